From an optimization exercise on the open Yosys and OpenROAD flow, aimed at small area, a short achievable clock period and few clock cycles per item; shortcuts taken in it are not production practice. The RTL was checked by simulation tests, not by an equivalence proof against the original design. Runs are listed by start time; runs that overlapped did not see each other's results, and the first one shown may already differ from the original design. Some runs may be left out. An edit can pass the tests and still lose a function that they never use. Power is estimated from default activity; no workload was simulated.

==> flow/config.mk <==
export PLATFORM = sky130hd
export DESIGN_NAME = mag_calibrate_heading
export DESIGN_NICKNAME = mag_calibrate_heading
export VERILOG_FILES = /design/flow/design.v
export SDC_FILE = /design/flow/constraint.sdc
export NUM_CORES = 4
export LEC_CHECK = 0
export CAP_MARGIN = 20
export CORE_MARGIN = 2
export CORE_UTILIZATION = 40
export SLEW_MARGIN = 20
==> flow/design.v <==
package mcal_pkg;
  localparam int RAW_W        = 16;
  localparam int CAL_W        = 20;
  localparam int HEADING_W    = 15;
  localparam int GAIN_W       = 16;
  localparam int CENTRE_W     = 17;
  localparam int ANGLE_FRAC   = 16;
  localparam int ANGLE_W      = 27;
  localparam int ROT_W        = 32;
  localparam int DEF_CORDIC_STEPS      = 16;
  localparam int DEF_HEADING_FRAC_BITS = 6;
  localparam int DEF_GAIN_FRAC_BITS    = 14;
  typedef enum logic [1:0] {
    REQ_MEASURE = 2'd0,
    REQ_SAMPLE  = 2'd1,
    REQ_FINISH  = 2'd2,
    REQ_SPARE   = 2'd3
  } req_t;
  typedef enum logic [1:0] {
    STAT_MEASURED = 2'd0,
    STAT_TRACKED  = 2'd1,
    STAT_CAL_DONE = 2'd2,
    STAT_CAL_FAIL = 2'd3
  } status_t;
  typedef enum logic [3:0] {
    ST_IDLE,
    ST_PREP,
    ST_DIV_START,
    ST_DIV_WAIT,
    ST_MUL_START,
    ST_MUL_RUN,
    ST_MUL_END,
    ST_ROT_START,
    ST_ROT_RUN,
    ST_ROT_END,
    ST_DONE
  } state_t;
  function automatic logic [21:0] atan_step(input logic [4:0] idx);
    logic [21:0] a;
    case (idx)
      5'd0:  a = 22'd2949120;
      5'd1:  a = 22'd1740967;
      5'd2:  a = 22'd919879;
      5'd3:  a = 22'd466945;
      5'd4:  a = 22'd234379;
      5'd5:  a = 22'd117304;
      5'd6:  a = 22'd58666;
      5'd7:  a = 22'd29335;
      5'd8:  a = 22'd14668;
      5'd9:  a = 22'd7334;
      5'd10: a = 22'd3667;
      5'd11: a = 22'd1833;
      5'd12: a = 22'd917;
      5'd13: a = 22'd458;
      5'd14: a = 22'd229;
      5'd15: a = 22'd115;
      5'd16: a = 22'd57;
      5'd17: a = 22'd29;
      5'd18: a = 22'd14;
      5'd19: a = 22'd7;
      5'd20: a = 22'd4;
      5'd21: a = 22'd2;
      5'd22: a = 22'd1;
      default: a = 22'd0;
    endcase
    atan_step = a;
  endfunction
endpackage
module mcal_div #(
  parameter int NUM_W = 32,
  parameter int DEN_W = 18
) (
  input  logic             clk,
  input  logic             rst,
  input  logic             start,
  input  logic [NUM_W-1:0] num,
  input  logic [DEN_W-1:0] den,
  output logic             done,
  output logic [NUM_W-1:0] quo
);
  localparam int CNT_W = $clog2(NUM_W + 1);
  logic [DEN_W-1:0] rem;
  logic [NUM_W-1:0] q;
  logic [CNT_W-1:0] cnt;
  logic             busy;
  logic [DEN_W:0]   trial;
  logic [DEN_W:0]   diff;
  logic             ge;
  assign trial = {rem, q[NUM_W-1]};
  assign diff  = trial - {1'b0, den};
  assign ge    = trial >= {1'b0, den};
  assign quo   = q;
  always_ff @(posedge clk) begin
    if (rst) begin
      busy <= 1'b0;
      done <= 1'b0;
      cnt  <= '0;
    end else begin
      done <= 1'b0;
      if (start) begin
        busy <= 1'b1;
        cnt  <= CNT_W'(NUM_W);
      end else if (busy) begin
        cnt <= cnt - 1'b1;
        if (cnt == CNT_W'(1)) begin
          busy <= 1'b0;
          done <= 1'b1;
        end
      end
    end
  end
  always_ff @(posedge clk) begin
    if (start) begin
      rem <= '0;
      q   <= num;
    end else if (busy) begin
      rem <= ge ? diff[DEN_W-1:0] : trial[DEN_W-1:0];
      q   <= {q[NUM_W-2:0], ge};
    end
  end
endmodule
import mcal_pkg::*;
module mag_calibrate_heading #(
  parameter int CORDIC_STEPS      = mcal_pkg::DEF_CORDIC_STEPS,
  parameter int HEADING_FRAC_BITS = mcal_pkg::DEF_HEADING_FRAC_BITS,
  parameter int GAIN_FRAC_BITS    = mcal_pkg::DEF_GAIN_FRAC_BITS
) (
  input  logic                                clk,
  input  logic                                rst,
  input  logic                                in_valid,
  output logic                                in_stall,
  input  logic [1:0]                          req_type,
  input  logic signed [mcal_pkg::RAW_W-1:0]   raw_x,
  input  logic signed [mcal_pkg::RAW_W-1:0]   raw_y,
  input  logic signed [mcal_pkg::RAW_W-1:0]   raw_z,
  output logic                                out_valid,
  input  logic                                out_stall,
  output logic [mcal_pkg::HEADING_W-1:0]      heading,
  output logic signed [mcal_pkg::CAL_W-1:0]   cal_x,
  output logic signed [mcal_pkg::CAL_W-1:0]   cal_y,
  output logic signed [mcal_pkg::CAL_W-1:0]   cal_z,
  output logic [1:0]                          status,
  output logic                                calibrated
);
  localparam int GF      = GAIN_FRAC_BITS;
  localparam int SUM_W   = RAW_W + 2;
  localparam int DEN_W   = RAW_W + 2;
  localparam int NUM_W   = SUM_W + GF;
  localparam int D_W     = RAW_W + 2;
  localparam int P_W     = D_W + GAIN_W + 1;
  localparam int MC_W    = $clog2(GAIN_W + 1);
  localparam int STEP_W  = $clog2(CORDIC_STEPS + 1);
  localparam int SH      = ANGLE_FRAC - HEADING_FRAC_BITS;
  localparam int UNIT_G  = (GF >= GAIN_W) ? 65535 : (1 << GF);
  localparam logic signed [ANGLE_W-1:0] DEG180 = ANGLE_W'(180 << ANGLE_FRAC);
  localparam logic signed [ANGLE_W-1:0] DEG360 = ANGLE_W'(360 << ANGLE_FRAC);
  localparam logic [ANGLE_W-1:0] HFULL = ANGLE_W'(360 << HEADING_FRAC_BITS);
  logic [3:0] state, state_next;
  logic [1:0]                 req;
  logic signed [RAW_W-1:0]    rx, ry, rz;
  logic signed [RAW_W-1:0]    low_x, low_y, low_z, high_x, high_y, high_z;
  logic signed [CENTRE_W-1:0] centre_x, centre_y, centre_z;
  logic [GAIN_W-1:0]          gain_x, gain_y, gain_z;
  logic                       cal_valid, any_sample;
  logic [RAW_W-1:0]           rng_x, rng_y, rng_z;
  logic [SUM_W-1:0]           rng_sum;
  logic [1:0]                 axis;
  logic [1:0]                 stat;
  logic signed [CAL_W-1:0]    cx, cy, cz;
  logic signed [D_W-1:0]      mul_d;
  logic [GAIN_W-1:0]          mul_g;
  logic signed [P_W-1:0]      acc;
  logic [MC_W-1:0]            mul_cnt;
  logic signed [ROT_W-1:0]    rot_x, rot_y;
  logic signed [ANGLE_W-1:0]  rot_z;
  logic [STEP_W-1:0]          step;
  logic                       zero_vec;
  logic signed [RAW_W:0]      dx, dy, dz;
  logic                       fin_fail;
  logic [RAW_W-1:0]           div_r;
  logic [DEN_W-1:0]           div_den;
  logic [NUM_W-1:0]           div_num;
  logic [NUM_W-1:0]           div_quo;
  logic                       div_done;
  logic [GAIN_W-1:0]          gain_new;
  logic signed [RAW_W-1:0]    sel_raw;
  logic signed [CENTRE_W-1:0] sel_centre;
  logic [GAIN_W-1:0]          sel_gain;
  logic signed [P_W-1:0]      p_round;
  logic signed [P_W-1:0]      p_shift;
  logic signed [CAL_W-1:0]    p_sat;
  logic                       p_in_range;
  logic signed [ROT_W-1:0]    xs, ys;
  logic signed [ANGLE_W-1:0]  z_wrap;
  logic [ANGLE_W-1:0]         h_raw;
  logic [ANGLE_W-1:0]         h_fix;
  logic                       out_load;
  logic [21:0]                atan_val;
  assign dx = {high_x[RAW_W-1], high_x} - {low_x[RAW_W-1], low_x};
  assign dy = {high_y[RAW_W-1], high_y} - {low_y[RAW_W-1], low_y};
  assign dz = {high_z[RAW_W-1], high_z} - {low_z[RAW_W-1], low_z};
  assign fin_fail = !any_sample || dx <= 0 || dy <= 0 || dz <= 0;
  always_comb begin
    case (axis)
      2'd0:    div_r = rng_x;
      2'd1:    div_r = rng_y;
      default: div_r = rng_z;
    endcase
  end
  assign div_den = {2'b00, div_r} + {1'b0, div_r, 1'b0};
  assign div_num = {rng_sum, {GF{1'b0}}} + NUM_W'(div_den >> 1);
  assign gain_new = (div_quo > NUM_W'(65535)) ? GAIN_W'(65535) : div_quo[GAIN_W-1:0];
  always_comb begin
    case (axis)
      2'd0: begin
        sel_raw = rx; sel_centre = centre_x; sel_gain = gain_x;
      end
      2'd1: begin
        sel_raw = ry; sel_centre = centre_y; sel_gain = gain_y;
      end
      default: begin
        sel_raw = rz; sel_centre = centre_z; sel_gain = gain_z;
      end
    endcase
  end
  assign p_round = acc + (P_W'(1) <<< (GF - 2));
  assign p_shift = p_round >>> (GF - 1);
  assign p_in_range = &p_shift[P_W-1:CAL_W-1] || !(|p_shift[P_W-1:CAL_W-1]);
  assign p_sat = p_in_range    ? p_shift[CAL_W-1:0] :
                 p_shift[P_W-1] ? {1'b1, {(CAL_W-1){1'b0}}} : {1'b0, {(CAL_W-1){1'b1}}};
  always_comb begin
    case (5'(step))
      5'd0:  atan_val = 22'd2949120;
      5'd1:  atan_val = 22'd1740967;
      5'd2:  atan_val = 22'd919879;
      5'd3:  atan_val = 22'd466945;
      5'd4:  atan_val = 22'd234379;
      5'd5:  atan_val = 22'd117304;
      5'd6:  atan_val = 22'd58666;
      5'd7:  atan_val = 22'd29335;
      5'd8:  atan_val = 22'd14668;
      5'd9:  atan_val = 22'd7334;
      5'd10: atan_val = 22'd3667;
      5'd11: atan_val = 22'd1833;
      5'd12: atan_val = 22'd917;
      5'd13: atan_val = 22'd458;
      5'd14: atan_val = 22'd229;
      5'd15: atan_val = 22'd115;
      5'd16: atan_val = 22'd57;
      5'd17: atan_val = 22'd29;
      5'd18: atan_val = 22'd14;
      5'd19: atan_val = 22'd7;
      5'd20: atan_val = 22'd4;
      5'd21: atan_val = 22'd2;
      5'd22: atan_val = 22'd1;
      default: atan_val = 22'd0;
    endcase
  end
  assign xs = rot_x >>> step;
  assign ys = rot_y >>> step;
  assign z_wrap = rot_z[ANGLE_W-1] ? rot_z + DEG360 : rot_z;
  assign h_raw = (ANGLE_W'(z_wrap) + (ANGLE_W'(1) << (SH - 1))) >> SH;
  assign h_fix = (h_raw >= HFULL) ? h_raw - HFULL : h_raw;
  assign in_stall = state != ST_IDLE;
  assign out_load = state == ST_DONE && (!out_valid || !out_stall);
  always_ff @(posedge clk) begin
    if (rst) begin
      state <= ST_IDLE;
    end else begin
      state <= state_next;
    end
  end
  always_comb begin
    state_next = state;
    case (state)
      ST_IDLE: begin
        if (in_valid) state_next = ST_PREP;
      end
      ST_PREP: begin
        if (req == REQ_FINISH && !fin_fail) state_next = ST_DIV_START;
        else state_next = ST_MUL_START;
      end
      ST_DIV_START: state_next = ST_DIV_WAIT;
      ST_DIV_WAIT: begin
        if (div_done) state_next = (axis == 2'd2) ? ST_MUL_START : ST_DIV_START;
      end
      ST_MUL_START: state_next = ST_MUL_RUN;
      ST_MUL_RUN: begin
        if (mul_cnt == MC_W'(1)) state_next = ST_MUL_END;
      end
      ST_MUL_END: state_next = (axis == 2'd2) ? ST_ROT_START : ST_MUL_START;
      ST_ROT_START: state_next = ST_ROT_RUN;
      ST_ROT_RUN: begin
        if (step == STEP_W'(CORDIC_STEPS - 1)) state_next = ST_ROT_END;
      end
      ST_ROT_END: state_next = ST_DONE;
      ST_DONE: begin
        if (out_load) state_next = ST_IDLE;
      end
      default: state_next = ST_IDLE;
    endcase
  end
  always_ff @(posedge clk) begin
    if (rst) begin
      low_x <= RAW_W'(32767); low_y <= RAW_W'(32767); low_z <= RAW_W'(32767);
      high_x <= -RAW_W'(32768); high_y <= -RAW_W'(32768); high_z <= -RAW_W'(32768);
      centre_x <= '0; centre_y <= '0; centre_z <= '0;
      gain_x <= GAIN_W'(UNIT_G); gain_y <= GAIN_W'(UNIT_G); gain_z <= GAIN_W'(UNIT_G);
      cal_valid <= 1'b0;
      any_sample <= 1'b0;
    end else if (state == ST_PREP) begin
      if (req == REQ_SAMPLE) begin
        if (rx < low_x) low_x <= rx;
        if (rx > high_x) high_x <= rx;
        if (ry < low_y) low_y <= ry;
        if (ry > high_y) high_y <= ry;
        if (rz < low_z) low_z <= rz;
        if (rz > high_z) high_z <= rz;
        any_sample <= 1'b1;
      end else if (req == REQ_FINISH) begin
        if (!fin_fail) begin
          centre_x <= {low_x[RAW_W-1], low_x} + {high_x[RAW_W-1], high_x};
          centre_y <= {low_y[RAW_W-1], low_y} + {high_y[RAW_W-1], high_y};
          centre_z <= {low_z[RAW_W-1], low_z} + {high_z[RAW_W-1], high_z};
          cal_valid <= 1'b1;
        end
        low_x <= RAW_W'(32767); low_y <= RAW_W'(32767); low_z <= RAW_W'(32767);
        high_x <= -RAW_W'(32768); high_y <= -RAW_W'(32768); high_z <= -RAW_W'(32768);
        any_sample <= 1'b0;
      end
    end else if (state == ST_DIV_WAIT && div_done) begin
      case (axis)
        2'd0:    gain_x <= gain_new;
        2'd1:    gain_y <= gain_new;
        default: gain_z <= gain_new;
      endcase
    end
  end
  always_ff @(posedge clk) begin
    case (state)
      ST_IDLE: begin
        if (in_valid) begin
          req <= req_type;
          rx <= raw_x; ry <= raw_y; rz <= raw_z;
        end
        axis <= 2'd0;
      end
      ST_PREP: begin
        rng_x <= dx[RAW_W-1:0];
        rng_y <= dy[RAW_W-1:0];
        rng_z <= dz[RAW_W-1:0];
        rng_sum <= SUM_W'(dx[RAW_W-1:0]) + SUM_W'(dy[RAW_W-1:0]) + SUM_W'(dz[RAW_W-1:0]);
        case (req)
          REQ_SAMPLE: stat <= STAT_TRACKED;
          REQ_FINISH: stat <= fin_fail ? STAT_CAL_FAIL : STAT_CAL_DONE;
          default:    stat <= STAT_MEASURED;
        endcase
      end
      ST_DIV_WAIT: begin
        if (div_done) axis <= (axis == 2'd2) ? 2'd0 : axis + 2'd1;
      end
      ST_MUL_START: begin
        mul_d <= {sel_raw[RAW_W-1], sel_raw, 1'b0} - {sel_centre[CENTRE_W-1], sel_centre};
        mul_g <= sel_gain;
        acc <= '0;
        mul_cnt <= MC_W'(GAIN_W);
      end
      ST_MUL_RUN: begin
        acc <= (acc <<< 1) + (mul_g[GAIN_W-1] ? P_W'(mul_d) : P_W'(0));
        mul_g <= {mul_g[GAIN_W-2:0], 1'b0};
        mul_cnt <= mul_cnt - 1'b1;
      end
      ST_MUL_END: begin
        case (axis)
          2'd0:    cx <= p_sat;
          2'd1:    cy <= p_sat;
          default: cz <= p_sat;
        endcase
        axis <= (axis == 2'd2) ? 2'd0 : axis + 2'd1;
      end
      ST_ROT_START: begin
        zero_vec <= cx == '0 && cy == '0;
        step <= '0;
        if (cx[CAL_W-1]) begin
          rot_x <= -(ROT_W'(cx) <<< 8);
          rot_y <= -(ROT_W'(cy) <<< 8);
          rot_z <= DEG180;
        end else begin
          rot_x <= ROT_W'(cx) <<< 8;
          rot_y <= ROT_W'(cy) <<< 8;
          rot_z <= '0;
        end
      end
      ST_ROT_RUN: begin
        step <= step + 1'b1;
        if (!rot_y[ROT_W-1]) begin
          rot_x <= rot_x + ys;
          rot_y <= rot_y - xs;
          rot_z <= rot_z + ANGLE_W'(atan_val);
        end else begin
          rot_x <= rot_x - ys;
          rot_y <= rot_y + xs;
          rot_z <= rot_z - ANGLE_W'(atan_val);
        end
      end
      ST_ROT_END: begin
        rot_z <= zero_vec ? '0 : signed'(h_fix);
      end
      default: begin
      end
    endcase
  end
  mcal_div #(
    .NUM_W(NUM_W),
    .DEN_W(DEN_W)
  ) u_div (
    .clk  (clk),
    .rst  (rst),
    .start(state == ST_DIV_START),
    .num  (div_num),
    .den  (div_den),
    .done (div_done),
    .quo  (div_quo)
  );
  always_ff @(posedge clk) begin
    if (rst) begin
      out_valid <= 1'b0;
    end else if (out_load) begin
      out_valid <= 1'b1;
    end else if (!out_stall) begin
      out_valid <= 1'b0;
    end
  end
  always_ff @(posedge clk) begin
    if (out_load) begin
      heading    <= rot_z[HEADING_W-1:0];
      cal_x      <= cx;
      cal_y      <= cy;
      cal_z      <= cz;
      status     <= stat;
      calibrated <= cal_valid;
    end
  end
endmodule
==> flow/run.sh <==
#!/bin/bash
# synth_recipe.tcl (not shown) runs the flow's synth.tcl, then flattens the netlist and writes it again
# the make line also repeats each setting of config.mk as NAME=value (left out here)
make -C /OpenROAD-flow-scripts/flow DESIGN_CONFIG=/design/flow/config.mk WORK_HOME=/design/flow/orfs CLKGATE_MAP_FILE= SYNTH_SCRIPT=/design/flow/synth_recipe.tcl finish
==> flow/constraint.sdc <==
create_clock -name core_clock -period 7.0 [get_ports {clk}]
set_input_delay 1.4000 -clock core_clock [delete_from_list [all_inputs] [get_ports {clk}]]
set_output_delay 1.4000 -clock core_clock [all_outputs]
set_load 0.01 [all_outputs]
==> results of run 1 <==
[cell type report]
type / count / area (µm²)
diodes: 1 / 2.50
multi-input cells: 4137 / 30000
repair buffers: 202 / 1920
flip-flops and latches: 711 / 18800
clock buffers: 106 / 2290
fillers: 12100 / 69300
well taps: 1650 / 2060
inverters: 299 / 1120
clock inverters: 44 / 488
[per-layer routing]
| metal | share of wire | wire, µm | up-vias | global-route usage |
|---|---|---|---|---|
| li1 | - | - | 20100 | - |
| met1 | 0.45 | 66300 | 20000 | 0.297 |
| met2 | 0.47 | 69100 | 1155 | 0.363 |
| met3 | 0.046 | 6830 | 220 | 0.0287 |
| met4 | 0.037 | 5410 | 0 | 0.0776 |
| met5 | 0 | 0 | - | 0 |
[kinds of logic (layout without fill, tap and decap cells)]
logic type,Yosys count,in the layout,share of synthesized area
other,0,1,0
xor gates and xnor gates,393,393,0.0675
DFF,711,711,0.370
AOI/OAI and AO/OA,1479,1479,0.188
muxes,206,206,0.0657
buffers and inverters,575,651,0.0448
and+or+nand+nor,1623,1623,0.153
adders and majority gates,436,436,0.111
[through the flow]
step                 util  hold WS [ps]  std cells  instance area (µm²)  power [mW]
finish              0.450           411       7150                56700        15.2
global route        0.450           425       7149                56700        16.0
CTS                 0.450           408       7148                56700        15.2
detailed placement  0.427           405       6998                53900        10.7
global placement    0.427           401       6998                53900        10.7
floorplan               -           400       5423                51000        9.22
[state kept, by name (all words and copies together) (netlist names), 17 cells and up]
register	flops
u_div.q	32
rot_z	27
cal_z	20
acc	35
mul_d	18
cy	20
rot_y	32
rng_sum	18
centre_z	17
centre_y	17
centre_x	17
cx	20
rot_x	32
u_div.rem	18
cal_x	20
cz	20
atan_val	22
cal_y	20
[timing repair]
item / 4_1_cts / 5_1_grt
resized for setup: 0 / 6
setup endpoints to repair: 0 / 13
endpoints found under the hold margin: 0 / 0
[cell usage in the layout, fill, tap and decap left out, types with 33 or more instances in the layout]
cell	count
nand3_1	111
clkbuf_16	87
ha_1	398
o21bai_1	44
a211oi_1	138
or3_1	39
o21a_1	52
buf_4	64
and2_1	44
a21o_1	119
mux2i_1	81
clkdlybuf4s50_1	132
nand2_1	396
a31oi_1	103
inv_1	294
nand2b_1	90
nor4_1	33
edfxtp_1	461
nor2_1	483
nor3_1	172
a21oi_1	381
dfxtp_1	250
o31ai_1	38
and3_1	45
xor2_1	134
nand4_1	34
a22oi_1	55
xnor2_1	259
o21ai_0	277
nor2b_1	52
mux4_2	69
[power breakdown]
| group | total (mW) | internal [mW] | switching [mW] |
|---|---|---|---|
| clock network | 4.47 | 2.62 | 1.85 |
| logic | 5.57 | 2.21 | 3.37 |
| registers | 5.12 | 4.84 | 0.286 |
[worst reg2reg max path: cells and delay by family (launching register included)]
kind / cells / cell delay, ps
DFF: 1 / 370
and+or+nand+nor: 6 / 1870
adders and majority gates: 1 / 340
buffers and inverters: 1 / 350
AOI/OAI and AO/OA: 12 / 2170
muxes: 2 / 1280
[worst min path at each step]
stage                startpoint  slack [ps]                   to  depth (start not counted)
6_report        cz[3]$_DFFE_PP_         410   cal_z[3]$_DFFE_PP_                          0
4_1_cts         cz[3]$_DFFE_PP_         410   cal_z[3]$_DFFE_PP_                          0
2_1_floorplan   cz[0]$_DFFE_PP_         400   cal_z[0]$_DFFE_PP_                          0
5_1_grt        cz[10]$_DFFE_PP_         430  cal_z[10]$_DFFE_PP_                          0
3_3_place_gp    cz[3]$_DFFE_PP_         400   cal_z[3]$_DFFE_PP_                          0
3_5_place_dp    cz[1]$_DFFE_PP_         400   cal_z[1]$_DFFE_PP_                          0
==> results by group, run 1 <==
STA
  – Fmax: 0.153 GHz
  – Tmin final: 6550 ps
  – Period utilisation layout: 0.935
  – Worst Clk Skew: between 20 and 25 ps
  – Fin worst setup slack: 454 ps
  – RSZ-0062 raised after global routing: no
  – Setup TNS: 0 ps
  – Pins Over Slew Limit: 0
  – Relative slew slack: 0.273
  – Worst Max-Slew Pin Slew: approximately 1100 ps
  – Hold Vio Cnt, Final: 0
  – Final setup viols: 0

Clock network
  – Clk buf depth: 3
  – # hold bufs at CTS: 0
  – CTS tree: done
  – Clock sink count: 711
  – Clock slew at reported path FFs: 70 ps
  – Total CTS buffers: 82
  – Clock root buffer: clkbuf_16
  – Clk latency of the worst-skew pair: 680 ps
  – H-Tree Depth: 3
  – Postcts setup bufs: 0

Drt
  – Routed Antenna Nets: 0
  – DRC: 0
  – Routed WL: 148000 µm
  – Vias: ~41000
  – TritonRoute pass-1 iters: 7
  – Iteration-0 DRC Markers: 3788
  – Vias per cell: 5.79
  – Drt wl/cell: 20.6 µm

Global route
  – First-pass GRT wire length: roughly 230000 µm
  – Vias in the first global route: between 30000 and 40000
  – Total congestion overflow: 0
  – Pin count of the biggest net entering global routing: around 140
  – Initial antenna violation count: 1
  – GRT Total Usage: 0.221

Pwr
  – Leak: 21.7 nW
  – Pwr Density: 267 mW/mm²
  – Peak supply drop: around 310 µV

Setup path
  – Critical Path Source Type: flop
  – Slowest CP cell: mux4_1
  – CP endpoint: rot_x[31]$_DFFE_PN_
  – WP buf/inv: 1
  – R2R cell count: 22
  – FF-to-FF End: rot_x[31]$_DFFE_PN_
  – Setup crit end kind: flop
  – CP Depth: 22
  – Maximum fanout along the worst path: between 60 and 70
  – Worst path cell trace: clkbuf_16 -> mux4_1 -> mux4_2 -> or3_1 -> o31a_2 -> nor4_4 -> nand3_1 -> nor2_1 -> a211oi_1 -> a21oi_1 -> o21ai_0 -> ha_1 -> a21oi_1 -> o21ai_0 -> a21o_1 -> or2_2 -> a31oi_1 -> o21ai_0 -> a21boi_0 -> o211ai_1 -> or3_1 -> a21oi_1
  – R2r startpoint: step[0]$_DFFE_PN_
  – Crit path largest cell delay: about 730 ps
  – CP required: 7500 ps
  – Top Family by Delay on Critical Path: compound AO/OA/AOI/OAI gates
  – Critical path arrival: 7040 ps
  – Critical Path Source: step[0]$_DFFE_PN_
  – WS Path Type: reg2reg
  – Register-to-Register Setup Slack: roughly 450 ps

Logic synthesis
  – Synth Register Bits: 711
  – Synthesized area: ~0.051 mm²
  – Synth Flop Type: edfxtp_1
  – Synth Warn #: 2
  – Top post-synthesis cells by area: edfxtp_1, ha_1, dfxtp_1, xnor2_1, a21oi_1
  – Commonest cells post-synth: nor2_1, edfxtp_1, ha_1
  – Post-synth top area cell: edfxtp_1
  – Mean Syn Cell Area: between 9 and 10 µm²
  – Count leader, synth: nor2_1
  – Number of synthesized flops with an enable pin: 461
  – Share of flip-flops with an asynchronous set or reset: 0
  – Sequential element share of the synthesized area: 0.370
  – Cells after Synth: 5423
  – Yosys cell types: 95
  – Post-synth top area share: 0.272

Die
  – Number of core rows: 130
  – Die area: 0.130 mm²
  – Core Box Area: about 0.13 mm²
  – Die width: 361 µm
  – Initial core utilization: 0.404
  – # IOs: 134
  – DIE HEIGHT: 361 µm

Min path
  – Hold Path Class: reg2reg

Placed design
  – RD Place Congestion: roughly 0.94
  – Worst slack, placed: 404 ps
  – Port Buffers: 133
  – Dpl hpwl: 110000 µm

Layout
  – Layout Nets: 5919
  – Ratio of cells with drive above 1 in the final layout: 0.0687
  – Area grow syn2layout: 11.3%

Outcome
  – Status: timing/DRC/antenna clean

Flow run
  – Maxcap violations: 0
Testbench counts, summed over its fixed seeds: cycles 241,640, items 3,200.
==> run 2, diff against run 1 <==
==> flow/design.v (replaced) <==
package mcal_pkg;
  localparam int RAW_W        = 16;
  localparam int CAL_W        = 20;
  localparam int HEADING_W    = 15;
  localparam int GAIN_W       = 16;
  localparam int CENTRE_W     = 17;
  localparam int ANGLE_FRAC   = 16;
  localparam int ANGLE_W      = 27;
  localparam int ROT_W        = 32;
  localparam int DEF_CORDIC_STEPS      = 16;
  localparam int DEF_HEADING_FRAC_BITS = 6;
  localparam int DEF_GAIN_FRAC_BITS    = 14;
  typedef enum logic [1:0] {
    REQ_MEASURE = 2'd0,
    REQ_SAMPLE  = 2'd1,
    REQ_FINISH  = 2'd2,
    REQ_SPARE   = 2'd3
  } req_t;
  typedef enum logic [1:0] {
    STAT_MEASURED = 2'd0,
    STAT_TRACKED  = 2'd1,
    STAT_CAL_DONE = 2'd2,
    STAT_CAL_FAIL = 2'd3
  } status_t;
  typedef enum logic [3:0] {
    ST_IDLE,
    ST_PREP,
    ST_DIV_START,
    ST_DIV_WAIT,
    ST_MUL_START,
    ST_MUL_RUN,
    ST_MUL_END,
    ST_ROT_START,
    ST_ROT_RUN,
    ST_ROT_END,
    ST_DONE
  } state_t;
  function automatic logic [21:0] atan_step(input logic [4:0] idx);
    logic [21:0] a;
    case (idx)
      5'd0:  a = 22'd2949120;
      5'd1:  a = 22'd1740967;
      5'd2:  a = 22'd919879;
      5'd3:  a = 22'd466945;
      5'd4:  a = 22'd234379;
      5'd5:  a = 22'd117304;
      5'd6:  a = 22'd58666;
      5'd7:  a = 22'd29335;
      5'd8:  a = 22'd14668;
      5'd9:  a = 22'd7334;
      5'd10: a = 22'd3667;
      5'd11: a = 22'd1833;
      5'd12: a = 22'd917;
      5'd13: a = 22'd458;
      5'd14: a = 22'd229;
      5'd15: a = 22'd115;
      5'd16: a = 22'd57;
      5'd17: a = 22'd29;
      5'd18: a = 22'd14;
      5'd19: a = 22'd7;
      5'd20: a = 22'd4;
      5'd21: a = 22'd2;
      5'd22: a = 22'd1;
      default: a = 22'd0;
    endcase
    atan_step = a;
  endfunction
endpackage
module mcal_div (
  input  logic        clk,
  input  logic        step,      
  input  logic [4:0]  cnt,       
  input  logic [16:0] d_x,       
  input  logic [16:0] d_y,
  input  logic [16:0] d_z,
  output logic        bad,       
  output logic [15:0] g_x,       
  output logic [15:0] g_y,
  output logic [15:0] g_z
);
  logic [17:0] den_x, den_y, den_z;    
  logic [17:0] rem_x, rem_y, rem_z;
  logic [15:0] quo_x, quo_y, quo_z;
  logic        ovf_x, ovf_y, ovf_z;
  logic [17:0] sum;
  function automatic logic [33:0] n_init(input logic [17:0] s, input logic [17:0] den);
    logic [31:0] n;
    n = {s[17:0], 14'b0} + {15'b0, den[17:1]};
    n_init = {2'b00, n};
  endfunction
  function automatic logic [34:0] div_step(input logic [17:0] rem, input logic [15:0] quo,
                                           input logic [17:0] den);
    logic [18:0] trial, diff;
    logic        ge;
    trial = {rem, quo[15]};
    diff  = trial - {1'b0, den};
    ge    = !diff[18];
    div_step = {ge ? diff[17:0] : trial[17:0], quo[14:0], ge};
  endfunction
  assign bad = den_x[17] || den_x == 18'd0 || den_y[17] || den_y == 18'd0 ||
               den_z[17] || den_z == 18'd0;
  always_ff @(posedge clk) begin
    if (step) begin
      if (cnt == 5'd0) begin
        den_x <= {d_x[16], d_x}; den_y <= {d_y[16], d_y}; den_z <= {d_z[16], d_z};
      end
      if (cnt == 5'd1) begin
        den_x <= den_x + {den_x[16:0], 1'b0};
        den_y <= den_y + {den_y[16:0], 1'b0};
        den_z <= den_z + {den_z[16:0], 1'b0};
        sum   <= den_x + den_y + den_z;
      end
      if (cnt == 5'd2) begin
        {rem_x, quo_x} <= n_init(sum, den_x);
        {rem_y, quo_y} <= n_init(sum, den_y);
        {rem_z, quo_z} <= n_init(sum, den_z);
      end
      if (cnt == 5'd3) begin
        ovf_x <= rem_x >= den_x;
        ovf_y <= rem_y >= den_y;
        ovf_z <= rem_z >= den_z;
      end
      if (cnt >= 5'd3) begin
        {rem_x, quo_x} <= div_step(rem_x, quo_x, den_x);
        {rem_y, quo_y} <= div_step(rem_y, quo_y, den_y);
        {rem_z, quo_z} <= div_step(rem_z, quo_z, den_z);
      end
    end
  end
  assign g_x = ovf_x ? 16'hffff : quo_x;
  assign g_y = ovf_y ? 16'hffff : quo_y;
  assign g_z = ovf_z ? 16'hffff : quo_z;
endmodule
import mcal_pkg::*;
module mag_calibrate_heading (
  input  logic               clk,
  input  logic               rst,
  input  logic               in_valid,
  output logic               in_stall,
  input  logic [1:0]         req_type,
  input  logic signed [15:0] raw_x,
  input  logic signed [15:0] raw_y,
  input  logic signed [15:0] raw_z,
  output logic               out_valid,
  input  logic               out_stall,
  output logic [14:0]        heading,
  output logic signed [19:0] cal_x,
  output logic signed [19:0] cal_y,
  output logic signed [19:0] cal_z,
  output logic [1:0]         status,
  output logic               calibrated
);
  localparam int XW = 29;               
  localparam int PW = 66;               
  logic adv;                  
  logic fin_busy;             
  logic [4:0] fcnt;
  logic in_stall_r;           
  logic fstep;
  assign adv = ~(out_valid & out_stall);
  assign in_stall_r = ~adv | fin_busy;
  assign in_stall = in_stall_r;
  assign fstep = fin_busy & adv;
  logic        v0;
  logic [1:0]  q0;
  logic signed [15:0] r0x, r0y, r0z;
  always_ff @(posedge clk) begin
    if (rst) v0 <= 1'b0;
    else if (!in_stall_r) v0 <= in_valid;
    if (!in_stall_r) begin
      q0 <= req_type;
      r0x <= raw_x; r0y <= raw_y; r0z <= raw_z;
    end
  end
  logic signed [15:0] lo_x, lo_y, lo_z, hi_x, hi_y, hi_z;
  logic               seen;
  logic signed [16:0] c_x, c_y, c_z;
  logic [15:0]        g_x, g_y, g_z;
  logic               cal_valid;
  logic               fin_fail;
  logic signed [16:0] dx, dy, dz;
  logic               bad, fail;
  logic [15:0]        gn_x, gn_y, gn_z;
  assign dx = 17'(hi_x) - 17'(lo_x);
  assign dy = 17'(hi_y) - 17'(lo_y);
  assign dz = 17'(hi_z) - 17'(lo_z);
  assign fail = !seen || bad;
  mcal_div u_div (
    .clk (clk), .step(fstep), .cnt(fcnt),
    .d_x(dx), .d_y(dy), .d_z(dz), .bad(bad),
    .g_x(gn_x), .g_y(gn_y), .g_z(gn_z)
  );
  always_ff @(posedge clk) begin
    if (rst) begin
      lo_x <= 16'sd32767; lo_y <= 16'sd32767; lo_z <= 16'sd32767;
      hi_x <= -16'sd32768; hi_y <= -16'sd32768; hi_z <= -16'sd32768;
      seen <= 1'b0;
      c_x <= '0; c_y <= '0; c_z <= '0;
      g_x <= 16'd16384; g_y <= 16'd16384; g_z <= 16'd16384;
      cal_valid <= 1'b0;
      fin_busy <= 1'b0;
      fcnt <= '0;
    end else begin
      if (v0 && q0 == 2'd1) begin
        if (r0x < lo_x) lo_x <= r0x;
        if (r0x > hi_x) hi_x <= r0x;
        if (r0y < lo_y) lo_y <= r0y;
        if (r0y > hi_y) hi_y <= r0y;
        if (r0z < lo_z) lo_z <= r0z;
        if (r0z > hi_z) hi_z <= r0z;
        seen <= 1'b1;
      end
      if (!in_stall_r && in_valid && req_type == 2'd2) begin
        fin_busy <= 1'b1;
        fcnt <= '0;
      end
      if (fstep) begin
        fcnt <= fcnt + 5'd1;
        if (fcnt == 5'd1) begin
          fin_fail <= fail;
          if (!fail) begin
            c_x <= 17'(lo_x) + 17'(hi_x);
            c_y <= 17'(lo_y) + 17'(hi_y);
            c_z <= 17'(lo_z) + 17'(hi_z);
            cal_valid <= 1'b1;
          end else begin
            fin_busy <= 1'b0;
          end
          lo_x <= 16'sd32767; lo_y <= 16'sd32767; lo_z <= 16'sd32767;
          hi_x <= -16'sd32768; hi_y <= -16'sd32768; hi_z <= -16'sd32768;
          seen <= 1'b0;
        end
        if (fcnt == 5'd19) begin
          g_x <= gn_x; g_y <= gn_y; g_z <= gn_z;
          fin_busy <= 1'b0;
        end
      end
    end
  end
  logic        v1;
  logic signed [17:0] a1x, a1y, a1z;
  logic [1:0]  st1;
  logic        cv1;
  always_ff @(posedge clk) begin
    if (rst) v1 <= 1'b0;
    else if (adv) v1 <= v0 & ~fin_busy;
    if (adv) begin
      a1x <= {r0x[15], r0x, 1'b0} - 18'(c_x);
      a1y <= {r0y[15], r0y, 1'b0} - 18'(c_y);
      a1z <= {r0z[15], r0z, 1'b0} - 18'(c_z);
      st1 <= (q0 == 2'd1) ? 2'd1 : (q0 == 2'd2) ? (fin_fail ? 2'd3 : 2'd2) : 2'd0;
      cv1 <= cal_valid;
    end
  end
  function automatic logic [34:0] brow(input logic signed [17:0] a, input logic [15:0] g,
                                       input int j);
    logic [17:0] ge;
    logic        b0, b1, b2, one, two, ng;
    logic [19:0] m, e;
    ge = {2'b00, g};
    b0 = (j == 0) ? 1'b0 : ge[2*j-1];
    b1 = ge[2*j];
    b2 = ge[2*j+1];
    one = b1 ^ b0;
    two = (b2 & ~b1 & ~b0) | (~b2 & b1 & b0);
    ng  = b2;
    m = one ? {a[17], a[17], a} : two ? {a[17], a, 1'b0} : 20'd0;
    e = ng ? ~m : m;
    brow = 35'({~e[19], e[18:0]}) << (2 * j);
  endfunction
  function automatic logic [34:0] bneg(input logic [15:0] g);
    logic [17:0] ge;
    ge = {2'b00, g};
    bneg = '0;
    for (int j = 0; j < 9; j++) bneg[2*j] = ge[2*j+1];
  endfunction
  logic [34:0] bm_x [0:8], bm_y [0:8], bm_z [0:8];
  logic [34:0] bn_x, bn_y, bn_z;
  logic [34:0] mt_x_s0, mt_x_c0;
  logic [34:0] mt_x_s1, mt_x_c1;
  logic [34:0] mt_x_s2, mt_x_c2;
  logic [34:0] mt_x_s3, mt_x_c3;
  logic [34:0] mt_x_s4, mt_x_c4;
  logic [34:0] mt_x_s5, mt_x_c5;
  logic [34:0] mt_x_s6, mt_x_c6;
  logic [34:0] mt_x_s7, mt_x_c7;
  logic [34:0] mt_x_s8, mt_x_c8;
  logic [34:0] mt_y_s0, mt_y_c0;
  logic [34:0] mt_y_s1, mt_y_c1;
  logic [34:0] mt_y_s2, mt_y_c2;
  logic [34:0] mt_y_s3, mt_y_c3;
  logic [34:0] mt_y_s4, mt_y_c4;
  logic [34:0] mt_y_s5, mt_y_c5;
  logic [34:0] mt_y_s6, mt_y_c6;
  logic [34:0] mt_y_s7, mt_y_c7;
  logic [34:0] mt_y_s8, mt_y_c8;
  logic [34:0] mt_z_s0, mt_z_c0;
  logic [34:0] mt_z_s1, mt_z_c1;
  logic [34:0] mt_z_s2, mt_z_c2;
  logic [34:0] mt_z_s3, mt_z_c3;
  logic [34:0] mt_z_s4, mt_z_c4;
  logic [34:0] mt_z_s5, mt_z_c5;
  logic [34:0] mt_z_s6, mt_z_c6;
  logic [34:0] mt_z_s7, mt_z_c7;
  logic [34:0] mt_z_s8, mt_z_c8;
  always_comb begin
    for (int j = 0; j < 9; j++) begin
      bm_x[j] = brow(a1x, g_x, j);
      bm_y[j] = brow(a1y, g_y, j);
      bm_z[j] = brow(a1z, g_z, j);
    end
    bn_x = bneg(g_x);
    bn_y = bneg(g_y);
    bn_z = bneg(g_z);
    mt_x_s0 = bm_x[0] ^ bm_x[1] ^ bm_x[2];
    mt_x_c0 = {((bm_x[0]) & (bm_x[1]) | (bm_x[0]) & (bm_x[2]) | (bm_x[1]) & (bm_x[2])), 1'b0};
    mt_x_s1 = bm_x[3] ^ bm_x[4] ^ bm_x[5];
    mt_x_c1 = {((bm_x[3]) & (bm_x[4]) | (bm_x[3]) & (bm_x[5]) | (bm_x[4]) & (bm_x[5])), 1'b0};
    mt_x_s2 = bm_x[6] ^ bm_x[7] ^ bm_x[8];
    mt_x_c2 = {((bm_x[6]) & (bm_x[7]) | (bm_x[6]) & (bm_x[8]) | (bm_x[7]) & (bm_x[8])), 1'b0};
    mt_x_s3 = mt_x_s0 ^ mt_x_c0 ^ mt_x_s1;
    mt_x_c3 = {((mt_x_s0) & (mt_x_c0) | (mt_x_s0) & (mt_x_s1) | (mt_x_c0) & (mt_x_s1)), 1'b0};
    mt_x_s4 = mt_x_c1 ^ mt_x_s2 ^ mt_x_c2;
    mt_x_c4 = {((mt_x_c1) & (mt_x_s2) | (mt_x_c1) & (mt_x_c2) | (mt_x_s2) & (mt_x_c2)), 1'b0};
    mt_x_s5 = mt_x_s3 ^ mt_x_c3 ^ mt_x_s4;
    mt_x_c5 = {((mt_x_s3) & (mt_x_c3) | (mt_x_s3) & (mt_x_s4) | (mt_x_c3) & (mt_x_s4)), 1'b0};
    mt_x_s6 = mt_x_c4 ^ bn_x ^ 35'h555581000;
    mt_x_c6 = {((mt_x_c4) & (bn_x) | (mt_x_c4) & (35'h555581000) | (bn_x) & (35'h555581000)), 1'b0};
    mt_x_s7 = mt_x_s5 ^ mt_x_c5 ^ mt_x_s6;
    mt_x_c7 = {((mt_x_s5) & (mt_x_c5) | (mt_x_s5) & (mt_x_s6) | (mt_x_c5) & (mt_x_s6)), 1'b0};
    mt_x_s8 = mt_x_s7 ^ mt_x_c7 ^ mt_x_c6;
    mt_x_c8 = {((mt_x_s7) & (mt_x_c7) | (mt_x_s7) & (mt_x_c6) | (mt_x_c7) & (mt_x_c6)), 1'b0};
    mt_y_s0 = bm_y[0] ^ bm_y[1] ^ bm_y[2];
    mt_y_c0 = {((bm_y[0]) & (bm_y[1]) | (bm_y[0]) & (bm_y[2]) | (bm_y[1]) & (bm_y[2])), 1'b0};
    mt_y_s1 = bm_y[3] ^ bm_y[4] ^ bm_y[5];
    mt_y_c1 = {((bm_y[3]) & (bm_y[4]) | (bm_y[3]) & (bm_y[5]) | (bm_y[4]) & (bm_y[5])), 1'b0};
    mt_y_s2 = bm_y[6] ^ bm_y[7] ^ bm_y[8];
    mt_y_c2 = {((bm_y[6]) & (bm_y[7]) | (bm_y[6]) & (bm_y[8]) | (bm_y[7]) & (bm_y[8])), 1'b0};
    mt_y_s3 = mt_y_s0 ^ mt_y_c0 ^ mt_y_s1;
    mt_y_c3 = {((mt_y_s0) & (mt_y_c0) | (mt_y_s0) & (mt_y_s1) | (mt_y_c0) & (mt_y_s1)), 1'b0};
    mt_y_s4 = mt_y_c1 ^ mt_y_s2 ^ mt_y_c2;
    mt_y_c4 = {((mt_y_c1) & (mt_y_s2) | (mt_y_c1) & (mt_y_c2) | (mt_y_s2) & (mt_y_c2)), 1'b0};
    mt_y_s5 = mt_y_s3 ^ mt_y_c3 ^ mt_y_s4;
    mt_y_c5 = {((mt_y_s3) & (mt_y_c3) | (mt_y_s3) & (mt_y_s4) | (mt_y_c3) & (mt_y_s4)), 1'b0};
    mt_y_s6 = mt_y_c4 ^ bn_y ^ 35'h555581000;
    mt_y_c6 = {((mt_y_c4) & (bn_y) | (mt_y_c4) & (35'h555581000) | (bn_y) & (35'h555581000)), 1'b0};
    mt_y_s7 = mt_y_s5 ^ mt_y_c5 ^ mt_y_s6;
    mt_y_c7 = {((mt_y_s5) & (mt_y_c5) | (mt_y_s5) & (mt_y_s6) | (mt_y_c5) & (mt_y_s6)), 1'b0};
    mt_y_s8 = mt_y_s7 ^ mt_y_c7 ^ mt_y_c6;
    mt_y_c8 = {((mt_y_s7) & (mt_y_c7) | (mt_y_s7) & (mt_y_c6) | (mt_y_c7) & (mt_y_c6)), 1'b0};
    mt_z_s0 = bm_z[0] ^ bm_z[1] ^ bm_z[2];
    mt_z_c0 = {((bm_z[0]) & (bm_z[1]) | (bm_z[0]) & (bm_z[2]) | (bm_z[1]) & (bm_z[2])), 1'b0};
    mt_z_s1 = bm_z[3] ^ bm_z[4] ^ bm_z[5];
    mt_z_c1 = {((bm_z[3]) & (bm_z[4]) | (bm_z[3]) & (bm_z[5]) | (bm_z[4]) & (bm_z[5])), 1'b0};
    mt_z_s2 = bm_z[6] ^ bm_z[7] ^ bm_z[8];
    mt_z_c2 = {((bm_z[6]) & (bm_z[7]) | (bm_z[6]) & (bm_z[8]) | (bm_z[7]) & (bm_z[8])), 1'b0};
    mt_z_s3 = mt_z_s0 ^ mt_z_c0 ^ mt_z_s1;
    mt_z_c3 = {((mt_z_s0) & (mt_z_c0) | (mt_z_s0) & (mt_z_s1) | (mt_z_c0) & (mt_z_s1)), 1'b0};
    mt_z_s4 = mt_z_c1 ^ mt_z_s2 ^ mt_z_c2;
    mt_z_c4 = {((mt_z_c1) & (mt_z_s2) | (mt_z_c1) & (mt_z_c2) | (mt_z_s2) & (mt_z_c2)), 1'b0};
    mt_z_s5 = mt_z_s3 ^ mt_z_c3 ^ mt_z_s4;
    mt_z_c5 = {((mt_z_s3) & (mt_z_c3) | (mt_z_s3) & (mt_z_s4) | (mt_z_c3) & (mt_z_s4)), 1'b0};
    mt_z_s6 = mt_z_c4 ^ bn_z ^ 35'h555581000;
    mt_z_c6 = {((mt_z_c4) & (bn_z) | (mt_z_c4) & (35'h555581000) | (bn_z) & (35'h555581000)), 1'b0};
    mt_z_s7 = mt_z_s5 ^ mt_z_c5 ^ mt_z_s6;
    mt_z_c7 = {((mt_z_s5) & (mt_z_c5) | (mt_z_s5) & (mt_z_s6) | (mt_z_c5) & (mt_z_s6)), 1'b0};
    mt_z_s8 = mt_z_s7 ^ mt_z_c7 ^ mt_z_c6;
    mt_z_c8 = {((mt_z_s7) & (mt_z_c7) | (mt_z_s7) & (mt_z_c6) | (mt_z_c7) & (mt_z_c6)), 1'b0};
  end
  logic        v2;
  logic [34:0] hs_x, hc_x, hs_y, hc_y, hs_z, hc_z;
  logic [1:0]  st2;
  logic        cv2;
  always_ff @(posedge clk) begin
    if (rst) v2 <= 1'b0;
    else if (adv) v2 <= v1;
    if (adv) begin
      hs_x <= mt_x_s8; hc_x <= mt_x_c8;
      hs_y <= mt_y_s8; hc_y <= mt_y_c8;
      hs_z <= mt_z_s8; hc_z <= mt_z_c8;
      st2 <= st1;
      cv2 <= cv1;
    end
  end
  function automatic logic signed [19:0] sat20(input logic [34:0] s, input logic [34:0] c);
    logic [34:0] p;
    p = s + c;
    if (!p[34] && p[33:32] != 2'b00) sat20 = 20'sd524287;
    else if (p[34] && p[33:32] != 2'b11) sat20 = -20'sd524288;
    else sat20 = p[32:13];
  endfunction
  logic        v3;
  logic signed [19:0] c3x, c3y, c3z;
  logic [1:0]  st3;
  logic        cv3;
  always_ff @(posedge clk) begin
    if (rst) v3 <= 1'b0;
    else if (adv) v3 <= v2;
    if (adv) begin
      c3x <= sat20(hs_x, hc_x);
      c3y <= sat20(hs_y, hc_y);
      c3z <= sat20(hs_z, hc_z);
      st3 <= st2;
      cv3 <= cv2;
    end
  end
  logic [PW-1:0] bun [0:15];
  logic [XW-1:0] xs  [0:15];
  logic signed [28:0] ys [0:15];    
  logic [15:0]   ds  [0:15];
  logic        sx, sy, neg0, zero0, yz, exc, d0;
  logic [28:0] xa, xb, xc, ya, yb, yc, x1s, x1c, y1s, y1c;
  assign sx = c3x[19];
  assign sy = c3y[19];
  assign neg0  = sx;
  assign yz = c3y == 20'sd0;
  assign zero0 = yz && c3x == 20'sd0;
  assign exc = yz && sx;
  assign d0 = !(sx ^ sy) || yz;
  assign xa = {({c3x[19], c3x} ^ {21{sx}}), 8'b0};
  assign xb = {({c3y[19], c3y} ^ {21{sy}}), 8'b0};
  assign xc = 29'({(sx & sy), (sx ^ sy), 8'b0});
  assign ya = {({c3y[19], c3y} ^ {21{sx}}), 8'b0};
  assign yb = {({c3x[19], c3x} ^ {21{~sy}}), 8'b0};
  assign yc = 29'({(sx & ~sy), (sx ^ ~sy), 8'b0});
  assign x1s = xa ^ xb ^ xc;
  assign x1c = {(xa & xb | xa & xc | xb & xc), 1'b0} >> 0;
  assign y1s = ya ^ yb ^ yc;
  assign y1c = {(ya & yb | ya & yc | yb & yc), 1'b0} >> 0;
  logic [XW-1:0] xr1;
  logic [28:0]   yr1;
  logic          dr1;
  logic [PW-1:0] br1;
  always_ff @(posedge clk) begin
    if (rst) br1[0] <= 1'b0;
    else if (adv) br1[0] <= v3;
    if (adv) begin
      xr1 <= x1s + x1c;
      yr1 <= exc ? {c3x[19], c3x, 8'b0} : y1s + y1c;
      dr1 <= d0;
      br1[PW-1:1] <= {c3x, c3y, c3z, st3, cv3, neg0, zero0};
    end
  end
  assign xs[1] = xr1;
  assign ys[1] = yr1;
  assign ds[1] = 16'(dr1);
  assign bun[1] = br1;
  genvar i;
  generate
    for (i = 1; i < 13; i++) begin : it
      localparam int WI = (i <= 2) ? 29 : 31 - i;           
      localparam int WO = (i + 1 <= 2) ? 29 : 31 - (i + 1);  
      logic signed [WI-1:0] yi;
      logic [XW-1:0]        xi;
      logic                 d;
      logic [XW-1:0]        ysh;
      logic [WO-1:0]        xsh;
      logic [XW-1:0]        xn;
      logic [WO-1:0]        yn;
      assign yi  = ys[i][WI-1:0];
      assign xi  = xs[i];
      assign d   = !yi[WI-1];
      assign ysh = XW'(yi >>> i);
      assign xsh = WO'(xi >> i);
      assign xn  = xi + (ysh ^ {XW{~d}}) + {{(XW-1){1'b0}}, ~d};
      assign yn  = WO'(yi) + (xsh ^ {WO{d}}) + WO'(d);
      logic [XW-1:0] xr;
      logic [WO-1:0] yr;
      logic [i:0]    dr;
      logic [PW-1:0] br;
      always_ff @(posedge clk) begin
        if (rst) br[0] <= 1'b0;
        else if (adv) br[0] <= bun[i][0];
        if (adv) begin
          xr <= xn;
          yr <= yn;
          dr <= {d, ds[i][i-1:0]};
          br[PW-1:1] <= bun[i][PW-1:1];
        end
      end
      assign xs[i+1]  = xr;
      assign ys[i+1]  = {{(29-WO){yr[WO-1]}}, yr};
      assign ds[i+1]  = 16'(dr);
      assign bun[i+1] = br;
    end
  endgenerate
  function automatic logic [25:0] atan2x(input int k);    
    case (k)
      0: atan2x = 26'd5898240;
      1: atan2x = 26'd3481934;
      2: atan2x = 26'd1839758;
      3: atan2x = 26'd933890;
      4: atan2x = 26'd468758;
      5: atan2x = 26'd234608;
      6: atan2x = 26'd117332;
      7: atan2x = 26'd58670;
      8: atan2x = 26'd29336;
      9: atan2x = 26'd14668;
      10: atan2x = 26'd7334;
      11: atan2x = 26'd3666;
      12: atan2x = 26'd1834;
      13: atan2x = 26'd916;
      14: atan2x = 26'd458;
      15: atan2x = 26'd230;
      default: atan2x = 26'd0;
    endcase
  endfunction
  logic [26:0] y13;
  logic [28:0] x13;
  logic        d13;
  logic [13:0] d0_13;
  logic [25:0] zk;
  logic [25:0] zt [0:13];
  logic [28:0] x14n;
  logic [16:0] y14n;
  logic [25:0] zt_s0, zt_c0;
  logic [25:0] zt_s1, zt_c1;
  logic [25:0] zt_s2, zt_c2;
  logic [25:0] zt_s3, zt_c3;
  logic [25:0] zt_s4, zt_c4;
  logic [25:0] zt_s5, zt_c5;
  logic [25:0] zt_s6, zt_c6;
  logic [25:0] zt_s7, zt_c7;
  logic [25:0] zt_s8, zt_c8;
  logic [25:0] zt_s9, zt_c9;
  logic [25:0] zt_s10, zt_c10;
  logic [25:0] zt_s11, zt_c11;
  logic [25:0] zt_s12, zt_c12;
  assign y13 = ys[13][17:0];
  assign x13 = xs[13];
  assign d13 = !ys[13][17];
  assign d0_13 = {d13, ds[13][12:0]};
  assign x14n = x13 + (XW'(ys[13] >>> 13) ^ {XW{~d13}}) + {{(XW-1){1'b0}}, ~d13};
  assign y14n = ys[13][16:0] + (17'(x13 >> 13) ^ {17{d13}}) + {16'b0, d13};
  always_comb begin
    zk = bun[13][2] ? 26'd5251176 : 26'(-26'sd6545304);
    for (int k = 0; k < 14; k++) zt[k] = d0_13[k] ? atan2x(k) : 26'd0;
    zt_s0 = zk ^ zt[0] ^ zt[1];
    zt_c0 = {((zk) & (zt[0]) | (zk) & (zt[1]) | (zt[0]) & (zt[1])), 1'b0};
    zt_s1 = zt[2] ^ zt[3] ^ zt[4];
    zt_c1 = {((zt[2]) & (zt[3]) | (zt[2]) & (zt[4]) | (zt[3]) & (zt[4])), 1'b0};
    zt_s2 = zt[5] ^ zt[6] ^ zt[7];
    zt_c2 = {((zt[5]) & (zt[6]) | (zt[5]) & (zt[7]) | (zt[6]) & (zt[7])), 1'b0};
    zt_s3 = zt[8] ^ zt[9] ^ zt[10];
    zt_c3 = {((zt[8]) & (zt[9]) | (zt[8]) & (zt[10]) | (zt[9]) & (zt[10])), 1'b0};
    zt_s4 = zt[11] ^ zt[12] ^ zt[13];
    zt_c4 = {((zt[11]) & (zt[12]) | (zt[11]) & (zt[13]) | (zt[12]) & (zt[13])), 1'b0};
    zt_s5 = zt_s0 ^ zt_c0 ^ zt_s1;
    zt_c5 = {((zt_s0) & (zt_c0) | (zt_s0) & (zt_s1) | (zt_c0) & (zt_s1)), 1'b0};
    zt_s6 = zt_c1 ^ zt_s2 ^ zt_c2;
    zt_c6 = {((zt_c1) & (zt_s2) | (zt_c1) & (zt_c2) | (zt_s2) & (zt_c2)), 1'b0};
    zt_s7 = zt_s3 ^ zt_c3 ^ zt_s4;
    zt_c7 = {((zt_s3) & (zt_c3) | (zt_s3) & (zt_s4) | (zt_c3) & (zt_s4)), 1'b0};
    zt_s8 = zt_s5 ^ zt_c5 ^ zt_s6;
    zt_c8 = {((zt_s5) & (zt_c5) | (zt_s5) & (zt_s6) | (zt_c5) & (zt_s6)), 1'b0};
    zt_s9 = zt_c6 ^ zt_s7 ^ zt_c7;
    zt_c9 = {((zt_c6) & (zt_s7) | (zt_c6) & (zt_c7) | (zt_s7) & (zt_c7)), 1'b0};
    zt_s10 = zt_s8 ^ zt_c8 ^ zt_s9;
    zt_c10 = {((zt_s8) & (zt_c8) | (zt_s8) & (zt_s9) | (zt_c8) & (zt_s9)), 1'b0};
    zt_s11 = zt_s10 ^ zt_c10 ^ zt_c9;
    zt_c11 = {((zt_s10) & (zt_c10) | (zt_s10) & (zt_c9) | (zt_c10) & (zt_c9)), 1'b0};
    zt_s12 = zt_s11 ^ zt_c11 ^ zt_c4;
    zt_c12 = {((zt_s11) & (zt_c11) | (zt_s11) & (zt_c4) | (zt_c11) & (zt_c4)), 1'b0};
  end
  logic [28:0] x14;
  logic [16:0] y14r;
  logic [25:0] zs13, zc13;
  logic [PW-1:0] b14;
  always_ff @(posedge clk) begin
    if (rst) b14[0] <= 1'b0;
    else if (adv) b14[0] <= bun[13][0];
    if (adv) begin
      x14 <= x14n;
      y14r <= y14n;
      zs13 <= zt_s12;
      zc13 <= zt_c12;
      b14[PW-1:1] <= bun[13][PW-1:1];
    end
  end
  logic        d14, d15;
  logic [16:0] y15;
  logic [25:0] zt14, zt15;
  logic [25:0] zu_s0, zu_c0;
  logic [25:0] zu_s1, zu_c1;
  assign d14 = !y14r[16];
  assign y15 = d14 ? y14r - 17'(x14 >> 14) : y14r + 17'(x14 >> 14);
  assign d15 = !y15[16];
  assign zt14 = d14 ? 26'd458 : 26'd0;
  assign zt15 = d15 ? 26'd230 : 26'd0;
  always_comb begin
    zu_s0 = zs13 ^ zc13 ^ zt14;
    zu_c0 = {((zs13) & (zc13) | (zs13) & (zt14) | (zc13) & (zt14)), 1'b0};
    zu_s1 = zu_s0 ^ zu_c0 ^ zt15;
    zu_c1 = {((zu_s0) & (zu_c0) | (zu_s0) & (zt15) | (zu_c0) & (zt15)), 1'b0};
  end
  logic [25:0] zsr, zcr;
  logic [PW-1:0] bz;
  always_ff @(posedge clk) begin
    if (rst) bz[0] <= 1'b0;
    else if (adv) bz[0] <= b14[0];
    if (adv) begin
      zsr <= b14[1] ? 26'd0 : zu_s1;
      zcr <= b14[1] ? 26'd0 : zu_c1;
      bz[PW-1:1] <= b14[PW-1:1];
    end
  end
  logic [25:0] zf, zw, zws, zwc;
  logic [14:0] he;
  logic        ev;
  assign zws = zsr ^ zcr ^ 26'(23040 << 10);
  assign zwc = {(zsr & zcr | zsr & 26'(23040 << 10) | zcr & 26'(23040 << 10)), 1'b0} >> 0;
  assign zf = zsr + zcr;
  assign zw = zws + zwc;
  assign he = zf[25] ? zw[24:10] : zf[24:10];
  assign ev = bz[0];
  always_ff @(posedge clk) begin
    if (rst) out_valid <= 1'b0;
    else if (adv) out_valid <= ev;
    if (adv) {heading, cal_x, cal_y, cal_z, status, calibrated} <= {he, bz[65:3]};
  end
endmodule
--- a/flow/config.mk
+++ b/flow/config.mk
@@ -9,3 +9,4 @@
 export CORE_MARGIN = 2
-export CORE_UTILIZATION = 40
+export CORE_UTILIZATION = 55
+export SETUP_SLACK_MARGIN = 3.5
 export SLEW_MARGIN = 20
==> results by group, run 2 <==
Outcome
  – Status: timing/DRC/antenna clean

Global route
  – GR Util met1: 0.374 (+0.0772)
  – Total congestion overflow: 0 (unchanged)
  – Met2 Use GR: 0.483 (+0.119)
  – First-pass GRT wire length: 696000 µm (+200%)
  – Vias in the first global route: 120000 (+210%)
  – Met3 GRT Util: 0.0398 (+0.0110)
  – Initial antenna violation count: 13 (+12)
  – Busiest grt layer: met2
  – Pin count of the biggest net entering global routing: 222 (+54%)
  – GRT Total Usage: 0.289 (+0.0689)

Die
  – Die area: 0.308 mm² (+140%)
  – DIE HEIGHT: 555 µm (+54%)
  – # IOs: 134 (unchanged)
  – Number of core rows: 202 (+55%)
  – Initial core utilization: 0.552 (+0.148)
  – Core Box Area: 0.302 mm² (+140%)
  – Die width: 555 µm (+54%)

Logic synthesis
  – Mean Syn Cell Area: 11.0 µm² (+17%)
  – Top post-synthesis cells by area: edfxtp_1, ha_1, fa_1, xnor2_1, xor2_1
  – Yosys cell types: 97 (+2.1%)
  – Share of flip-flops with an asynchronous set or reset: 0 (unchanged)
  – Count leader, synth: edfxtp_1
  – Sequential element share of the synthesized area: 0.466 (+0.0964)
  – Commonest cells post-synth: edfxtp_1, ha_1, nor2_1
  – Post-synth top area cell: edfxtp_1
  – Synth Flop Type: edfxtp_1
  – Post-synth top area share: 0.439 (+0.168)
  – Cells after Synth: 15200 (+180%)
  – Synth Warn #: 10 (+8)
  – Number of synthesized flops with an enable pin: 2442 (+430%)
  – Synth Register Bits: 2665 (+270%)
  – Synthesized area: 0.167 mm² (+230%)

Setup path
  – Setup crit end kind: flop
  – Register-to-Register Setup Slack: 2740 ps (+2290 ps)
  – Top Family by Delay on Critical Path: adder cells
  – Critical Path Source Type: flop
  – Worst path cell trace: buf_12 -> buf_6 -> buf_8 -> o31ai_4 -> a21oi_2 -> fa_1 -> inv_2 -> fa_1 -> fa_1 -> inv_2 -> fa_1 -> inv_1 -> fa_1 -> inv_1
  – CP required: 7640 ps (+140 ps)
  – WS Path Type: reg2reg
  – Slowest CP cell: fa_1
  – WP buf/inv: 7 (+6)
  – Maximum fanout along the worst path: 6 (-90%)
  – Critical path arrival: 4890 ps (-2150 ps)
  – Critical path's most frequent cell: fa_1
  – Crit path largest cell delay: 530 ps (-200 ps)

STA
  – Fmax: 0.235 GHz (+54%)
  – Fin worst setup slack: 2740 ps (+2290 ps)
  – Hold Vio Cnt, Final: 0 (unchanged)
  – Relative slew slack: 0.248 (-0.0243)
  – Final setup viols: 0 (unchanged)
  – Period utilisation layout: 0.608 (-0.327)
  – RSZ-0062 raised after global routing: yes
  – Worst Max-Slew Pin Slew: 1130 ps (+44.2 ps)
  – Tmin final: 4260 ps (-2290 ps)
  – Pins Over Slew Limit: 0 (unchanged)
  – Worst Clk Skew: 109 ps (+85.0 ps)

Placed design
  – Port Buffers: 133 (unchanged)
  – Dpl hpwl: 303000 µm (+170%)
  – RD Place Congestion: 0.920 (-2.1%)
  – Placed cell count: 18700 (+170%)
  – Worst slack, placed: 1640 ps (+1230 ps)

Flow run
  – Maxcap violations: 0 (unchanged)

Clock network
  – Clk latency of the worst-skew pair: 960 ps (+280 ps)
  – Clock sink count: 2665 (+270%)
  – CTS tree: done
  – # hold bufs at CTS: 0 (unchanged)
  – Total CTS buffers: 300 (+270%)
  – Clock root buffer: clkbuf_16
  – H-Tree Depth: 5 (+2)
  – Clk buf depth: 4 (+1)
  – Clock slew at reported path FFs: 60 ps (about the same)

Drt
  – Routed WL: 469000 µm (+220%)
  – Vias per cell: 5.92 (+2.2%)
  – TritonRoute pass-1 iters: 7 (unchanged)
  – Drt wl/cell: 22.6 µm (+9.7%)
  – Iteration-0 DRC Markers: 10900 (+190%)
  – DRC: 0 (unchanged)
  – Routed Antenna Nets: 0 (unchanged)
  – Vias: 123000 (+200%)

Min path
  – Hold Path Class: reg2reg

Layout
  – Biggest regs: it.br: 780 flops, it.xr: 334 flops, it.yr: 268 flops
  – Finished Core Util: 0.691 (+0.241)
  – Layout Nets: 18500 (+210%)
  – Count of non-filler cells in the finished layout: 20700 (+190%)
  – Most common cell after layout, fill and taps aside: edfxtp_1
  – Area grow syn2layout: 25.1%
  – Commonest non-fill, non-tap cells in the layout: edfxtp_1, ha_1, nor2_1
  – Top reg by flops: it.br
  – Ratio of cells with drive above 1 in the final layout: 0.245 (+0.177)
  – Max FFs per register: 780 (+2100%)
run 2: cell types whose count changed after synthesis, sizes merged, moves of 477 or more:
cell and delta:
ha +1046, xnor2 +667, nor2 +689, fa +485, edfxtp +1981, xor2 +477
nand2 +493, inv +864, a21oi +669
run 2: logic make-up (layout without fill, tap and decap cells):
family | Yosys count | count (layout) | synth area share
AND/OR/NAND/NOR | 3412 | 3418 | 0.0938
adder cells (fa/ha/maj) | 2087 | 2087 | 0.178
buffers and inverters | 1932 | 3466 | 0.0436
XOR/XNOR | 1537 | 1537 | 0.0807
other | 0 | 4 | 0
flip-flops | 2665 | 2665 | 0.466
AO/OA/AOI/OAI | 3482 | 3484 | 0.133
multiplexers | 86 | 87 | 0.00526
run 2: worst reg2reg max path, stage by stage, from the launching register on:
cell,delay (ps)
edfxtp_1,500
buf_12,200
buf_6,110
buf_8,120
o31ai_4,220
a21oi_2,120
fa_1,530
inv_2,50
fa_1,480
fa_1,520
inv_2,40
fa_1,490
inv_1,50
fa_1,470
inv_1,50
run 2: layer usage:
metal	up-vias	share of wire	routed length, µm
met2	4321	0.47	223000
met5	-	0.000096	45
met3	1377	0.061	28800
met1	59800	0.41	191000
li1	57100	-	-
met4	6	0.058	27100
run 2: worst paths after layout:
check	startpoint	endpoint	cells after the start
worst max-delay path	a1y[6]$_DFFE_PN_	hs_y[13]$_DFFE_PN_	14
worst min-delay path	it[2].br[14]$_DFFE_PN_	it[3].br[14]$_DFFE_PN_	0
worst max register to register	a1y[6]$_DFFE_PN_	hs_y[13]$_DFFE_PN_	14
worst min register to register	it[2].br[14]$_DFFE_PN_	it[3].br[14]$_DFFE_PN_	0
run 2: area by class of cell:
cell class,count,area (µm²)
Fill cell,21700,93400
Multi-Input combinational cell,10600,92400
Sequential cell,2665,78000
Timing Repair Buffer,1751,19000
Clock buffer,348,7740
Tap cell,3978,4980
Inverter,1164,4500
Clock inverter,202,2250
Antenna cell,4,10.0
Timing Repair inverter,1,7.51
run 2: repair_timing:
action,4_1_cts,5_1_grt
gates cloned,76,36
pin swaps,897,864
setup buffers,898,420
endpoints found under the setup margin,1631,791
gates resized for setup,2134,1337
run 2: through the flow:
step	setup TNS (ps)	area [µm²]	hold WS, ps
3_3_place_gp	0	172000	400
4_1_cts	0	199000	338
5_1_grt	0	209000	350
6_report	0	209000	344
3_5_place_dp	0	172000	405
2_1_floorplan	-1002460	167000	400
Testbench counts for the RTL of run 2, summed over its fixed seeds: cycles 3,680, items 3,200.
Power of run 2 is not shown: the default activity estimate is doubtful for this run.
==> run 3, diff against run 2 <==
--- a/flow/design.v
+++ b/flow/design.v
@@ -70,12 +70,18 @@
   input  logic        clk,
-  input  logic        step,      
-  input  logic [4:0]  cnt,       
-  input  logic [16:0] d_x,       
-  input  logic [16:0] d_y,
-  input  logic [16:0] d_z,
-  output logic        bad,       
+  input  logic        restart,   
+  input  logic [15:0] lo_x,      
+  input  logic [15:0] lo_y,
+  input  logic [15:0] lo_z,
+  input  logic [15:0] hi_x,
+  input  logic [15:0] hi_y,
+  input  logic [15:0] hi_z,
+  output logic        done,
   output logic [15:0] g_x,       
   output logic [15:0] g_y,
-  output logic [15:0] g_z
+  output logic [15:0] g_z,
+  output logic [17:0] g3_x,      
+  output logic [17:0] g3_y,
+  output logic [17:0] g3_z
 );
+  logic [4:0]  cnt;
   logic [17:0] den_x, den_y, den_z;    
@@ -99,35 +105,110 @@
   endfunction
-  assign bad = den_x[17] || den_x == 18'd0 || den_y[17] || den_y == 18'd0 ||
-               den_z[17] || den_z == 18'd0;
+  assign done = cnt == 5'd21;
   always_ff @(posedge clk) begin
-    if (step) begin
-      if (cnt == 5'd0) begin
-        den_x <= {d_x[16], d_x}; den_y <= {d_y[16], d_y}; den_z <= {d_z[16], d_z};
-      end
-      if (cnt == 5'd1) begin
-        den_x <= den_x + {den_x[16:0], 1'b0};
-        den_y <= den_y + {den_y[16:0], 1'b0};
-        den_z <= den_z + {den_z[16:0], 1'b0};
-        sum   <= den_x + den_y + den_z;
-      end
-      if (cnt == 5'd2) begin
-        {rem_x, quo_x} <= n_init(sum, den_x);
-        {rem_y, quo_y} <= n_init(sum, den_y);
-        {rem_z, quo_z} <= n_init(sum, den_z);
-      end
-      if (cnt == 5'd3) begin
-        ovf_x <= rem_x >= den_x;
-        ovf_y <= rem_y >= den_y;
-        ovf_z <= rem_z >= den_z;
+    if (restart) cnt <= '0;
+    else if (!done) cnt <= cnt + 5'd1;
+    if (cnt == 5'd0) begin
+      den_x <= {{2{hi_x[15]}}, hi_x} - {{2{lo_x[15]}}, lo_x};
+      den_y <= {{2{hi_y[15]}}, hi_y} - {{2{lo_y[15]}}, lo_y};
+      den_z <= {{2{hi_z[15]}}, hi_z} - {{2{lo_z[15]}}, lo_z};
+    end
+    if (cnt == 5'd1) begin
+      den_x <= den_x + {den_x[16:0], 1'b0};
+      den_y <= den_y + {den_y[16:0], 1'b0};
+      den_z <= den_z + {den_z[16:0], 1'b0};
+      sum   <= den_x + den_y + den_z;
+    end
+    if (cnt == 5'd2) begin
+      {rem_x, quo_x} <= n_init(sum, den_x);
+      {rem_y, quo_y} <= n_init(sum, den_y);
+      {rem_z, quo_z} <= n_init(sum, den_z);
+    end
+    if (cnt == 5'd3) begin
+      ovf_x <= rem_x >= den_x;
+      ovf_y <= rem_y >= den_y;
+      ovf_z <= rem_z >= den_z;
+    end
+    if (cnt >= 5'd3 && cnt <= 5'd18) begin
+      {rem_x, quo_x} <= div_step(rem_x, quo_x, den_x);
+      {rem_y, quo_y} <= div_step(rem_y, quo_y, den_y);
+      {rem_z, quo_z} <= div_step(rem_z, quo_z, den_z);
+    end
+    if (cnt == 5'd19) begin
+      g_x <= ovf_x ? 16'hffff : quo_x;
+      g_y <= ovf_y ? 16'hffff : quo_y;
+      g_z <= ovf_z ? 16'hffff : quo_z;
+    end
+    if (cnt == 5'd20) begin
+      g3_x <= 18'(g_x) + {1'b0, g_x, 1'b0};
+      g3_y <= 18'(g_y) + {1'b0, g_y, 1'b0};
+      g3_z <= 18'(g_z) + {1'b0, g_z, 1'b0};
+    end
+  end
+endmodule
+module mcal_add #(
+  parameter int W = 16
+) (
+  input  logic [W-1:0] a,
+  input  logic [W-1:0] b,
+  input  logic         cin,
+  output logic [W-1:0] s
+);
+  localparam int L = $clog2(W);       
+  logic [W-1:0] g [0:L];
+  logic [W-1:0] p [0:L];
+  logic [W-1:0] gc;                   
+  logic [W-1:0] hp;
+  assign hp   = a ^ b;
+  assign g[0] = (a & b) | {{(W-1){1'b0}}, hp[0] & cin};
+  assign p[0] = hp;
+  genvar l, j;
+  generate
+    for (l = 0; l < L; l++) begin : lv
+      for (j = 0; j < W; j++) begin : bt
+        if (j % 2 == 1 && j >= (1 << l)) begin : node
+          if (j - (1 << l) < (1 << l)) begin : gonly
+            mcal_g u_g (.g1(g[l][j]), .p1(p[l][j]), .g0(g[l][j - (1 << l)]), .g(g[l+1][j]));
+            assign p[l+1][j] = 1'b0;
+          end else begin : full
+            mcal_pg u_pg (.g1(g[l][j]), .p1(p[l][j]), .g0(g[l][j - (1 << l)]),
+                          .p0(p[l][j - (1 << l)]), .g(g[l+1][j]), .p(p[l+1][j]));
+          end
+        end else begin : pass
+          assign g[l+1][j] = g[l][j];
+          assign p[l+1][j] = p[l][j];
+        end
       end
-      if (cnt >= 5'd3) begin
-        {rem_x, quo_x} <= div_step(rem_x, quo_x, den_x);
-        {rem_y, quo_y} <= div_step(rem_y, quo_y, den_y);
-        {rem_z, quo_z} <= div_step(rem_z, quo_z, den_z);
+    end
+    for (j = 0; j < W; j++) begin : ev
+      if (j % 2 == 1 || j == 0) begin : done
+        assign gc[j] = g[L][j];
+      end else begin : last
+        mcal_g u_g (.g1(g[0][j]), .p1(p[0][j]), .g0(g[L][j-1]), .g(gc[j]));
       end
     end
+  endgenerate
+  if (W > 1) begin : hi
+    assign s = hp ^ {gc[W-2:0], cin};
+  end else begin : one
+    assign s = hp ^ cin;
   end
-  assign g_x = ovf_x ? 16'hffff : quo_x;
-  assign g_y = ovf_y ? 16'hffff : quo_y;
-  assign g_z = ovf_z ? 16'hffff : quo_z;
+endmodule
+module mcal_pg (
+  input  logic g1,
+  input  logic p1,
+  input  logic g0,
+  input  logic p0,
+  output logic g,
+  output logic p
+);
+  assign g = g1 | (p1 & g0);
+  assign p = p1 & p0;
+endmodule
+module mcal_g (
+  input  logic g1,
+  input  logic p1,
+  input  logic g0,
+  output logic g
+);
+  assign g = g1 | (p1 & g0);
 endmodule
@@ -156,9 +237,3 @@
   logic fin_busy;             
-  logic [4:0] fcnt;
-  logic in_stall_r;           
-  logic fstep;
-  assign adv = ~(out_valid & out_stall);
-  assign in_stall_r = ~adv | fin_busy;
-  assign in_stall = in_stall_r;
-  assign fstep = fin_busy & adv;
+  logic s0_free;              
   logic        v0;
@@ -166,8 +241,29 @@
   logic signed [15:0] r0x, r0y, r0z;
+  logic        kv;            
+  logic [1:0]  kq;
+  logic signed [15:0] kx, ky, kz;
+  logic        acc;
+  assign adv = ~(out_valid & out_stall);
+  assign s0_free = ~v0 | (adv & ~fin_busy);
+  assign acc = in_valid & ~in_stall;
   always_ff @(posedge clk) begin
-    if (rst) v0 <= 1'b0;
-    else if (!in_stall_r) v0 <= in_valid;
-    if (!in_stall_r) begin
-      q0 <= req_type;
-      r0x <= raw_x; r0y <= raw_y; r0z <= raw_z;
+    if (rst) begin
+      v0 <= 1'b0;
+      kv <= 1'b0;
+      in_stall <= 1'b0;
+    end else begin
+      if (s0_free) v0 <= kv | acc;
+      if (kv) kv <= ~s0_free;
+      else kv <= acc & ~s0_free;
+      in_stall <= kv ? ~s0_free : (acc & ~s0_free);
+    end
+    if (s0_free) begin
+      if (kv) begin
+        q0 <= kq; r0x <= kx; r0y <= ky; r0z <= kz;
+      end else begin
+        q0 <= req_type; r0x <= raw_x; r0y <= raw_y; r0z <= raw_z;
+      end
+    end
+    if (!kv) begin
+      kq <= req_type; kx <= raw_x; ky <= raw_y; kz <= raw_z;
     end
@@ -178,15 +274,25 @@
   logic [15:0]        g_x, g_y, g_z;
+  logic [17:0]        g3_x, g3_y, g3_z;    
   logic               cal_valid;
   logic               fin_fail;
-  logic signed [16:0] dx, dy, dz;
-  logic               bad, fail;
+  logic               fail;
+  logic               trk_chg;    
+  logic               ddone;
   logic [15:0]        gn_x, gn_y, gn_z;
-  assign dx = 17'(hi_x) - 17'(lo_x);
-  assign dy = 17'(hi_y) - 17'(lo_y);
-  assign dz = 17'(hi_z) - 17'(lo_z);
-  assign fail = !seen || bad;
+  logic [17:0]        gn3_x, gn3_y, gn3_z;
+  logic               commit;
+  assign fail = !seen || hi_x <= lo_x || hi_y <= lo_y || hi_z <= lo_z;
+  assign commit = fin_busy && !v1 && (fail || ddone);
+  assign trk_chg = rst || commit ||
+                   (v0 && q0 == 2'd1 && (r0x < lo_x || r0x > hi_x || r0y < lo_y ||
+                                         r0y > hi_y || r0z < lo_z || r0z > hi_z));
+  logic [16:0] cn_x, cn_y, cn_z;
+  mcal_add #(17) u_cx (.a(17'(lo_x)), .b(17'(hi_x)), .cin(1'b0), .s(cn_x));
+  mcal_add #(17) u_cy (.a(17'(lo_y)), .b(17'(hi_y)), .cin(1'b0), .s(cn_y));
+  mcal_add #(17) u_cz (.a(17'(lo_z)), .b(17'(hi_z)), .cin(1'b0), .s(cn_z));
   mcal_div u_div (
-    .clk (clk), .step(fstep), .cnt(fcnt),
-    .d_x(dx), .d_y(dy), .d_z(dz), .bad(bad),
-    .g_x(gn_x), .g_y(gn_y), .g_z(gn_z)
+    .clk (clk), .restart(trk_chg),
+    .lo_x(lo_x), .lo_y(lo_y), .lo_z(lo_z), .hi_x(hi_x), .hi_y(hi_y), .hi_z(hi_z),
+    .done(ddone), .g_x(gn_x), .g_y(gn_y), .g_z(gn_z),
+    .g3_x(gn3_x), .g3_y(gn3_y), .g3_z(gn3_z)
   );
@@ -199,5 +305,5 @@
       g_x <= 16'd16384; g_y <= 16'd16384; g_z <= 16'd16384;
+      g3_x <= 18'd49152; g3_y <= 18'd49152; g3_z <= 18'd49152;
       cal_valid <= 1'b0;
       fin_busy <= 1'b0;
-      fcnt <= '0;
     end else begin
@@ -212,26 +318,17 @@
       end
-      if (!in_stall_r && in_valid && req_type == 2'd2) begin
-        fin_busy <= 1'b1;
-        fcnt <= '0;
-      end
-      if (fstep) begin
-        fcnt <= fcnt + 5'd1;
-        if (fcnt == 5'd1) begin
-          fin_fail <= fail;
-          if (!fail) begin
-            c_x <= 17'(lo_x) + 17'(hi_x);
-            c_y <= 17'(lo_y) + 17'(hi_y);
-            c_z <= 17'(lo_z) + 17'(hi_z);
-            cal_valid <= 1'b1;
-          end else begin
-            fin_busy <= 1'b0;
-          end
-          lo_x <= 16'sd32767; lo_y <= 16'sd32767; lo_z <= 16'sd32767;
-          hi_x <= -16'sd32768; hi_y <= -16'sd32768; hi_z <= -16'sd32768;
-          seen <= 1'b0;
-        end
-        if (fcnt == 5'd19) begin
+      if (s0_free && (kv ? kq == 2'd2 : acc && req_type == 2'd2)) fin_busy <= 1'b1;
+      if (commit) begin
+        fin_fail <= fail;
+        if (!fail) begin
+          c_x <= cn_x;
+          c_y <= cn_y;
+          c_z <= cn_z;
           g_x <= gn_x; g_y <= gn_y; g_z <= gn_z;
-          fin_busy <= 1'b0;
+          g3_x <= gn3_x; g3_y <= gn3_y; g3_z <= gn3_z;
+          cal_valid <= 1'b1;
         end
+        lo_x <= 16'sd32767; lo_y <= 16'sd32767; lo_z <= 16'sd32767;
+        hi_x <= -16'sd32768; hi_y <= -16'sd32768; hi_z <= -16'sd32768;
+        seen <= 1'b0;
+        fin_busy <= 1'b0;
       end
@@ -239,6 +336,31 @@
   end
+  function automatic logic [47:0] bsel(input logic [17:0] a);
+    logic [18:0] ae;
+    logic        b0, b1, b2, b3, t0, t1, t2;
+    logic        one, two, three, four;
+    ae = {a, 1'b0};
+    bsel = '0;
+    for (int j = 0; j < 6; j++) begin
+      b0 = ae[3*j];
+      b1 = ae[3*j+1];
+      b2 = ae[3*j+2];
+      b3 = ae[3*j+3];
+      t0 = b0 ^ b3;
+      t1 = b1 ^ b3;
+      t2 = b2 ^ b3;
+      one   = ~t2 & (t1 ^ t0);
+      two   = (~t2 & t1 & t0) | (t2 & ~t1 & ~t0);
+      three = t2 & (t1 ^ t0);
+      four  = t2 & t1 & t0;
+      bsel[8*j +: 8] = b3 ? {four, three, two, one, 4'b0000} : {4'b0000, four, three, two, one};
+    end
+  endfunction
   logic        v1;
-  logic signed [17:0] a1x, a1y, a1z;
+  logic [17:0] a0x, a0y, a0z;
+  logic [47:0] s1x, s1y, s1z;
   logic [1:0]  st1;
   logic        cv1;
+  mcal_add #(18) u_ax (.a({r0x[15], r0x, 1'b0}), .b(~(18'(c_x))), .cin(1'b1), .s(a0x));
+  mcal_add #(18) u_ay (.a({r0y[15], r0y, 1'b0}), .b(~(18'(c_y))), .cin(1'b1), .s(a0y));
+  mcal_add #(18) u_az (.a({r0z[15], r0z, 1'b0}), .b(~(18'(c_z))), .cin(1'b1), .s(a0z));
   always_ff @(posedge clk) begin
@@ -247,5 +369,5 @@
     if (adv) begin
-      a1x <= {r0x[15], r0x, 1'b0} - 18'(c_x);
-      a1y <= {r0y[15], r0y, 1'b0} - 18'(c_y);
-      a1z <= {r0z[15], r0z, 1'b0} - 18'(c_z);
+      s1x <= bsel(a0x);
+      s1y <= bsel(a0y);
+      s1z <= bsel(a0z);
       st1 <= (q0 == 2'd1) ? 2'd1 : (q0 == 2'd2) ? (fin_fail ? 2'd3 : 2'd2) : 2'd0;
@@ -254,25 +376,18 @@
   end
-  function automatic logic [34:0] brow(input logic signed [17:0] a, input logic [15:0] g,
-                                       input int j);
-    logic [17:0] ge;
-    logic        b0, b1, b2, one, two, ng;
-    logic [19:0] m, e;
-    ge = {2'b00, g};
-    b0 = (j == 0) ? 1'b0 : ge[2*j-1];
-    b1 = ge[2*j];
-    b2 = ge[2*j+1];
-    one = b1 ^ b0;
-    two = (b2 & ~b1 & ~b0) | (~b2 & b1 & b0);
-    ng  = b2;
-    m = one ? {a[17], a[17], a} : two ? {a[17], a, 1'b0} : 20'd0;
-    e = ng ? ~m : m;
-    brow = 35'({~e[19], e[18:0]}) << (2 * j);
+  function automatic logic [34:0] brow(input logic [7:0] sel, input logic [15:0] g,
+                                       input logic [17:0] g3, input int j);
+    logic [18:0] m1, m2, m3, m4, e;
+    m1 = {3'b000, g};
+    m2 = {2'b00, g, 1'b0};
+    m3 = {1'b0, g3};
+    m4 = {1'b0, g, 2'b00};
+    e = ({19{sel[0]}} & m1) | ({19{sel[1]}} & m2) | ({19{sel[2]}} & m3) | ({19{sel[3]}} & m4) |
+        ({19{sel[4]}} & ~m1) | ({19{sel[5]}} & ~m2) | ({19{sel[6]}} & ~m3) | ({19{sel[7]}} & ~m4);
+    brow = 35'({~e[18], e[17:0]}) << (3 * j);
   endfunction
-  function automatic logic [34:0] bneg(input logic [15:0] g);
-    logic [17:0] ge;
-    ge = {2'b00, g};
+  function automatic logic [34:0] bneg(input logic [47:0] sel);
     bneg = '0;
-    for (int j = 0; j < 9; j++) bneg[2*j] = ge[2*j+1];
+    for (int j = 0; j < 6; j++) bneg[3*j] = |sel[8*j+4 +: 4];
   endfunction
-  logic [34:0] bm_x [0:8], bm_y [0:8], bm_z [0:8];
+  logic [34:0] bm_x [0:5], bm_y [0:5], bm_z [0:5];
   logic [34:0] bn_x, bn_y, bn_z;
@@ -284,5 +399,2 @@
   logic [34:0] mt_x_s5, mt_x_c5;
-  logic [34:0] mt_x_s6, mt_x_c6;
-  logic [34:0] mt_x_s7, mt_x_c7;
-  logic [34:0] mt_x_s8, mt_x_c8;
   logic [34:0] mt_y_s0, mt_y_c0;
@@ -293,5 +405,2 @@
   logic [34:0] mt_y_s5, mt_y_c5;
-  logic [34:0] mt_y_s6, mt_y_c6;
-  logic [34:0] mt_y_s7, mt_y_c7;
-  logic [34:0] mt_y_s8, mt_y_c8;
   logic [34:0] mt_z_s0, mt_z_c0;
@@ -302,14 +411,11 @@
   logic [34:0] mt_z_s5, mt_z_c5;
-  logic [34:0] mt_z_s6, mt_z_c6;
-  logic [34:0] mt_z_s7, mt_z_c7;
-  logic [34:0] mt_z_s8, mt_z_c8;
   always_comb begin
-    for (int j = 0; j < 9; j++) begin
-      bm_x[j] = brow(a1x, g_x, j);
-      bm_y[j] = brow(a1y, g_y, j);
-      bm_z[j] = brow(a1z, g_z, j);
-    end
-    bn_x = bneg(g_x);
-    bn_y = bneg(g_y);
-    bn_z = bneg(g_z);
+    for (int j = 0; j < 6; j++) begin
+      bm_x[j] = brow(s1x[8*j +: 8], g_x, g3_x, j);
+      bm_y[j] = brow(s1y[8*j +: 8], g_y, g3_y, j);
+      bm_z[j] = brow(s1z[8*j +: 8], g_z, g3_z, j);
+    end
+    bn_x = bneg(s1x);
+    bn_y = bneg(s1y);
+    bn_z = bneg(s1z);
     mt_x_s0 = bm_x[0] ^ bm_x[1] ^ bm_x[2];
@@ -318,16 +424,10 @@
     mt_x_c1 = {((bm_x[3]) & (bm_x[4]) | (bm_x[3]) & (bm_x[5]) | (bm_x[4]) & (bm_x[5])), 1'b0};
-    mt_x_s2 = bm_x[6] ^ bm_x[7] ^ bm_x[8];
-    mt_x_c2 = {((bm_x[6]) & (bm_x[7]) | (bm_x[6]) & (bm_x[8]) | (bm_x[7]) & (bm_x[8])), 1'b0};
-    mt_x_s3 = mt_x_s0 ^ mt_x_c0 ^ mt_x_s1;
-    mt_x_c3 = {((mt_x_s0) & (mt_x_c0) | (mt_x_s0) & (mt_x_s1) | (mt_x_c0) & (mt_x_s1)), 1'b0};
-    mt_x_s4 = mt_x_c1 ^ mt_x_s2 ^ mt_x_c2;
-    mt_x_c4 = {((mt_x_c1) & (mt_x_s2) | (mt_x_c1) & (mt_x_c2) | (mt_x_s2) & (mt_x_c2)), 1'b0};
-    mt_x_s5 = mt_x_s3 ^ mt_x_c3 ^ mt_x_s4;
-    mt_x_c5 = {((mt_x_s3) & (mt_x_c3) | (mt_x_s3) & (mt_x_s4) | (mt_x_c3) & (mt_x_s4)), 1'b0};
-    mt_x_s6 = mt_x_c4 ^ bn_x ^ 35'h555581000;
-    mt_x_c6 = {((mt_x_c4) & (bn_x) | (mt_x_c4) & (35'h555581000) | (bn_x) & (35'h555581000)), 1'b0};
-    mt_x_s7 = mt_x_s5 ^ mt_x_c5 ^ mt_x_s6;
-    mt_x_c7 = {((mt_x_s5) & (mt_x_c5) | (mt_x_s5) & (mt_x_s6) | (mt_x_c5) & (mt_x_s6)), 1'b0};
-    mt_x_s8 = mt_x_s7 ^ mt_x_c7 ^ mt_x_c6;
-    mt_x_c8 = {((mt_x_s7) & (mt_x_c7) | (mt_x_s7) & (mt_x_c6) | (mt_x_c7) & (mt_x_c6)), 1'b0};
+    mt_x_s2 = mt_x_s0 ^ mt_x_c0 ^ mt_x_s1;
+    mt_x_c2 = {((mt_x_s0) & (mt_x_c0) | (mt_x_s0) & (mt_x_s1) | (mt_x_c0) & (mt_x_s1)), 1'b0};
+    mt_x_s3 = mt_x_c1 ^ bn_x ^ 35'h5b6dc1000;
+    mt_x_c3 = {((mt_x_c1) & (bn_x) | (mt_x_c1) & (35'h5b6dc1000) | (bn_x) & (35'h5b6dc1000)), 1'b0};
+    mt_x_s4 = mt_x_s2 ^ mt_x_c2 ^ mt_x_s3;
+    mt_x_c4 = {((mt_x_s2) & (mt_x_c2) | (mt_x_s2) & (mt_x_s3) | (mt_x_c2) & (mt_x_s3)), 1'b0};
+    mt_x_s5 = mt_x_s4 ^ mt_x_c4 ^ mt_x_c3;
+    mt_x_c5 = {((mt_x_s4) & (mt_x_c4) | (mt_x_s4) & (mt_x_c3) | (mt_x_c4) & (mt_x_c3)), 1'b0};
     mt_y_s0 = bm_y[0] ^ bm_y[1] ^ bm_y[2];
@@ -336,16 +436,10 @@
     mt_y_c1 = {((bm_y[3]) & (bm_y[4]) | (bm_y[3]) & (bm_y[5]) | (bm_y[4]) & (bm_y[5])), 1'b0};
-    mt_y_s2 = bm_y[6] ^ bm_y[7] ^ bm_y[8];
-    mt_y_c2 = {((bm_y[6]) & (bm_y[7]) | (bm_y[6]) & (bm_y[8]) | (bm_y[7]) & (bm_y[8])), 1'b0};
-    mt_y_s3 = mt_y_s0 ^ mt_y_c0 ^ mt_y_s1;
-    mt_y_c3 = {((mt_y_s0) & (mt_y_c0) | (mt_y_s0) & (mt_y_s1) | (mt_y_c0) & (mt_y_s1)), 1'b0};
-    mt_y_s4 = mt_y_c1 ^ mt_y_s2 ^ mt_y_c2;
-    mt_y_c4 = {((mt_y_c1) & (mt_y_s2) | (mt_y_c1) & (mt_y_c2) | (mt_y_s2) & (mt_y_c2)), 1'b0};
-    mt_y_s5 = mt_y_s3 ^ mt_y_c3 ^ mt_y_s4;
-    mt_y_c5 = {((mt_y_s3) & (mt_y_c3) | (mt_y_s3) & (mt_y_s4) | (mt_y_c3) & (mt_y_s4)), 1'b0};
-    mt_y_s6 = mt_y_c4 ^ bn_y ^ 35'h555581000;
-    mt_y_c6 = {((mt_y_c4) & (bn_y) | (mt_y_c4) & (35'h555581000) | (bn_y) & (35'h555581000)), 1'b0};
-    mt_y_s7 = mt_y_s5 ^ mt_y_c5 ^ mt_y_s6;
-    mt_y_c7 = {((mt_y_s5) & (mt_y_c5) | (mt_y_s5) & (mt_y_s6) | (mt_y_c5) & (mt_y_s6)), 1'b0};
-    mt_y_s8 = mt_y_s7 ^ mt_y_c7 ^ mt_y_c6;
-    mt_y_c8 = {((mt_y_s7) & (mt_y_c7) | (mt_y_s7) & (mt_y_c6) | (mt_y_c7) & (mt_y_c6)), 1'b0};
+    mt_y_s2 = mt_y_s0 ^ mt_y_c0 ^ mt_y_s1;
+    mt_y_c2 = {((mt_y_s0) & (mt_y_c0) | (mt_y_s0) & (mt_y_s1) | (mt_y_c0) & (mt_y_s1)), 1'b0};
+    mt_y_s3 = mt_y_c1 ^ bn_y ^ 35'h5b6dc1000;
+    mt_y_c3 = {((mt_y_c1) & (bn_y) | (mt_y_c1) & (35'h5b6dc1000) | (bn_y) & (35'h5b6dc1000)), 1'b0};
+    mt_y_s4 = mt_y_s2 ^ mt_y_c2 ^ mt_y_s3;
+    mt_y_c4 = {((mt_y_s2) & (mt_y_c2) | (mt_y_s2) & (mt_y_s3) | (mt_y_c2) & (mt_y_s3)), 1'b0};
+    mt_y_s5 = mt_y_s4 ^ mt_y_c4 ^ mt_y_c3;
+    mt_y_c5 = {((mt_y_s4) & (mt_y_c4) | (mt_y_s4) & (mt_y_c3) | (mt_y_c4) & (mt_y_c3)), 1'b0};
     mt_z_s0 = bm_z[0] ^ bm_z[1] ^ bm_z[2];
@@ -354,16 +448,10 @@
     mt_z_c1 = {((bm_z[3]) & (bm_z[4]) | (bm_z[3]) & (bm_z[5]) | (bm_z[4]) & (bm_z[5])), 1'b0};
-    mt_z_s2 = bm_z[6] ^ bm_z[7] ^ bm_z[8];
-    mt_z_c2 = {((bm_z[6]) & (bm_z[7]) | (bm_z[6]) & (bm_z[8]) | (bm_z[7]) & (bm_z[8])), 1'b0};
-    mt_z_s3 = mt_z_s0 ^ mt_z_c0 ^ mt_z_s1;
-    mt_z_c3 = {((mt_z_s0) & (mt_z_c0) | (mt_z_s0) & (mt_z_s1) | (mt_z_c0) & (mt_z_s1)), 1'b0};
-    mt_z_s4 = mt_z_c1 ^ mt_z_s2 ^ mt_z_c2;
-    mt_z_c4 = {((mt_z_c1) & (mt_z_s2) | (mt_z_c1) & (mt_z_c2) | (mt_z_s2) & (mt_z_c2)), 1'b0};
-    mt_z_s5 = mt_z_s3 ^ mt_z_c3 ^ mt_z_s4;
-    mt_z_c5 = {((mt_z_s3) & (mt_z_c3) | (mt_z_s3) & (mt_z_s4) | (mt_z_c3) & (mt_z_s4)), 1'b0};
-    mt_z_s6 = mt_z_c4 ^ bn_z ^ 35'h555581000;
-    mt_z_c6 = {((mt_z_c4) & (bn_z) | (mt_z_c4) & (35'h555581000) | (bn_z) & (35'h555581000)), 1'b0};
-    mt_z_s7 = mt_z_s5 ^ mt_z_c5 ^ mt_z_s6;
-    mt_z_c7 = {((mt_z_s5) & (mt_z_c5) | (mt_z_s5) & (mt_z_s6) | (mt_z_c5) & (mt_z_s6)), 1'b0};
-    mt_z_s8 = mt_z_s7 ^ mt_z_c7 ^ mt_z_c6;
-    mt_z_c8 = {((mt_z_s7) & (mt_z_c7) | (mt_z_s7) & (mt_z_c6) | (mt_z_c7) & (mt_z_c6)), 1'b0};
+    mt_z_s2 = mt_z_s0 ^ mt_z_c0 ^ mt_z_s1;
+    mt_z_c2 = {((mt_z_s0) & (mt_z_c0) | (mt_z_s0) & (mt_z_s1) | (mt_z_c0) & (mt_z_s1)), 1'b0};
+    mt_z_s3 = mt_z_c1 ^ bn_z ^ 35'h5b6dc1000;
+    mt_z_c3 = {((mt_z_c1) & (bn_z) | (mt_z_c1) & (35'h5b6dc1000) | (bn_z) & (35'h5b6dc1000)), 1'b0};
+    mt_z_s4 = mt_z_s2 ^ mt_z_c2 ^ mt_z_s3;
+    mt_z_c4 = {((mt_z_s2) & (mt_z_c2) | (mt_z_s2) & (mt_z_s3) | (mt_z_c2) & (mt_z_s3)), 1'b0};
+    mt_z_s5 = mt_z_s4 ^ mt_z_c4 ^ mt_z_c3;
+    mt_z_c5 = {((mt_z_s4) & (mt_z_c4) | (mt_z_s4) & (mt_z_c3) | (mt_z_c4) & (mt_z_c3)), 1'b0};
   end
@@ -377,5 +465,5 @@
     if (adv) begin
-      hs_x <= mt_x_s8; hc_x <= mt_x_c8;
-      hs_y <= mt_y_s8; hc_y <= mt_y_c8;
-      hs_z <= mt_z_s8; hc_z <= mt_z_c8;
+      hs_x <= mt_x_s5; hc_x <= mt_x_c5;
+      hs_y <= mt_y_s5; hc_y <= mt_y_c5;
+      hs_z <= mt_z_s5; hc_z <= mt_z_c5;
       st2 <= st1;
@@ -384,5 +472,3 @@
   end
-  function automatic logic signed [19:0] sat20(input logic [34:0] s, input logic [34:0] c);
-    logic [34:0] p;
-    p = s + c;
+  function automatic logic signed [19:0] sat20(input logic [34:0] p);
     if (!p[34] && p[33:32] != 2'b00) sat20 = 20'sd524287;
@@ -391,2 +477,6 @@
   endfunction
+  logic [34:0] p_x, p_y, p_z;
+  mcal_add #(35) u_px (.a(hs_x), .b(hc_x), .cin(1'b0), .s(p_x));
+  mcal_add #(35) u_py (.a(hs_y), .b(hc_y), .cin(1'b0), .s(p_y));
+  mcal_add #(35) u_pz (.a(hs_z), .b(hc_z), .cin(1'b0), .s(p_z));
   logic        v3;
@@ -399,5 +489,5 @@
     if (adv) begin
-      c3x <= sat20(hs_x, hc_x);
-      c3y <= sat20(hs_y, hc_y);
-      c3z <= sat20(hs_z, hc_z);
+      c3x <= sat20(p_x);
+      c3y <= sat20(p_y);
+      c3z <= sat20(p_z);
       st3 <= st2;
@@ -429,2 +519,5 @@
   assign y1c = {(ya & yb | ya & yc | yb & yc), 1'b0} >> 0;
+  logic [28:0] x1n, y1n;
+  mcal_add #(29) u_x1 (.a(x1s), .b(x1c), .cin(1'b0), .s(x1n));
+  mcal_add #(29) u_y1 (.a(y1s), .b(y1c), .cin(1'b0), .s(y1n));
   logic [XW-1:0] xr1;
@@ -437,4 +530,4 @@
     if (adv) begin
-      xr1 <= x1s + x1c;
-      yr1 <= exc ? {c3x[19], c3x, 8'b0} : y1s + y1c;
+      xr1 <= x1n;
+      yr1 <= exc ? {c3x[19], c3x, 8'b0} : y1n;
       dr1 <= d0;
@@ -464,4 +557,4 @@
       assign xsh = WO'(xi >> i);
-      assign xn  = xi + (ysh ^ {XW{~d}}) + {{(XW-1){1'b0}}, ~d};
-      assign yn  = WO'(yi) + (xsh ^ {WO{d}}) + WO'(d);
+      mcal_add #(XW) u_xa (.a(xi), .b(ysh ^ {XW{~d}}), .cin(~d), .s(xn));
+      mcal_add #(WO) u_ya (.a(WO'(yi)), .b(xsh ^ {WO{d}}), .cin(d), .s(yn));
       logic [XW-1:0] xr;
@@ -532,4 +625,4 @@
   assign d0_13 = {d13, ds[13][12:0]};
-  assign x14n = x13 + (XW'(ys[13] >>> 13) ^ {XW{~d13}}) + {{(XW-1){1'b0}}, ~d13};
-  assign y14n = ys[13][16:0] + (17'(x13 >> 13) ^ {17{d13}}) + {16'b0, d13};
+  mcal_add #(XW) u_x14 (.a(x13), .b(XW'(ys[13] >>> 13) ^ {XW{~d13}}), .cin(~d13), .s(x14n));
+  mcal_add #(17) u_y14 (.a(ys[13][16:0]), .b(17'(x13 >> 13) ^ {17{d13}}), .cin(d13), .s(y14n));
   always_comb begin
@@ -585,3 +678,3 @@
   assign d14 = !y14r[16];
-  assign y15 = d14 ? y14r - 17'(x14 >> 14) : y14r + 17'(x14 >> 14);
+  mcal_add #(17) u_y15 (.a(y14r), .b(17'(x14 >> 14) ^ {17{d14}}), .cin(d14), .s(y15));
   assign d15 = !y15[16];
@@ -611,4 +704,4 @@
   assign zwc = {(zsr & zcr | zsr & 26'(23040 << 10) | zcr & 26'(23040 << 10)), 1'b0} >> 0;
-  assign zf = zsr + zcr;
-  assign zw = zws + zwc;
+  mcal_add #(26) u_zf (.a(zsr), .b(zcr), .cin(1'b0), .s(zf));
+  mcal_add #(26) u_zw (.a(zws), .b(zwc), .cin(1'b0), .s(zw));
   assign he = zf[25] ? zw[24:10] : zf[24:10];
--- a/flow/config.mk
+++ b/flow/config.mk
@@ -10,3 +10,5 @@
 export CORE_UTILIZATION = 55
-export SETUP_SLACK_MARGIN = 3.5
+export SETUP_SLACK_MARGIN = 3.6
 export SLEW_MARGIN = 20
+export SYNTH_HIERARCHICAL = 1
+export SYNTH_MINIMUM_KEEP_SIZE = 0
==> results by group, run 3 <==
Drt
  – Drt wl/cell: 23.7 µm (+4.7%)
  – Iteration-0 DRC Markers: 10200 (-6.1%)
  – Vias: 129000 (+5.0%)
  – Routed Antenna Nets: 0 (unchanged)
  – Vias per cell: 5.83 (-1.4%)
  – Routed WL: 523000 µm (+11%)
  – Top sig layer: met5
  – Routed wl met2: 242000 µm (+8.6%)
  – M1 WL: 229000 µm (+20%)
  – TritonRoute pass-1 iters: 6 (-1)
  – Metal3 WL: 29000 µm (+0.73%)
  – DRC: 0 (unchanged)

Setup path
  – Register-to-Register Setup Slack: 3410 ps (+670 ps)
  – Maximum fanout along the worst path: 3 (-3)
  – R2R cell count: 9 (-5)
  – Top Family by Delay on Critical Path: adder cells
  – CP Depth: 9 (-5)
  – Worst path cell trace: mux2_2 -> a211oi_2 -> nand3_1 -> fa_1 -> fa_1 -> inv_2 -> fa_2 -> inv_2 -> fa_2
  – Setup crit end kind: flop
  – Critical Path Source Type: flop
  – CP required: 7640 ps (about the same)
  – Slowest CP cell: fa_2
  – Critical path arrival: 4230 ps (-660 ps)
  – Crit path largest cell delay: 570 ps (+40 ps)
  – WS Path Type: reg2reg
  – WP buf/inv: 2 (-5)

Die
  – Die area: 0.355 mm² (+15%)
  – Die width: 596 µm (+7.4%)
  – # IOs: 134 (unchanged)
  – DIE HEIGHT: 596 µm (+7.4%)
  – Number of core rows: 217 (+7.4%)
  – Initial core utilization: 0.552 (about the same)
  – Core Box Area: 0.349 mm² (+15%)

Global route
  – Pin count of the biggest net entering global routing: 187 (-16%)
  – First-pass GRT wire length: 781000 µm (+12%)
  – Initial antenna violation count: 20 (+7)
  – GRT Total Usage: 0.285 (-0.00452)
  – Vias in the first global route: 130000 (+7.9%)
  – Total congestion overflow: 0 (unchanged)

Outcome
  – Status: timing/DRC/antenna clean

Placed design
  – Dpl hpwl: 373000 µm (+23%)
  – Port Buffers: 133 (unchanged)
  – RD Place Congestion: 0.938 (+2.0%)
  – Placed cell count: 20700 (+11%)

Logic synthesis
  – Mean Syn Cell Area: 11.9 µm² (+8.1%)
  – Cells after Synth: 16200 (+6.7%)
  – Synthesized area: 0.193 mm² (+15%)
  – Synth Warn #: 95 (+85)

Layout
  – Ratio of cells with drive above 1 in the final layout: 0.135 (-0.111)
  – # fillers: 26700 (+23%)
  – Max FFs per register: 780 (unchanged)
  – Layout Nets: 19300 (+4.3%)
  – Commonest non-fill, non-tap cells in the layout: edfxtp_1, a21o_1, ha_1
  – Biggest regs: it.br: 780 flops, it.xr: 348 flops, it.yr: 282 flops
  – Count of non-filler cells in the finished layout: 22100 (+6.5%)
  – Area grow syn2layout: 15.2%
  – Top reg by flops: it.br
  – Most common cell after layout, fill and taps aside: edfxtp_1

Clock network
  – Clock root buffer: clkbuf_16
  – Clock sink count: 3007 (+13%)
  – Clock slew at reported path FFs: 60 ps (about the same)
  – # hold bufs at CTS: 0 (unchanged)
  – Clk latency of the worst-skew pair: 950 ps (about the same)
  – CTS tree: done
  – H-Tree Depth: 5 (unchanged)
  – Clk buf depth: 4 (unchanged)
  – Total CTS buffers: 325 (+8.3%)

STA
  – Final setup viols: 0 (unchanged)
  – Pins Over Slew Limit: 0 (unchanged)
  – Fmax: 0.279 GHz (+19%)
  – Worst Max-Slew Pin Slew: 1130 ps (-0.684 ps)
  – Relative slew slack: 0.249 (+0.000456)
  – Worst Clk Skew: 54.0 ps (-54.8 ps)
  – Period utilisation layout: 0.513 (-0.0952)
  – RSZ-0062 raised after global routing: yes
  – Tmin final: 3590 ps (-666 ps)
  – Hold Vio Cnt, Final: 0 (unchanged)

Min path
  – Hold Path Stages: 0 (unchanged)
  – Hold Path Class: reg2reg

Flow run
  – Maxcap violations: 0 (unchanged)
## run 3: cell count changes in the layout (fill, tap and decap cells not counted), sizes merged, moves of 238 or more
cell / change
a21o: +2041
a21oi: -806
and2: +1224
buf: -702
conb: +253
ha: +263
inv: -431
mux2: +238
mux2i: +1020
nand2: -356
nor2: -486
o21ai: -562
xnor2: -463
xor2: +598
## run 3: final timing paths
| path | startpoint | end |
|---|---|---|
| worst max register to register | s1x[24]$_SDFFCE_PP0N_ | hs_x[19]$_DFFE_PN_ |
| worst min-delay path | it[6].br[10]$_DFFE_PN_ | it[7].br[10]$_DFFE_PN_ |
| worst max-delay path | s1x[24]$_SDFFCE_PP0N_ | hs_x[19]$_DFFE_PN_ |
| worst min register to register | it[6].br[10]$_DFFE_PN_ | it[7].br[10]$_DFFE_PN_ |
## run 3: area by class of cell
cell class / count / area, µm² / area share
multi-input combinational: 12100 / 104000 / 0.470
sequential: 3007 / 87300 / 0.394
timing repair buffer: 1035 / 10800 / 0.0487
clock buffer: 401 / 8700 / 0.0392
tap: 4599 / 5750 / 0.0260
inverter: 698 / 2670 / 0.0120
clock inverter: 197 / 2280 / 0.0103
timing repair inverter: 1 / 11.3 / 0.0000508
antenna: 3 / 7.51 / 0.0000339
## run 3: layer usage
metal / vias to the layer above / global-route usage
met1: 63300 / 0.391
li1: 60300 / -
met4: 6 / 0.109
met3: 1183 / 0.0323
met5: - / 0
met2: 4086 / 0.465
## run 3: through the flow
stage	util	hold slack (ps)	setup slack (ps)	setup TNS, ps	instance area, µm²
6_report	0.636	390	3410	0	222000
5_1_grt	0.636	382	3340	0	222000
4_1_cts	0.623	364	3380	0	217000
3_5_place_dp	0.571	405	2470	0	199000
3_3_place_gp	0.571	400	2570	0	199000
2_1_floorplan	-	400	-780	-1839290	193000
## run 3: timing repair
action,in CTS,in global routing
pin swaps,188,256
gates resized for setup,612,474
setup buffers,497,203
gates cloned,25,27
setup endpoints to repair,748,888
Testbench counts for the RTL of run 3, summed over its fixed seeds: cycles 3,658, items 3,200.
Power of run 3 is not shown: the default activity estimate is doubtful for this run.
==> run 4, diff against run 3 <==
--- a/flow/design.v
+++ b/flow/design.v
@@ -80,6 +80,3 @@
   output logic [15:0] g_y,
-  output logic [15:0] g_z,
-  output logic [17:0] g3_x,      
-  output logic [17:0] g3_y,
-  output logic [17:0] g3_z
+  output logic [15:0] g_z
 );
@@ -105,3 +102,3 @@
   endfunction
-  assign done = cnt == 5'd21;
+  assign done = cnt == 5'd19;
   always_ff @(posedge clk) begin
@@ -135,13 +132,6 @@
     end
-    if (cnt == 5'd19) begin
-      g_x <= ovf_x ? 16'hffff : quo_x;
-      g_y <= ovf_y ? 16'hffff : quo_y;
-      g_z <= ovf_z ? 16'hffff : quo_z;
-    end
-    if (cnt == 5'd20) begin
-      g3_x <= 18'(g_x) + {1'b0, g_x, 1'b0};
-      g3_y <= 18'(g_y) + {1'b0, g_y, 1'b0};
-      g3_z <= 18'(g_z) + {1'b0, g_z, 1'b0};
-    end
   end
+  assign g_x = ovf_x ? 16'hffff : quo_x;
+  assign g_y = ovf_y ? 16'hffff : quo_y;
+  assign g_z = ovf_z ? 16'hffff : quo_z;
 endmodule
@@ -237,3 +227,2 @@
   logic fin_busy;             
-  logic s0_free;              
   logic        v0;
@@ -241,29 +230,11 @@
   logic signed [15:0] r0x, r0y, r0z;
-  logic        kv;            
-  logic [1:0]  kq;
-  logic signed [15:0] kx, ky, kz;
   logic        acc;
   assign adv = ~(out_valid & out_stall);
-  assign s0_free = ~v0 | (adv & ~fin_busy);
+  assign in_stall = ~adv | fin_busy;
   assign acc = in_valid & ~in_stall;
   always_ff @(posedge clk) begin
-    if (rst) begin
-      v0 <= 1'b0;
-      kv <= 1'b0;
-      in_stall <= 1'b0;
-    end else begin
-      if (s0_free) v0 <= kv | acc;
-      if (kv) kv <= ~s0_free;
-      else kv <= acc & ~s0_free;
-      in_stall <= kv ? ~s0_free : (acc & ~s0_free);
-    end
-    if (s0_free) begin
-      if (kv) begin
-        q0 <= kq; r0x <= kx; r0y <= ky; r0z <= kz;
-      end else begin
-        q0 <= req_type; r0x <= raw_x; r0y <= raw_y; r0z <= raw_z;
-      end
-    end
-    if (!kv) begin
-      kq <= req_type; kx <= raw_x; ky <= raw_y; kz <= raw_z;
+    if (rst) v0 <= 1'b0;
+    else if (!in_stall) v0 <= in_valid;
+    if (!in_stall) begin
+      q0 <= req_type; r0x <= raw_x; r0y <= raw_y; r0z <= raw_z;
     end
@@ -282,2 +253,5 @@
   logic [17:0]        gn3_x, gn3_y, gn3_z;
+  assign gn3_x = 18'(gn_x) + {1'b0, gn_x, 1'b0};
+  assign gn3_y = 18'(gn_y) + {1'b0, gn_y, 1'b0};
+  assign gn3_z = 18'(gn_z) + {1'b0, gn_z, 1'b0};
   logic               commit;
@@ -295,4 +269,3 @@
     .lo_x(lo_x), .lo_y(lo_y), .lo_z(lo_z), .hi_x(hi_x), .hi_y(hi_y), .hi_z(hi_z),
-    .done(ddone), .g_x(gn_x), .g_y(gn_y), .g_z(gn_z),
-    .g3_x(gn3_x), .g3_y(gn3_y), .g3_z(gn3_z)
+    .done(ddone), .g_x(gn_x), .g_y(gn_y), .g_z(gn_z)
   );
@@ -318,3 +291,3 @@
       end
-      if (s0_free && (kv ? kq == 2'd2 : acc && req_type == 2'd2)) fin_busy <= 1'b1;
+      if (acc && req_type == 2'd2) fin_busy <= 1'b1;
       if (commit) begin
--- a/flow/config.mk
+++ b/flow/config.mk
@@ -9,3 +9,3 @@
 export CORE_MARGIN = 2
-export CORE_UTILIZATION = 55
+export CORE_UTILIZATION = 60
 export SETUP_SLACK_MARGIN = 3.6
==> results by group, run 4 <==
Drt
  – DRC: 0 (unchanged)
  – Iteration-0 DRC Markers: 11700 (+14%)
  – Drt wl/cell: 24.5 µm (+3.6%)
  – Vias: 128000 (-0.45%)
  – Routed Antenna Nets: 0 (unchanged)
  – Routed WL: 519000 µm (-0.75%)
  – TritonRoute pass-1 iters: 6 (unchanged)
  – Vias per cell: 6.06 (+3.9%)

Logic synthesis
  – Synth Warn #: 95 (unchanged)
  – Cells after Synth: 15800 (-2.6%)
  – Mean Syn Cell Area: 11.8 µm² (-0.35%)
  – Synthesized area: 0.187 mm² (-3.0%)

Layout
  – Ratio of cells with drive above 1 in the final layout: 0.129 (-0.00526)
  – Area grow syn2layout: 14.9%
  – Count of non-filler cells in the finished layout: 21200 (-4.2%)
  – # fillers: 21800 (-18%)
  – Max FFs per register: 780 (unchanged)
  – Commonest non-fill, non-tap cells in the layout: edfxtp_1, a21o_1, ha_1
  – Layout Nets: 18900 (-2.3%)
  – Top reg by flops: it.br
  – Finished Core Util: 0.694 (+0.0581)
  – Biggest regs: it.br: 780 flops, it.xr: 348 flops, it.yr: 282 flops
  – Most common cell after layout, fill and taps aside: edfxtp_1

STA
  – Hold Vio Cnt, Final: 0 (unchanged)
  – Tightest hold margin: 402 ps (+11.9 ps)
  – Period utilisation layout: 0.514 (+0.00126)
  – Relative slew slack: 0.128 (-0.121)
  – Worst Max-Slew Pin Slew: 1310 ps (+181 ps)
  – Worst Clk Skew: 59.7 ps (+5.76 ps)
  – Fmax: 0.278 GHz (-0.24%)
  – Pins Over Slew Limit: 0 (unchanged)
  – RSZ-0062 raised after global routing: yes
  – Tmin final: 3600 ps (+8.81 ps)
  – Final setup viols: 0 (unchanged)

Outcome
  – Status: timing/DRC/antenna clean

Placed design
  – Port Buffers: 133 (unchanged)
  – Dpl hpwl: 367000 µm (-1.5%)
  – Placed cell count: 19800 (-4.4%)
  – RD Place Congestion: 0.963 (+2.7%)

Global route
  – Pin count of the biggest net entering global routing: 207 (+11%)
  – Vias in the first global route: 129000 (-0.64%)
  – First-pass GRT wire length: 773000 µm (-1.0%)
  – Initial antenna violation count: 22 (+10%)
  – GRT Total Usage: 0.318 (+0.0331)
  – Total congestion overflow: 0 (unchanged)

Setup path
  – Critical Path Source: s1z[19]$_SDFFCE_PP0N_
  – CP Depth: 11 (+2)
  – Critical Path Source Type: flop
  – WP buf/inv: 5 (+3)
  – R2R cell count: 11 (+2)
  – Top Family by Delay on Critical Path: adder cells
  – CP required: 7650 ps (about the same)
  – Slowest CP cell: fa_2
  – WS Path Type: reg2reg
  – Register-to-Register Setup Slack: 3400 ps (about the same)
  – Critical path arrival: 4240 ps (about the same)
  – FF-to-FF End: hs_z[13]$_DFFE_PN_
  – Crit path largest cell delay: 560 ps (about the same)
  – R2r startpoint: s1z[19]$_SDFFCE_PP0N_
  – Setup crit end kind: flop
  – CP endpoint: hs_z[13]$_DFFE_PN_
  – Worst path cell trace: buf_6 -> buf_6 -> mux2_4 -> a2111oi_4 -> fa_1 -> inv_2 -> fa_2 -> inv_2 -> fa_2 -> inv_2 -> fa_2
  – Maximum fanout along the worst path: 4 (+1)

Clock network
  – Clock root buffer: clkbuf_16
  – Clk buf depth: 4 (unchanged)
  – Clock slew at reported path FFs: 70 ps (about the same)
  – Clock sink count: 2851 (-5.2%)
  – Clk latency of the worst-skew pair: 960 ps (about the same)
  – H-Tree Depth: 5 (unchanged)
  – # hold bufs at CTS: 0 (unchanged)
  – CTS tree: done
  – Total CTS buffers: 312 (-4.0%)

Die
  – Die width: 562 µm (-5.7%)
  – Core Box Area: 0.309 mm² (-11%)
  – Number of core rows: 204 (-6.0%)
  – Initial core utilization: 0.604 (+0.0520)
  – Die area: 0.316 mm² (-11%)
  – # IOs: 134 (unchanged)
  – DIE HEIGHT: 562 µm (-5.7%)

Min path
  – Hold Path Class: reg2reg

Flow run
  – Maxcap violations: 0 (unchanged)
run 4: cell count changes in the layout (fill, tap and decap cells not counted), sizes merged, moves of 58 or more:
cell and change:
nand2 -124, nor2b -58, mux2i +65, mux2 -110, nand3 -77, nor2 -70
edfxtp -102, and4 +63
run 4: cell type report:
type	instances	area, µm²	area share
Antenna cell	9	22.5	0.000105
Inverter	705	2680	0.0125
Timing Repair Buffer	1014	10200	0.0476
Clock inverter	212	2490	0.0116
Tap cell	4120	5150	0.0240
Multi-Input combinational cell	11900	103000	0.479
Sequential cell	2851	83100	0.387
Clock buffer	362	8160	0.0380
run 4: worst min-delay path by stage:
stage,end,cells past startpoint,slack (ps),from
after floorplan,b14[10]$_DFFE_PN_,0,400,it[12].br[10]$_DFFE_PN_
final,bz[24]$_DFFE_PN_,0,400,b14[24]$_DFFE_PN_
after CTS,br1[9]$_DFFE_PN_,0,390,c3z[3]$_SDFFCE_PP1N_
after detailed placement,b14[30]$_DFFE_PN_,0,400,it[12].br[30]$_DFFE_PN_
after global routing,it[1].br[6]$_DFFE_PN_,0,390,br1[6]$_DFFE_PN_
after global placement,it[4].br[54]$_DFFE_PN_,0,400,it[3].br[54]$_DFFE_PN_
run 4: per-layer routing:
| layer | up-vias | share of wire | track usage |
|---|---|---|---|
| li1 | 58900 | - | - |
| met2 | 5155 | 0.45 | 0.501 |
| met5 | - | 0.000046 | 0 |
| met4 | 4 | 0.049 | 0.132 |
| met1 | 62700 | 0.43 | 0.439 |
| met3 | 1453 | 0.071 | 0.0505 |
run 4: timing repair:
action / in CTS / in global routing
gates resized for setup: 536 / 460
cloned: 25 / 12
pin swaps: 164 / 267
setup buffers: 551 / 175
setup endpoints to repair: 809 / 1061
run 4: stage by stage:
step | worst slack (ps) | setup TNS, ps | instance area, µm²
after floorplan | -786 | -1853250 | 188000
after global placement | 2490 | 0 | 193000
after detailed placement | 2400 | 0 | 193000
after CTS | 3420 | 0 | 211000
after global routing | 3340 | 0 | 215000
final | 3400 | 0 | 215000
Testbench counts for the RTL of run 4, summed over its fixed seeds: cycles 3,626, items 3,200.
Power of run 4 is not shown: the default activity estimate is doubtful for this run.
==> run 5, diff against run 4 <==
--- a/flow/design.v
+++ b/flow/design.v
@@ -231,4 +231,2 @@
   logic        acc;
-  assign adv = ~(out_valid & out_stall);
-  assign in_stall = ~adv | fin_busy;
   assign acc = in_valid & ~in_stall;
@@ -249,2 +247,4 @@
   logic               fail;
+  logic               fail_r;     
+  logic               fin_old;    
   logic               trk_chg;    
@@ -258,3 +258,3 @@
   assign fail = !seen || hi_x <= lo_x || hi_y <= lo_y || hi_z <= lo_z;
-  assign commit = fin_busy && !v1 && (fail || ddone);
+  assign commit = fin_busy && fin_old && !v1 && (fail_r || ddone);
   assign trk_chg = rst || commit ||
@@ -266,2 +266,3 @@
   mcal_add #(17) u_cz (.a(17'(lo_z)), .b(17'(hi_z)), .cin(1'b0), .s(cn_z));
+  always_ff @(posedge clk) fail_r <= fail;
   mcal_div u_div (
@@ -281,3 +282,5 @@
       fin_busy <= 1'b0;
+      fin_old <= 1'b0;
     end else begin
+      fin_old <= fin_busy & ~commit;
       if (v0 && q0 == 2'd1) begin
@@ -293,4 +296,4 @@
       if (commit) begin
-        fin_fail <= fail;
-        if (!fail) begin
+        fin_fail <= fail_r;
+        if (!fail_r) begin
           c_x <= cn_x;
@@ -474,3 +477,3 @@
   logic        sx, sy, neg0, zero0, yz, exc, d0;
-  logic [28:0] xa, xb, xc, ya, yb, yc, x1s, x1c, y1s, y1c;
+  logic [20:0] xa, xb, xc, ya, yb, yc, x1s, x1c, y1s, y1c;    
   assign sx = c3x[19];
@@ -482,8 +485,8 @@
   assign d0 = !(sx ^ sy) || yz;
-  assign xa = {({c3x[19], c3x} ^ {21{sx}}), 8'b0};
-  assign xb = {({c3y[19], c3y} ^ {21{sy}}), 8'b0};
-  assign xc = 29'({(sx & sy), (sx ^ sy), 8'b0});
-  assign ya = {({c3y[19], c3y} ^ {21{sx}}), 8'b0};
-  assign yb = {({c3x[19], c3x} ^ {21{~sy}}), 8'b0};
-  assign yc = 29'({(sx & ~sy), (sx ^ ~sy), 8'b0});
+  assign xa = {c3x[19], c3x} ^ {21{sx}};
+  assign xb = {c3y[19], c3y} ^ {21{sy}};
+  assign xc = 21'({(sx & sy), (sx ^ sy)});
+  assign ya = {c3y[19], c3y} ^ {21{sx}};
+  assign yb = {c3x[19], c3x} ^ {21{~sy}};
+  assign yc = 21'({(sx & ~sy), (sx ^ ~sy)});
   assign x1s = xa ^ xb ^ xc;
@@ -492,7 +495,7 @@
   assign y1c = {(ya & yb | ya & yc | yb & yc), 1'b0} >> 0;
-  logic [28:0] x1n, y1n;
-  mcal_add #(29) u_x1 (.a(x1s), .b(x1c), .cin(1'b0), .s(x1n));
-  mcal_add #(29) u_y1 (.a(y1s), .b(y1c), .cin(1'b0), .s(y1n));
-  logic [XW-1:0] xr1;
-  logic [28:0]   yr1;
+  logic [20:0] x1n, y1n;
+  mcal_add #(21) u_x1 (.a(x1s), .b(x1c), .cin(1'b0), .s(x1n));
+  mcal_add #(21) u_y1 (.a(y1s), .b(y1c), .cin(1'b0), .s(y1n));
+  logic [20:0]   xr1;
+  logic [20:0]   yr1;
   logic          dr1;
@@ -504,3 +507,3 @@
       xr1 <= x1n;
-      yr1 <= exc ? {c3x[19], c3x, 8'b0} : y1n;
+      yr1 <= exc ? {c3x[19], c3x} : y1n;
       dr1 <= d0;
@@ -509,6 +512,9 @@
   end
-  assign xs[1] = xr1;
-  assign ys[1] = yr1;
+  assign xs[1] = {xr1, 8'b0};
+  assign ys[1] = {yr1, 8'b0};
   assign ds[1] = 16'(dr1);
   assign bun[1] = br1;
+  function automatic int zb(input int k);
+    zb = (k == 1) ? 8 : (k == 2) ? 7 : (k == 3) ? 5 : (k == 4) ? 2 : 0;
+  endfunction
   genvar i;
@@ -518,2 +524,3 @@
       localparam int WO = (i + 1 <= 2) ? 29 : 31 - (i + 1);  
+      localparam int ZO = zb(i + 1);                         
       logic signed [WI-1:0] yi;
@@ -522,5 +529,5 @@
       logic [XW-1:0]        ysh;
-      logic [WO-1:0]        xsh;
-      logic [XW-1:0]        xn;
-      logic [WO-1:0]        yn;
+      logic [WO-1:0]        xsh, yiw;
+      logic [XW-1:ZO]       xn;
+      logic [WO-1:ZO]       yn;
       assign yi  = ys[i][WI-1:0];
@@ -530,6 +537,7 @@
       assign xsh = WO'(xi >> i);
-      mcal_add #(XW) u_xa (.a(xi), .b(ysh ^ {XW{~d}}), .cin(~d), .s(xn));
-      mcal_add #(WO) u_ya (.a(WO'(yi)), .b(xsh ^ {WO{d}}), .cin(d), .s(yn));
-      logic [XW-1:0] xr;
-      logic [WO-1:0] yr;
+      assign yiw = WO'(yi);
+      mcal_add #(XW-ZO) u_xa (.a(xi[XW-1:ZO]), .b(ysh[XW-1:ZO] ^ {(XW-ZO){~d}}), .cin(~d), .s(xn));
+      mcal_add #(WO-ZO) u_ya (.a(yiw[WO-1:ZO]), .b(xsh[WO-1:ZO] ^ {(WO-ZO){d}}), .cin(d), .s(yn));
+      logic [XW-1:ZO] xr;
+      logic [WO-1:ZO] yr;
       logic [i:0]    dr;
@@ -546,4 +554,9 @@
       end
-      assign xs[i+1]  = xr;
-      assign ys[i+1]  = {{(29-WO){yr[WO-1]}}, yr};
+      if (ZO > 0) begin : z
+        assign xs[i+1] = {xr, {ZO{1'b0}}};
+        assign ys[i+1] = {{(29-WO){yr[WO-1]}}, yr, {ZO{1'b0}}};
+      end else begin : nz
+        assign xs[i+1] = xr;
+        assign ys[i+1] = {{(29-WO){yr[WO-1]}}, yr};
+      end
       assign ds[i+1]  = 16'(dr);
@@ -552,21 +565,74 @@
   endgenerate
-  function automatic logic [25:0] atan2x(input int k);    
-    case (k)
-      0: atan2x = 26'd5898240;
-      1: atan2x = 26'd3481934;
-      2: atan2x = 26'd1839758;
-      3: atan2x = 26'd933890;
-      4: atan2x = 26'd468758;
-      5: atan2x = 26'd234608;
-      6: atan2x = 26'd117332;
-      7: atan2x = 26'd58670;
-      8: atan2x = 26'd29336;
-      9: atan2x = 26'd14668;
-      10: atan2x = 26'd7334;
-      11: atan2x = 26'd3666;
-      12: atan2x = 26'd1834;
-      13: atan2x = 26'd916;
-      14: atan2x = 26'd458;
-      15: atan2x = 26'd230;
-      default: atan2x = 26'd0;
+  function automatic logic [25:0] zlut0(input logic [2:0] s);
+    case (s)
+      3'd0: zlut0 = 26'd0;
+      3'd1: zlut0 = 26'd5898240;
+      3'd2: zlut0 = 26'd3481934;
+      3'd3: zlut0 = 26'd9380174;
+      3'd4: zlut0 = 26'd1839758;
+      3'd5: zlut0 = 26'd7737998;
+      3'd6: zlut0 = 26'd5321692;
+      3'd7: zlut0 = 26'd11219932;
+      default: zlut0 = 26'd0;
+    endcase
+  endfunction
+  function automatic logic [25:0] zlut1(input logic [2:0] s);
+    case (s)
+      3'd0: zlut1 = 26'd0;
+      3'd1: zlut1 = 26'd933890;
+      3'd2: zlut1 = 26'd468758;
+      3'd3: zlut1 = 26'd1402648;
+      3'd4: zlut1 = 26'd234608;
+      3'd5: zlut1 = 26'd1168498;
+      3'd6: zlut1 = 26'd703366;
+      3'd7: zlut1 = 26'd1637256;
+      default: zlut1 = 26'd0;
+    endcase
+  endfunction
+  function automatic logic [25:0] zlut2(input logic [2:0] s);
+    case (s)
+      3'd0: zlut2 = 26'd0;
+      3'd1: zlut2 = 26'd117332;
+      3'd2: zlut2 = 26'd58670;
+      3'd3: zlut2 = 26'd176002;
+      3'd4: zlut2 = 26'd29336;
+      3'd5: zlut2 = 26'd146668;
+      3'd6: zlut2 = 26'd88006;
+      3'd7: zlut2 = 26'd205338;
+      default: zlut2 = 26'd0;
+    endcase
+  endfunction
+  function automatic logic [25:0] zlut3(input logic [2:0] s);
+    case (s)
+      3'd0: zlut3 = 26'd0;
+      3'd1: zlut3 = 26'd14668;
+      3'd2: zlut3 = 26'd7334;
+      3'd3: zlut3 = 26'd22002;
+      3'd4: zlut3 = 26'd3666;
+      3'd5: zlut3 = 26'd18334;
+      3'd6: zlut3 = 26'd11000;
+      3'd7: zlut3 = 26'd25668;
+      default: zlut3 = 26'd0;
+    endcase
+  endfunction
+  function automatic logic [25:0] zlut4(input logic [2:0] s);
+    case (s)
+      3'd0: zlut4 = 26'd60563560;
+      3'd1: zlut4 = 26'd60565394;
+      3'd2: zlut4 = 26'd60564476;
+      3'd3: zlut4 = 26'd60566310;
+      3'd4: zlut4 = 26'd5251176;
+      3'd5: zlut4 = 26'd5253010;
+      3'd6: zlut4 = 26'd5252092;
+      3'd7: zlut4 = 26'd5253926;
+      default: zlut4 = 26'd0;
+    endcase
+  endfunction
+  function automatic logic [25:0] zlut5(input logic [1:0] s);
+    case (s)
+      2'd0: zlut5 = 26'd0;
+      2'd1: zlut5 = 26'd458;
+      2'd2: zlut5 = 26'd230;
+      2'd3: zlut5 = 26'd688;
+      default: zlut5 = 26'd0;
     endcase
@@ -577,4 +643,3 @@
   logic [13:0] d0_13;
-  logic [25:0] zk;
-  logic [25:0] zt [0:13];
+  logic [25:0] zr [0:4];
   logic [28:0] x14n;
@@ -584,12 +649,2 @@
   logic [25:0] zt_s2, zt_c2;
-  logic [25:0] zt_s3, zt_c3;
-  logic [25:0] zt_s4, zt_c4;
-  logic [25:0] zt_s5, zt_c5;
-  logic [25:0] zt_s6, zt_c6;
-  logic [25:0] zt_s7, zt_c7;
-  logic [25:0] zt_s8, zt_c8;
-  logic [25:0] zt_s9, zt_c9;
-  logic [25:0] zt_s10, zt_c10;
-  logic [25:0] zt_s11, zt_c11;
-  logic [25:0] zt_s12, zt_c12;
   assign y13 = ys[13][17:0];
@@ -601,30 +656,13 @@
   always_comb begin
-    zk = bun[13][2] ? 26'd5251176 : 26'(-26'sd6545304);
-    for (int k = 0; k < 14; k++) zt[k] = d0_13[k] ? atan2x(k) : 26'd0;
-    zt_s0 = zk ^ zt[0] ^ zt[1];
-    zt_c0 = {((zk) & (zt[0]) | (zk) & (zt[1]) | (zt[0]) & (zt[1])), 1'b0};
-    zt_s1 = zt[2] ^ zt[3] ^ zt[4];
-    zt_c1 = {((zt[2]) & (zt[3]) | (zt[2]) & (zt[4]) | (zt[3]) & (zt[4])), 1'b0};
-    zt_s2 = zt[5] ^ zt[6] ^ zt[7];
-    zt_c2 = {((zt[5]) & (zt[6]) | (zt[5]) & (zt[7]) | (zt[6]) & (zt[7])), 1'b0};
-    zt_s3 = zt[8] ^ zt[9] ^ zt[10];
-    zt_c3 = {((zt[8]) & (zt[9]) | (zt[8]) & (zt[10]) | (zt[9]) & (zt[10])), 1'b0};
-    zt_s4 = zt[11] ^ zt[12] ^ zt[13];
-    zt_c4 = {((zt[11]) & (zt[12]) | (zt[11]) & (zt[13]) | (zt[12]) & (zt[13])), 1'b0};
-    zt_s5 = zt_s0 ^ zt_c0 ^ zt_s1;
-    zt_c5 = {((zt_s0) & (zt_c0) | (zt_s0) & (zt_s1) | (zt_c0) & (zt_s1)), 1'b0};
-    zt_s6 = zt_c1 ^ zt_s2 ^ zt_c2;
-    zt_c6 = {((zt_c1) & (zt_s2) | (zt_c1) & (zt_c2) | (zt_s2) & (zt_c2)), 1'b0};
-    zt_s7 = zt_s3 ^ zt_c3 ^ zt_s4;
-    zt_c7 = {((zt_s3) & (zt_c3) | (zt_s3) & (zt_s4) | (zt_c3) & (zt_s4)), 1'b0};
-    zt_s8 = zt_s5 ^ zt_c5 ^ zt_s6;
-    zt_c8 = {((zt_s5) & (zt_c5) | (zt_s5) & (zt_s6) | (zt_c5) & (zt_s6)), 1'b0};
-    zt_s9 = zt_c6 ^ zt_s7 ^ zt_c7;
-    zt_c9 = {((zt_c6) & (zt_s7) | (zt_c6) & (zt_c7) | (zt_s7) & (zt_c7)), 1'b0};
-    zt_s10 = zt_s8 ^ zt_c8 ^ zt_s9;
-    zt_c10 = {((zt_s8) & (zt_c8) | (zt_s8) & (zt_s9) | (zt_c8) & (zt_s9)), 1'b0};
-    zt_s11 = zt_s10 ^ zt_c10 ^ zt_c9;
-    zt_c11 = {((zt_s10) & (zt_c10) | (zt_s10) & (zt_c9) | (zt_c10) & (zt_c9)), 1'b0};
-    zt_s12 = zt_s11 ^ zt_c11 ^ zt_c4;
-    zt_c12 = {((zt_s11) & (zt_c11) | (zt_s11) & (zt_c4) | (zt_c11) & (zt_c4)), 1'b0};
+    zr[0] = zlut0(d0_13[2:0]);
+    zr[1] = zlut1(d0_13[5:3]);
+    zr[2] = zlut2(d0_13[8:6]);
+    zr[3] = zlut3(d0_13[11:9]);
+    zr[4] = zlut4({bun[13][2], d0_13[13:12]});
+    zt_s0 = zr[0] ^ zr[1] ^ zr[2];
+    zt_c0 = {((zr[0]) & (zr[1]) | (zr[0]) & (zr[2]) | (zr[1]) & (zr[2])), 1'b0};
+    zt_s1 = zt_s0 ^ zt_c0 ^ zr[3];
+    zt_c1 = {((zt_s0) & (zt_c0) | (zt_s0) & (zr[3]) | (zt_c0) & (zr[3])), 1'b0};
+    zt_s2 = zt_s1 ^ zt_c1 ^ zr[4];
+    zt_c2 = {((zt_s1) & (zt_c1) | (zt_s1) & (zr[4]) | (zt_c1) & (zr[4])), 1'b0};
   end
@@ -640,4 +678,4 @@
       y14r <= y14n;
-      zs13 <= zt_s12;
-      zc13 <= zt_c12;
+      zs13 <= zt_s2;
+      zc13 <= zt_c2;
       b14[PW-1:1] <= bun[13][PW-1:1];
@@ -647,5 +685,4 @@
   logic [16:0] y15;
-  logic [25:0] zt14, zt15;
+  logic [25:0] zr5;
   logic [25:0] zu_s0, zu_c0;
-  logic [25:0] zu_s1, zu_c1;
   assign d14 = !y14r[16];
@@ -653,9 +690,6 @@
   assign d15 = !y15[16];
-  assign zt14 = d14 ? 26'd458 : 26'd0;
-  assign zt15 = d15 ? 26'd230 : 26'd0;
+  assign zr5 = zlut5({d15, d14});
   always_comb begin
-    zu_s0 = zs13 ^ zc13 ^ zt14;
-    zu_c0 = {((zs13) & (zc13) | (zs13) & (zt14) | (zc13) & (zt14)), 1'b0};
-    zu_s1 = zu_s0 ^ zu_c0 ^ zt15;
-    zu_c1 = {((zu_s0) & (zu_c0) | (zu_s0) & (zt15) | (zu_c0) & (zt15)), 1'b0};
+    zu_s0 = zs13 ^ zc13 ^ zr5;
+    zu_c0 = {((zs13) & (zc13) | (zs13) & (zr5) | (zc13) & (zr5)), 1'b0};
   end
@@ -667,4 +701,4 @@
     if (adv) begin
-      zsr <= b14[1] ? 26'd0 : zu_s1;
-      zcr <= b14[1] ? 26'd0 : zu_c1;
+      zsr <= b14[1] ? 26'd0 : zu_s0;
+      zcr <= b14[1] ? 26'd0 : zu_c0;
       bz[PW-1:1] <= b14[PW-1:1];
@@ -681,6 +715,37 @@
   assign ev = bz[0];
+  logic [77:0] sk;           
+  logic        sv;
+  logic [77:0] ein;
+  logic        take, arrive;
+  logic        ov_n, sv_n;
+  assign ein    = {he, bz[65:3]};
+  assign take   = out_valid & ~out_stall;
+  assign arrive = adv & ev;
+  always_comb begin
+    ov_n = out_valid;
+    sv_n = sv;
+    if (take) begin
+      if (sv) begin ov_n = 1'b1; sv_n = arrive; end
+      else begin ov_n = arrive; sv_n = 1'b0; end
+    end else begin
+      if (!out_valid) ov_n = arrive;
+      else if (arrive) sv_n = 1'b1;
+    end
+  end
   always_ff @(posedge clk) begin
-    if (rst) out_valid <= 1'b0;
-    else if (adv) out_valid <= ev;
-    if (adv) {heading, cal_x, cal_y, cal_z, status, calibrated} <= {he, bz[65:3]};
+    if (rst) begin
+      out_valid <= 1'b0;
+      sv <= 1'b0;
+      adv <= 1'b1;
+      in_stall <= 1'b0;
+    end else begin
+      out_valid <= ov_n;
+      sv <= sv_n;
+      adv <= ~sv_n;
+      in_stall <= sv_n | (fin_busy & ~commit) | (acc & req_type == 2'd2);
+    end
+    if ((take && sv) ? 1'b1 : (!out_valid || take) ? arrive : 1'b0) begin
+      {heading, cal_x, cal_y, cal_z, status, calibrated} <= (take && sv) ? sk : ein;
+    end
+    if ((take && sv) ? arrive : (out_valid && !take && arrive)) sk <= ein;
   end
==> results by group, run 5 <==
Logic synthesis
  – Synthesized area: 0.186 mm² (-0.32%)
  – Synth Warn #: 90 (-5.3%)
  – Mean Syn Cell Area: 11.7 µm² (-0.79%)
  – Cells after Synth: 15900 (+0.47%)

Drt
  – Vias: 125000 (-2.1%)
  – Iteration-0 DRC Markers: 10400 (-11%)
  – Routed Antenna Nets: 0 (unchanged)
  – DRC: 0 (unchanged)
  – Routed WL: 498000 µm (-4.1%)
  – TritonRoute pass-1 iters: 9 (+3)
  – Drt wl/cell: 23.7 µm (-3.5%)
  – Vias per cell: 5.97 (-1.5%)

STA
  – Tmin final: 3510 ps (-91.9 ps)
  – Setup TNS: 0 ps (unchanged)
  – Worst Max-Slew Pin Slew: 1150 ps (-156 ps)
  – Pins Over Slew Limit: 0 (unchanged)
  – Final setup viols: 0 (unchanged)
  – Fmax: 0.285 GHz (+2.6%)
  – RSZ-0062 raised after global routing: yes
  – Worst Clk Skew: 104 ps (+43.8 ps)
  – Period utilisation layout: 0.501 (-0.0131)
  – Relative slew slack: 0.232 (+0.104)
  – Hold Vio Cnt, Final: 0 (unchanged)

Setup path
  – Register-to-Register Setup Slack: 3490 ps (+90 ps)
  – WS Path Type: reg2reg
  – Setup crit end kind: flop
  – Crit path largest cell delay: 620 ps (+60 ps)
  – Worst path cell trace: buf_4 -> mux2_2 -> a211oi_2 -> nand3_1 -> fa_2 -> fa_2 -> fa_2 -> fa_1
  – Critical path's most frequent cell: fa_2
  – Maximum fanout along the worst path: 6 (+2)
  – Critical path arrival: 4160 ps (-80 ps)
  – CP required: 7650 ps (about the same)
  – R2R cell count: 8 (-3)
  – Critical Path Source Type: flop
  – Slowest CP cell: fa_2

Layout
  – Most common cell after layout, fill and taps aside: edfxtp_1
  – Top reg by flops: it.br
  – # fillers: 22400 (+2.5%)
  – Final Instance Area: 0.211 mm² (-1.8%)
  – Layout Nets: 18600 (-1.4%)
  – Commonest non-fill, non-tap cells in the layout: edfxtp_1, a21o_1, ha_1
  – Biggest regs: it.br: 780 flops, it.xr: 334 flops, it.yr: 268 flops
  – Area grow syn2layout: 13.1%
  – Ratio of cells with drive above 1 in the final layout: 0.111 (-0.0179)
  – Max FFs per register: 780 (unchanged)

Global route
  – Total congestion overflow: 0 (unchanged)
  – Busiest grt layer: met2
  – Vias in the first global route: 127000 (-2.0%)
  – First-pass GRT wire length: 753000 µm (-2.6%)
  – GR Util met1: 0.410 (-0.0292)
  – Met2 Use GR: 0.511 (+0.0102)
  – Pin count of the biggest net entering global routing: 191 (-7.7%)
  – GRT Total Usage: 0.310 (-0.00828)
  – Initial antenna violation count: 18 (-18%)
  – Met3 GRT Util: 0.0444 (-0.00605)

Placed design
  – Placed Area: 0.192 mm² (-0.34%)
  – Dpl hpwl: 354000 µm (-3.6%)
  – RD Place Congestion: 0.964 (+0.15%)
  – Port Buffers: 133 (unchanged)

Die
  – Core Box Area: 0.309 mm² (-0.17%)
  – DIE HEIGHT: 561 µm (-0.16%)
  – Number of core rows: 204 (unchanged)
  – Initial core utilization: 0.603 (-0.000959)
  – Die width: 561 µm (-0.16%)
  – # IOs: 134 (unchanged)
  – Die area: 0.315 mm² (-0.32%)

Clock network
  – H-Tree Depth: 5 (unchanged)
  – CTS tree: done
  – Clk latency of the worst-skew pair: 960 ps (about the same)
  – Clock slew at reported path FFs: 70 ps (about the same)
  – Clock root buffer: clkbuf_16
  – Total CTS buffers: 315 (+0.96%)
  – Clock sink count: 2945 (+3.3%)
  – Clk buf depth: 4 (unchanged)

Min path
  – Hold Path Stages: 0 (unchanged)
  – Hold Path Class: reg2reg

Outcome
  – Status: timing/DRC/antenna clean

Flow run
  – Maxcap violations: 0 (unchanged)
==> run 5: cell types whose count changed in the layout (fill, tap and decap cells not counted), moves of 50 or more <==
cell / previous run / this run
nand2_1: 405 / 772
ha_4: 67 / 10
a211oi_1: 62 / 112
xor2_1: 1182 / 1119
buf_4: 652 / 529
a21oi_1: 240 / 379
mux2_2: 118 / 235
and2_1: 1324 / 1241
nand3_1: 134 / 202
and4_1: 63 / 8
mux2i_1: 1150 / 976
a21o_1: 2308 / 2175
dfxtp_1: 181 / 256
==> run 5: area by class of cell <==
class,count,area [µm²],share of cell area
repair buffers,866,8890,0.0422
clock buffers,400,8440,0.0401
inverters,627,2360,0.0112
flip-flops and latches,2945,85300,0.405
multi-input cells,11900,98600,0.468
clock inverters,175,1920,0.00914
diodes,7,17.5,0.0000832
well taps,4120,5150,0.0245
==> run 5: what timing repair did <==
item | in CTS | in global routing
pin swaps | 83 | 150
endpoints found under the setup margin | 336 | 291
hold buffers | 0 | 0
resized for setup | 337 | 277
setup buffers | 425 | 146
gates cloned | 17 | 11
==> run 5: final timing paths <==
check / from / to
setup / recovery: s1y[30]$_SDFFCE_PN0P_ / hs_y[23]$_DFFE_PP_
hold / removal: it[10].br[4]$_DFFE_PP_ / it[11].br[4]$_DFFE_PP_
setup reg to reg: s1y[30]$_SDFFCE_PN0P_ / hs_y[23]$_DFFE_PP_
hold reg to reg: it[10].br[4]$_DFFE_PP_ / it[11].br[4]$_DFFE_PP_
==> run 5: per-layer routing <==
layer | routed length [µm] | vias to the layer above
li1 | - | 58500
met1 | 209000 | 61200
met2 | 234000 | 4513
met3 | 30700 | 1343
met4 | 25100 | 8
met5 | 56 | -
==> run 5: worst max-delay path, delay by kind of cell, from the launching register on <==
| kind | cells | cell delay [ps] |
|---|---|---|
| adder cells (fa/ha/maj) | 4 | 1930 |
| flip-flops | 1 | 510 |
| multiplexers | 1 | 270 |
| AO/OA/AOI/OAI | 1 | 210 |
| buffers and inverters | 1 | 200 |
| AND/OR/NAND/NOR | 1 | 160 |
==> run 5: per-stage QoR <==
step | hold WS (ps) | std cells | utilization | setup slack, ps
6_report | 370 | 21000 | 0.682 | 3490
5_1_grt | 388 | 21000 | 0.682 | 3390
4_1_cts | 368 | 20900 | 0.674 | 3470
3_5_place_dp | 405 | 19800 | 0.623 | 2840
3_3_place_gp | 401 | 19800 | 0.623 | 2860
2_1_floorplan | 400 | 16100 | - | -11380
Testbench counts for the RTL of run 5, summed over its fixed seeds: cycles 3,626, items 3,200.
Power of run 5 is not shown: the default activity estimate is doubtful for this run.
==> run 6, diff against run 5 <==
--- a/flow/config.mk
+++ b/flow/config.mk
@@ -9,3 +9,3 @@
 export CORE_MARGIN = 2
-export CORE_UTILIZATION = 60
+export CORE_UTILIZATION = 65
 export SETUP_SLACK_MARGIN = 3.6
==> results by group, run 6 <==
Outcome
  – Status: complete, but fails checks
  – Layout check fault list: capacitance limit, slew limit

Flow run
  – Maxcap violations: 1 (+1)

Min path
  – Hold Path Class: reg2reg

Placed design
  – Placed Area: 0.192 mm² (-0.22%)
  – Port Buffers: 133 (unchanged)
  – Placed cell count: 19500 (-1.8%)
  – Dpl hpwl: 364000 µm (+2.9%)
  – RD Place Congestion: 1.01 (+4.8%)

Layout
  – Biggest regs: it.br: 780 flops, it.xr: 334 flops, it.yr: 268 flops
  – Commonest non-fill, non-tap cells in the layout: edfxtp_1, a21o_1, ha_1
  – Top reg by flops: it.br
  – Most common cell after layout, fill and taps aside: edfxtp_1
  – Count of non-filler cells in the finished layout: 20800 (-1.1%)
  – Register area: 0.0853 mm² (about the same)
  – Ratio of cells with drive above 1 in the final layout: 0.125 (+0.0139)
  – # fillers: 18500 (-17%)
  – Finished Core Util: 0.746 (+0.0637)
  – Layout Nets: 18700 (+0.66%)
  – Area grow syn2layout: 14.1%
  – Max FFs per register: 780 (unchanged)
  – Final Instance Area: 0.213 mm² (+0.89%)
  – Area of the multi-input gates: 0.0994 mm² (+0.83%)

Clock network
  – Clock sink count: 2945 (unchanged)
  – Clock slew at reported path FFs: 70 ps (about the same)
  – H-Tree Depth: 5 (unchanged)
  – Clk latency of the worst-skew pair: 960 ps (about the same)
  – Total CTS buffers: 311 (-1.3%)
  – Clk buf depth: 4 (unchanged)
  – Clock root buffer: clkbuf_16
  – CTS tree: done

Setup path
  – WS Path Type: reg2reg
  – Top Family by Delay on Critical Path: simple AND/OR/NAND/NOR gates
  – Critical path arrival: 4830 ps (+670 ps)
  – CP required: 7660 ps (about the same)
  – Setup crit end kind: flop
  – Crit path largest cell delay: 1380 ps (+760 ps)
  – Worst path cell trace: buf_4 -> buf_4 -> nor4_1 -> a21oi_1 -> fa_1 -> fa_1 -> ha_1
  – Maximum fanout along the worst path: 5 (-1)
  – Critical Path Source Type: flop
  – WP buf/inv: 2 (+1)
  – Slowest CP cell: nor4_1

STA
  – RSZ-0062 raised after global routing: yes
  – Tmin final: 4170 ps (+667 ps)
  – Worst Clk Skew: 67.5 ps (-36.1 ps)
  – Period utilisation layout: 0.596 (+0.0953)
  – Pins Over Slew Limit: 2 (+2)
  – Hold Vio Cnt, Final: 0 (unchanged)
  – Fmax: 0.240 GHz (-16%)
  – Worst Max-Slew Pin Slew: 1740 ps (+585 ps)
  – Relative slew slack: -0.169 (-0.401)
  – Setup TNS: 0 ps (unchanged)
  – Final setup viols: 0 (unchanged)

Drt
  – Iteration-0 DRC Markers: 12700 (+22%)
  – Routed Antenna Nets: 0 (unchanged)
  – Vias: 130000 (+3.4%)
  – DRC: 0 (unchanged)
  – Drt wl/cell: 25.4 µm (+7.3%)
  – Routed WL: 529000 µm (+6.2%)
  – TritonRoute pass-1 iters: 8 (-1)
  – Vias per cell: 6.24 (+4.5%)

Global route
  – Vias in the first global route: 130000 (+2.6%)
  – Pin count of the biggest net entering global routing: 195 (+2.1%)
  – Total congestion overflow: 0 (unchanged)
  – GRT Total Usage: 0.351 (+0.0411)
  – Initial antenna violation count: 29 (+11)
  – First-pass GRT wire length: 781000 µm (+3.7%)

Die
  – Initial core utilization: 0.653 (+0.0505)
  – Number of core rows: 196 (-3.9%)
  – DIE HEIGHT: 539 µm (-3.9%)
  – Die area: 0.291 mm² (-7.6%)
  – # IOs: 134 (unchanged)
  – Die width: 539 µm (-3.9%)
  – Core Box Area: 0.285 mm² (-7.7%)

Logic synthesis
  – Synth Warn #: 90 (unchanged)
  – Mean Syn Cell Area: 11.7 µm² (unchanged)
  – Synthesized area: 0.186 mm² (unchanged)
  – Cells after Synth: 15900 (unchanged)
==> run 6: cell count changes in the layout (fill, tap and decap cells not counted), sizes merged, moves of 2 or more <==
cell	change
buf	+119
diode	+12
clkbuf	-10
clkinv	-10
inv	+10
bufinv	+7
clkinvlp	+7
bufbuf	-3
clkdlybuf4s50	+2
dlygate4sd2	-2
==> run 6: final timing paths <==
path | cells after the start | slack, ps | from | endpoint
max | 7 | 2830 | s1x[29]$_SDFFCE_PN0P_ | hs_x[9]$_DFFE_PP_
max reg2reg | 7 | 2830 | s1x[29]$_SDFFCE_PN0P_ | hs_x[9]$_DFFE_PP_
min reg2reg | 0 | 380 | it[9].br[7]$_DFFE_PP_ | it[10].br[7]$_DFFE_PP_
min | 0 | 380 | it[9].br[7]$_DFFE_PP_ | it[10].br[7]$_DFFE_PP_
==> run 6: metal layers <==
layer | global-route usage | share of wire | up-vias | wire [µm]
li1 | - | - | 58700 | -
met1 | 0.448 | 0.39 | 63300 | 206000
met2 | 0.568 | 0.46 | 5981 | 244000
met3 | 0.0600 | 0.082 | 1741 | 43100
met4 | 0.198 | 0.067 | 10 | 35300
met5 | 0 | 0.00017 | - | 92
==> run 6: per-stage QoR <==
| step | setup slack, ps | hold slack, ps |
|---|---|---|
| detailed placement | 2820 | 405 |
| floorplan | -11380 | 400 |
| finish | 2830 | 380 |
| global placement | 2820 | 400 |
| global route | 2840 | 388 |
| CTS | 3440 | 393 |
==> run 6: area by class of cell <==
class / instances / area share
flip-flops and latches: 2945 / 0.401
clock inverters: 189 / 0.0105
repair buffers: 989 / 0.0475
multi-input cells: 11900 / 0.468
inverters: 627 / 0.0111
well taps: 3762 / 0.0222
diodes: 19 / 0.000224
clock buffers: 383 / 0.0394
==> run 6: timing repair <==
item                                    in CTS  in global routing
resized for setup                          411                376
cloned                                      17                 18
pin swaps                                  123                174
hold buffers                                 0                  0
endpoints found under the setup margin     383                366
setup buffers                              483                198
Power of run 6 is not shown: the default activity estimate is doubtful for this run.
==> run 7, diff against run 6 <==
--- a/flow/config.mk
+++ b/flow/config.mk
@@ -9,4 +9,4 @@
 export CORE_MARGIN = 2
-export CORE_UTILIZATION = 65
-export SETUP_SLACK_MARGIN = 3.6
+export CORE_UTILIZATION = 60
+export SETUP_SLACK_MARGIN = 3.8
 export SLEW_MARGIN = 20
==> results by group, run 7 <==
Outcome
  – Status: complete, but fails checks
  – Layout check fault list: antenna rules

Drt
  – Iteration-0 DRC Markers: 11100 (-13%)
  – Routed Antenna Nets: 1 (+1)
  – TritonRoute pass-1 iters: 6 (-2)
  – Routed WL: 511000 µm (-3.4%)
  – Vias per cell: 5.98 (-4.1%)
  – Drt wl/cell: 24.0 µm (-5.6%)
  – DRC: 0 (unchanged)
  – Vias: 127000 (-1.9%)

Setup path
  – Worst path cell trace: buf_6 -> mux2_2 -> a211oi_2 -> nand3_1 -> fa_1 -> fa_2 -> inv_2 -> fa_2 -> inv_2 -> fa_2
  – Setup crit end kind: flop
  – Critical path's most frequent cell: fa_2
  – Critical path arrival: 4240 ps (-590 ps)
  – WS Path Type: reg2reg
  – Critical Path Source: s1x[45]$_SDFFCE_PN0P_
  – Critical Path Source Type: flop
  – CP required: 7660 ps (about the same)
  – R2r startpoint: s1x[45]$_SDFFCE_PN0P_
  – WP buf/inv: 3 (+1)
  – Slowest CP cell: fa_2
  – Maximum fanout along the worst path: 2 (-3)
  – Top Family by Delay on Critical Path: adder cells
  – Crit path largest cell delay: 570 ps (-810 ps)

Global route
  – Pin count of the biggest net entering global routing: 191 (-2.1%)
  – Initial antenna violation count: 21 (-28%)
  – Vias in the first global route: 129000 (-0.95%)
  – First-pass GRT wire length: 768000 µm (-1.7%)
  – Total congestion overflow: 0 (unchanged)
  – GRT Total Usage: 0.316 (-0.0348)

STA
  – Worst Clk Skew: 107 ps (+39.1 ps)
  – Hold Vio Cnt, Final: 0 (unchanged)
  – Period utilisation layout: 0.511 (-0.0855)
  – RSZ-0062 raised after global routing: yes
  – Relative slew slack: 0.226 (+0.394)
  – Final setup viols: 0 (unchanged)
  – Tmin final: 3570 ps (-598 ps)
  – Worst Max-Slew Pin Slew: 1160 ps (-576 ps)
  – Setup TNS: 0 ps (unchanged)
  – Pins Over Slew Limit: 0 (-2)
  – Fmax: 0.280 GHz (+17%)
  – Fin worst setup slack: 3430 ps (+598 ps)

Min path
  – HP Start: it[10].br[4]$_DFFE_PP_
  – Hold Path Class: reg2reg

Layout
  – Ratio of cells with drive above 1 in the final layout: 0.149 (+0.0236)
  – Most common cell after layout, fill and taps aside: edfxtp_1
  – Area grow syn2layout: 16.2%
  – Biggest regs: it.br: 780 flops, it.xr: 334 flops, it.yr: 268 flops
  – Layout Nets: 18900 (+0.71%)
  – # fillers: 21600 (+17%)
  – Top reg by flops: it.br
  – Commonest non-fill, non-tap cells in the layout: edfxtp_1, a21o_1, ha_1
  – Max FFs per register: 780 (unchanged)
  – Final Instance Area: 0.216 mm² (+1.8%)

Logic synthesis
  – Mean Syn Cell Area: 11.7 µm² (unchanged)
  – Synth Warn #: 90 (unchanged)
  – Cells after Synth: 15900 (unchanged)
  – Synthesized area: 0.186 mm² (unchanged)

Die
  – Number of core rows: 204 (+4.1%)
  – Die area: 0.315 mm² (+8.3%)
  – DIE HEIGHT: 561 µm (+4.1%)
  – # IOs: 134 (unchanged)
  – Initial core utilization: 0.603 (-0.0505)
  – Core Box Area: 0.309 mm² (+8.4%)
  – Die width: 561 µm (+4.1%)

Placed design
  – Dpl hpwl: 354000 µm (-2.8%)
  – Placed Area: 0.192 mm² (+0.22%)
  – RD Place Congestion: 0.964 (-4.6%)
  – Worst slack, placed: 2840 ps (+16.9 ps)
  – Port Buffers: 133 (unchanged)

Clock network
  – Clock sink count: 2945 (unchanged)
  – Total CTS buffers: 315 (+1.3%)
  – CTS tree: done
  – Clock slew at reported path FFs: 70 ps (about the same)
  – Clk latency of the worst-skew pair: 970 ps (about the same)
  – Clk buf depth: 4 (unchanged)
  – Clock root buffer: clkbuf_16
  – H-Tree Depth: 5 (unchanged)
  – # hold bufs at CTS: 0 (unchanged)

Flow run
  – Maxcap violations: 0 (-1)
-- run 7: cell count changes in the layout (fill, tap and decap cells not counted), sizes merged, moves of 5 or more --
cell / before / now
inv: 654 / 642
clkinvlp: 29 / 24
clkdlybuf4s50: 132 / 52
clkinv: 102 / 112
clkbuf: 401 / 410
bufbuf: 12 / 21
dlygate4sd2: 0 / 80
bufinv: 31 / 24
buf: 827 / 958
-- run 7: final cells by class --
cell class                 instances  area [µm²]  share of cell area
clock buffer                     400        8440              0.0390
timing repair buffer            1121       11800              0.0547
inverter                         627        2370              0.0110
multi-input combinational      11900      101000               0.468
antenna                           15        37.5            0.000173
clock inverter                   175        1920             0.00889
sequential                      2945       85300               0.394
tap                             4120        5150              0.0238
-- run 7: final timing paths --
| path | endpoint | slack, ps | depth (start not counted) |
|---|---|---|---|
| min reg2reg | it[11].br[4]$_DFFE_PP_ | 370 | 0 |
| min | it[11].br[4]$_DFFE_PP_ | 370 | 0 |
| max | hs_x[19]$_DFFE_PP_ | 3430 | 10 |
| max reg2reg | hs_x[19]$_DFFE_PP_ | 3430 | 10 |
-- run 7: per-layer routing --
metal	track usage	wire length (µm)
met1	0.416	211000
met2	0.521	240000
met3	0.0468	33300
met4	0.139	26000
met5	0	39
-- run 7: stage by stage --
stage	cells	hold WS (ps)	util
6_report	21300	370	0.701
3_5_place_dp	19800	405	0.623
3_3_place_gp	19800	401	0.623
5_1_grt	21300	388	0.701
4_1_cts	21100	368	0.687
2_1_floorplan	16100	400	-
-- run 7: repair_timing --
item / CTS / global route
hold endpoints to repair: 0 / 0
gates resized for setup: 862 / 571
gates cloned: 31 / 13
endpoints found under the setup margin: 578 / 523
setup buffers: 631 / 180
pin swaps: 271 / 318
Power of run 7 is not shown: the default activity estimate is doubtful for this run.
==> run 8, diff against run 7 <==
--- a/flow/config.mk
+++ b/flow/config.mk
@@ -10,3 +10,3 @@
 export CORE_UTILIZATION = 60
-export SETUP_SLACK_MARGIN = 3.8
+export SETUP_SLACK_MARGIN = 3.7
 export SLEW_MARGIN = 20
==> results by group, run 8 <==
Outcome
  – Status: timing/DRC/antenna clean

Layout
  – Register area: 0.0853 mm² (about the same)
  – Most common cell after layout, fill and taps aside: edfxtp_1
  – Biggest regs: it.br: 780 flops, it.xr: 334 flops, it.yr: 268 flops
  – Commonest non-fill, non-tap cells in the layout: edfxtp_1, a21o_1, ha_1
  – Area grow syn2layout: 14.9%
  – # fillers: 22000 (+1.8%)
  – Max FFs per register: 780 (unchanged)
  – Ratio of cells with drive above 1 in the final layout: 0.132 (-0.0170)
  – Area of the multi-input gates: 0.0999 mm² (-1.4%)
  – Layout Nets: 18800 (-0.50%)
  – Top reg by flops: it.br

Clock network
  – Clk buf depth: 4 (unchanged)
  – H-Tree Depth: 5 (unchanged)
  – CTS tree: done
  – Total CTS buffers: 315 (unchanged)
  – Clock root buffer: clkbuf_16
  – # hold bufs at CTS: 0 (unchanged)
  – Clock sink count: 2945 (unchanged)
  – Clock slew at reported path FFs: 70 ps (about the same)
  – Clk latency of the worst-skew pair: 960 ps (about the same)

Die
  – Initial core utilization: 0.603 (unchanged)
  – # IOs: 134 (unchanged)
  – Core Box Area: 0.309 mm² (unchanged)
  – Die area: 0.315 mm² (unchanged)
  – Die width: 561 µm (unchanged)
  – Number of core rows: 204 (unchanged)
  – DIE HEIGHT: 561 µm (unchanged)

Setup path
  – Critical Path Source Type: flop
  – Critical Path Source: s1x[34]$_SDFFCE_PP0P_
  – R2r startpoint: s1x[34]$_SDFFCE_PP0P_
  – Setup crit end kind: flop
  – WS Path Type: reg2reg
  – CP required: 7670 ps (about the same)
  – Critical path arrival: 4240 ps (about the same)
  – Maximum fanout along the worst path: 3 (+1)

Drt
  – Top sig layer: met5
  – M1 WL: 210000 µm (-0.55%)
  – Routed Antenna Nets: 0 (-1)
  – Vias per cell: 5.98 (about the same)
  – Iteration-0 DRC Markers: 11000 (-1.3%)
  – Vias: 127000 (-0.44%)
  – TritonRoute pass-1 iters: 8 (+2)
  – Metal3 WL: 32700 µm (-1.8%)
  – Drt wl/cell: 23.9 µm (-0.47%)
  – DRC: 0 (unchanged)
  – Routed WL: 506000 µm (-0.96%)
  – Routed wl met2: 237000 µm (-1.5%)

STA
  – Final setup viols: 0 (unchanged)
  – Relative slew slack: 0.221 (-0.00502)
  – Setup TNS: 0 ps (unchanged)
  – Period utilisation layout: 0.511 (about the same)
  – Hold Vio Cnt, Final: 0 (unchanged)
  – Tmin final: 3580 ps (+1.49 ps)
  – Worst Max-Slew Pin Slew: 1170 ps (+7.53 ps)
  – Worst Clk Skew: 105 ps (-1.94 ps)
  – Fmax: 0.280 GHz (about the same)
  – RSZ-0062 raised after global routing: yes
  – Pins Over Slew Limit: 0 (unchanged)

Global route
  – Total congestion overflow: 0 (unchanged)
  – Initial antenna violation count: 21 (unchanged)
  – GRT Total Usage: 0.314 (-0.00237)
  – Vias in the first global route: 128000 (-0.51%)
  – Pin count of the biggest net entering global routing: 191 (unchanged)
  – First-pass GRT wire length: 762000 µm (-0.68%)

Placed design
  – Dpl hpwl: 354000 µm (unchanged)
  – RD Place Congestion: 0.964 (unchanged)
  – Port Buffers: 133 (unchanged)

Logic synthesis
  – Cells after Synth: 15900 (unchanged)
  – Synth Warn #: 90 (unchanged)
  – Synthesized area: 0.186 mm² (unchanged)
  – Mean Syn Cell Area: 11.7 µm² (unchanged)

Min path
  – HP Start: it[10].br[4]$_DFFE_PP_
  – Hold Path Class: reg2reg

Flow run
  – Maxcap violations: 0 (unchanged)
[run 8: repair_timing]
action	4_1_cts	5_1_grt
resized for setup	595	444
setup buffers	573	149
pin swaps	186	226
hold endpoints to repair	0	0
cloned	28	10
setup endpoints to repair	474	367
[run 8: metrics by stage]
stage	hold slack [ps]	instances	util	instance area (µm²)	setup slack, ps
after detailed placement	405	19800	0.623	192000	2840
after global routing	388	21200	0.692	214000	3360
final	369	21200	0.692	214000	3420
after global placement	401	19800	0.623	192000	2860
after CTS	368	21000	0.681	210000	3480
after floorplan	400	16100	-	187000	-11380
[run 8: cell type report]
type / instances / area share
Inverter: 627 / 0.0111
Clock buffer: 400 / 0.0395
Tap cell: 4120 / 0.0241
Multi-Input combinational cell: 11900 / 0.467
Clock inverter: 175 / 0.00900
Sequential cell: 2945 / 0.399
Antenna cell: 6 / 0.0000702
Timing Repair Buffer: 1026 / 0.0503
[run 8: worst paths after layout]
| check | to | cells past startpoint | slack, ps |
|---|---|---|---|
| setup / recovery | hs_x[19]$_DFFE_PP_ | 10 | 3420 |
| hold / removal | it[11].br[4]$_DFFE_PP_ | 0 | 370 |
| setup reg to reg | hs_x[19]$_DFFE_PP_ | 10 | 3420 |
| hold reg to reg | it[11].br[4]$_DFFE_PP_ | 0 | 370 |
[run 8: per-layer routing]
| metal | track usage | vias to the layer above |
|---|---|---|
| li1 | - | 58800 |
| met1 | 0.412 | 61900 |
| met2 | 0.516 | 4664 |
| met3 | 0.0474 | 1441 |
| met4 | 0.139 | 10 |
| met5 | 0 | - |
[run 8: critical path: stages (launching register included)]
cell and delay, ps:
edfxtp_1 440, buf_4 180, mux2_4 260, a211oi_2 140, nand3_1 150, fa_1 530
fa_2 560, inv_1 60, fa_2 540, inv_2 40, fa_2 420
Power of run 8 is not shown: the default activity estimate is doubtful for this run.

[afterwards: timing with drivers on the ports]
The results above use ideal ports. As a check the final layouts listed here were re-extracted and re-timed, cells and wires unchanged.
Step 1 (the two cells are an assumption about what drives the block):
set clk [get_ports {clk}]
set_driving_cell -lib_cell sky130_fd_sc_hd__clkbuf_16 $clk
set_driving_cell -lib_cell sky130_fd_sc_hd__buf_2 [delete_from_list [all_inputs] $clk]
Step 2 also shifts input and output timing later by t, the mid clock arrival at the registers, as if the neighbouring blocks saw the same clock.
a / b / c = ideal ports / drivers / drivers and shift; a / b = the first two.
run | t, ns | setup WS [ns] | hold WS [ns]
run 1 | 0.742 | 0.454 / 0.454 / 0.454 | 0.411 / 0.411 / 0.411
run 2 | 1.006 | 2.745 / 2.745 / 2.546 | 0.344 / 0.344 / 0.344
run 3 | 1.037 | 3.411 / 3.411 / 2.643 | 0.390 / 0.390 / 0.390
run 4 | 1.034 | 3.402 / 3.402 / 2.720 | 0.402 / 0.402 / 0.402
run 5 | 1.023 | 3.494 / 3.494 / 3.043 | 0.370 / 0.370 / 0.370
run 6 | 1.031 | 2.827 / 2.827 / 2.794 | 0.380 / 0.380 / 0.380
run 7 | 1.023 | 3.425 / 3.425 / 3.004 | 0.370 / 0.370 / 0.370
run 8 | 1.023 | 3.424 / 3.424 / 3.016 | 0.369 / 0.369 / 0.369
For run 3, which loses most, drivers alone change the setup slack by 0.000 ns; drivers and shift together by -0.768 ns.
